This design comes from an exercise in tuning for small area and a short achievable clock period on the open sky130 flow, not from production work. At most, simulation tests tie the RTL to the original design; equivalence was not proved. Runs are listed by start time; runs that overlapped did not see each other's results, and the first one shown may already differ from the original design. The series may have gaps, and a smaller design here may also do less where the tests do not look. For run 16, only the layout was checked, not whether the RTL still works. The clock port is modelled as an ideal driver, which makes a skipped or thinned clock tree look cheaper than it is; a real chip needs a root buffer or a tree. No activity file was given, so power comes from the tool's default toggle rates.

**constraint.sdc**
```tcl
create_clock -name core_clock -period 11.5 [get_ports {clk}]
set_input_delay 2.3000 -clock core_clock [delete_from_list [all_inputs] [get_ports {clk}]]
set_output_delay 2.3000 -clock core_clock [all_outputs]
set_load 0.01 [all_outputs]
```
**run.sh**
```bash
#!/bin/bash
# synth_recipe.tcl (not shown) runs the flow's synth.tcl, then flattens the netlist and writes it again
# the make line also repeats each setting of config.mk as NAME=value (left out here)
make -C /OpenROAD-flow-scripts/flow DESIGN_CONFIG=/design/flow/config.mk WORK_HOME=/design/flow/orfs CLKGATE_MAP_FILE= SYNTH_SCRIPT=/design/flow/synth_recipe.tcl finish
```
**config.mk**
```make
export PLATFORM = sky130hd
export DESIGN_NAME = xbar_alloc_top
export DESIGN_NICKNAME = xbar_alloc_top
export VERILOG_FILES = /design/flow/design.v
export SDC_FILE = /design/flow/constraint.sdc
export NUM_CORES = 4
export LEC_CHECK = 0
export CAP_MARGIN = 20
export CORE_MARGIN = 2
export CORE_UTILIZATION = 30
export SLEW_MARGIN = 20
```
**design.v**
```verilog
module xbar_alloc_top (
   input  logic         clk,
   input  logic         rst,
   input  logic [24:0]  req,
   input  logic [4:0]   req_tail,
   input  logic [4:0]   out_ready,
   output logic [24:0]  select,
   output logic [4:0]   grant
);
   lag_xbar_allocator #(.np(5), .max_links_num(1)) u_alloc (
      .clk       (clk),
      .rst       (rst),
      .req       (req),
      .req_tail  (req_tail),
      .out_ready (out_ready),
      .select    (select),
      .grant     (grant)
   );
endmodule

module lag_xbar_allocator #(
   parameter int np            = 5,
   parameter int max_links_num = 2,
   localparam int N            = np * max_links_num,
   localparam int W            = (N > 1) ? $clog2(N) : 1
) (
   input  logic                  clk,
   input  logic                  rst,
   input  logic [N-1:0][N-1:0]   req,
   input  logic [N-1:0]          req_tail,
   input  logic [N-1:0]          out_ready,
   output logic [N-1:0][N-1:0]   select,
   output logic [N-1:0]          grant
);
   logic [N-1:0][W-1:0] rr_ptr;
   logic [N-1:0][W-1:0] gidx;
   logic [N-1:0]        gvalid;
   logic [N-1:0]        lock;
   logic [N-1:0][W-1:0] owner;
   always_comb begin
      int  idx;
      logic found;
      select = '0;
      gidx   = '0;
      gvalid = '0;
      idx    = 0;
      found  = 1'b0;
      for (int o = 0; o < N; o++) begin
         found = 1'b0;
         if (out_ready[o] && !rst) begin
            if (lock[o]) begin
               if (req[owner[o]][o]) begin
                  select[o][owner[o]] = 1'b1;
                  gidx[o]             = owner[o];
                  gvalid[o]           = 1'b1;
               end
               found = 1'b1;
            end
            for (int k = 0; k < N; k++) begin
               idx = int'(rr_ptr[o]) + k;
               if (idx >= N) idx = idx - N;
               if (!found && req[idx][o]) begin
                  select[o][idx] = 1'b1;
                  gidx[o]        = W'(idx);
                  gvalid[o]      = 1'b1;
                  found          = 1'b1;
               end
            end
         end
      end
   end
   always_comb begin
      grant = '0;
      for (int o = 0; o < N; o++) begin
         grant = grant | select[o];
      end
   end
   always_ff @(posedge clk or posedge rst) begin
      if (rst) begin
         rr_ptr <= '0;
         lock   <= '0;
         owner  <= '0;
      end else begin
         for (int o = 0; o < N; o++) begin
            if (gvalid[o]) begin
               if (req_tail[gidx[o]]) begin
                  lock[o]   <= 1'b0;
                  rr_ptr[o] <= (gidx[o] == W'(N-1)) ? '0 : gidx[o] + 1'b1;
               end else if (!lock[o]) begin
                  lock[o]  <= 1'b1;
                  owner[o] <= gidx[o];
               end
            end
         end
      end
   end
endmodule
```
==> out/metrics.csv, run 1 <==
stage,metric,value,unit
place,io_buffers,66,
finish,fillers,13200,
die,die_h,355,um
setup_path,crit_required,9200,ps
setup_path,path_cells,"inv_2, ha_1, fa_1, a21boi_4, nor2_1, a21oi_1, inv_1, ha_1, xnor2_1, mux4_2, o21ai_0, o2111ai_1, nand4_1, nand4_1, nor4_1, or3_1, a2111oi_2, nand4_1, buf_4, or4_1, or4_1, clkdlybuf4s50_1",
synth,synth.area.top_cells,"ha_1 13%, mux2i_1 5.6%, mux4_2 5.6%, nand2_1 4.9%, nor2_1 3.7%",
routing,drt_iter0_markers,6380,
die,coreArea,122000,um^2
grt,grt_pass1_vias,41200,
place,gp_congestion,1.10,
timing,finalCritPeriodShare,97.1,%
finish,multiInputGateArea,33400,um^2
synth,synth_top_area_cell,ha_1,
grt,grt.overflow.total,0,
routing,drtAntennaViolNets,0,
die,die_w,355,um
setup_path,cp_data_arrival_time,8870,ps
timing,fmax,89.5,MHz
synth,netlist_area,36900,um^2
clocking,clock_path_buffers,2,
clocking,path_clk_slew,80,ps
finish,synthToLayoutAreaGrowth,6.42,%
routing,finalWirelength,192,mm
routing,drc,0,
place,dp_hpwl,148,mm
clocking,post_cts_resized,0,
synth,synth_warnings,1,
place,placed_area,39100,um^2
grt,grt_max_degree,76,
synth,avgSynthCellArea,7.12,um^2
grt,track_usage,29.0,%
synth,yosysTopAreaCellShare,13.0,%
setup_path,critPathKind,reg2out,
routing,firstDrtPassIters,7,
timing,setup_viol_count_final,0,
setup_path,critPathMaxStageDelay,680,ps
setup_path,path_max_fanout,20,
finish,layout_common_cells,"482 x nand2_1, 382 x ha_1, 362 x nor2_1, 278 x inv_1, 247 x a21oi_1",
clocking,hold_buffers,0,
finish,layout_commonest_cell,nand2_1,
clocking,cts-buffers-inserted,5,
die,ios,67,
grt,grt_pass1_wl,278,mm
synth,synth_cell_type_count,138,
synth,synth_flop_cell,dfrtp_1,
setup_path,end_kind,output pin,
die,dieArea,126000,um^2
synth,ys_seq_area_share,2.37,%
die,start_util,30.3,%
clocking,cts_post_setup_buffers_inserted,0,
setup_path,critical_path.most_common_cell,nand4_1,
clocking,cts_max_level,2,
die,rows,128,
status,status,no timing/DRC/antenna violations,
timing,slew_headroom,16.9,%
finish,drive_gt1_share,9.31,%
finish,nets,5503,
setup_path,cpLargestDelayFamily,simple AND/OR/NAND/NOR gates,
run,max_cap_violations,0,
synth,synth-seq-cells,35,
clocking,cts_tree,built,
setup_path,critPathBufInv,4,
routing,vias_per_cell,6.68,
routing,vias,44700,
finish,stdcell_area,39300,um^2
timing,timing.clock.skew,8.94,ps
clocking,clk_latency,340,ps
setup_path,cp_slowest_cell,xnor2_1,
timing,grt_setup_unrepaired,false,
worst_hold_path,hp-class,reg2reg,
grt,antenna_found_initial,14,
timing,finalHoldViolations,0,
synth,synthArstFlopShare,100,%
timing,drv_slew,0,
routing,wire_per_inst,28.6,um
synth,syn_inst,5184,
timing,min_period,11170,ps
timing,tightest_slew,1230,ps
setup_path,cp-start-kind,register,
clocking,clock-sinks,35,
clocking,clockRootBuffer,clkbuf_16,
synth,synth_edf_count,0,
finish,seq_area,881,um^2
==> worst reg2reg max path, stage by stage, from the launching register on <==
cell,delay [ps]
dfrtp_2,440
inv_2,360
ha_1,340
nand3b_2,250
nand2_1,240
o21ai_0,120
xnor2_1,680
ha_1,370
ha_1,350
and4b_1,250
a211oi_4,420
mux2i_1,230
mux4_2,260
nor2_1,50
o311ai_2,780
and3_1,470
and2_4,240
a221o_1,350
mux2i_1,230
o22ai_1,200
o21ai_0,680
a32o_1,320
==> sequential cells by signal, indices dropped and copies added (netlist names) <==
| signal | cells |
|---|---|
| u_alloc.lock | 5 |
| u_alloc.owner | 15 |
| u_alloc.rr_ptr | 15 |
==> metal layers <==
| metal | up-vias | track usage [%] | share of wire (%) |
|---|---|---|---|
| met4 | 16 | 17.0 | 7.2 |
| met5 | - | 0 | 0.060 |
| li1 | 19600 | - | - |
| met2 | 2948 | 43.1 | 41 |
| met1 | 21500 | 37.3 | 40 |
| met3 | 695 | 7.94 | 12 |
==> kinds of logic after synthesis <==
| kind of cell | Yosys count | synth area share [%] |
|---|---|---|
| XOR/XNOR | 201 | 5.02 |
| adder cells (fa/ha/maj) | 406 | 14.2 |
| other | 1 | 0.0102 |
| flip-flops | 35 | 2.37 |
| buffers and inverters | 645 | 7.35 |
| AND/OR/NAND/NOR | 2102 | 29.9 |
| AO/OA/AOI/OAI | 1449 | 28.4 |
| multiplexers | 345 | 12.7 |
==> synth_stat cells (25+ instances only) <==
| library cell | count |
|---|---|
| mux4_2 | 92 |
| nor3_1 | 220 |
| a211o_1 | 29 |
| a31oi_1 | 81 |
| nor3b_1 | 33 |
| nor2b_1 | 72 |
| nand2_1 | 482 |
| or2_2 | 26 |
| a21oi_1 | 247 |
| nor4_1 | 90 |
| a21o_1 | 40 |
| a221oi_1 | 34 |
| a32oi_1 | 35 |
| ha_1 | 383 |
| mux2_2 | 43 |
| o21ai_0 | 212 |
| and3_1 | 83 |
| nand4_1 | 86 |
| or4_1 | 30 |
| mux2i_1 | 207 |
| clkbuf_1 | 184 |
| buf_2 | 107 |
| xor2_1 | 70 |
| o32ai_1 | 25 |
| o21a_1 | 35 |
| a22oi_1 | 47 |
| dfrtp_1 | 35 |
| xnor2_1 | 122 |
| nor2_1 | 362 |
| and2_1 | 71 |
| inv_1 | 279 |
| o2111ai_1 | 26 |
| o221ai_1 | 39 |
| or3_1 | 57 |
| nand2b_1 | 119 |
| nand3_1 | 210 |
| a2111oi_0 | 35 |
| o211ai_1 | 62 |
| o22ai_1 | 48 |
| o31ai_1 | 61 |
| a211oi_1 | 68 |
==> final timing paths <==
path | start | to | slack, ps | cells past startpoint
min in group asynchronous | rst | u_alloc.owner[13] | 2680 | 2
worst min-delay path | u_alloc.owner[2] | u_alloc.owner[2] | 600 | 2
worst min register to register | u_alloc.owner[2] | u_alloc.owner[2] | 600 | 2
worst max-delay path | u_alloc.rr_ptr[9] | grant[3] | 330 | 22
max in group asynchronous | rst | u_alloc.rr_ptr[0] | 7920 | 3
worst max register to register | u_alloc.rr_ptr[9] | u_alloc.rr_ptr[9] | 3760 | 21
==> through the flow <==
step	instances	hold WS (ps)	utilization, %	setup slack (ps)	setup TNS (ps)
2_1_floorplan	5185	536	-	2380	0
3_3_place_gp	6676	572	32.0	-140	-140
3_5_place_dp	6678	570	32.1	1020	0
6_report	6696	598	32.2	330	0
4_1_cts	6686	593	32.2	613	0
5_1_grt	6686	619	32.2	121	0
==> final cells by class <==
cell class / count / area share, %
multi-input cells: 4505 / 84.9
well taps: 1625 / 5.18
repair buffers: 210 / 4.28
inverters: 303 / 2.90
flip-flops and latches: 35 / 2.24
clock buffers: 7 / 0.389
diodes: 10 / 0.0637
clock inverters: 1 / 0.0191
Power of run 1 is not shown: the default activity estimate is doubtful for this run.
==> inputs of run 2 (changes only) <==
==> design.v (replaced) <==
module xbar_alloc_top (
   input  logic         clk,
   input  logic         rst,
   input  logic [24:0]  req,
   input  logic [4:0]   req_tail,
   input  logic [4:0]   out_ready,
   output logic [24:0]  select,
   output logic [4:0]   grant
);
   lag_xbar_allocator #(.np(5), .max_links_num(1)) u_alloc (
      .clk       (clk),
      .rst       (rst),
      .req       (req),
      .req_tail  (req_tail),
      .out_ready (out_ready),
      .select    (select),
      .grant     (grant)
   );
endmodule

module lag_xbar_allocator #(
   parameter int np            = 5,
   parameter int max_links_num = 2,
   localparam int N            = np * max_links_num,
   localparam int W            = (N > 1) ? $clog2(N) : 1
) (
   input  logic                  clk,
   input  logic                  rst,
   input  logic [N-1:0][N-1:0]   req,
   input  logic [N-1:0]          req_tail,
   input  logic [N-1:0]          out_ready,
   output logic [N-1:0][N-1:0]   select,
   output logic [N-1:0]          grant
);
   logic [N-1:0][W-1:0] pos;
   logic [N-1:0]        lock;
   logic [N-1:0][W-1:0] pos_nxt;
   logic [N-1:0]        lock_nxt;
   always_comb begin
      logic [N-1:0] c;      
      logic [N-1:0] pd;     
      logic         win;
      logic         term;
      logic         free;
      select = '0;
      for (int o = 0; o < N; o++) begin
         for (int i = 0; i < N; i++) begin
            c[i]  = req[i][o];
            pd[i] = (pos[o] == W'(i));
         end
         free = !lock[o];
         for (int i = 0; i < N; i++) begin
            win = 1'b0;
            for (int d = 1; d < N; d++) begin
               term = pd[(i - d + N) % N];
               for (int e = 1; e <= d; e++) term = term & !c[(i - e + N) % N];
               win = win | term;
            end
            select[o][i] = out_ready[o] && !rst && c[i] && (pd[i] || (free && win));
         end
      end
   end
   always_comb begin
      grant = '0;
      for (int o = 0; o < N; o++) begin
         grant = grant | select[o];
      end
   end
   always_comb begin
      logic any;
      for (int o = 0; o < N; o++) begin
         any         = |select[o];
         pos_nxt[o]  = any ? '0 : pos[o];
         lock_nxt[o] = 1'b0;
         for (int i = 0; i < N; i++) begin
            if (select[o][i]) pos_nxt[o] = pos_nxt[o] | (req_tail[i] ? W'((i + 1) % N) : W'(i));
            lock_nxt[o] = lock_nxt[o] | (select[o][i] & !req_tail[i]);
         end
         if (!any) lock_nxt[o] = lock[o];
      end
   end
   always_ff @(posedge clk or posedge rst) begin
      if (rst) begin
         pos  <= '0;
         lock <= '0;
      end else begin
         pos  <= pos_nxt;
         lock <= lock_nxt;
      end
   end
endmodule
==> out/metrics.csv, run 2 <==
stage,metric,value,unit,change
routing,vias_per_cell,5.87,,-12%
synth,netlist_area,2450,um^2,-93%
place,io_buffers,66,,unchanged
timing,grt_setup_unrepaired,false,,
grt,grt_pass1_wl,13.4,mm,-95%
timing,timing.clock.skew,2.49,ps,-6.45 ps
synth,synthArstFlopShare,100,%,unchanged
clocking,cts_tree,built,,
setup_path,cp_slowest_cell,or4_2,,
routing,drc,0,,unchanged
place,placed_area,3150,um^2,-92%
routing,drt_iter0_markers,368,,-94%
worst_hold_path,hp-class,reg2reg,,
synth,yosysTopAreaCellShare,20.4,%,+7.5 points
grt,track_usage,18.6,%,-10 points
finish,layout_commonest_cell,clkdlybuf4s50_1,,
timing,fmax,139,MHz,+55%
power,power_frac_seq,33.4,%,
grt,grt_max_degree,21,,-72%
timing,tns,0,ps,unchanged
finish,seq_area,500,um^2,-43%
finish,synthToLayoutAreaGrowth,30.9,%,
clocking,clock-sinks,20,,-43%
clocking,hold_buffers,0,,unchanged
die,dieArea,8900,um^2,-93%
routing,firstDrtPassIters,5,,-2
clocking,cts-buffers-inserted,3,,-2
synth,synth-seq-cells,20,,-43%
synth,synth_flop_cell,dfrtp_1,,
clocking,post_cts_resized,0,,unchanged
timing,drv_slew,0,,unchanged
place,place_inst,475,,-93%
power,combPwrFrac,56.8,%,
finish,fin_cells,479,,-93%
worst_hold_path,min_from,u_alloc.pos[2],,
setup_path,path_cells,"clkdlybuf4s50_1, or4_2, nor4_1, a221o_1, nand3_2, inv_2, nor4_1, nand2_1, clkdlybuf4s50_1",,
setup_path,ff2ff_setup_slack,9080,ps,+5320 ps
finish,largest_reg_flops,15,,
power,leakagePower,1.32,nW,
worst_hold_path,hold_end,u_alloc.pos[2],,
setup_path,critPathKind,in2out,,
finish,fillers,805,,-94%
status,status,no timing/DRC/antenna violations,,
timing,hold_ws,576,ps,-22.3 ps
run,max_cap_violations,0,,unchanged
setup_path,cp-start-kind,input pin,,
clocking,clock_path_buffers,2,,unchanged
routing,vias,2813,,-94%
timing,finalCritPeriodShare,62.6,%,-34 points
timing,setup_viol_count_final,0,,unchanged
finish,diodes,0,,-10
die,ios,67,,unchanged
finish,drive_gt1_share,7.43,%,-1.9 points
synth,synth_top_area_cell,dfrtp_1,,
die,die_h,94.3,um,-73%
synth,syn_inst,325,,-94%
setup_path,r2r-start,u_alloc.pos[4],,
clocking,path_clk_slew,70,ps,about the same
worst_hold_path,hold_path_depth,1,,-1
timing,slew_headroom,47.0,%,+30 points
clocking,cts_max_level,1,,-1
grt,grt.overflow.total,0,,unchanged
clocking,cts_post_setup_buffers_inserted,0,,unchanged
synth,ys_seq_area_share,20.4,%,+18 points
synth,synth_cell_type_count,68,,-51%
synth,synth_most_common_cell,nand2_1,,
power,ir_drop,0.0815,mV,
finish,reg_top3,"u_alloc.pos (15), u_alloc.lock (5)",,
finish,layout_common_cells,"66 x clkdlybuf4s50_1, 25 x nand2_1, 23 x nor2_1, 21 x inv_1",,
synth,synth.area.top_cells,"dfrtp_1 20%, a221o_1 4.5%, o21ai_0 4.1%, nand2_1 3.8%, a22oi_1 3.7%",,
power,switching_share,45.5,%,
place,dp_hpwl,6.16,mm,-96%
routing,finalWirelength,8.13,mm,-96%
setup_path,cpLargestDelayFamily,simple AND/OR/NAND/NOR gates,,
setup_path,reg2reg_depth,7,,-67%
synth,avgSynthCellArea,7.53,um^2,+5.8%
setup_path,critPathBufInv,3,,-1
setup_path,end_kind,output pin,,
die,coreArea,7810,um^2,-94%
timing,tightest_slew,793,ps,-435 ps
timing,min_period,7200,ps,-3970 ps
power,intPower,0.000306,W,
clocking,clk_latency,260,ps,-80 ps
finish,largest-register,u_alloc.pos,,
routing,wire_per_inst,17.0,um,-41%
power,powerDensity,175,nW/um^2,
power,p_switching,0.000256,W,
die,start_util,31.3,%,+1.1 points
clocking,clockRootBuffer,clkbuf_8,,
synth,synth_common_cells,"25 x nand2_1, 23 x nor2_1, 21 x inv_1",,
grt,grt_pass1_vias,2665,,-94%
timing,finalHoldViolations,0,,unchanged
setup_path,crit_required,9200,ps,about the same
synth,synth_edf_count,0,,unchanged
finish,stdcell_area,3200,um^2,-92%
setup_path,path_max_fanout,7,,-65%
finish,nets,415,,-92%
die,rows,32,,-75%
grt,antenna_found_initial,0,,-14
setup_path,cp_data_arrival_time,4900,ps,-3970 ps
place,gp_congestion,0.939,,-15%
setup_path,critPathMaxStageDelay,730,ps,+50 ps
power,p_clk_share,9.8,%,
synth,synth_warnings,1,,unchanged
setup_path,r2r_end,u_alloc.lock[1],,
die,die_w,94.3,um,-73%
finish,multiInputGateArea,1770,um^2,-95%
routing,drtAntennaViolNets,0,,unchanged
-- run 2: cell count changes after synthesis, moves of 177 or more --
cell      before  now
nand2_1      482   25
nor3_1       220   11
nand3_1      210    6
inv_1        279   21
ha_1         383    0
mux2i_1      207    3
o21ai_0      212   20
a21oi_1      247    6
clkbuf_1     184    7
nor2_1       362   23
-- run 2: metrics by stage --
step,power [W],setup slack (ps),utilization [%]
3_3_place_gp,0.000503,4380,40.3
2_1_floorplan,0.000410,5480,-
3_5_place_dp,0.000503,4350,40.3
4_1_cts,0.000559,4310,41.0
5_1_grt,0.000611,4100,41.0
6_report,0.000561,4300,41.0
-- run 2: power groups by stage --
stage               Combinational (W)  Sequential (W)  Clock (W)
floorplan                    0.000287        0.000122          0
global placement             0.000316        0.000187          0
detailed placement           0.000317        0.000186          0
CTS                          0.000318        0.000185  0.0000561
global route                 0.000354        0.000198  0.0000594
finish                       0.000319        0.000188  0.0000548
-- run 2: cell families after synthesis --
logic type | Yosys count | synth area share, %
DFF | 20 | 20.4
buffers and inverters | 41 | 7.06
and+or+nand+nor | 149 | 35.5
muxes | 7 | 3.22
AOI/OAI and AO/OA | 108 | 33.8
-- run 2: per-layer routing --
| metal | routed length [um] | track usage [%] | vias up |
|---|---|---|---|
| met3 | 515 | 3.29 | 10 |
| met2 | 3840 | 30.2 | 113 |
| li1 | - | - | 1360 |
| met4 | 85 | 3.14 | 0 |
| met5 | 0 | 0 | - |
| met1 | 3690 | 26.2 | 1330 |
-- run 2: worst register-to-register path, stage by stage (launching register included) --
cell and delay [ps]:
dfrtp_1 520, or4_2 720, nor4_1 230, a221o_1 180, nand3_2 90, inv_2 130, or4b_4 150, mux2_4 290
-- run 2: layout make-up --
cell class | instances | share of cell area (%)
inverters | 23 | 2.69
repair buffers | 66 | 20.6
well taps | 102 | 3.98
multi-input cells | 264 | 55.4
flip-flops and latches | 20 | 15.6
clock buffers | 4 | 1.72
-- run 2: how the worst max path moves through the flow --
stage | from | to | slack, ps | depth (start not counted)
6_report | req[6] | grant[4] | 4300 | 9
5_1_grt | rst | grant[0] | 4100 | 7
4_1_cts | rst | grant[0] | 4310 | 7
3_5_place_dp | rst | grant[0] | 4350 | 7
3_3_place_gp | req[6] | grant[3] | 4380 | 7
2_1_floorplan | req[6] | grant[3] | 5480 | 5
==> inputs of run 3 (changes only) <==
--- a/design.v
+++ b/design.v
@@ -36,6 +36,18 @@
    logic [N-1:0]        lock;
    logic [N-1:0][W-1:0] pos_nxt;
    logic [N-1:0]        lock_nxt;
+   function automatic logic [W-1:0] care_mask(input int i);
+      logic [W-1:0] m;
+      logic         ok;
+      m = '1;
+      for (int b = W - 1; b >= 0; b--) begin
+         ok = 1'b1;
+         for (int v = 0; v < N; v++)
+            if (v != i && ((W'(v) ^ W'(i)) & m & ~(W'(1) << b)) == '0) ok = 1'b0;
+         if (ok) m[b] = 1'b0;
+      end
+      care_mask = m;
+   endfunction
    always_comb begin
       logic [N-1:0] c;      
       logic [N-1:0] pd;     
@@ -46,7 +58,7 @@
       for (int o = 0; o < N; o++) begin
          for (int i = 0; i < N; i++) begin
             c[i]  = req[i][o];
-            pd[i] = (pos[o] == W'(i));
+            pd[i] = ((pos[o] ^ W'(i)) & care_mask(i)) == '0;
          end
          free = !lock[o];
          for (int i = 0; i < N; i++) begin
==> flow/run.sh (new file) <==
#!/bin/bash
# The standard layout, with the port buffers made from the smallest plain buffer
# instead of the delay buffer buffer_ports picks by default.
set -euo pipefail
export BUFFER_PORTS_ARGS="-buffer_cell sky130_fd_sc_hd__buf_1"
bash standard.sh > standard.log 2>&1
==> standard.sh (new file) <==
#!/bin/bash
# synth_recipe.tcl (not shown) runs the flow's synth.tcl, then flattens the netlist and writes it again
# the make line also repeats each setting of config.mk as NAME=value (left out here)
make -C /OpenROAD-flow-scripts/flow DESIGN_CONFIG=/design/flow/config.mk WORK_HOME=/design/flow/orfs CLKGATE_MAP_FILE= SYNTH_SCRIPT=/design/flow/synth_recipe.tcl "${@:-finish}"
removed: run.sh
==> out/metrics.csv, run 3 <==
stage,metric,value,unit,change
status,status,no timing/DRC/antenna violations,,
synth,ys_seq_area_share,20.8,%,+0.34 points
finish,synthToLayoutAreaGrowth,12.9,%,
timing,setup_ws,5120,ps,+826 ps
grt,antenna_found_initial,0,,unchanged
place,dp_hpwl,5.95,mm,-3.5%
die,start_util,31.0,%,-0.35 points
power,leakagePower,1.16,nW,-12%
finish,seq_area,500,um^2,unchanged
finish,fillers,859,,+6.7%
die,coreArea,7770,um^2,-0.51%
setup_path,setup.worst_path.start,rst,,
timing,slew_headroom,48.6,%,+1.6 points
finish,stdcell_area,2720,um^2,-15%
clocking,path_clk_slew,80,ps,about the same
worst_hold_path,min_from,u_alloc.pos[12],,
finish,layout_commonest_cell,buf_1,,
grt,grt_pass1_wl,12.3,mm,-8.1%
synth,syn_inst,331,,+1.8%
clocking,clock-sinks,20,,unchanged
clocking,cts-buffers-inserted,3,,unchanged
finish,layout_common_cells,"66 x buf_1, 33 x nor2_1, 27 x nand2_1, 26 x inv_1, 24 x nor3_1",,
synth,synth_common_cells,"33 x nor2_1, 27 x nand2_1, 26 x inv_1",,
setup_path,critPathKind,in2out,,
synth,synthArstFlopShare,100,%,unchanged
grt,track_usage,17.3,%,-1.3 points
routing,drt_iter0_markers,205,,-44%
finish,largest_reg_flops,15,,unchanged
setup_path,critPathBufInv,2,,-1
synth,synth-seq-cells,20,,unchanged
finish,nets,418,,+0.72%
grt,grt_pass1_vias,2517,,-5.6%
timing,tns,0,ps,unchanged
setup_path,cp_data_arrival_time,4080,ps,-820 ps
synth,synth_cell_type_count,63,,-7.4%
setup_path,path_cells,"buf_1, nor2b_1, nand2_1, nor3_1, a21oi_1, nand2_1, or4_1, buf_1",,
place,io_buffers,66,,unchanged
finish,multiInputGateArea,1670,um^2,-5.9%
place,dpl_worst_slack,5190,ps,+841 ps
clocking,clk_latency,270,ps,about the same
clocking,clockRootBuffer,clkbuf_8,,
setup_path,ff2ff_setup_slack,9430,ps,+350 ps
finish,largest-register,u_alloc.pos,,
die,die_h,93.6,um,-0.78%
routing,drtAntennaViolNets,0,,unchanged
synth,synth_flop_cell,dfrtp_1,,
setup_path,critPathMaxStageDelay,420,ps,-310 ps
run,max_cap_violations,0,,unchanged
clocking,clock_path_buffers,2,,unchanged
timing,tightest_slew,770,ps,-23.7 ps
synth,synth_most_common_cell,nor2_1,,
setup_path,path_max_fanout,6,,-1
die,die_w,93.6,um,-0.78%
timing,grt_setup_unrepaired,false,,
setup_path,r2r-start,u_alloc.lock[3],,
grt,grt_max_degree,21,,unchanged
routing,finalWirelength,7.58,mm,-6.8%
synth,avgSynthCellArea,7.27,um^2,-3.4%
die,rows,32,,unchanged
setup_path,cp_slowest_cell,or4_1,,
clocking,cts_tree,built,,
timing,finalHoldViolations,0,,unchanged
power,ir_drop,0.0507,mV,-38%
timing,min_period,6380,ps,-826 ps
setup_path,crit_required,9200,ps,about the same
synth,synth_warnings,1,,unchanged
place,gp_congestion,0.926,,-1.4%
timing,drv_slew,0,,unchanged
synth,synth.area.top_cells,"dfrtp_1 21%, nor2_1 5.1%, nor3_1 5.0%, nor2b_1 4.4%, nand2_1 4.2%",,
timing,fmax,157,MHz,+13%
finish,fin_cells,482,,+0.63%
routing,drc,0,,unchanged
clocking,hold_buffers,0,,unchanged
synth,yosysTopAreaCellShare,20.8,%,+0.34 points
clocking,post_cts_resized,0,,unchanged
place,placed_area,2660,um^2,-15%
die,dieArea,8760,um^2,-1.6%
setup_path,end_kind,output pin,,
setup_path,cp-start-kind,input pin,,
die,ios,67,,unchanged
timing,timing.clock.skew,5.91,ps,+3.42 ps
grt,grt.overflow.total,0,,unchanged
timing,finalCritPeriodShare,55.5,%,-7.2 points
clocking,cts_max_level,1,,unchanged
routing,vias,2755,,-2.1%
worst_hold_path,hp-class,reg2reg,,
routing,wire_per_inst,15.7,um,-7.4%
synth,synth_top_area_cell,dfrtp_1,,
place,place_inst,478,,+0.63%
routing,firstDrtPassIters,8,,+3
setup_path,cpLargestDelayFamily,simple AND/OR/NAND/NOR gates,,
timing,setup_viol_count_final,0,,unchanged
finish,reg_top3,"u_alloc.pos (15), u_alloc.lock (5)",,
clocking,cts_post_setup_buffers_inserted,0,,unchanged
finish,diodes,0,,unchanged
power,powerDensity,180,nW/um^2,+2.9%
synth,netlist_area,2410,um^2,-1.6%
routing,vias_per_cell,5.72,,-2.7%
synth,synth_edf_count,0,,unchanged
finish,drive_gt1_share,7.11,%,-0.32 points
-- run 3: final timing paths --
| kind | cells after the start | to |
|---|---|---|
| setup / recovery | 8 | grant[0] |
| hold / removal | 2 | u_alloc.pos[12] |
| setup reg to reg | 6 | u_alloc.lock[3] |
| hold reg to reg | 2 | u_alloc.pos[12] |
| max in group asynchronous | 2 | u_alloc.pos[9] |
| min in group asynchronous | 2 | u_alloc.pos[12] |
-- run 3: kinds of logic after synthesis --
family / after synthesis / synth area share [%]
muxes: 5 / 2.39
AOI/OAI and AO/OA: 112 / 35.0
and+or+nand+nor: 142 / 32.0
buffers and inverters: 52 / 9.82
DFF: 20 / 20.8
-- run 3: area by class of cell --
type,instances,area share [%]
clock buffers,4,2.03
inverters,31,4.28
multi-input cells,259,61.5
flip-flops and latches,20,18.4
well taps,102,4.70
repair buffers,66,9.12
-- run 3: power by group --
group	leakage [nW]	switching [W]	internal (W)
clock network	0.0288	0.0000241	0.0000306
logic	0.873	0.000137	0.000119
registers	0.258	0.0000782	0.000101
-- run 3: through the flow --
step / utilization [%] / total power (W) / hold WS (ps)
finish: 35.0 / 0.000490 / 682
global route: 35.0 / 0.000535 / 726
CTS: 35.0 / 0.000488 / 671
detailed placement: 34.3 / 0.000433 / 659
global placement: 34.3 / 0.000428 / 644
floorplan: - / 0.000380 / 565
-- run 3: worst min-delay path: cells and delay by family (launching register included) --
family           cells  cell delay, ps
flip-flops           1             480
AND/OR/NAND/NOR      2             160
-- run 3: per-layer routing --
| metal | GRT usage, % | wire length (um) | share of wire (%) |
|---|---|---|---|
| met1 | 23.9 | 3420 | 45 |
| met2 | 27.6 | 3530 | 47 |
| met3 | 3.30 | 463 | 6.1 |
| met4 | 4.71 | 159 | 2.1 |
| met5 | 0 | 0 | 0 |
==> inputs of run 4 (changes only) <==
--- a/design.v
+++ b/design.v
@@ -51,8 +51,9 @@
    always_comb begin
       logic [N-1:0] c;      
       logic [N-1:0] pd;     
-      logic         win;
-      logic         term;
+      logic [N-1:0] m;      
+      logic [N-1:0] hi;     
+      logic         nhb, ncb, anyhi;
       logic         free;
       select = '0;
       for (int o = 0; o < N; o++) begin
@@ -60,15 +61,18 @@
             c[i]  = req[i][o];
             pd[i] = ((pos[o] ^ W'(i)) & care_mask(i)) == '0;
          end
+         m[0] = pd[0];
+         for (int i = 1; i < N; i++) m[i] = m[i-1] | pd[i];
+         hi = c & m;
+         anyhi = |hi;
          free = !lock[o];
+         nhb = 1'b1;
+         ncb = 1'b1;
          for (int i = 0; i < N; i++) begin
-            win = 1'b0;
-            for (int d = 1; d < N; d++) begin
-               term = pd[(i - d + N) % N];
-               for (int e = 1; e <= d; e++) term = term & !c[(i - e + N) % N];
-               win = win | term;
-            end
-            select[o][i] = out_ready[o] && !rst && c[i] && (pd[i] || (free && win));
+            select[o][i] = out_ready[o] && !rst && c[i] &&
+                           (pd[i] || (free && (m[i] ? nhb : (!anyhi && ncb))));
+            nhb = nhb & !hi[i];
+            ncb = ncb & !c[i];
          end
       end
    end
==> out/metrics.csv, run 4 <==
stage,metric,value,unit,change
status,status,no timing/DRC/antenna violations,,
die,ios,67,,unchanged
power,power_frac_seq,34.2,%,-2.4 points
routing,vias,2592,,-5.9%
grt,grt_pass1_wl,11.3,mm,-8.6%
clocking,clock_path_buffers,2,,unchanged
finish,stdcell_area,2560,um^2,-5.9%
clocking,clk_latency,250,ps,-20 ps
clocking,clockRootBuffer,clkbuf_8,,
routing,wire_per_inst,15.3,um,-2.7%
grt,grt_pass1_vias,2368,,-5.9%
die,start_util,31.4,%,+0.37 points
setup_path,critPathMaxStageDelay,730,ps,+310 ps
finish,layout_common_cells,"66 x buf_1, 42 x nand2_1, 27 x inv_1, 24 x nor2_1, 20 x dfrtp_1",,
die,dieArea,7910,um^2,-9.6%
power,leakagePower,1.11,nW,-4.4%
finish,diodes,0,,unchanged
setup_path,cp_data_arrival_time,4150,ps,+70 ps
power,powerDensity,183,nW/um^2,+1.5%
timing,finalHoldViolations,0,,unchanged
grt,antenna_found_initial,0,,unchanged
grt,grt_max_degree,21,,unchanged
place,io_buffers,66,,unchanged
clocking,cts_post_setup_buffers_inserted,0,,unchanged
die,die_w,89.0,um,-4.9%
timing,timing.clock.skew,4.74,ps,-1.17 ps
synth,synth_most_common_cell,nand2_1,,
setup_path,path_max_fanout,6,,unchanged
grt,track_usage,17.6,%,+0.30 points
timing,finalCritPeriodShare,56.1,%,+0.64 points
routing,drtAntennaViolNets,0,,unchanged
worst_hold_path,hp-class,reg2reg,,
synth,synth_common_cells,"42 x nand2_1, 27 x inv_1, 24 x nor2_1",,
synth,netlist_area,2170,um^2,-10%
timing,slew_headroom,40.1,%,-8.5 points
place,gp_congestion,0.995,,+7.5%
synth,synth.area.top_cells,"dfrtp_1 23%, nand2_1 7.3%, inv_1 4.7%, nor3_1 4.2%, nor2_1 4.2%",,
finish,largest_reg_flops,15,,unchanged
timing,grt_setup_unrepaired,false,,
setup_path,crit_required,9200,ps,about the same
run,max_cap_violations,0,,unchanged
power,switching_share,48.8,%,about the same
synth,ys_seq_area_share,23.1,%,+2.3 points
timing,min_period,6450,ps,+73.6 ps
timing,fmax,155,MHz,-1.1%
finish,synthToLayoutAreaGrowth,18.0,%,
setup_path,end_kind,output pin,,
synth,synthArstFlopShare,100,%,unchanged
place,place_inst,450,,-5.9%
routing,firstDrtPassIters,7,,-1
power,p_clk_share,9.7,%,-1.5 points
finish,layout_commonest_cell,buf_1,,
timing,tns,0,ps,unchanged
place,dp_hpwl,5.41,mm,-9.0%
clocking,post_cts_resized,0,,unchanged
synth,synth_warnings,1,,unchanged
place,placed_area,2510,um^2,-5.5%
finish,drive_gt1_share,5.32,%,-1.8 points
synth,synth_cell_type_count,65,,+3.2%
die,coreArea,6910,um^2,-11%
synth,synth_edf_count,0,,unchanged
routing,finalWirelength,6.93,mm,-8.6%
synth,synth_flop_cell,dfrtp_1,,
power,combPwrFrac,56.1,%,+3.9 points
power,intPower,0.000239,W,-4.6%
die,rows,30,,-6.3%
finish,fin_cells,453,,-6.0%
setup_path,critPathKind,in2out,,
die,die_h,89.0,um,-4.9%
clocking,path_clk_slew,70,ps,about the same
power,power,0.000468,W,-4.6%
synth,yosysTopAreaCellShare,23.1,%,+2.3 points
finish,largest-register,u_alloc.pos,,
clocking,cts_max_level,1,,unchanged
synth,avgSynthCellArea,7.42,um^2,+2.0%
synth,synth-seq-cells,20,,unchanged
timing,tightest_slew,886,ps,+117 ps
routing,drc,0,,unchanged
synth,syn_inst,292,,-12%
finish,nets,396,,-5.3%
timing,drv_slew,0,,unchanged
routing,drt_iter0_markers,328,,+60%
power,p_switching,0.000228,W,-4.5%
setup_path,cp_slowest_cell,o41ai_1,,
timing,setup_viol_count_final,0,,unchanged
grt,grt.overflow.total,0,,unchanged
power,ir_drop,0.0626,mV,+23%
setup_path,path_cells,"buf_1, nor2b_1, nand2_1, o41ai_1, nor4_1, nand2_1, buf_1",,
clocking,cts-buffers-inserted,3,,unchanged
finish,reg_top3,"u_alloc.pos (15), u_alloc.lock (5)",,
clocking,cts_tree,built,,
synth,synth_top_area_cell,dfrtp_1,,
clocking,clock-sinks,20,,unchanged
routing,vias_per_cell,5.72,,+0.11%
clocking,hold_buffers,0,,unchanged
setup_path,cp-start-kind,input pin,,
## run 4: cell count changes after synthesis, moves of 5 or more
cell       before  now
o211ai_1       11    4
o221ai_1        0    5
nor2_1         33   24
nand2b_1        7    2
nor3_1         24   18
nor2b_1        17   11
o2111ai_1       7    2
nand2_1        27   42
buf_2          12    3
inv_2           5    0
## run 4: kinds of logic after synthesis
group                  synth area share [%]
flip-flops                             23.1
AND/OR/NAND/NOR                        33.6
multiplexers                          0.462
buffers and inverters                  5.55
AO/OA/AOI/OAI                          37.3
## run 4: cell type report
| class | count | area, um^2 |
|---|---|---|
| fillers | 757 | 4350 |
| repair buffers | 66 | 248 |
| flip-flops and latches | 20 | 500 |
| well taps | 96 | 120 |
| inverters | 27 | 101 |
| multi-input cells | 241 | 1550 |
| clock buffers | 3 | 41.3 |
## run 4: worst max-delay path, delay by kind of cell
| kind | cells | cell delay (ps) |
|---|---|---|
| simple gates | 4 | 760 |
| compound gates | 1 | 730 |
| buf+inv | 2 | 360 |
## run 4: power by group through the flow
stage          Sequential (W)  Combinational (W)   Clock, W
6_report             0.000160           0.000262  0.0000455
5_1_grt              0.000168           0.000294  0.0000496
3_5_place_dp         0.000159           0.000259          0
2_1_floorplan        0.000138           0.000207          0
4_1_cts              0.000158           0.000261  0.0000467
3_3_place_gp         0.000159           0.000259          0
## run 4: per-layer routing
layer	global-route usage (%)	vias to the layer above	wire length, um
met4	3.66	0	96
met1	24.8	1202	3150
met3	2.40	12	552
li1	-	1250	-
met5	0	-	0
met2	28.8	128	3130
## run 4: path summary, 6_finish.rpt
path	startpoint	endpoint	slack, ps	cells past startpoint
worst max-delay path	rst	grant[0]	5050	7
worst min-delay path	u_alloc.pos[5]	u_alloc.pos[5]	620	1
worst max register to register	u_alloc.pos[1]	u_alloc.lock[0]	8980	7
worst min register to register	u_alloc.pos[5]	u_alloc.pos[5]	620	1
max in group asynchronous	rst	u_alloc.lock[4]	8670	2
min in group asynchronous	rst	u_alloc.lock[0]	2340	2
## run 4: per-stage QoR
step | worst slack, ps | utilization [%] | hold slack, ps
2_1_floorplan | 5530 | - | 528
3_3_place_gp | 5230 | 36.4 | 589
3_5_place_dp | 5160 | 36.4 | 589
4_1_cts | 5170 | 37.0 | 608
5_1_grt | 4970 | 37.0 | 650
6_report | 5050 | 37.0 | 616
==> inputs of run 5 (changes only) <==
==> flow/run.sh (replaced) <==
#!/bin/bash
# The standard layout, with the port buffers made from the smallest plain buffer
# instead of the delay buffer buffer_ports picks by default, and timing repair aimed
# at a setup slack of SETUP_SLACK_MARGIN ns.
set -euo pipefail
export BUFFER_PORTS_ARGS="-buffer_cell sky130_fd_sc_hd__buf_1"
export SETUP_SLACK_MARGIN=$(cat flow/margin)
bash standard.sh > standard.log 2>&1
==> flow/margin (new file) <==
5.5
==> out/metrics.csv, run 5 <==
stage,metric,value,unit,change
power,ir_drop,0.0642,mV,+2.6%
die,die_w,89.0,um,unchanged
routing,vias,2636,,+1.7%
synth,yosysTopAreaCellShare,23.1,%,unchanged
routing,firstDrtPassIters,5,,-2
run,max_cap_violations,0,,unchanged
die,rows,30,,unchanged
power,p_clk_share,9.2,%,-0.5 points
synth,netlist_area,2170,um^2,unchanged
finish,fillers,751,,-0.79%
routing,vias_per_cell,5.74,,+0.37%
power,combPwrFrac,57.6,%,+1.5 points
finish,layout_common_cells,"54 x buf_1, 42 x nand2_1, 27 x inv_1, 24 x nor2_1, 20 x dfrtp_1",,
setup_path,end_kind,output pin,,
clocking,clockRootBuffer,clkbuf_8,,
synth,synth_cell_type_count,65,,unchanged
grt,grt_pass1_vias,2401,,+1.4%
routing,finalWirelength,7.24,mm,+4.5%
clocking,cts-buffers-inserted,3,,unchanged
finish,layout_commonest_cell,buf_1,,
timing,setup_viol_count_final,0,,unchanged
die,die_h,89.0,um,unchanged
clocking,cts_max_level,1,,unchanged
die,coreArea,6910,um^2,unchanged
power,intPower,0.000252,W,+5.2%
setup_path,setup.worst_path.start,rst,,
synth,synth_common_cells,"42 x nand2_1, 27 x inv_1, 24 x nor2_1",,
clocking,hold_buffers,0,,unchanged
place,io_buffers,66,,unchanged
timing,min_period,6010,ps,-445 ps
timing,timing.clock.skew,3.22,ps,-1.52 ps
power,power_frac_seq,33.2,%,-1.0 points
clocking,cts_tree,built,,
clocking,clk_latency,250,ps,about the same
finish,drive_gt1_share,16.8,%,+11 points
die,dieArea,7910,um^2,unchanged
setup_path,path_max_fanout,6,,unchanged
synth,synth.area.top_cells,"dfrtp_1 23%, nand2_1 7.3%, inv_1 4.7%, nor3_1 4.2%, nor2_1 4.2%",,
timing,tightest_slew,782,ps,-104 ps
timing,finalHoldViolations,0,,unchanged
synth,synth_top_area_cell,dfrtp_1,,
grt,track_usage,18.2,%,+0.59 points
power,powerDensity,180,nW/um^2,-1.8%
status,status,no timing/DRC/antenna violations,,
setup_path,r2r_end,u_alloc.lock[0],,
finish,nets,402,,+1.5%
synth,synth-seq-cells,20,,unchanged
grt,antenna_found_initial,0,,unchanged
synth,synth_warnings,1,,unchanged
routing,drt_iter0_markers,296,,-9.8%
power,leakagePower,1.22,nW,+10%
timing,drv_slew,0,,unchanged
synth,synth_flop_cell,dfrtp_1,,
grt,grt_pass1_wl,11.5,mm,+2.5%
finish,reg_top3,"u_alloc.pos (15), u_alloc.lock (5)",,
power,p_switching,0.000242,W,+6.3%
finish,largest_reg_flops,15,,unchanged
die,start_util,31.4,%,unchanged
place,gp_congestion,0.995,,unchanged
die,ios,67,,unchanged
routing,wire_per_inst,15.8,um,+3.2%
worst_hold_path,hp-class,reg2reg,,
timing,finalCritPeriodShare,52.2,%,-3.9 points
routing,drc,0,,unchanged
place,dp_hpwl,5.41,mm,unchanged
setup_path,endpoint,grant[0],,
power,switching_share,49.0,%,+0.24 points
timing,fmax,166,MHz,+7.4%
setup_path,r2r-start,u_alloc.pos[1],,
setup_path,critPathKind,in2out,,
finish,synthToLayoutAreaGrowth,27.1,%,
finish,largest-register,u_alloc.pos,,
routing,drtAntennaViolNets,0,,unchanged
synth,syn_inst,292,,unchanged
setup_path,ff2ff_setup_slack,9030,ps,+50 ps
timing,slew_headroom,47.8,%,+7.7 points
setup_path,cp_data_arrival_time,3710,ps,-440 ps
timing,tns,0,ps,unchanged
timing,hold_ws,611,ps,-5.63 ps
synth,avgSynthCellArea,7.42,um^2,unchanged
finish,diodes,0,,unchanged
clocking,clock-sinks,20,,unchanged
synth,synth_most_common_cell,nand2_1,,
clocking,path_clk_slew,70,ps,about the same
setup_path,cp-start-kind,input pin,,
synth,synth_edf_count,0,,unchanged
synth,ys_seq_area_share,23.1,%,unchanged
synth,synthArstFlopShare,100,%,unchanged
timing,grt_setup_unrepaired,true,,
grt,grt.overflow.total,0,,unchanged
clocking,clock_path_buffers,2,,unchanged
setup_path,crit_required,9200,ps,about the same
setup_path,reg2reg_depth,8,,+1
grt,grt_max_degree,21,,unchanged
[run 5: cell counts after synthesis]
Identical to the previous run, type by type.
[run 5: cells by family after synthesis]
logic type	Yosys count	synth area share, %
mux	1	0.462
compound gates	101	37.3
simple gates	139	33.6
flops	20	23.1
buf+inv	31	5.55
[run 5: cell type report]
type / instances / area, um^2 / share of cell area, %
Tap cell: 96 / 120 / 4.36
Sequential cell: 20 / 500 / 18.2
Clock buffer: 3 / 41.3 / 1.50
Inverter: 27 / 101 / 3.68
Multi-Input combinational cell: 241 / 1670 / 60.6
Timing Repair Buffer: 72 / 320 / 11.6
[run 5: how the worst min path moves through the flow]
stage,start,endpoint,slack (ps),cells after the start
2_1_floorplan,u_alloc.pos[1],u_alloc.pos[1],530,1
3_3_place_gp,u_alloc.pos[5],u_alloc.pos[5],590,1
3_5_place_dp,u_alloc.pos[5],u_alloc.pos[5],590,1
4_1_cts,u_alloc.pos[5],u_alloc.pos[5],610,1
5_1_grt,u_alloc.pos[5],u_alloc.pos[5],620,1
6_report,u_alloc.pos[5],u_alloc.pos[5],610,1
[run 5: per-layer routing]
metal,wire length [um],GRT usage (%),up-vias
li1,-,-,1256
met1,3310,25.2,1239
met2,3360,30.7,130
met3,491,2.22,11
met4,82,3.53,0
met5,0,0,-
[run 5: worst max-delay path, stage by stage]
cell and delay, ps:
buf_4 160, nor2b_2 250, nor4bb_1 320, a32o_1 350
nor4_2 70, nand2_1 110, clkbuf_2 140
[run 5: timing repair]
item / 4_1_cts / 5_1_grt
endpoints found under the setup margin: 11 / 8
endpoints found under the hold margin: 0 / 0
pin swaps: 7 / 7
resized for setup: 25 / 20
setup buffers: 3 / 3
[run 5: through the flow]
step / total power (W) / std cells / utilization [%] / cell area [um^2] / worst slack (ps)
global placement: 0.000418 / 450 / 36.4 / 2510 / 5230
finish: 0.000494 / 459 / 39.9 / 2750 / 5490
floorplan: 0.000345 / 292 / - / 2170 / 5530
CTS: 0.000479 / 456 / 38.6 / 2670 / 5490
global route: 0.000538 / 459 / 39.9 / 2750 / 5430
detailed placement: 0.000419 / 450 / 36.4 / 2510 / 5160
[run 5: power groups by stage]
stage          clock (W)  combinational [W]  sequential (W)
5_1_grt        0.0000496           0.000317        0.000171
3_5_place_dp           0           0.000259        0.000159
6_report       0.0000454           0.000285        0.000164
2_1_floorplan          0           0.000207        0.000138
3_3_place_gp           0           0.000259        0.000159
4_1_cts        0.0000467           0.000272        0.000161
==> inputs of run 6 (changes only) <==
==> flow/run.sh (replaced) <==
#!/bin/bash
# The standard layout with two changes:
#  - synthesis maps logic with flow/abc_area.script (synth_recipe.tcl plus flow/abc_hook.tcl)
#  - the port buffers are the smallest plain buffer instead of the delay buffer
#    buffer_ports picks by default
set -euo pipefail
export BUFFER_PORTS_ARGS="-buffer_cell sky130_fd_sc_hd__buf_1"
export MY_ABC_SCRIPT=$PWD/flow/abc_area.script
{ head -n 1 synth_recipe.tcl; cat flow/abc_hook.tcl; tail -n +2 synth_recipe.tcl; } > my_synth.tcl
sed "s#SYNTH_SCRIPT=[^ ]*#SYNTH_SCRIPT=$PWD/my_synth.tcl#" standard.sh > my_standard.sh
grep -q "SYNTH_SCRIPT=$PWD/my_synth.tcl" my_standard.sh
bash my_standard.sh > standard.log 2>&1
==> flow/abc_area.script (new file) <==
strash
dch -f
map -a
mfs2
strash
dch -f
map -a
topo
buffer -c
upsize -c
dnsize -c
==> flow/abc_hook.tcl (new file) <==
# Map with flow/abc_area.script (area-oriented) in place of ORFS's speed script; the rest
# of the synthesis, registers included, is the standard synthesis unchanged.
proc abc {args} {
  set i [lsearch -exact $args -script]
  if { $i >= 0 } { lset args [expr {$i + 1}] $::env(MY_ABC_SCRIPT) }
  yosys abc {*}$args
}
removed: flow/margin
==> out/metrics.csv, run 6 <==
stage,metric,value,unit,change
finish,drive_gt1_share,4.83,%,-12 points
power,powerDensity,219,nW/um^2,+22%
clocking,post_cts_resized,0,,-100%
timing,drv_slew,0,,unchanged
setup_path,critPathMaxStageDelay,410,ps,+60 ps
routing,vias_per_cell,5.55,,-3.3%
finish,fin_cells,450,,-2.0%
timing,finalCritPeriodShare,56.4,%,+4.1 points
routing,finalWirelength,6.38,mm,-12%
synth,syn_inst,304,,+4.1%
timing,finalHoldViolations,0,,unchanged
place,dp_hpwl,5.16,mm,-4.6%
place,gp_congestion,0.913,,-8.2%
finish,largest-register,u_alloc.pos,,
finish,layout_common_cells,"66 x inv_1, 66 x buf_1, 44 x nand3_1, 34 x nand2_1",,
clocking,clk_latency,260,ps,about the same
synth,synth_cell_type_count,29,,-55%
setup_path,ff2ff_setup_slack,9020,ps,about the same
synth,synth_top_area_cell,dfrtp_1,,
clocking,cts_tree,built,,
clocking,clock-sinks,20,,unchanged
grt,track_usage,17.5,%,-0.72 points
synth,yosysTopAreaCellShare,26.2,%,+3.1 points
clocking,path_clk_slew,70,ps,about the same
setup_path,critPathKind,in2out,,
setup_path,r2r-start,u_alloc.pos[2],,
timing,tns,0,ps,unchanged
clocking,clockRootBuffer,clkbuf_8,,
finish,largest_reg_flops,15,,unchanged
place,place_inst,446,,-0.89%
timing,slew_headroom,57.8,%,+10 points
synth,synth_edf_count,0,,unchanged
synth,synth.area.top_cells,"dfrtp_1 26%, inv_1 13%, nand3_1 12%, nand2_1 6.7%, a21oi_1 5.2%",,
setup_path,r2r_end,u_alloc.pos[2],,
setup_path,end_kind,output pin,,
worst_hold_path,hp-class,reg2reg,,
setup_path,cp_slowest_cell,a211oi_4,,
run,max_cap_violations,0,,unchanged
setup_path,endpoint,grant[2],,
routing,firstDrtPassIters,5,,unchanged
setup_path,crit_required,9200,ps,about the same
die,start_util,30.6,%,-0.73 points
die,ios,67,,unchanged
die,coreArea,6240,um^2,-9.6%
grt,grt_max_degree,26,,+24%
die,die_w,83.8,um,-5.8%
grt,grt_pass1_wl,10.3,mm,-11%
clocking,cts-buffers-inserted,3,,unchanged
finish,synthToLayoutAreaGrowth,21.7,%,
status,status,no timing/DRC/antenna violations,,
setup_path,path_max_fanout,6,,unchanged
clocking,cts_post_setup_buffers_inserted,0,,-3
power,ir_drop,0.0761,mV,+19%
setup_path,reg2reg_depth,12,,+4
synth,netlist_area,1910,um^2,-12%
die,rows,29,,-3.3%
timing,setup_viol_count_final,0,,unchanged
timing,tightest_slew,628,ps,-154 ps
timing,timing.clock.skew,3.62,ps,+0.392 ps
setup_path,cp-start-kind,input pin,,
timing,min_period,6480,ps,+475 ps
routing,drtAntennaViolNets,0,,unchanged
finish,reg_top3,"u_alloc.pos (15), u_alloc.lock (5)",,
routing,vias,2498,,-5.2%
synth,synth_warnings,1,,unchanged
synth,synth_common_cells,"66 x inv_1, 44 x nand3_1, 34 x nand2_1",,
routing,wire_per_inst,14.2,um,-10%
grt,grt_pass1_vias,2328,,-3.0%
timing,grt_setup_unrepaired,false,,
synth,synth_most_common_cell,inv_1,,
synth,ys_seq_area_share,26.2,%,+3.1 points
setup_path,path_cells,"buf_1, inv_1, nor3_1, a21oi_1, o21ai_1, a21oi_2, nand3_2, o21ai_1, nand3_1, a211oi_4, nor3_1, nand3_1, buf_1",,
clocking,clock_path_buffers,2,,unchanged
synth,synthArstFlopShare,100,%,unchanged
clocking,hold_buffers,0,,unchanged
synth,synth_flop_cell,dfrtp_1,,
grt,antenna_found_initial,0,,unchanged
grt,grt.overflow.total,0,,unchanged
routing,drt_iter0_markers,148,,-50%
routing,drc,0,,unchanged
synth,avgSynthCellArea,6.29,um^2,-15%
setup_path,setup.worst_path.start,req[0],,
timing,fmax,154,MHz,-7.3%
power,leakagePower,1.16,nW,-4.9%
die,die_h,83.8,um,-5.8%
synth,synth-seq-cells,20,,unchanged
setup_path,cp_data_arrival_time,4180,ps,+470 ps
die,dieArea,7030,um^2,-11%
clocking,cts_max_level,1,,unchanged
place,io_buffers,66,,unchanged
finish,nets,411,,+2.2%
finish,diodes,0,,unchanged
## run 6: how the worst min path moves through the flow
stage                               start               to  slack (ps)  cells past startpoint
after floorplan           u_alloc.lock[0]  u_alloc.lock[0]         470                      2
after global placement    u_alloc.lock[0]  u_alloc.lock[0]         490                      2
after detailed placement  u_alloc.lock[0]  u_alloc.lock[0]         500                      2
after CTS                 u_alloc.lock[0]  u_alloc.lock[0]         520                      2
after global routing      u_alloc.lock[0]  u_alloc.lock[0]         570                      2
final                     u_alloc.lock[0]  u_alloc.lock[0]         510                      2
## run 6: through the flow
step / total power, W / setup WS (ps) / hold slack, ps / cell area, um^2 / util, %
2_1_floorplan: 0.000359 / 5420 / 467 / 1910 / -
3_3_place_gp: 0.000433 / 5160 / 486 / 2250 / 36.1
3_5_place_dp: 0.000434 / 5060 / 499 / 2250 / 36.1
4_1_cts: 0.000507 / 5060 / 516 / 2330 / 37.3
5_1_grt: 0.000560 / 4820 / 568 / 2330 / 37.3
6_report: 0.000511 / 5020 / 508 / 2330 / 37.3
## run 6: cell families after synthesis
| family | synth area share (%) |
|---|---|
| AO/OA/AOI/OAI | 30.4 |
| buffers and inverters | 14.6 |
| flip-flops | 26.2 |
| AND/OR/NAND/NOR | 28.8 |
## run 6: critical path, delay by kind of cell
kind            cells  cell delay, ps
buf+inv             3             340
simple gates        5             570
compound gates      5             980
## run 6: cell type report
class                   count  area [um^2]
clock inverters             1         30.0
repair buffers             67          255
inverters                  72          270
well taps                  77         96.3
fillers                   698         3920
flip-flops and latches     20          500
clock buffers               3         41.3
multi-input cells         210         1130
## run 6: report_power, final
group          switching [W]  total [W]  internal, W
sequential         0.0000343   0.000138     0.000103
combinational       0.000192   0.000302     0.000110
clock              0.0000241  0.0000705    0.0000465
total               0.000251   0.000511     0.000260
## run 6: metal layers
metal | wire length, um | up-vias | GRT usage (%)
li1 | - | 1210 | -
met1 | 2860 | 1143 | 22.8
met2 | 2860 | 123 | 28.8
met3 | 514 | 22 | 3.56
met4 | 135 | 0 | 5.87
met5 | 0 | - | 0
==> inputs of run 7 (changes only) <==
--- a/flow/run.sh
+++ b/flow/run.sh
@@ -5,6 +5,7 @@
 #    buffer_ports picks by default
 set -euo pipefail
 export BUFFER_PORTS_ARGS="-buffer_cell sky130_fd_sc_hd__buf_1"
+export SETUP_SLACK_MARGIN=$(cat flow/margin)
 export MY_ABC_SCRIPT=$PWD/flow/abc_area.script
 { head -n 1 synth_recipe.tcl; cat flow/abc_hook.tcl; tail -n +2 synth_recipe.tcl; } > my_synth.tcl
 sed "s#SYNTH_SCRIPT=[^ ]*#SYNTH_SCRIPT=$PWD/my_synth.tcl#" standard.sh > my_standard.sh
==> flow/margin (new file) <==
5.2
==> out/metrics.csv, run 7 <==
stage,metric,value,unit,change
grt,grt_max_degree,26,,unchanged
setup_path,critPathKind,in2out,,
die,ios,67,,unchanged
timing,timing.clock.skew,5.78,ps,+2.17 ps
grt,grt_pass1_vias,2344,,+0.69%
setup_path,r2r-start,u_alloc.pos[2],,
setup_path,r2r_end,u_alloc.pos[2],,
power,power_frac_seq,25.6,%,-1.4 points
finish,reg_top3,"u_alloc.pos (15), u_alloc.lock (5)",,
synth,synthArstFlopShare,100,%,unchanged
clocking,clock-sinks,20,,unchanged
finish,largest-register,u_alloc.pos,,
grt,grt_pass1_wl,10.4,mm,+0.81%
power,p_clk_share,13.1,%,-0.7 points
power,ir_drop,0.0793,mV,+4.1%
clocking,cts_tree,built,,
place,dpl_worst_slack,5060,ps,unchanged
place,dp_hpwl,5.16,mm,unchanged
die,start_util,30.6,%,unchanged
clocking,clockRootBuffer,clkbuf_8,,
finish,layout_common_cells,"61 x buf_1, 58 x inv_1, 40 x nand3_1, 34 x nand2_1, 20 x dfrtp_1",,
setup_path,reg2reg_depth,13,,+1
finish,nets,417,,+1.5%
routing,vias,2515,,+0.68%
place,gp_congestion,0.913,,unchanged
timing,min_period,6220,ps,-263 ps
timing,tns,0,ps,unchanged
status,status,no timing/DRC/antenna violations,,
synth,yosysTopAreaCellShare,26.2,%,unchanged
finish,largest_reg_flops,15,,unchanged
place,io_buffers,66,,unchanged
power,intPower,0.000274,W,+5.5%
clocking,hold_buffers,0,,unchanged
timing,finalCritPeriodShare,54.1,%,-2.3 points
die,die_w,83.8,um,unchanged
die,dieArea,7030,um^2,unchanged
routing,drtAntennaViolNets,0,,unchanged
setup_path,ff2ff_setup_slack,8960,ps,-60 ps
synth,synth-seq-cells,20,,unchanged
routing,finalWirelength,6.69,mm,+4.9%
grt,grt.overflow.total,0,,unchanged
synth,synth_most_common_cell,inv_1,,
synth,synth.area.top_cells,"dfrtp_1 26%, inv_1 13%, nand3_1 12%, nand2_1 6.7%, a21oi_1 5.2%",,
finish,layout_commonest_cell,buf_1,,
synth,synth_cell_type_count,29,,unchanged
run,max_cap_violations,0,,unchanged
worst_hold_path,hold_path_depth,2,,unchanged
synth,netlist_area,1910,um^2,unchanged
timing,setup_ws,5280,ps,+263 ps
setup_path,path_max_fanout,4,,-2
timing,setup_viol_count_final,0,,unchanged
clocking,cts_max_level,1,,unchanged
power,switching_share,49.5,%,+0.39 points
finish,synthToLayoutAreaGrowth,29.1,%,
clocking,cts-buffers-inserted,3,,unchanged
timing,drv_slew,0,,unchanged
timing,hold_ws,508,ps,-0.0210 ps
clocking,clock_path_buffers,2,,unchanged
setup_path,endpoint,grant[3],,
routing,wire_per_inst,14.7,um,+3.5%
synth,synth_top_area_cell,dfrtp_1,,
grt,antenna_found_initial,0,,unchanged
power,powerDensity,220,nW/um^2,+0.20%
finish,diodes,0,,unchanged
clocking,clk_latency,260,ps,about the same
synth,avgSynthCellArea,6.29,um^2,unchanged
setup_path,crit_required,9200,ps,about the same
die,die_h,83.8,um,unchanged
power,p_switching,0.000269,W,+7.2%
setup_path,end_kind,output pin,,
synth,synth_warnings,1,,unchanged
finish,drive_gt1_share,14.8,%,+9.9 points
timing,fmax,161,MHz,+4.2%
worst_hold_path,hp-class,reg2reg,,
grt,track_usage,17.6,%,+0.17 points
setup_path,cp_data_arrival_time,3920,ps,-260 ps
die,coreArea,6240,um^2,unchanged
synth,synth_edf_count,0,,unchanged
synth,synth_flop_cell,dfrtp_1,,
routing,vias_per_cell,5.52,,-0.64%
setup_path,setup.worst_path.start,req[3],,
timing,finalHoldViolations,0,,unchanged
clocking,path_clk_slew,70,ps,about the same
timing,tightest_slew,558,ps,-70.3 ps
synth,synth_common_cells,"66 x inv_1, 44 x nand3_1, 34 x nand2_1",,
synth,ys_seq_area_share,26.2,%,unchanged
power,leakagePower,1.21,nW,+4.1%
timing,slew_headroom,62.5,%,+4.7 points
power,combPwrFrac,61.3,%,+2.1 points
die,rows,29,,unchanged
routing,firstDrtPassIters,4,,-1
synth,syn_inst,304,,unchanged
timing,grt_setup_unrepaired,true,,
routing,drc,0,,unchanged
setup_path,cp-start-kind,input pin,,
routing,drt_iter0_markers,137,,-7.4%
-- run 7: repair_timing --
item,in CTS,in global routing
resized for setup,4,31
pin swaps,1,4
endpoints found under the setup margin,2,16
setup buffers,3,3
-- run 7: worst min path at each step --
stage                    startpoint              end  slack [ps]
floorplan           u_alloc.lock[0]  u_alloc.lock[0]         470
global placement    u_alloc.lock[0]  u_alloc.lock[0]         490
detailed placement  u_alloc.lock[0]  u_alloc.lock[0]         500
CTS                 u_alloc.lock[0]  u_alloc.lock[0]         520
global route        u_alloc.lock[0]  u_alloc.lock[0]         570
finish              u_alloc.lock[0]  u_alloc.lock[0]         510
-- run 7: cell type report --
type | count | area (um^2)
Fill cell | 687 | 3770
Multi-Input combinational cell | 210 | 1220
Sequential cell | 20 | 500
Timing Repair Buffer | 73 | 309
Inverter | 72 | 270
Tap cell | 77 | 96.3
Clock buffer | 3 | 41.3
Clock inverter | 1 | 30.0
-- run 7: cells by family (layout without fill, tap and decap cells) --
logic type | Yosys count | after routing | share of synthesized area [%]
simple gates | 120 | 120 | 28.8
compound gates | 90 | 90 | 30.4
buf+inv | 74 | 149 | 14.6
flops | 20 | 20 | 26.2
-- run 7: per-stage QoR --
step           total power (W)  utilization, %  cell area, um^2  std cells
6_report              0.000543            39.6             2470        456
5_1_grt               0.000592            39.6             2470        456
4_1_cts               0.000514            37.8             2360        453
3_5_place_dp          0.000434            36.1             2250        446
3_3_place_gp          0.000433            36.1             2250        446
2_1_floorplan         0.000359               -             1910        304
-- run 7: power groups by stage --
stage                     clock network, W  logic (W)  registers (W)
after global routing             0.0000755   0.000372       0.000144
final                            0.0000711   0.000333       0.000139
after CTS                        0.0000722   0.000305       0.000137
after floorplan                          0   0.000231       0.000128
after global placement                   0   0.000295       0.000138
after detailed placement                 0   0.000297       0.000137
-- run 7: layer usage --
metal | global-route usage, % | part of all wire [%] | vias up
li1 | - | - | 1222
met1 | 23.0 | 43 | 1144
met5 | 0 | 0 | -
met4 | 5.87 | 2.0 | 0
met3 | 3.46 | 8.3 | 14
met2 | 29.2 | 46 | 135
-- run 7: worst max-delay path, cell delays in order --
cell and delay, ps:
clkbuf_2 120, inv_1 40, nor2_1 160, a21oi_2 80, nand3_1 120, nor3_2 60, a21oi_1 120, o22ai_1 80
nand3_1 150, inv_1 110, nor3_1 280, nand3_1 120, buf_2 160
==> inputs of run 8 (changes only) <==
==> flow/margin (replaced) <==
5.4
==> out/metrics.csv, run 8 <==
stage,metric,value,unit,change
setup_path,crit_required,9200,ps,about the same
setup_path,critPathKind,in2out,,
finish,layout_common_cells,"52 x inv_1, 48 x buf_1, 42 x buf_4, 32 x nand3_1, 31 x nand2_1",,
run,max_cap_violations,0,,unchanged
synth,synth_most_common_cell,inv_1,,
timing,grt_setup_unrepaired,true,,
routing,wire_per_inst,15.9,um,+8.3%
status,status,no timing/DRC/antenna violations,,
clocking,clock_path_buffers,2,,unchanged
grt,antenna_found_initial,0,,unchanged
worst_hold_path,hp-class,reg2reg,,
place,place_inst,446,,unchanged
finish,fin_cells,509,,+12%
grt,grt_use_met3,3.07,%,-0.40 points
clocking,cts_tree,built,,
setup_path,cp-start-kind,input pin,,
die,coreArea,6240,um^2,unchanged
grt,use_met2,34.5,%,+5.3 points
timing,tns,0,ps,unchanged
grt,track_usage,19.9,%,+2.3 points
routing,firstDrtPassIters,5,,+1
clocking,clk_latency,260,ps,about the same
finish,largest-register,u_alloc.pos,,
synth,netlist_area,1910,um^2,unchanged
synth,synthArstFlopShare,100,%,unchanged
setup_path,cp_data_arrival_time,3930,ps,about the same
timing,finalCritPeriodShare,54.2,%,+0.12 points
finish,seq_area,500,um^2,unchanged
die,start_util,30.6,%,unchanged
die,die_h,83.8,um,unchanged
synth,synth_common_cells,"66 x inv_1, 44 x nand3_1, 34 x nand2_1",,
finish,layout_commonest_cell,inv_1,,
die,rows,29,,unchanged
clocking,cts_max_level,1,,unchanged
finish,nets,470,,+13%
place,io_buffers,66,,unchanged
timing,slew_headroom,69.0,%,+6.5 points
die,dieArea,7030,um^2,unchanged
grt,grt_util_met1,24.8,%,+1.8 points
synth,avgSynthCellArea,6.29,um^2,unchanged
synth,synth_warnings,1,,unchanged
finish,drive_gt1_share,35.6,%,+21 points
power,ir_drop,0.0854,mV,+7.8%
routing,drtAntennaViolNets,0,,unchanged
clocking,hold_buffers,0,,unchanged
routing,drc,0,,unchanged
synth,synth_cell_type_count,29,,unchanged
timing,finalHoldViolations,0,,unchanged
die,die_w,83.8,um,unchanged
setup_path,path_max_fanout,5,,+1
place,dp_hpwl,5.16,mm,unchanged
synth,syn_inst,304,,unchanged
power,powerDensity,203,nW/um^2,-7.8%
clocking,path_clk_slew,70,ps,about the same
place,gp_congestion,0.913,,unchanged
grt,grt_pass1_vias,2614,,+12%
setup_path,end_kind,output pin,,
finish,synthToLayoutAreaGrowth,66.6,%,
die,ios,67,,unchanged
grt,grt_pass1_wl,11.6,mm,+12%
timing,min_period,6230,ps,+13.3 ps
routing,vias,2753,,+9.5%
synth,synth-seq-cells,20,,unchanged
finish,diodes,0,,unchanged
synth,synth_top_area_cell,dfrtp_1,,
synth,synth_flop_cell,dfrtp_1,,
clocking,clock-sinks,20,,unchanged
finish,multiInputGateArea,1410,um^2,+16%
finish,fillers,605,,-12%
timing,drv_slew,0,,unchanged
synth,yosysTopAreaCellShare,26.2,%,unchanged
timing,tightest_slew,453,ps,-105 ps
timing,timing.clock.skew,6.52,ps,+0.734 ps
synth,synth.area.top_cells,"dfrtp_1 26%, inv_1 13%, nand3_1 12%, nand2_1 6.7%, a21oi_1 5.2%",,
routing,finalWirelength,8.08,mm,+21%
timing,fmax,160,MHz,-0.21%
clocking,cts-buffers-inserted,3,,unchanged
finish,reg_top3,"u_alloc.pos (15), u_alloc.lock (5)",,
power,leakagePower,1.59,nW,+31%
synth,ys_seq_area_share,26.2,%,unchanged
finish,largest_reg_flops,15,,unchanged
synth,synth_edf_count,0,,unchanged
grt,busiest_layer,met2,,
timing,setup_viol_count_final,0,,unchanged
routing,drt_iter0_markers,189,,+38%
clocking,clockRootBuffer,clkbuf_8,,
grt,grt.overflow.total,0,,unchanged
grt,grt_max_degree,26,,unchanged
routing,vias_per_cell,5.41,,-1.9%
run 8: final timing paths:
check | slack, ps | startpoint | to | depth (start not counted)
max | 5270 | req[4] | grant[2] | 15
min reg2reg | 520 | u_alloc.lock[0] | u_alloc.lock[0] | 2
min | 520 | u_alloc.lock[0] | u_alloc.lock[0] | 2
min in group asynchronous | 2040 | rst | u_alloc.pos[7] | 3
max in group asynchronous | 9210 | rst | u_alloc.pos[1] | 3
max reg2reg | 6660 | u_alloc.pos[14] | u_alloc.pos[14] | 35
run 8: layout make-up:
type,count,share of cell area (%)
tap,77,3.03
clock inverter,1,0.943
timing repair buffer,126,26.1
clock buffer,3,1.30
inverter,72,8.57
multi-input combinational,210,44.3
sequential,20,15.7
run 8: kinds of logic (layout without fill, tap and decap cells):
group           after synthesis  after routing  synth area share (%)
compound gates               90             90                  30.4
buf+inv                      74            202                  14.6
simple gates                120            120                  28.8
flops                        20             20                  26.2
run 8: per-stage QoR:
step	total power [W]	hold WS, ps	setup WS, ps	cell area (um^2)	util, %
after floorplan	0.000359	467	5420	1910	-
after global placement	0.000433	486	5160	2250	36.1
after detailed placement	0.000434	499	5060	2250	36.1
after CTS	0.000542	516	5330	2660	42.7
after global routing	0.000698	577	5190	3180	51.0
final	0.000646	521	5270	3180	51.0
run 8: what timing repair did:
| item | CTS | global route |
|---|---|---|
| resized for setup | 30 | 97 |
| cloned | 0 | 0 |
| setup buffers | 33 | 26 |
| pin swaps | 11 | 27 |
| endpoints found under the setup margin | 14 | 23 |
run 8: where the power goes:
group	total, W	switching, W	internal, W
Clock	0.0000715	0.0000250	0.0000465
Combinational	0.000432	0.000253	0.000179
Sequential	0.000143	0.0000393	0.000103
Total	0.000646	0.000317	0.000329
run 8: metal layers:
| layer | part of all wire (%) | vias to the layer above | wire (um) |
|---|---|---|---|
| li1 | - | 1318 | - |
| met1 | 42 | 1287 | 3360 |
| met2 | 49 | 119 | 3980 |
| met3 | 6.0 | 29 | 482 |
| met4 | 3.2 | 0 | 260 |
| met5 | 0 | - | 0 |
run 8: worst max-delay path, stage by stage:
cell	delay (ps)
buf_1	80
inv_2	70
nor3_4	50
a21oi_2	130
nand2_1	80
a21oi_2	160
nand3_1	90
o21ai_1	140
nand3_1	130
o21ai_0	130
nand3_1	150
inv_2	130
nor3_2	60
nand3_1	90
buf_2	140
==> inputs of run 9 (changes only) <==
--- a/flow/run.sh
+++ b/flow/run.sh
@@ -3,9 +3,10 @@
 #  - synthesis maps logic with flow/abc_area.script (synth_recipe.tcl plus flow/abc_hook.tcl)
 #  - the port buffers are the smallest plain buffer instead of the delay buffer
 #    buffer_ports picks by default
+#  - clock tree: small buffers, one sink cluster, no dummy load cells
 set -euo pipefail
 export BUFFER_PORTS_ARGS="-buffer_cell sky130_fd_sc_hd__buf_1"
-export SETUP_SLACK_MARGIN=$(cat flow/margin)
+export CTS_ARGS="-sink_clustering_enable -repair_clock_nets -dont_use_dummy_load -buf_list sky130_fd_sc_hd__clkbuf_8 -root_buf sky130_fd_sc_hd__clkbuf_8 -tree_buf sky130_fd_sc_hd__clkbuf_8 -sink_clustering_size 30 -sink_clustering_max_diameter 100"
 export MY_ABC_SCRIPT=$PWD/flow/abc_area.script
 { head -n 1 synth_recipe.tcl; cat flow/abc_hook.tcl; tail -n +2 synth_recipe.tcl; } > my_synth.tcl
 sed "s#SYNTH_SCRIPT=[^ ]*#SYNTH_SCRIPT=$PWD/my_synth.tcl#" standard.sh > my_standard.sh
--- a/config.mk
+++ b/config.mk
@@ -7,5 +7,6 @@
 export LEC_CHECK = 0
 export CAP_MARGIN = 20
 export CORE_MARGIN = 2
-export CORE_UTILIZATION = 30
+export CORE_UTILIZATION = 60
+export PLACE_DENSITY = 0.75
 export SLEW_MARGIN = 20
removed: flow/margin
==> out/metrics.csv, run 9 <==
stage,metric,value,unit,change
timing,finalCritPeriodShare,57.3,%,+3.1 points
synth,yosysTopAreaCellShare,26.2,%,unchanged
routing,firstDrtPassIters,6,,+1
grt,grt_max_degree,26,,unchanged
die,coreArea,3050,um^2,-51%
place,gp_congestion,0.972,,+6.5%
clocking,clock_path_buffers,2,,unchanged
synth,synthMuxAreaShare,0,%,unchanged
synth,synthArstFlopShare,100,%,unchanged
grt,grt_pass1_vias,2086,,-20%
finish,synthToLayoutAreaGrowth,17.5,%,
synth,synth-compound-area-share,30.4,%,unchanged
worst_hold_path,min_from,u_alloc.lock[0],,
grt,grt_pass1_wl,9.16,mm,-21%
die,die_h,60.5,um,-28%
worst_hold_path,hp-class,reg2reg,,
finish,drive_gt1_share,4.31,%,-31 points
synth,synthSimpleGateAreaFrac,28.8,%,unchanged
routing,route.met3.wl,589,um,+22%
clocking,hold_buffers,0,,unchanged
power,power,0.000480,W,-26%
setup_path,critPathKind,in2out,,
grt,antenna_found_initial,0,,unchanged
routing,dr_wl_met2,2.55,mm,-36%
timing,slew_headroom,39.8,%,-29 points
synth,synth_warnings,1,,unchanged
place,dp_hpwl,4.61,mm,-11%
synth,synth_common_cells,"66 x inv_1, 44 x nand3_1, 34 x nand2_1",,
routing,finalWirelength,5.67,mm,-30%
die,ios,67,,unchanged
power,leakagePower,1.14,nW,-28%
status,status,no timing/DRC/antenna violations,,
clocking,clock-sinks,20,,unchanged
finish,nets,410,,-13%
run,max_cap_violations,0,,unchanged
synth,synth_edf_count,0,,unchanged
routing,vias_per_cell,5.89,,+8.9%
routing,top_layer_used,met4,,
synth,netlist_area,1910,um^2,unchanged
power,powerDensity,214,nW/um^2,+5.3%
clocking,cts_max_level,1,,unchanged
finish,largest-register,u_alloc.pos,,
timing,fmax,152,MHz,-5.4%
synth,synth_cell_type_count,29,,unchanged
clocking,clk_latency,250,ps,about the same
setup_path,cp-start-kind,input pin,,
setup_path,cp_data_arrival_time,4280,ps,+350 ps
finish,reg_top3,"u_alloc.pos (15), u_alloc.lock (5)",,
setup_path,end_kind,output pin,,
clocking,cts_tree,built,,
synth,synth.area.top_cells,"dfrtp_1 26%, inv_1 13%, nand3_1 12%, nand2_1 6.7%, a21oi_1 5.2%",,
grt,track_usage,32.6,%,+13 points
timing,timing.clock.skew,12.6,ps,+6.11 ps
finish,diodes,0,,unchanged
timing,setup_viol_count_final,0,,unchanged
clocking,path_clk_slew,60,ps,about the same
setup_path,crit_required,9200,ps,about the same
timing,finalHoldViolations,0,,unchanged
clocking,clockRootBuffer,clkbuf_8,,
grt,grt.overflow.total,0,,unchanged
timing,tns,0,ps,unchanged
synth,synth_most_common_cell,inv_1,,
timing,grt_setup_unrepaired,false,,
timing,hold_ws,501,ps,-20.4 ps
finish,layout_common_cells,"66 x inv_1, 66 x buf_1, 44 x nand3_1, 34 x nand2_1",,
synth,avgSynthCellArea,6.29,um^2,unchanged
timing,min_period,6580,ps,+353 ps
setup_path,r2r-start,u_alloc.pos[13],,
timing,tightest_slew,902,ps,+449 ps
synth,yosys.area_share.adder,0,%,unchanged
timing,drv_slew,0,,unchanged
routing,drc,0,,unchanged
die,die_w,60.5,um,-28%
synth,synth_top_area_cell,dfrtp_1,,
routing,drtAntennaViolNets,0,,unchanged
synth,synth_xor_area_share,0,%,unchanged
synth,synth-seq-cells,20,,unchanged
synth,synth_comb_area_leader,compound AO/OA/AOI/OAI gates,,
routing,vias,2444,,-11%
die,dieArea,3650,um^2,-48%
routing,wire_per_inst,13.7,um,-14%
setup_path,setup.worst_path.start,rst,,
synth,syn_inst,304,,unchanged
finish,largest_reg_flops,15,,unchanged
clocking,cts_post_setup_buffers_inserted,0,,-100%
clocking,cts-buffers-inserted,3,,unchanged
clocking,post_cts_resized,0,,-100%
power,ir_drop,0.108,mV,+26%
synth,synth_flop_cell,dfrtp_1,,
die,rows,20,,-31%
die,start_util,62.6,%,+32 points
setup_path,path_max_fanout,25,,+20
routing,wl_met1,2.45,mm,-27%
place,io_buffers,66,,unchanged
synth,ys_seq_area_share,26.2,%,unchanged
routing,drt_iter0_markers,259,,+37%
-- run 9: cell count changes in the layout (fill, tap and decap cells not counted), sizes merged --
cell    before  now
buf        121   66
clkbuf       8    3
bufinv       1    0
-- run 9: power breakdown --
| group | internal, W | leakage [nW] | switching, W |
|---|---|---|---|
| Sequential | 0.000103 | 0.253 | 0.0000351 |
| Combinational | 0.000109 | 0.869 | 0.000188 |
| Clock | 0.0000233 | 0.0216 | 0.0000211 |
-- run 9: layout make-up --
type,instances,area [um^2]
tap,44,55.1
multi-input combinational,210,1130
inverter,72,270
fill,284,806
timing repair buffer,66,248
sequential,20,500
clock buffer,3,41.3
-- run 9: worst paths after layout --
check / endpoint / slack [ps] / cells after the start
worst max-delay path: grant[0] / 4920 / 7
worst min-delay path: u_alloc.lock[0] / 500 / 2
worst max register to register: u_alloc.pos[14] / 9020 / 10
worst min register to register: u_alloc.lock[0] / 500 / 2
max in group asynchronous: u_alloc.pos[14] / 8730 / 2
min in group asynchronous: u_alloc.pos[5] / 2200 / 2
-- run 9: routing by layer --
layer	vias up	track usage, %
met3	12	2.13
met5	-	0
li1	1212	-
met4	0	9.32
met1	1060	48.6
met2	160	51.6
-- run 9: per-stage QoR --
| step | std cells | instance area [um^2] | setup WS (ps) | utilization (%) |
|---|---|---|---|---|
| after floorplan | 304 | 1910 | 5420 | - |
| after global placement | 412 | 2210 | 5030 | 72.3 |
| after detailed placement | 412 | 2210 | 4960 | 72.3 |
| after CTS | 415 | 2250 | 4940 | 73.6 |
| after global routing | 415 | 2250 | 4680 | 73.6 |
| final | 415 | 2250 | 4920 | 73.6 |
-- run 9: cells by family (layout without fill, tap and decap cells) --
logic type / Yosys count / count (layout)
simple gates: 120 / 120
compound gates: 90 / 90
buf+inv: 74 / 141
flops: 20 / 20
-- run 9: critical path, stage by stage --
cell and delay [ps]:
buf_1 70, inv_1 650, nand2_1 240, nor3_1 630, nor3_1 120, nand3_1 120, buf_1 160
==> inputs of run 10 (changes only) <==
==> flow/abc_area.script (replaced) <==
strash
dch -f
map -a
mfs2
strash
dch -f
map -a
topo
upsize -c -D 1000
dnsize -c -D 1000
--- a/config.mk
+++ b/config.mk
@@ -7,6 +7,5 @@
 export LEC_CHECK = 0
 export CAP_MARGIN = 20
 export CORE_MARGIN = 2
-export CORE_UTILIZATION = 60
-export PLACE_DENSITY = 0.75
+export CORE_UTILIZATION = 30
 export SLEW_MARGIN = 20
==> out/metrics.csv, run 10 <==
stage,metric,value,unit,change
synth,synth_cell_type_count,27,,-6.9%
timing,drv_slew,0,,unchanged
grt,grt_pass1_wl,10.2,mm,+11%
finish,layout_commonest_cell,buf_1,,
clocking,cts_post_setup_buffers_inserted,0,,unchanged
clocking,hold_buffers,0,,unchanged
routing,vias,2445,,+0.041%
clocking,clock_path_buffers,2,,unchanged
clocking,clk_latency,260,ps,about the same
clocking,cts_max_level,1,,unchanged
routing,finalWirelength,6.34,mm,+12%
run,max_cap_violations,0,,unchanged
worst_hold_path,min_from,u_alloc.lock[0],,
power,leakagePower,0.911,nW,-20%
die,dieArea,6980,um^2,+91%
die,rows,28,,+40%
routing,wire_per_inst,14.2,um,+4.1%
timing,setup_viol_count_final,0,,unchanged
finish,nets,410,,unchanged
place,dp_hpwl,5.12,mm,+11%
timing,finalCritPeriodShare,59.1,%,+1.8 points
synth,yosysTopAreaCellShare,26.4,%,+0.19 points
clocking,cts-buffers-inserted,3,,unchanged
clocking,cts_tree,built,,
finish,drive_gt1_share,7.82,%,+3.5 points
setup_path,cp-start-kind,input pin,,
worst_hold_path,hp-class,reg2reg,,
clocking,clockRootBuffer,clkbuf_8,,
finish,multiInputGateArea,1130,um^2,-0.44%
die,die_w,83.5,um,+38%
power,ir_drop,0.0912,mV,-15%
routing,drtAntennaViolNets,0,,unchanged
place,gp_congestion,0.920,,-5.3%
finish,fillers,690,,+140%
power,power,0.000493,W,+2.7%
synth,synth_top_area_cell,dfrtp_1,,
synth,avgSynthCellArea,6.29,um^2,about the same
timing,fmax,147,MHz,-3.1%
setup_path,setup.worst_path.start,rst,,
place,io_buffers,66,,unchanged
die,ios,67,,unchanged
setup_path,path_max_fanout,25,,unchanged
synth,ys_seq_area_share,26.4,%,+0.19 points
synth,synth_warnings,1,,unchanged
timing,slew_headroom,39.4,%,-0.40 points
synth,synth_flop_cell,dfrtp_1,,
routing,drt_iter0_markers,212,,-18%
grt,grt.overflow.total,0,,unchanged
timing,min_period,6800,ps,+211 ps
finish,utilization,37.9,%,-36 points
grt,grt_pass1_vias,2234,,+7.1%
setup_path,critPathKind,in2out,,
clocking,path_clk_slew,80,ps,+20 ps
setup_path,crit_required,9200,ps,about the same
synth,synth_common_cells,"49 x clkinv_1, 45 x nand3_1, 34 x nand2_1",,
setup_path,cp_data_arrival_time,4500,ps,+220 ps
routing,firstDrtPassIters,5,,-1
grt,track_usage,17.3,%,-15 points
timing,hold_ws,527,ps,+25.6 ps
die,die_h,83.5,um,+38%
synth,synth.area.top_cells,"dfrtp_1 26%, nand3_1 12%, clkinv_1 9.7%, nand2_1 6.7%, o21ai_0 5.5%",,
place,placed_area,2240,um^2,+1.5%
finish,seq_area,500,um^2,unchanged
die,coreArea,6030,um^2,+97%
synth,netlist_area,1900,um^2,-0.72%
finish,synthToLayoutAreaGrowth,20.2,%,
setup_path,r2r-start,u_alloc.pos[13],,
finish,layout_common_cells,"66 x buf_1, 49 x clkinv_1, 45 x nand3_1, 34 x nand2_1, 21 x o21ai_0",,
grt,antenna_found_initial,0,,unchanged
die,start_util,31.5,%,-31 points
timing,timing.clock.skew,6.76,ps,-5.87 ps
timing,tightest_slew,903,ps,+1.38 ps
timing,finalHoldViolations,0,,unchanged
routing,drc,0,,unchanged
finish,diodes,0,,unchanged
status,status,no timing/DRC/antenna violations,,
timing,grt_setup_unrepaired,false,,
clocking,post_cts_resized,0,,unchanged
finish,largest-register,u_alloc.pos,,
synth,synth-seq-cells,20,,unchanged
finish,stdcell_area,2280,um^2,+1.5%
synth,syn_inst,302,,-0.66%
timing,tns,0,ps,unchanged
power,powerDensity,216,nW/um^2,+1.2%
routing,vias_per_cell,5.48,,-6.9%
finish,reg_top3,"u_alloc.pos (15), u_alloc.lock (5)",,
synth,synth_most_common_cell,clkinv_1,,
grt,grt_max_degree,26,,unchanged
synth,synth_edf_count,0,,unchanged
synth,synthArstFlopShare,100,%,unchanged
finish,largest_reg_flops,15,,unchanged
clocking,clock-sinks,20,,unchanged
setup_path,end_kind,output pin,,
[run 10: cell count changes after synthesis]
| cell | delta |
|---|---|
| inv_1 | -63 |
| clkinv_1 | +49 |
| inv_2 | +14 |
| o21ai_0 | +2 |
| o21ai_1 | -2 |
| buf_2 | -1 |
| clkbuf_1 | -1 |
| nand3_1 | +1 |
| nand3_2 | -1 |
[run 10: kinds of logic after synthesis]
logic type	share of synthesized area, %
compound gates	30.7
flops	26.4
buf+inv	14.2
simple gates	28.7
[run 10: per-stage QoR]
stage,std cells,worst slack (ps)
after detailed placement,443,4640
after CTS,446,4630
after global placement,443,4700
after floorplan,302,5330
final,446,4700
after global routing,446,4340
[run 10: layout make-up]
cell class / count / area share [%]
Multi-Input combinational cell: 210 / 49.4
Timing Repair Buffer: 66 / 10.9
Clock buffer: 3 / 1.81
Tap cell: 75 / 4.11
Sequential cell: 20 / 21.9
Inverter: 72 / 11.8
[run 10: path summary, 6_finish.rpt]
check | end | slack [ps] | depth (start not counted)
setup / recovery | grant[3] | 4700 | 9
hold / removal | u_alloc.lock[0] | 530 | 2
setup reg to reg | u_alloc.pos[14] | 9040 | 10
hold reg to reg | u_alloc.lock[0] | 530 | 2
max in group asynchronous | u_alloc.pos[4] | 8990 | 2
min in group asynchronous | u_alloc.lock[0] | 2100 | 2
[run 10: metal layers]
layer  track usage [%]  routed length [um]
met4              3.37                  57
met1              24.8                2950
met2              27.3                2640
met5                 0                   0
met3              3.17                 691
[run 10: where the power goes]
part           switching, W  internal, W
registers         0.0000382     0.000103
logic              0.000195     0.000111
clock network     0.0000223    0.0000233
total              0.000256     0.000238
[run 10: critical path: stages]
cell and delay, ps:
buf_1 70, clkinv_1 690, nand2_1 410, clkinv_1 150, nand3_1 130, clkinv_1 140
nor3_1 310, nand3_1 130, buf_1 150
==> inputs of run 11 (changes only) <==
==> flow/abc_area.script (replaced) <==
strash
dch -f
map -a
mfs2
strash
dch -f
map -a
topo
buffer -c
upsize -c
dnsize -c
==> out/metrics.csv, run 11 <==
stage,metric,value,unit,change
status,status,no timing/DRC/antenna violations,,
die,start_util,30.6,%,-0.87 points
grt,grt_pass1_vias,2313,,+3.5%
clocking,clock-sinks,20,,unchanged
setup_path,ff2ff_setup_slack,9010,ps,-30 ps
timing,min_period,6490,ps,-303 ps
routing,finalWirelength,6.32,mm,-0.33%
timing,finalCritPeriodShare,56.5,%,-2.6 points
synth,synth_edf_count,0,,unchanged
clocking,hold_buffers,0,,unchanged
clocking,clockRootBuffer,clkbuf_8,,
finish,layout_common_cells,"66 x inv_1, 66 x buf_1, 44 x nand3_1, 34 x nand2_1",,
die,die_w,83.8,um,+0.35%
clocking,path_clk_slew,60,ps,-20 ps
setup_path,path_cells,"buf_1, inv_1, nor3_1, a21oi_1, o21ai_1, a21oi_2, nand3_2, o21ai_1, nand3_1, a211oi_4, nor3_1, nand3_1, buf_1",,
die,coreArea,6240,um^2,+3.6%
die,ios,67,,unchanged
timing,drv_slew,0,,unchanged
routing,drtAntennaViolNets,0,,unchanged
grt,grt_pass1_wl,10.3,mm,+0.75%
clocking,post_cts_resized,0,,unchanged
routing,wire_per_inst,14.1,um,-1.0%
synth,avgSynthCellArea,6.29,um^2,about the same
timing,finalHoldViolations,0,,unchanged
grt,grt_max_degree,26,,unchanged
setup_path,critPathMaxStageDelay,400,ps,-290 ps
synth,syn_inst,304,,+0.66%
clocking,cts-buffers-inserted,3,,unchanged
setup_path,r2r-start,u_alloc.pos[2],,
finish,fillers,698,,+1.2%
routing,drt_iter0_markers,160,,-25%
clocking,clock_path_buffers,2,,unchanged
finish,synthToLayoutAreaGrowth,20.1,%,about the same
timing,tns,0,ps,unchanged
grt,track_usage,17.3,%,+0.027 points
setup_path,cp_data_arrival_time,4190,ps,-310 ps
setup_path,reg2reg_depth,12,,+2
setup_path,critPathBufInv,3,,-2
finish,diodes,0,,unchanged
synth,synth_common_cells,"66 x inv_1, 44 x nand3_1, 34 x nand2_1",,
synth,synth.area.top_cells,"dfrtp_1 26%, inv_1 13%, nand3_1 12%, nand2_1 6.7%, a21oi_1 5.2%",,
synth,synth_most_common_cell,inv_1,,
clocking,clk_latency,260,ps,about the same
power,ir_drop,0.0757,mV,-17%
finish,largest_reg_flops,15,,unchanged
timing,grt_setup_unrepaired,false,,
power,power,0.000485,W,-1.7%
synth,synth_cell_type_count,29,,+7.4%
die,die_h,83.8,um,+0.35%
setup_path,cpLargestDelayFamily,compound AO/OA/AOI/OAI gates,,
clocking,cts_tree,built,,
routing,drc,0,,unchanged
worst_hold_path,hold_path_depth,2,,unchanged
timing,slew_headroom,58.0,%,+19 points
power,powerDensity,211,nW/um^2,-2.4%
synth,synth_flop_cell,dfrtp_1,,
timing,timing.clock.skew,14.4,ps,+7.60 ps
setup_path,path_max_fanout,6,,-76%
grt,antenna_found_initial,0,,unchanged
clocking,cts_post_setup_buffers_inserted,0,,unchanged
place,io_buffers,66,,unchanged
synth,yosysTopAreaCellShare,26.2,%,-0.19 points
timing,setup_viol_count_final,0,,unchanged
setup_path,end_kind,output pin,,
routing,vias,2485,,+1.6%
synth,synth_top_area_cell,dfrtp_1,,
synth,synth_warnings,1,,unchanged
setup_path,cp-start-kind,input pin,,
finish,utilization,36.8,%,-1.1 points
synth,synthArstFlopShare,100,%,unchanged
place,gp_congestion,0.913,,-0.76%
worst_hold_path,min_from,u_alloc.lock[0],,
power,leakagePower,1.15,nW,+26%
worst_hold_path,hold_end,u_alloc.lock[0],,
setup_path,cp_slowest_cell,a211oi_4,,
clocking,cts_max_level,1,,unchanged
place,dp_hpwl,5.16,mm,+0.78%
timing,fmax,154,MHz,+4.7%
synth,ys_seq_area_share,26.2,%,-0.19 points
synth,netlist_area,1910,um^2,+0.73%
run,max_cap_violations,0,,unchanged
finish,nets,411,,+0.24%
synth,synth-seq-cells,20,,unchanged
finish,drive_gt1_share,4.57,%,-3.2 points
setup_path,r2r_end,u_alloc.pos[2],,
finish,reg_top3,"u_alloc.pos (15), u_alloc.lock (5)",,
setup_path,critPathKind,in2out,,
setup_path,crit_required,9200,ps,about the same
grt,grt.overflow.total,0,,unchanged
worst_hold_path,hp-class,reg2reg,,
die,rows,29,,+3.6%
timing,hold_ws,505,ps,-21.2 ps
die,dieArea,7030,um^2,+0.70%
timing,tightest_slew,625,ps,-278 ps
routing,vias_per_cell,5.53,,+0.96%
routing,firstDrtPassIters,4,,-1
finish,largest-register,u_alloc.pos,,
-- run 11: cells by family after synthesis --
group,Yosys count,synth area share (%)
DFF,20,26.2
buffers and inverters,74,14.6
AOI/OAI and AO/OA,90,30.4
and+or+nand+nor,120,28.8
-- run 11: stage by stage --
stage	cells	setup slack, ps	cell area [um^2]
6_report	449	5010	2300
5_1_grt	449	4820	2300
4_1_cts	449	5060	2300
3_5_place_dp	446	5060	2250
3_3_place_gp	446	5160	2250
2_1_floorplan	304	5420	1910
-- run 11: cell type report --
type	instances	area, um^2	area share (%)
Multi-Input combinational cell	210	1130	49.3
Inverter	72	270	11.8
Tap cell	77	96.3	4.20
Timing Repair Buffer	67	255	11.1
Clock buffer	3	41.3	1.80
Sequential cell	20	500	21.8
-- run 11: power by group --
| group | switching (W) | internal [W] |
|---|---|---|
| combinational | 0.000192 | 0.000110 |
| sequential | 0.0000344 | 0.000104 |
| clock | 0.0000218 | 0.0000233 |
-- run 11: metal layers --
layer,vias to the layer above,GRT usage [%],wire length (um)
met5,-,0,0
li1,1214,-,-
met2,114,28.9,2820
met1,1141,22.7,2890
met4,0,4.99,133
met3,16,3.46,477
-- run 11: worst max-delay path by stage --
stage | from | to | slack (ps) | depth (start not counted)
after floorplan | rst | grant[0] | 5420 | 5
after global placement | req[0] | grant[2] | 5160 | 13
after detailed placement | req[0] | grant[2] | 5060 | 13
after CTS | req[0] | grant[2] | 5060 | 13
after global routing | req[0] | grant[2] | 4820 | 13
final | req[0] | grant[2] | 5010 | 13
-- run 11: worst min-delay path, delay by kind of cell, from the launching register on --
kind               cells  cell delay [ps]
and+or+nand+nor        1               60
DFF                    1              350
AOI/OAI and AO/OA      1               70
==> inputs of run 12 (changes only) <==
==> flow/abc_area.script (replaced) <==
strash
&get -n
&deepsyn -T 60
&put
dch -f
map -a
mfs2
strash
dch -f
map -a
topo
upsize -c -D 1000
dnsize -c -D 1000
==> out/metrics.csv, run 12 <==
stage,metric,value,unit,change
clocking,cts-buffers-inserted,3,,unchanged
timing,setup_viol_count_final,0,,unchanged
finish,layout_common_cells,"66 x buf_1, 37 x nor2_1, 33 x nand2_1, 29 x a21oi_1, 27 x nand3_1",,
die,dieArea,6900,um^2,-1.8%
timing,fmax,154,MHz,+0.20%
die,die_w,83.1,um,-0.91%
power,p_switching,0.000222,W,-11%
setup_path,r2r-start,u_alloc.pos[3],,
power,leakagePower,1.01,nW,-12%
synth,syn_inst,291,,-4.3%
synth,synth_flop_cell,dfrtp_1,,
setup_path,reg2reg_depth,16,,+4
worst_hold_path,hp-class,reg2reg,,
die,start_util,31.3,%,+0.67 points
power,ir_drop,0.0853,mV,+13%
synth,synth-seq-cells,20,,unchanged
finish,largest-register,u_alloc.pos,,
synth,synth_warnings,1,,unchanged
finish,reg_top3,"u_alloc.pos (15), u_alloc.lock (5)",,
power,combPwrFrac,56.7,%,-5.6 points
setup_path,critPathMaxStageDelay,340,ps,-60 ps
timing,grt_setup_unrepaired,false,,
grt,track_usage,17.1,%,-0.26 points
power,powerDensity,196,nW/um^2,-7.2%
setup_path,path_max_fanout,6,,unchanged
clocking,clock_path_buffers,2,,unchanged
timing,setup_ws,5020,ps,+13.0 ps
place,dp_hpwl,4.89,mm,-5.3%
timing,slew_headroom,61.4,%,+3.3 points
setup_path,end_kind,output pin,,
grt,grt_pass1_wl,9.99,mm,-2.6%
finish,synthToLayoutAreaGrowth,20.4,%,
synth,synth_cell_type_count,33,,+14%
finish,largest_reg_flops,15,,unchanged
synth,synthArstFlopShare,100,%,unchanged
power,power_frac_seq,32.9,%,+4.5 points
synth,ys_seq_area_share,26.7,%,+0.51 points
setup_path,cp-start-kind,input pin,,
clocking,post_cts_resized,0,,unchanged
worst_hold_path,hold_end,u_alloc.lock[3],,
timing,hold_ws,514,ps,+8.23 ps
synth,synth_top_area_cell,dfrtp_1,,
clocking,path_clk_slew,80,ps,+20 ps
routing,finalWirelength,5.98,mm,-5.3%
place,gp_congestion,0.929,,+1.8%
synth,avgSynthCellArea,6.45,um^2,+2.5%
setup_path,crit_required,9200,ps,about the same
timing,finalHoldViolations,0,,unchanged
timing,timing.clock.skew,11.9,ps,-2.47 ps
grt,grt.overflow.total,0,,unchanged
die,ios,67,,unchanged
timing,min_period,6480,ps,-13.0 ps
setup_path,ff2ff_setup_slack,9130,ps,+120 ps
routing,vias,2297,,-7.6%
synth,synth.area.top_cells,"dfrtp_1 27%, a21oi_1 7.7%, nor2_1 7.4%, nand3_1 7.2%, nand2_1 6.6%",,
clocking,cts_max_level,1,,unchanged
routing,drtAntennaViolNets,0,,unchanged
synth,netlist_area,1880,um^2,-1.9%
clocking,clock-sinks,20,,unchanged
clocking,clk_latency,260,ps,about the same
grt,grt_pass1_vias,2104,,-9.0%
power,intPower,0.000220,W,-6.8%
worst_hold_path,hold_path_depth,2,,unchanged
synth,yosysTopAreaCellShare,26.7,%,+0.51 points
place,dpl_worst_slack,5030,ps,-36.9 ps
clocking,cts_tree,built,,
die,rows,28,,-3.4%
routing,firstDrtPassIters,4,,unchanged
synth,synth_edf_count,0,,unchanged
timing,finalCritPeriodShare,56.3,%,-0.11 points
power,switching_share,50.2,%,-1.0 points
finish,layout_commonest_cell,buf_1,,
clocking,clockRootBuffer,clkbuf_8,,
run,max_cap_violations,0,,unchanged
clocking,hold_buffers,0,,unchanged
synth,synth_most_common_cell,nor2_1,,
setup_path,setup.worst_path.start,req[9],,
power,p_clk_share,10.5,%,+1.2 points
die,coreArea,5990,um^2,-4.0%
grt,antenna_found_initial,0,,unchanged
grt,grt_max_degree,26,,unchanged
timing,drv_slew,0,,unchanged
routing,wire_per_inst,13.8,um,-2.2%
die,die_h,83.1,um,-0.91%
setup_path,cp_slowest_cell,nor3_2,,
synth,synth_common_cells,"37 x nor2_1, 33 x nand2_1, 29 x a21oi_1",,
setup_path,path_cells,"buf_1, o21ai_0, o2111ai_1, nand2_1, inv_1, nor2_1, inv_1, o21ai_2, a22oi_2, nor3_2, nor2_2, nor3_2, nor3_1, nand3_1, buf_1",,
routing,drc,0,,unchanged
routing,vias_per_cell,5.28,,-4.6%
place,io_buffers,66,,unchanged
finish,nets,399,,-2.9%
timing,tightest_slew,575,ps,-49.6 ps
finish,diodes,0,,unchanged
status,status,no timing/DRC/antenna violations,,
setup_path,r2r_end,u_alloc.pos[3],,
clocking,cts_post_setup_buffers_inserted,0,,unchanged
setup_path,cp_data_arrival_time,4180,ps,about the same
setup_path,critPathKind,in2out,,
finish,drive_gt1_share,11.9,%,+7.4 points
routing,drt_iter0_markers,159,,-0.63%
worst_hold_path,min_from,u_alloc.lock[3],,
timing,tns,0,ps,unchanged
run 12: changes by cell type after synthesis, sizes merged, moves of 7 or more:
| cell | before | now |
|---|---|---|
| clkinv | 0 | 24 |
| nand3 | 45 | 27 |
| nor2 | 20 | 41 |
| a21oi | 22 | 30 |
| inv | 72 | 43 |
| o21ai | 28 | 15 |
| o22ai | 10 | 3 |
run 12: through the flow:
stage / cells / util [%] / total power [W] / area, um^2
2_1_floorplan: 291 / - / 0.000328 / 1880
3_3_place_gp: 432 / 37.0 / 0.000393 / 2220
3_5_place_dp: 432 / 37.0 / 0.000394 / 2220
4_1_cts: 435 / 37.7 / 0.000442 / 2260
5_1_grt: 435 / 37.7 / 0.000484 / 2260
6_report: 435 / 37.7 / 0.000443 / 2260
run 12: power groups by stage:
stage / combinational [W] / sequential, W / clock [W]
floorplan: 0.000195 / 0.000133 / 0
global placement: 0.000247 / 0.000146 / 0
detailed placement: 0.000249 / 0.000145 / 0
CTS: 0.000250 / 0.000144 / 0.0000475
global route: 0.000282 / 0.000151 / 0.0000502
finish: 0.000251 / 0.000145 / 0.0000464
run 12: worst max path at each step:
stage	endpoint	slack (ps)	cells past startpoint
final	grant[2]	5020	15
after global routing	grant[2]	4760	15
after CTS	grant[2]	5020	15
after detailed placement	grant[2]	5030	15
after global placement	grant[2]	5130	15
after floorplan	grant[2]	5470	13
run 12: cells by family (layout without fill, tap and decap cells):
| group | count (synthesis) | count (layout) | share of synthesized area [%] |
|---|---|---|---|
| AOI/OAI and AO/OA | 77 | 77 | 27.4 |
| buffers and inverters | 67 | 136 | 13.4 |
| DFF | 20 | 20 | 26.7 |
| and+or+nand+nor | 127 | 127 | 32.5 |
run 12: routing by layer:
| metal | vias up | track usage [%] | share of wire (%) |
|---|---|---|---|
| met4 | 0 | 2.83 | 0.22 |
| met2 | 79 | 28.2 | 46 |
| met1 | 1078 | 23.6 | 48 |
| met5 | - | 0 | 0 |
| li1 | 1138 | - | - |
| met3 | 2 | 3.08 | 5.7 |
run 12: critical path: cells and delay by family:
family | cells | cell delay, ps
AO/OA/AOI/OAI | 4 | 540
buffers and inverters | 4 | 380
AND/OR/NAND/NOR | 7 | 950
run 12: layout make-up:
type	instances	area (um^2)
multi-input cells	204	1120
repair buffers	66	248
flip-flops and latches	20	500
well taps	75	93.8
fillers	693	3730
inverters	67	251
clock buffers	3	41.3
==> inputs of run 13 (changes only) <==
--- a/flow/run.sh
+++ b/flow/run.sh
@@ -3,10 +3,13 @@
 #  - synthesis maps logic with flow/abc_area.script (synth_recipe.tcl plus flow/abc_hook.tcl)
 #  - the port buffers are the smallest plain buffer instead of the delay buffer
 #    buffer_ports picks by default
-#  - clock tree: small buffers, one sink cluster, no dummy load cells
+#  - clock tree: no dummy load cells
+#  - after CTS, gate upsizing toward a setup slack of flow/margin ns (flow/post_cts.tcl)
 set -euo pipefail
 export BUFFER_PORTS_ARGS="-buffer_cell sky130_fd_sc_hd__buf_1"
 export CTS_ARGS="-sink_clustering_enable -repair_clock_nets -dont_use_dummy_load -buf_list sky130_fd_sc_hd__clkbuf_8 -root_buf sky130_fd_sc_hd__clkbuf_8 -tree_buf sky130_fd_sc_hd__clkbuf_8 -sink_clustering_size 30 -sink_clustering_max_diameter 100"
+export FLOW_DIR_OWN=$PWD/flow
+export POST_CTS_TCL=$PWD/flow/post_cts.tcl
 export MY_ABC_SCRIPT=$PWD/flow/abc_area.script
 { head -n 1 synth_recipe.tcl; cat flow/abc_hook.tcl; tail -n +2 synth_recipe.tcl; } > my_synth.tcl
 sed "s#SYNTH_SCRIPT=[^ ]*#SYNTH_SCRIPT=$PWD/my_synth.tcl#" standard.sh > my_standard.sh
==> flow/abc_area.script (replaced) <==
strash
dch -f
map -a
mfs2
strash
dch -f
map -a
topo
buffer -c
upsize -c
dnsize -c
==> flow/margin (new file) <==
5.2
==> flow/post_cts.tcl (new file) <==
# After CTS: upsize gates on the slowest input-to-output paths until the setup slack
# reaches flow/margin ns (gate sizing only: no buffers, no restructuring), then
# legalize the placement again.
set margin [string trim [exec cat $::env(FLOW_DIR_OWN)/margin]]
estimate_parasitics -placement
repair_timing -setup -setup_margin $margin -sequence sizeup -skip_last_gasp -verbose
detailed_placement
check_placement -verbose
==> out/metrics.csv, run 13 <==
stage,metric,value,unit,change
status,status,no timing/DRC/antenna violations,,
finish,reg_top3,"u_alloc.pos (15), u_alloc.lock (5)",,
power,power_frac_seq,28.1,%,-4.8 points
finish,synthToLayoutAreaGrowth,21.3,%,
synth,synth.area.top_cells,"dfrtp_1 26%, inv_1 13%, nand3_1 12%, nand2_1 6.7%, a21oi_1 5.2%",,
finish,stdcell_area,2320,um^2,+2.7%
synth,yosysTopAreaCellShare,26.2,%,-0.51 points
synth,synth_top_area_cell,dfrtp_1,,
synth,synth_most_common_cell,inv_1,,
finish,drive_gt1_share,6.72,%,-5.2 points
die,rows,29,,+3.6%
routing,drt_iter0_markers,138,,-13%
die,coreArea,6240,um^2,+4.2%
synth,synth-seq-cells,20,,unchanged
setup_path,path_max_fanout,6,,unchanged
worst_hold_path,hp-class,reg2reg,,
power,p_clk_share,9.2,%,-1.3 points
power,ir_drop,0.0757,mV,-11%
routing,vias,2451,,+6.7%
synth,synth_cell_type_count,29,,-12%
die,ios,67,,unchanged
synth,netlist_area,1910,um^2,+1.9%
power,powerDensity,212,nW/um^2,+8.1%
power,switching_share,51.3,%,+1.1 points
grt,grt_pass1_wl,10.4,mm,+3.9%
synth,synth_flop_cell,dfrtp_1,,
timing,finalCritPeriodShare,55.2,%,-1.2 points
die,start_util,30.6,%,-0.67 points
grt,grt_max_degree,26,,unchanged
place,io_buffers,66,,unchanged
place,dp_hpwl,5.16,mm,+5.6%
synth,syn_inst,304,,+4.5%
timing,slew_headroom,60.0,%,-1.3 points
die,die_w,83.8,um,+0.91%
setup_path,crit_required,9200,ps,about the same
power,combPwrFrac,62.7,%,+6.0 points
timing,tns,0,ps,unchanged
setup_path,critPathKind,in2out,,
routing,drc,0,,unchanged
place,placed_area,2250,um^2,+1.7%
power,intPower,0.000239,W,+8.5%
setup_path,end_kind,output pin,,
grt,antenna_found_initial,0,,unchanged
clocking,cts_tree,built,,
routing,firstDrtPassIters,4,,unchanged
timing,fmax,158,MHz,+2.1%
synth,avgSynthCellArea,6.29,um^2,-2.4%
finish,layout_common_cells,"65 x buf_1, 64 x inv_1, 43 x nand3_1, 34 x nand2_1",,
timing,min_period,6350,ps,-134 ps
finish,fin_cells,449,,+3.2%
power,leakagePower,1.15,nW,+14%
synth,synth_common_cells,"66 x inv_1, 44 x nand3_1, 34 x nand2_1",,
timing,setup_viol_count_final,0,,unchanged
routing,vias_per_cell,5.46,,+3.4%
timing,finalHoldViolations,0,,unchanged
routing,wire_per_inst,14.3,um,+3.8%
setup_path,cp_data_arrival_time,4050,ps,-130 ps
run,max_cap_violations,0,,unchanged
grt,grt_pass1_vias,2340,,+11%
place,gp_congestion,0.913,,-1.8%
routing,finalWirelength,6.41,mm,+7.1%
clocking,clock-sinks,20,,unchanged
synth,ys_seq_area_share,26.2,%,-0.51 points
setup_path,cp-start-kind,input pin,,
finish,largest_reg_flops,15,,unchanged
die,dieArea,7030,um^2,+1.8%
die,die_h,83.8,um,+0.91%
place,dpl_worst_slack,5060,ps,+36.9 ps
power,p_switching,0.000252,W,+13%
synth,synthArstFlopShare,100,%,unchanged
grt,grt.overflow.total,0,,unchanged
finish,layout_commonest_cell,buf_1,,
routing,drtAntennaViolNets,0,,unchanged
timing,setup_ws,5150,ps,+134 ps
timing,tightest_slew,595,ps,+19.9 ps
finish,nets,411,,+3.0%
clocking,path_clk_slew,60,ps,-20 ps
grt,track_usage,17.6,%,+0.49 points
place,place_inst,446,,+3.2%
timing,timing.clock.skew,15.4,ps,+3.50 ps
timing,hold_ws,510,ps,-3.53 ps
timing,grt_setup_unrepaired,false,,
finish,largest-register,u_alloc.pos,,
synth,synth_edf_count,0,,unchanged
timing,drv_slew,0,,unchanged
finish,diodes,0,,unchanged
clocking,clk_latency,260,ps,about the same
synth,synth_warnings,1,,unchanged
-- run 13: stage by stage --
step | total power, W | utilization (%)
6_report | 0.000491 | 37.2
5_1_grt | 0.000542 | 37.2
3_5_place_dp | 0.000434 | 36.1
3_3_place_gp | 0.000433 | 36.1
2_1_floorplan | 0.000359 | -
-- run 13: layout make-up --
| cell class | instances | area [um^2] |
|---|---|---|
| clock buffers | 3 | 41.3 |
| fillers | 697 | 3920 |
| inverters | 72 | 270 |
| multi-input cells | 210 | 1150 |
| flip-flops and latches | 20 | 500 |
| well taps | 77 | 96.3 |
| repair buffers | 67 | 256 |
-- run 13: cell families after synthesis --
logic type / share of synthesized area, %
and+or+nand+nor: 28.8
DFF: 26.2
AOI/OAI and AO/OA: 30.4
buffers and inverters: 14.6
-- run 13: final timing paths --
path | slack [ps] | from | cells after the start | endpoint
max in group asynchronous | 9190 | rst | 3 | u_alloc.lock[0]
setup / recovery | 5150 | req[0] | 13 | grant[2]
min in group asynchronous | 2040 | rst | 3 | u_alloc.pos[6]
hold / removal | 510 | u_alloc.lock[0] | 2 | u_alloc.lock[0]
setup reg to reg | 8930 | u_alloc.pos[2] | 12 | u_alloc.pos[2]
hold reg to reg | 510 | u_alloc.lock[0] | 2 | u_alloc.lock[0]
-- run 13: metal layers --
layer	track usage, %	part of all wire (%)	up-vias
met2	29.4	45	106
met1	22.9	45	1120
met4	5.28	1.8	0
met3	3.46	7.9	12
met5	0	0	-
li1	-	-	1213
-- run 13: power by group through the flow --
stage          registers [W]  clock network, W  logic [W]
6_report            0.000138         0.0000452   0.000308
2_1_floorplan       0.000128                 0   0.000231
3_3_place_gp        0.000138                 0   0.000295
5_1_grt             0.000143         0.0000502   0.000349
3_5_place_dp        0.000137                 0   0.000297
-- run 13: worst max-delay path, cell delays in order --
cell and delay, ps:
buf_1 80, inv_2 80, nor3_2 60, a21oi_2 140, o21ai_1 90, a21oi_2 180, nand3_2 110, o21ai_2 150
nand3_2 120, a211oi_4 400, nor3_2 100, nand3_1 100, buf_2 140
==> inputs of run 14 (changes only) <==
--- a/flow/run.sh
+++ b/flow/run.sh
@@ -1,5 +1,5 @@
 #!/bin/bash
-# The standard layout with two changes:
+# The standard layout with these changes:
 #  - synthesis maps logic with flow/abc_area.script (synth_recipe.tcl plus flow/abc_hook.tcl)
 #  - the port buffers are the smallest plain buffer instead of the delay buffer
 #    buffer_ports picks by default
==> flow/abc_area.script (replaced) <==
strash
&get -n
&deepsyn -T 60
&put
dch -f
map -a
mfs2
strash
dch -f
map -a
topo
upsize -c -D 1000
dnsize -c -D 1000
==> flow/margin (replaced) <==
5.3
==> out/metrics.csv, run 14 <==
stage,metric,value,unit,change
finish,layout_commonest_cell,buf_1,,
timing,timing.clock.skew,12.1,ps,-3.31 ps
routing,wire_per_inst,14.0,um,-1.6%
finish,fillers,694,,-0.43%
setup_path,setup.worst_path.start,req[0],,
die,start_util,31.3,%,+0.67 points
timing,fmax,158,MHz,+0.43%
clocking,path_clk_slew,80,ps,+20 ps
clocking,clock-sinks,20,,unchanged
synth,synth.area.top_cells,"dfrtp_1 27%, a21oi_1 7.7%, nor2_1 7.4%, nand3_1 7.2%, nand2_1 6.6%",,
finish,drive_gt1_share,14.7,%,+8.0 points
setup_path,end_kind,output pin,,
synth,netlist_area,1880,um^2,-1.9%
die,rows,28,,-3.4%
routing,vias,2299,,-6.2%
synth,synth-seq-cells,20,,unchanged
synth,synth_most_common_cell,nor2_1,,
finish,synthToLayoutAreaGrowth,23.7,%,
synth,synth_warnings,1,,unchanged
timing,finalHoldViolations,0,,unchanged
finish,utilization,38.7,%,+1.6 points
die,ios,67,,unchanged
setup_path,critPathKind,in2out,,
die,dieArea,6900,um^2,-1.8%
die,coreArea,5990,um^2,-4.0%
clocking,cts_tree,built,,
place,dpl_worst_slack,5030,ps,-36.9 ps
grt,grt.overflow.total,0,,unchanged
routing,vias_per_cell,5.29,,-3.2%
finish,nets,399,,-2.9%
power,ir_drop,0.0853,mV,+13%
timing,tns,0,ps,unchanged
synth,avgSynthCellArea,6.45,um^2,+2.5%
routing,drc,0,,unchanged
synth,synthArstFlopShare,100,%,unchanged
place,dp_hpwl,4.89,mm,-5.3%
power,powerDensity,195,nW/um^2,-7.9%
finish,largest_reg_flops,15,,unchanged
timing,setup_ws,5180,ps,+27.2 ps
place,placed_area,2220,um^2,-1.7%
setup_path,crit_required,9200,ps,about the same
place,io_buffers,66,,unchanged
timing,grt_setup_unrepaired,false,,
routing,drtAntennaViolNets,0,,unchanged
synth,synth_cell_type_count,33,,+14%
synth,synth_top_area_cell,dfrtp_1,,
finish,reg_top3,"u_alloc.pos (15), u_alloc.lock (5)",,
routing,finalWirelength,6.11,mm,-4.7%
finish,stdcell_area,2320,um^2,about the same
timing,drv_slew,0,,unchanged
synth,yosysTopAreaCellShare,26.7,%,+0.51 points
finish,fin_cells,435,,-3.1%
synth,synth_flop_cell,dfrtp_1,,
synth,syn_inst,291,,-4.3%
synth,synth_common_cells,"37 x nor2_1, 33 x nand2_1, 29 x a21oi_1",,
setup_path,cp_data_arrival_time,4020,ps,-30 ps
finish,largest-register,u_alloc.pos,,
finish,diodes,0,,unchanged
grt,grt_pass1_vias,2142,,-8.5%
timing,min_period,6320,ps,-27.2 ps
synth,synth_edf_count,0,,unchanged
finish,layout_common_cells,"61 x buf_1, 37 x nor2_1, 33 x nand2_1, 28 x a21oi_1, 26 x nand3_1",,
setup_path,ff2ff_setup_slack,9050,ps,+120 ps
worst_hold_path,min_from,u_alloc.lock[3],,
worst_hold_path,hp-class,reg2reg,,
place,gp_congestion,0.929,,+1.8%
grt,grt_max_degree,26,,unchanged
grt,track_usage,17.5,%,-0.089 points
synth,ys_seq_area_share,26.7,%,+0.51 points
timing,slew_headroom,62.5,%,+2.5 points
grt,antenna_found_initial,0,,unchanged
grt,grt_pass1_wl,10.2,mm,-1.7%
status,status,no timing/DRC/antenna violations,,
power,leakagePower,1.04,nW,-9.5%
clocking,clk_latency,260,ps,about the same
timing,finalCritPeriodShare,54.9,%,-0.24 points
place,place_inst,432,,-3.1%
run,max_cap_violations,0,,unchanged
die,die_w,83.1,um,-0.91%
timing,tightest_slew,558,ps,-36.9 ps
setup_path,r2r-start,u_alloc.pos[12],,
setup_path,path_max_fanout,5,,-1
timing,setup_viol_count_final,0,,unchanged
routing,firstDrtPassIters,4,,unchanged
setup_path,cp-start-kind,input pin,,
die,die_h,83.1,um,-0.91%
routing,drt_iter0_markers,150,,+8.7%
run 14: changes by cell type in the layout (fill, tap and decap cells not counted), moves of 5 or more:
cell / delta
clkinv_1: +24
nand4_1: +6
inv_2: +11
nand3_1: -17
nor3_1: -5
o22ai_1: -8
inv_1: -41
o21ai_0: -17
nor2_1: +17
a21oi_1: +9
run 14: metrics by stage:
| stage | total power, W | hold WS, ps |
|---|---|---|
| 6_report | 0.000453 | 514 |
| 5_1_grt | 0.000493 | 541 |
| 3_5_place_dp | 0.000394 | 490 |
| 3_3_place_gp | 0.000393 | 485 |
| 2_1_floorplan | 0.000328 | 460 |
run 14: cells by family (layout without fill, tap and decap cells):
family	after synthesis	in the layout	share of synthesized area [%]
AOI/OAI and AO/OA	77	77	27.4
and+or+nand+nor	127	127	32.5
DFF	20	20	26.7
buffers and inverters	67	136	13.4
run 14: where the power goes:
part	internal [W]	switching, W
Clock	0.0000234	0.0000228
Combinational	0.0000998	0.000161
Sequential	0.000103	0.0000435
Total	0.000226	0.000227
run 14: cell type report:
class	count	area, um^2	area share, %
repair buffers	66	283	12.2
inverters	67	254	10.9
clock buffers	3	41.3	1.78
well taps	75	93.8	4.04
flip-flops and latches	20	500	21.6
multi-input cells	204	1150	49.5
run 14: final timing paths:
kind                                   end  depth (start not counted)
max                               grant[2]                         15
min                        u_alloc.lock[3]                          2
max reg2reg                u_alloc.pos[14]                         17
min reg2reg                u_alloc.lock[3]                          2
max in group asynchronous   u_alloc.pos[7]                          2
min in group asynchronous   u_alloc.pos[3]                          2
run 14: critical path, cell delays in order:
cell and delay, ps:
buf_1 120, inv_1 80, o21bai_1 130, a21oi_1 100, nand2_1 100, nor2_1 60
inv_2 60, nor3_1 50, a31oi_1 180, o21ai_1 90, nand3_1 110, inv_2 80
nor3_1 270, nand3_2 130, buf_6 150
run 14: routing by layer:
metal | global-route usage (%) | share of wire (%)
met3 | 3.08 | 6.1
met1 | 24.0 | 46
met4 | 2.83 | 0.21
met2 | 29.2 | 47
met5 | 0 | 0
==> inputs of run 15 (changes only) <==
==> flow/margin (replaced) <==
5.2
==> out/metrics.csv, run 15 <==
stage,metric,value,unit,change
status,status,no timing/DRC/antenna violations,,
setup_path,path_max_fanout,4,,-1
synth,synth_common_cells,"37 x nor2_1, 33 x nand2_1, 29 x a21oi_1",,
routing,vias,2308,,+0.39%
timing,tightest_slew,569,ps,+10.7 ps
timing,min_period,6330,ps,+13.3 ps
routing,drc,0,,unchanged
finish,nets,399,,unchanged
setup_path,r2r-start,u_alloc.pos[13],,
synth,yosys.area_share.adder,0,%,unchanged
die,start_util,31.3,%,unchanged
worst_hold_path,hold_path_depth,2,,unchanged
power,leakagePower,1.03,nW,-1.2%
setup_path,ff2ff_setup_slack,9100,ps,+50 ps
finish,reg_top3,"u_alloc.pos (15), u_alloc.lock (5)",,
synth,syn_inst,291,,unchanged
synth,synth-compound-area-share,27.4,%,unchanged
setup_path,end_kind,output pin,,
setup_path,path_cells,"clkbuf_2, o21ai_1, o2111ai_1, nand2_1, inv_1, nor2_1, inv_1, o21ai_2, a22oi_2, nor3_2, nor2_2, inv_1, o21ai_1, o211ai_2, nand3_1, buf_2",,
synth,avgSynthCellArea,6.45,um^2,unchanged
grt,use_met2,28.4,%,-0.73 points
setup_path,cpLargestDelayFamily,compound AO/OA/AOI/OAI gates,,
place,dp_hpwl,4.89,mm,unchanged
synth,yosysTopAreaCellShare,26.7,%,unchanged
setup_path,reg2reg_depth,17,,unchanged
timing,grt_setup_unrepaired,false,,
timing,setup_viol_count_final,0,,unchanged
setup_path,critical_path_depth,16,,+1
setup_path,cp-start-kind,input pin,,
grt,grt_pass1_wl,10.1,mm,-1.3%
synth,synthSimpleGateAreaFrac,32.5,%,unchanged
power,powerDensity,196,nW/um^2,+0.67%
clocking,clk_latency,260,ps,about the same
finish,drive_gt1_share,13.6,%,-1.1 points
die,rows,28,,unchanged
grt,grt_util_met1,23.9,%,-0.061 points
synth,synth_cell_type_count,33,,unchanged
finish,synthToLayoutAreaGrowth,21.5,%,
grt,antenna_found_initial,0,,unchanged
synth,synth_xor_area_share,0,%,unchanged
synth,synthMuxAreaShare,0,%,unchanged
setup_path,setup.worst_path.start,req[9],,
synth,synth_warnings,1,,unchanged
die,dieArea,6900,um^2,unchanged
routing,vias_per_cell,5.31,,+0.39%
synth,synth_edf_count,0,,unchanged
synth,ys_seq_area_share,26.7,%,unchanged
setup_path,cp_data_arrival_time,4030,ps,about the same
synth,synth_comb_area_leader,simple AND/OR/NAND/NOR gates,,
run,max_cap_violations,0,,unchanged
clocking,path_clk_slew,80,ps,about the same
synth,synth-seq-cells,20,,unchanged
setup_path,critPathMaxStageDelay,170,ps,-100 ps
setup_path,endpoint,grant[3],,
setup_path,critPathKind,in2out,,
grt,grt_max_degree,26,,unchanged
timing,timing.clock.skew,12.4,ps,+0.339 ps
routing,drtAntennaViolNets,0,,unchanged
setup_path,crit_required,9200,ps,about the same
finish,layout_common_cells,"62 x buf_1, 37 x nor2_1, 33 x nand2_1, 28 x a21oi_1, 26 x nand3_1",,
clocking,clock-sinks,20,,unchanged
finish,largest_reg_flops,15,,unchanged
setup_path,r2r_end,u_alloc.pos[14],,
routing,drt_iter0_markers,135,,-10%
grt,busiest_layer,met2,,
routing,finalWirelength,6.04,mm,-1.1%
place,gp_congestion,0.929,,unchanged
timing,finalCritPeriodShare,55.1,%,+0.12 points
die,ios,67,,unchanged
die,die_h,83.1,um,unchanged
timing,hold_ws,511,ps,-2.07 ps
grt,grt_use_met3,3.08,%,unchanged
routing,firstDrtPassIters,5,,+1
setup_path,critPathBufInv,5,,unchanged
synth,synth_top_area_cell,dfrtp_1,,
place,io_buffers,66,,unchanged
grt,grt.overflow.total,0,,unchanged
finish,largest-register,u_alloc.pos,,
timing,tns,0,ps,unchanged
routing,wire_per_inst,13.9,um,-1.1%
timing,finalHoldViolations,0,,unchanged
synth,synth_most_common_cell,nor2_1,,
synth,netlist_area,1880,um^2,unchanged
worst_hold_path,hp-class,reg2reg,,
timing,drv_slew,0,,unchanged
setup_path,critical_path.most_common_cell,inv_1,,
timing,slew_headroom,61.8,%,-0.72 points
synth,synthArstFlopShare,100,%,unchanged
grt,track_usage,17.2,%,-0.23 points
die,die_w,83.1,um,unchanged
setup_path,cp_slowest_cell,o21ai_1,,
grt,grt_pass1_vias,2114,,-1.3%
finish,diodes,0,,unchanged
synth,synth.area.top_cells,"dfrtp_1 27%, a21oi_1 7.7%, nor2_1 7.4%, nand3_1 7.2%, nand2_1 6.6%",,
die,coreArea,5990,um^2,unchanged
synth,synth_flop_cell,dfrtp_1,,
timing,fmax,158,MHz,-0.21%
clocking,cts_tree,built,,
finish,layout_commonest_cell,buf_1,,
power,ir_drop,0.0856,mV,+0.36%
run 15: worst min path at each step:
| stage | startpoint | to | slack (ps) |
|---|---|---|---|
| global route | u_alloc.lock[3] | u_alloc.lock[3] | 540 |
| detailed placement | u_alloc.lock[3] | u_alloc.lock[3] | 490 |
| floorplan | u_alloc.lock[3] | u_alloc.lock[3] | 460 |
| global placement | u_alloc.lock[3] | u_alloc.lock[3] | 490 |
| finish | u_alloc.lock[3] | u_alloc.lock[3] | 510 |
run 15: per-layer routing:
metal | vias to the layer above | part of all wire (%)
met2 | 87 | 46
li1 | 1134 | -
met4 | 0 | 0.22
met5 | - | 0
met3 | 2 | 6.6
met1 | 1085 | 47
run 15: cell type report:
cell class | count | area [um^2]
Sequential cell | 20 | 500
Timing Repair Buffer | 66 | 253
Tap cell | 75 | 93.8
Clock buffer | 3 | 41.3
Multi-Input combinational cell | 204 | 1140
Fill cell | 694 | 3710
Inverter | 67 | 251
run 15: through the flow:
stage                     instances  total power, W  utilization, %  worst slack, ps  area [um^2]
final                           435        0.000447            38.0             5170         2280
after global routing            435        0.000488            38.0             4960         2280
after detailed placement        432        0.000394            37.0             5030         2220
after global placement          432        0.000393            37.0             5130         2220
after floorplan                 291        0.000328               -             5470         1880
run 15: power breakdown:
group	total, W	switching, W	internal (W)
Clock	0.0000465	0.0000231	0.0000234
Sequential	0.000146	0.0000431	0.000103
Combinational	0.000255	0.000159	0.0000962
Total	0.000447	0.000225	0.000222
run 15: tightest hold or removal path: stages, from the launching register on:
cell	delay, ps
dfrtp_1	360
nand2_1	60
nand3_1	60
run 15: logic make-up (layout without fill, tap and decap cells):
| group | after synthesis | after routing |
|---|---|---|
| DFF | 20 | 20 |
| and+or+nand+nor | 127 | 127 |
| buffers and inverters | 67 | 136 |
| AOI/OAI and AO/OA | 77 | 77 |
==> inputs of run 16 (changes only) <==
--- a/design.v
+++ b/design.v
@@ -86,13 +86,12 @@
       logic any;
       for (int o = 0; o < N; o++) begin
          any         = |select[o];
-         pos_nxt[o]  = any ? '0 : pos[o];
-         lock_nxt[o] = 1'b0;
+         pos_nxt[o]  = pos[o] & {W{!any}};
+         lock_nxt[o] = lock[o] & !any;
          for (int i = 0; i < N; i++) begin
             if (select[o][i]) pos_nxt[o] = pos_nxt[o] | (req_tail[i] ? W'((i + 1) % N) : W'(i));
             lock_nxt[o] = lock_nxt[o] | (select[o][i] & !req_tail[i]);
          end
-         if (!any) lock_nxt[o] = lock[o];
       end
    end
    always_ff @(posedge clk or posedge rst) begin
==> out/metrics.csv, run 16 <==
stage,metric,value,unit,change
timing,slew_headroom,58.4,%,-3.4 points
power,ir_drop,0.0725,mV,-15%
routing,vias,2246,,-2.7%
synth,synth_warnings,1,,unchanged
clocking,cts_tree,built,,
finish,layout_commonest_cell,buf_1,,
finish,utilization,38.4,%,+0.39 points
synth,synth_edf_count,0,,unchanged
timing,tightest_slew,619,ps,+50.3 ps
routing,vias_per_cell,5.18,,-2.5%
die,coreArea,5920,um^2,-1.2%
routing,drtAntennaViolNets,0,,unchanged
clocking,path_clk_slew,70,ps,about the same
grt,grt_pass1_wl,9.67,mm,-4.1%
finish,drive_gt1_share,10.6,%,-3.0 points
die,dieArea,6740,um^2,-2.4%
routing,drc,0,,unchanged
grt,grt_pass1_vias,2161,,+2.2%
finish,reg_top3,"u_alloc.pos (15), u_alloc.lock (5)",,
synth,netlist_area,1830,um^2,-2.5%
synth,avgSynthCellArea,6.33,um^2,-1.8%
synth,syn_inst,289,,-0.69%
finish,largest_reg_flops,15,,unchanged
finish,diodes,0,,unchanged
power,power,0.000431,W,-3.5%
run,max_cap_violations,0,,unchanged
routing,finalWirelength,5.95,mm,-1.5%
routing,wire_per_inst,13.7,um,-1.3%
timing,tns,0,ps,unchanged
timing,grt_setup_unrepaired,false,,
place,gp_congestion,0.843,,-9.3%
timing,fmax,156,MHz,-1.1%
grt,grt_max_degree,26,,unchanged
synth,synth_flop_cell,dfrtp_1,,
setup_path,path_max_fanout,6,,+2
routing,drt_iter0_markers,100,,-26%
place,place_inst,431,,-0.23%
synth,synth_top_area_cell,dfrtp_1,,
power,p_clk_share,10.5,%,about the same
grt,busiest_layer,met2,,
timing,drv_slew,0,,unchanged
die,rows,28,,unchanged
synth,synth_most_common_cell,nand2_1,,
place,io_buffers,66,,unchanged
setup_path,cp_data_arrival_time,4100,ps,+70 ps
timing,timing.clock.skew,3.39,ps,-9.03 ps
grt,grt_util_met1,23.0,%,-0.89 points
power,powerDensity,190,nW/um^2,-3.4%
clocking,clock-sinks,20,,unchanged
setup_path,end_kind,output pin,,
finish,nets,398,,-0.25%
finish,stdcell_area,2270,um^2,-0.17%
clocking,clk_latency,250,ps,about the same
finish,synthToLayoutAreaGrowth,24.4,%,
finish,fin_cells,434,,-0.23%
timing,finalHoldViolations,0,,unchanged
grt,antenna_found_initial,0,,unchanged
die,start_util,30.9,%,-0.41 points
die,die_h,82.1,um,-1.2%
power,intPower,0.000219,W,-1.7%
power,combPwrFrac,57.9,%,+0.9 points
place,dp_hpwl,4.78,mm,-2.3%
status,status,no timing/DRC/antenna violations,,
synth,synthArstFlopShare,100,%,unchanged
power,switching_share,49.4,%,-0.97 points
timing,min_period,6400,ps,+67.8 ps
timing,finalCritPeriodShare,55.6,%,+0.59 points
timing,setup_viol_count_final,0,,unchanged
die,ios,67,,unchanged
power,leakagePower,0.999,nW,-3.2%
synth,synth.area.top_cells,"dfrtp_1 27%, nand3_1 9.6%, nand2_1 8.4%, clkinv_1 6.8%, a21oi_1 6.0%",,
routing,firstDrtPassIters,4,,-1
synth,ys_seq_area_share,27.4,%,+0.68 points
finish,largest-register,u_alloc.pos,,
grt,grt_use_met3,2.64,%,-0.44 points
setup_path,critPathKind,in2out,,
synth,yosysTopAreaCellShare,27.4,%,+0.68 points
worst_hold_path,hp-class,reg2reg,,
die,die_w,82.1,um,-1.2%
power,power_frac_seq,31.6,%,-1.0 points
place,placed_area,2180,um^2,-1.7%
setup_path,cp-start-kind,input pin,,
synth,synth_common_cells,"41 x nand2_1, 35 x nand3_1, 33 x clkinv_1",,
finish,layout_common_cells,"64 x buf_1, 41 x nand2_1, 35 x nand3_1, 33 x clkinv_1, 24 x nor2_1",,
synth,synth-seq-cells,20,,unchanged
synth,synth_cell_type_count,34,,+3.0%
grt,use_met2,32.4,%,+4.0 points
grt,track_usage,18.2,%,+0.95 points
grt,grt.overflow.total,0,,unchanged
power,p_switching,0.000213,W,-5.4%
setup_path,crit_required,9200,ps,about the same
run 16: cell types whose count changed after synthesis, moves of 5 or more:
cell and delta:
clkinv_1 +9, nand3_1 +8, o211ai_1 +5, nor2_1 -13, nor3_2 -5, nand2_1 +8, a21oi_1 -7
run 16: logic make-up (layout without fill, tap and decap cells):
kind of cell | after synthesis | after routing | synth area share (%)
and+or+nand+nor | 119 | 119 | 29.9
AOI/OAI and AO/OA | 80 | 80 | 28.3
DFF | 20 | 20 | 27.4
buffers and inverters | 70 | 140 | 14.4
run 16: critical path: stages:
cell and delay, ps:
buf_1 80, inv_2 80, a21oi_2 60, a2111oi_4 210, o31ai_2 130, o21ai_2 170, a32oi_2 150, o32ai_2 230
inv_2 90, nor3_4 290, nor3_2 80, nand3_1 90, buf_2 140
run 16: power groups by stage:
stage / clock network [W] / logic (W) / registers, W
finish: 0.0000453 / 0.000250 / 0.000136
detailed placement: 0 / 0.000240 / 0.000133
floorplan: 0 / 0.000185 / 0.000125
global placement: 0 / 0.000237 / 0.000134
global route: 0.0000486 / 0.000285 / 0.000141
run 16: metrics by stage:
stage | hold slack [ps] | setup slack, ps
floorplan | 487 | 5290
global placement | 519 | 5000
detailed placement | 518 | 4990
global route | 558 | 4940
finish | 540 | 5100
run 16: area by class of cell:
class / count / area (um^2)
Tap cell: 75 / 93.8
Sequential cell: 20 / 500
Clock buffer: 3 / 41.3
Inverter: 70 / 264
Timing Repair Buffer: 67 / 264
Fill cell: 666 / 3650
Multi-Input combinational cell: 199 / 1110
run 16: final timing paths:
kind / start / to / slack, ps / depth (start not counted)
setup / recovery: req[12] / grant[2] / 5100 / 13
max in group asynchronous: rst / u_alloc.lock[2] / 9210 / 3
min in group asynchronous: rst / u_alloc.pos[6] / 2040 / 3
hold reg to reg: u_alloc.lock[1] / u_alloc.lock[1] / 540 / 2
setup reg to reg: u_alloc.pos[7] / u_alloc.pos[6] / 9110 / 11
hold / removal: u_alloc.lock[1] / u_alloc.lock[1] / 540 / 2
run 16: per-layer routing:
layer / vias up / share of wire (%)
met5: - / 0
met4: 0 / 1.1
met3: 6 / 6.2
met2: 74 / 49
met1: 1027 / 43
li1: 1139 / -
==> inputs of run 17 (changes only) <==
--- a/design.v
+++ b/design.v
@@ -86,12 +86,13 @@
       logic any;
       for (int o = 0; o < N; o++) begin
          any         = |select[o];
-         pos_nxt[o]  = pos[o] & {W{!any}};
-         lock_nxt[o] = lock[o] & !any;
+         pos_nxt[o]  = any ? '0 : pos[o];
+         lock_nxt[o] = 1'b0;
          for (int i = 0; i < N; i++) begin
             if (select[o][i]) pos_nxt[o] = pos_nxt[o] | (req_tail[i] ? W'((i + 1) % N) : W'(i));
             lock_nxt[o] = lock_nxt[o] | (select[o][i] & !req_tail[i]);
          end
+         if (!any) lock_nxt[o] = lock[o];
       end
    end
    always_ff @(posedge clk or posedge rst) begin
--- a/flow/run.sh
+++ b/flow/run.sh
@@ -3,7 +3,7 @@
 #  - synthesis maps logic with flow/abc_area.script (synth_recipe.tcl plus flow/abc_hook.tcl)
 #  - the port buffers are the smallest plain buffer instead of the delay buffer
 #    buffer_ports picks by default
-#  - clock tree: no dummy load cells
+#  - clock tree: no dummy load cells, and no root buffer (flow/post_cts.tcl)
 #  - after CTS, gate upsizing toward a setup slack of flow/margin ns (flow/post_cts.tcl)
 set -euo pipefail
 export BUFFER_PORTS_ARGS="-buffer_cell sky130_fd_sc_hd__buf_1"
==> flow/drop_clock_root.tcl (new file) <==
# Drop the clock tree's root buffer: the clock port then drives the first-level
# buffers directly (two pins, under the port's fan-out limit).
proc drop_clock_root {} {
  set block [ord::get_db_block]
  set root [$block findInst clkbuf_0_clk]
  if { $root == "NULL" } { return }
  set in_net ""
  set out_net ""
  foreach it [$root getITerms] {
    set mt [$it getMTerm]
    if { [$mt getSigType] != "SIGNAL" } { continue }
    if { [$mt getIoType] == "INPUT" } { set in_net [$it getNet] }
    if { [$mt getIoType] == "OUTPUT" } { set out_net [$it getNet] }
  }
  set loads {}
  foreach it [$out_net getITerms] {
    if { [$it getInst] != $root } { lappend loads $it }
  }
  if { [llength $loads] > 3 } { return }
  foreach it $loads {
    $it disconnect
    $it connect $in_net
  }
  odb::dbInst_destroy $root
  odb::dbNet_destroy $out_net
  puts "dropped clock root buffer; clock port now drives [llength $loads] buffers"
}
==> flow/post_cts.tcl (replaced) <==
# After CTS: drop the clock tree's root buffer (flow/drop_clock_root.tcl), then upsize
# gates on the slowest input-to-output paths until the setup slack reaches flow/margin
# ns (gate sizing only: no buffers, no restructuring), then legalize the placement again.
source $::env(FLOW_DIR_OWN)/drop_clock_root.tcl
drop_clock_root
set margin [string trim [exec cat $::env(FLOW_DIR_OWN)/margin]]
estimate_parasitics -placement
repair_timing -setup -setup_margin $margin -sequence sizeup -skip_last_gasp -verbose
detailed_placement
check_placement -verbose
==> out/metrics.csv, run 17 <==
stage,metric,value,unit,change
finish,layout_commonest_cell,buf_1,,
synth,synth_edf_count,0,,unchanged
power,powerDensity,192,nW/um^2,+1.1%
routing,drt_iter0_markers,173,,+73%
synth,synthArstFlopShare,100,%,unchanged
setup_path,cp_slowest_cell,o21ai_1,,
synth,synth_warnings,1,,unchanged
place,io_buffers,66,,unchanged
die,dieArea,6900,um^2,+2.4%
setup_path,crit_required,9200,ps,about the same
finish,layout_common_cells,"62 x buf_1, 37 x nor2_1, 33 x nand2_1, 28 x a21oi_1, 26 x nand3_1",,
power,ir_drop,0.0841,mV,+16%
setup_path,critPathMaxStageDelay,170,ps,-120 ps
timing,grt_setup_unrepaired,false,,
synth,netlist_area,1880,um^2,+2.5%
power,power,0.000434,W,+0.65%
setup_path,critical_path.most_common_cell,inv_1,,
die,die_w,83.1,um,+1.2%
grt,antenna_found_initial,0,,unchanged
synth,synth_flop_cell,dfrtp_1,,
finish,diodes,0,,unchanged
finish,drive_gt1_share,13.4,%,+2.8 points
clocking,path_clk_slew,80,ps,about the same
die,die_h,83.1,um,+1.2%
routing,top_layer_used,met4,,
place,gp_congestion,0.929,,+10%
timing,finalCritPeriodShare,55.0,%,-0.69 points
timing,tns,0,ps,unchanged
routing,drc,0,,unchanged
timing,timing.clock.skew,14.8,ps,+11.4 ps
timing,setup_viol_count_final,0,,unchanged
finish,largest-register,u_alloc.pos,,
worst_hold_path,hp-class,reg2reg,,
grt,grt_pass1_vias,2106,,-2.5%
grt,grt.overflow.total,0,,unchanged
worst_hold_path,hold_path_depth,2,,unchanged
synth,synth-seq-cells,20,,unchanged
finish,largest_reg_flops,15,,unchanged
timing,finalHoldViolations,0,,unchanged
setup_path,path_cells,"clkbuf_2, o21ai_1, o2111ai_1, nand2_1, inv_1, nor2_1, inv_1, o21ai_2, a22oi_2, nor3_2, nor2_2, inv_1, o21ai_1, o211ai_2, nand3_1, buf_2",,
grt,track_usage,17.0,%,-1.1 points
die,coreArea,5990,um^2,+1.2%
clocking,clock-sinks,20,,unchanged
run,max_cap_violations,0,,unchanged
routing,dr_wl_met2,2.78,mm,-4.9%
routing,firstDrtPassIters,4,,unchanged
setup_path,critPathKind,in2out,,
synth,ys_seq_area_share,26.7,%,-0.68 points
die,ios,67,,unchanged
finish,nets,398,,unchanged
grt,grt_pass1_wl,10.1,mm,+4.0%
routing,route.met3.wl,447,um,+21%
finish,fillers,697,,+4.7%
clocking,clk_latency,140,ps,-110 ps
setup_path,reg2reg_depth,17,,+6
die,start_util,31.3,%,+0.41 points
routing,wire_per_inst,13.8,um,+0.67%
timing,fmax,158,MHz,+1.3%
timing,drv_slew,0,,unchanged
finish,synthToLayoutAreaGrowth,20.7,%,
grt,grt_max_degree,26,,unchanged
routing,vias_per_cell,5.29,,+2.3%
routing,wl_met1,2.74,mm,+5.9%
place,dp_hpwl,4.89,mm,+2.4%
setup_path,cp_data_arrival_time,4020,ps,-80 ps
power,leakagePower,1.02,nW,+2.6%
routing,drtAntennaViolNets,0,,unchanged
die,rows,28,,unchanged
synth,yosysTopAreaCellShare,26.7,%,-0.68 points
setup_path,path_max_fanout,4,,-2
synth,synth_top_area_cell,dfrtp_1,,
synth,syn_inst,291,,+0.69%
synth,synth_common_cells,"37 x nor2_1, 33 x nand2_1, 29 x a21oi_1",,
timing,slew_headroom,61.6,%,+3.2 points
routing,vias,2297,,+2.3%
timing,min_period,6320,ps,-79.7 ps
timing,tightest_slew,572,ps,-47.5 ps
status,status,no timing/DRC/antenna violations,,
routing,finalWirelength,5.99,mm,+0.67%
synth,synth_most_common_cell,nor2_1,,
synth,avgSynthCellArea,6.45,um^2,+1.8%
setup_path,cp-start-kind,input pin,,
finish,reg_top3,"u_alloc.pos (15), u_alloc.lock (5)",,
synth,synth.area.top_cells,"dfrtp_1 27%, a21oi_1 7.7%, nor2_1 7.4%, nand3_1 7.2%, nand2_1 6.6%",,
synth,synth_cell_type_count,33,,-2.9%
setup_path,end_kind,output pin,,
## run 17: cell count changes in the layout (fill, tap and decap cells not counted), sizes merged, moves of 7 or more
cell,delta
inv,+7
nor2,+16
o21ai,-8
a21oi,+7
nand3,-8
nand2,-9
clkinv,-10
## run 17: where the power goes
group | internal, W | switching (W)
sequential | 0.000103 | 0.0000430
combinational | 0.0000962 | 0.000158
clock | 0.0000159 | 0.0000183
## run 17: worst paths after layout
| check | to | startpoint | slack (ps) |
|---|---|---|---|
| worst max-delay path | grant[3] | req[9] | 5180 |
| worst min-delay path | u_alloc.lock[3] | u_alloc.lock[3] | 510 |
| worst max register to register | u_alloc.pos[14] | u_alloc.pos[13] | 9110 |
| worst min register to register | u_alloc.lock[3] | u_alloc.lock[3] | 510 |
| max in group asynchronous | u_alloc.pos[7] | rst | 8940 |
| min in group asynchronous | u_alloc.pos[3] | rst | 2180 |
## run 17: cell families (layout without fill, tap and decap cells)
logic type | count (synthesis) | count (layout) | share of synthesized area (%)
buffers and inverters | 67 | 135 | 13.4
DFF | 20 | 20 | 26.7
AOI/OAI and AO/OA | 77 | 77 | 27.4
and+or+nand+nor | 127 | 127 | 32.5
## run 17: final cells by class
class	count	area, um^2	share of cell area [%]
multi-input combinational	204	1140	50.3
inverter	67	251	11.1
timing repair buffer	66	253	11.2
clock buffer	2	27.5	1.22
sequential	20	500	22.1
tap	75	93.8	4.14
## run 17: critical path: cells and delay by family
family | cells | cell delay (ps)
buffers and inverters | 5 | 450
AND/OR/NAND/NOR | 5 | 540
AO/OA/AOI/OAI | 6 | 730
## run 17: metrics by stage
step                cell area, um^2  setup WS [ps]  util [%]  hold WS [ps]  std cells
floorplan                      1880           5470         -           460        291
global placement               2220           5130      37.0           485        432
detailed placement             2220           5030      37.0           490        432
global route                   2260           4960      37.8           541        434
finish                         2260           5180      37.8           512        434
## run 17: per-layer routing
| metal | global-route usage [%] | up-vias |
|---|---|---|
| met3 | 2.49 | 3 |
| li1 | - | 1136 |
| met5 | 0 | - |
| met4 | 2.38 | 0 |
| met1 | 23.9 | 1073 |
| met2 | 28.4 | 85 |
==> inputs of run 18 (changes only) <==
==> flow/abc_area.script (replaced) <==
strash
&get -n
&deepsyn -T 60
&put
map -a
topo
upsize -c -D 1000
dnsize -c -D 1000
==> out/metrics.csv, run 18 <==
stage,metric,value,unit,change
setup_path,critical_path.most_common_cell,a21oi_2,,
setup_path,critPathKind,in2out,,
routing,vias,2168,,-5.6%
timing,finalCritPeriodShare,56.5,%,+1.6 points
routing,vias_per_cell,5.37,,+1.4%
synth,synth_xor_area_share,0,%,unchanged
grt,track_usage,18.4,%,+1.4 points
synth,synth-compound-area-share,34.4,%,+7.0 points
finish,utilization,39.3,%,+1.5 points
power,ir_drop,0.0739,mV,-12%
setup_path,critical_path_depth,16,,unchanged
synth,synthSimpleGateAreaFrac,25.3,%,-7.2 points
synth,synth_top_area_cell,dfrtp_1,,
setup_path,cp_data_arrival_time,4200,ps,+180 ps
synth,yosys.area_share.adder,0,%,unchanged
timing,drv_slew,0,,unchanged
finish,layout_common_cells,"61 x buf_1, 40 x clkinv_1, 36 x nand2_1, 24 x a21oi_1, 20 x dfrtp_1",,
run,max_cap_violations,0,,unchanged
routing,firstDrtPassIters,4,,unchanged
synth,synth_most_common_cell,clkinv_1,,
routing,drc,0,,unchanged
finish,nets,371,,-6.8%
worst_hold_path,hp-class,reg2reg,,
synth,yosysTopAreaCellShare,28.5,%,+1.8 points
setup_path,ff2ff_setup_slack,8900,ps,-210 ps
timing,fmax,154,MHz,-2.8%
finish,largest-register,u_alloc.pos,,
synth,synth_common_cells,"41 x clkinv_1, 36 x nand2_1, 27 x a21oi_1",,
clocking,clock-sinks,20,,unchanged
die,die_w,80.6,um,-3.0%
synth,synth_cell_type_count,37,,+12%
die,coreArea,5570,um^2,-7.0%
place,gp_congestion,0.906,,-2.5%
synth,synth-seq-cells,20,,unchanged
die,dieArea,6490,um^2,-6.0%
synth,netlist_area,1760,um^2,-6.3%
power,power,0.000410,W,-5.6%
power,p_switching,0.000199,W,-9.2%
synth,synth_edf_count,0,,unchanged
timing,finalHoldViolations,0,,unchanged
synth,synthArstFlopShare,100,%,unchanged
grt,antenna_found_initial,0,,unchanged
routing,wire_per_inst,14.0,um,+1.5%
place,dp_hpwl,4.66,mm,-4.8%
finish,largest_reg_flops,15,,unchanged
clocking,path_clk_slew,60,ps,-20 ps
synth,avgSynthCellArea,6.68,um^2,+3.7%
finish,multiInputGateArea,1080,um^2,-4.8%
power,powerDensity,187,nW/um^2,-2.4%
finish,diodes,0,,unchanged
synth,synth_warnings,1,,unchanged
power,p_clk_share,8.1,%,+0.2 points
grt,grt_max_degree,26,,unchanged
timing,slew_headroom,57.0,%,-4.6 points
clocking,clk_latency,140,ps,about the same
setup_path,reg2reg_depth,15,,-2
timing,tightest_slew,639,ps,+67.7 ps
timing,setup_viol_count_final,0,,unchanged
synth,synth_flop_cell,dfrtp_1,,
setup_path,path_max_fanout,5,,+1
setup_path,path_cells,"clkbuf_2, a21oi_2, nor2_1, nor2_1, a21oi_1, o32ai_2, nand2_1, o21ai_2, nor3b_2, a21oi_2, nor3_2, a21oi_2, o32ai_2, nand3_2, nand3_2, buf_6",,
finish,layout_commonest_cell,buf_1,,
synth,synthMuxAreaShare,0,%,unchanged
power,combPwrFrac,58.7,%,about the same
timing,tns,0,ps,unchanged
setup_path,crit_required,9200,ps,about the same
finish,synthToLayoutAreaGrowth,24.6,%,
synth,ys_seq_area_share,28.5,%,+1.8 points
timing,min_period,6500,ps,+180 ps
finish,seq_area,500,um^2,unchanged
synth,synth.area.top_cells,"dfrtp_1 28%, clkinv_1 8.8%, a21oi_1 7.7%, nand2_1 7.7%, o211ai_1 5.6%",,
worst_hold_path,hold_path_depth,2,,unchanged
finish,drive_gt1_share,9.34,%,-4.0 points
grt,grt.overflow.total,0,,unchanged
die,rows,27,,-3.6%
finish,reg_top3,"u_alloc.pos (15), u_alloc.lock (5)",,
setup_path,end_kind,output pin,,
synth,syn_inst,263,,-9.6%
routing,drtAntennaViolNets,0,,unchanged
setup_path,cpLargestDelayFamily,simple AND/OR/NAND/NOR gates,,
die,start_util,31.5,%,+0.23 points
timing,timing.clock.skew,18.0,ps,+3.18 ps
synth,synth_comb_area_leader,compound AO/OA/AOI/OAI gates,,
grt,grt_pass1_vias,2063,,-2.0%
die,ios,67,,unchanged
power,switching_share,48.6,%,-1.9 points
power,power_frac_seq,33.2,%,-0.4 points
status,status,no timing/DRC/antenna violations,,
finish,fillers,624,,-10%
routing,finalWirelength,5.66,mm,-5.5%
setup_path,critPathBufInv,2,,-3
grt,grt_pass1_wl,9.57,mm,-4.8%
setup_path,cp_slowest_cell,o32ai_2,,
setup_path,cp-start-kind,input pin,,
place,io_buffers,66,,unchanged
setup_path,critPathMaxStageDelay,230,ps,+60 ps
power,leakagePower,0.855,nW,-17%
routing,drt_iter0_markers,163,,-5.8%
timing,grt_setup_unrepaired,false,,
die,die_h,80.6,um,-3.0%
power,intPower,0.000211,W,-1.9%
run 18: cell types whose count changed in the layout (fill, tap and decap cells not counted), moves of 4 or more:
| cell | change |
|---|---|
| clkinv_1 | +16 |
| o21ai_0 | +8 |
| o21ai_1 | -6 |
| a22oi_1 | +4 |
| o211ai_1 | +9 |
| nand3_1 | -9 |
| nor2_2 | -4 |
| a21oi_1 | -4 |
| nand4_1 | -4 |
| inv_2 | -8 |
| nor2_1 | -18 |
| inv_1 | -21 |
| nor3_2 | -5 |
| nor4_1 | +4 |
run 18: cell families after synthesis:
logic type,Yosys count
buffers and inverters,55
flip-flops,20
AO/OA/AOI/OAI,91
AND/OR/NAND/NOR,97
run 18: tightest hold or removal path, cell delays in order, from the launching register on:
cell and delay [ps]:
dfrtp_1 370, nand3_1 90, nand2_1 60
run 18: power groups by stage:
stage / Clock [W] / Sequential [W] / Combinational [W]
after floorplan: 0 / 0.000127 / 0.000174
after global placement: 0 / 0.000134 / 0.000229
after detailed placement: 0 / 0.000134 / 0.000230
after global routing: 0.0000372 / 0.000142 / 0.000274
final: 0.0000331 / 0.000136 / 0.000241
run 18: worst paths after layout:
path                                  from               to
max                                 req[9]         grant[3]
min                         u_alloc.pos[5]   u_alloc.pos[5]
max reg2reg                u_alloc.pos[12]  u_alloc.pos[13]
min reg2reg                 u_alloc.pos[5]   u_alloc.pos[5]
max in group asynchronous              rst  u_alloc.pos[13]
min in group asynchronous              rst  u_alloc.pos[10]
run 18: final cells by class:
class | count | area share (%)
clock buffer | 2 | 1.26
tap | 72 | 4.11
inverter | 55 | 9.49
sequential | 20 | 22.9
multi-input combinational | 188 | 49.5
timing repair buffer | 67 | 12.8
run 18: routing by layer:
metal / track usage (%) / routed length [um] / part of all wire [%] / vias to the layer above
met3: 2.70 / 374 / 6.6 / 13
met1: 25.1 / 2550 / 45 / 976
met2: 30.1 / 2630 / 46 / 82
met5: 0 / 0 / 0 / -
met4: 5.42 / 104 / 1.8 / 0
li1: - / - / - / 1097
run 18: through the flow:
stage / cells / instance area [um^2] / hold WS, ps / setup WS (ps)
final: 404 / 2190 / 558 / 5000
after global routing: 404 / 2190 / 624 / 4830
after detailed placement: 402 / 2100 / 560 / 4880
after global placement: 402 / 2100 / 534 / 4970
after floorplan: 263 / 1760 / 491 / 5330
==> inputs of run 19 (changes only) <==
--- a/config.mk
+++ b/config.mk
@@ -7,5 +7,5 @@
 export LEC_CHECK = 0
 export CAP_MARGIN = 20
 export CORE_MARGIN = 2
-export CORE_UTILIZATION = 30
+export CORE_UTILIZATION = 50
 export SLEW_MARGIN = 20
==> out/metrics.csv, run 19 <==
stage,metric,value,unit,change
status,status,no timing/DRC/antenna violations,,
routing,wl_met1,2.37,mm,-7.1%
grt,track_usage,27.8,%,+9.4 points
worst_hold_path,hold_path_depth,2,,unchanged
timing,fmax,152,MHz,-1.4%
synth,yosysTopAreaCellShare,28.5,%,unchanged
setup_path,crit_required,9200,ps,about the same
setup_path,cp_slowest_cell,o32ai_2,,
synth,synth_top_area_cell,dfrtp_1,,
die,dieArea,4010,um^2,-38%
synth,synth-seq-cells,20,,unchanged
routing,wire_per_inst,14.0,um,about the same
synth,netlist_area,1760,um^2,unchanged
routing,top_layer_used,met4,,
routing,route.met3.wl,415,um,+11%
clocking,clock-sinks,20,,unchanged
setup_path,path_max_fanout,5,,unchanged
worst_hold_path,hp-class,reg2reg,,
place,dp_hpwl,4.17,mm,-10%
timing,finalHoldViolations,0,,unchanged
synth,syn_inst,263,,unchanged
setup_path,reg2reg_depth,15,,unchanged
place,io_buffers,66,,unchanged
synth,synth_common_cells,"41 x clkinv_1, 36 x nand2_1, 27 x a21oi_1",,
timing,finalCritPeriodShare,57.3,%,+0.78 points
finish,diodes,0,,unchanged
finish,layout_common_cells,"63 x buf_1, 40 x clkinv_1, 36 x nand2_1, 25 x a21oi_1, 20 x dfrtp_1",,
synth,ys_seq_area_share,28.5,%,unchanged
synth,avgSynthCellArea,6.68,um^2,unchanged
setup_path,critPathKind,in2out,,
setup_path,path_cells,"buf_8, a21oi_2, nor2_1, nor2_1, a21oi_1, o32ai_1, nand2_1, o21ai_2, nor3b_2, a21oi_1, nor3_1, a21oi_2, o32ai_2, nand3_2, inv_2, buf_6",,
timing,grt_setup_unrepaired,false,,
grt,grt_pass1_vias,2069,,+0.29%
place,gp_congestion,0.964,,+6.5%
die,rows,21,,-22%
die,start_util,52.3,%,+21 points
run,max_cap_violations,0,,unchanged
grt,grt_max_degree,26,,unchanged
synth,synth.area.top_cells,"dfrtp_1 28%, clkinv_1 8.8%, a21oi_1 7.7%, nand2_1 7.7%, o211ai_1 5.6%",,
setup_path,critPathMaxStageDelay,250,ps,+20 ps
die,die_w,63.3,um,-21%
routing,drt_iter0_markers,135,,-17%
power,ir_drop,0.0956,mV,+29%
die,die_h,63.3,um,-21%
setup_path,cp_data_arrival_time,4290,ps,+90 ps
routing,finalWirelength,5.30,mm,-6.5%
grt,grt.overflow.total,0,,unchanged
timing,timing.clock.skew,3.79,ps,-14.2 ps
grt,grt_pass1_wl,9.29,mm,-3.0%
synth,synth_flop_cell,dfrtp_1,,
clocking,path_clk_slew,70,ps,about the same
timing,min_period,6590,ps,+89.3 ps
finish,fillers,344,,-45%
synth,synthArstFlopShare,100,%,unchanged
finish,drive_gt1_share,7.83,%,-1.5 points
synth,synth_cell_type_count,37,,unchanged
die,coreArea,3360,um^2,-40%
synth,synth_warnings,1,,unchanged
worst_hold_path,hold_end,u_alloc.pos[5],,
setup_path,cp-start-kind,input pin,,
routing,drc,0,,unchanged
timing,tightest_slew,642,ps,+2.44 ps
timing,setup_viol_count_final,0,,unchanged
setup_path,ff2ff_setup_slack,8870,ps,-30 ps
setup_path,end_kind,output pin,,
grt,antenna_found_initial,0,,unchanged
routing,vias,2220,,+2.4%
worst_hold_path,min_from,u_alloc.pos[5],,
routing,vias_per_cell,5.87,,+9.4%
die,ios,67,,unchanged
setup_path,setup.worst_path.start,req[4],,
setup_path,r2r_end,u_alloc.pos[13],,
synth,synth_edf_count,0,,unchanged
finish,largest_reg_flops,15,,unchanged
routing,firstDrtPassIters,5,,+1
clocking,clk_latency,140,ps,about the same
synth,synth_most_common_cell,clkinv_1,,
finish,layout_commonest_cell,buf_1,,
power,leakagePower,0.845,nW,-1.1%
finish,nets,371,,unchanged
routing,dr_wl_met2,2.49,mm,-5.4%
power,powerDensity,190,nW/um^2,+1.7%
finish,reg_top3,"u_alloc.pos (15), u_alloc.lock (5)",,
timing,hold_ws,574,ps,+15.3 ps
finish,synthToLayoutAreaGrowth,21.9,%,
timing,drv_slew,0,,unchanged
timing,tns,0,ps,unchanged
timing,slew_headroom,56.9,%,-0.16 points
finish,largest-register,u_alloc.pos,,
routing,drtAntennaViolNets,0,,unchanged
setup_path,r2r-start,u_alloc.pos[12],,
[run 19: cell counts after synthesis]
No cell type changed its count.
[run 19: layout make-up]
class / count / area, um^2 / share of cell area [%]
clock buffers: 2 / 27.5 / 1.29
flip-flops and latches: 20 / 500 / 23.4
multi-input cells: 188 / 1070 / 49.8
repair buffers: 67 / 282 / 13.1
inverters: 55 / 208 / 9.70
well taps: 46 / 57.6 / 2.69
[run 19: critical path, delay by kind of cell]
family	cells	cell delay [ps]
compound gates	7	860
buf+inv	3	310
simple gates	6	830
[run 19: per-layer routing]
metal  GRT usage, %  vias up
met3           3.39        5
met2           46.8      100
li1               -     1095
met5              0        -
met1           39.4     1020
met4           3.53        0
[run 19: worst max-delay path by stage]
stage / end / depth (start not counted)
floorplan: grant[3] / 14
global placement: grant[3] / 16
global route: select[23] / 16
finish: select[23] / 16
detailed placement: grant[3] / 16
[run 19: logic make-up (layout without fill, tap and decap cells)]
family	count (synthesis)	count (layout)	synth area share (%)
buffers and inverters	55	124	11.8
AND/OR/NAND/NOR	97	97	25.3
AO/OA/AOI/OAI	91	91	34.4
flip-flops	20	20	28.5
[run 19: power by group]
| part | total, W | switching [W] | internal (W) |
|---|---|---|---|
| clock network | 0.0000356 | 0.0000197 | 0.0000159 |
| registers | 0.000135 | 0.0000319 | 0.000103 |
| logic | 0.000238 | 0.000148 | 0.0000903 |
| total | 0.000408 | 0.000199 | 0.000209 |
[run 19: metrics by stage]
stage	setup WS, ps	power [W]	instances	util, %	area [um^2]
2_1_floorplan	5330	0.000302	263	-	1760
3_3_place_gp	4990	0.000365	376	61.6	2070
6_report	4910	0.000408	378	63.7	2140
3_5_place_dp	4920	0.000363	376	61.6	2070
5_1_grt	4660	0.000450	378	63.7	2140
==> inputs of run 20 (changes only) <==
==> flow/abc_area.script (replaced) <==
strash
&get -n
&deepsyn -T 60
&put
map -D 2000
topo
upsize -c -D 1000
dnsize -c -D 1000
--- a/config.mk
+++ b/config.mk
@@ -7,5 +7,5 @@
 export LEC_CHECK = 0
 export CAP_MARGIN = 20
 export CORE_MARGIN = 2
-export CORE_UTILIZATION = 50
+export CORE_UTILIZATION = 30
 export SLEW_MARGIN = 20
==> out/metrics.csv, run 20 <==
stage,metric,value,unit,change
synth,avgSynthCellArea,6.71,um^2,+0.41%
routing,drc,0,,unchanged
setup_path,ff2ff_setup_slack,8900,ps,+30 ps
grt,grt.overflow.total,0,,unchanged
finish,nets,369,,-0.54%
timing,setup_viol_count_final,0,,unchanged
finish,layout_commonest_cell,buf_1,,
setup_path,cp-start-kind,input pin,,
synth,synth.area.top_cells,"dfrtp_1 29%, nand2_1 8.6%, a21oi_1 7.1%, clkinv_1 6.2%, o211ai_1 5.1%",,
finish,layout_common_cells,"62 x buf_1, 40 x nand2_1, 28 x clkinv_1, 22 x nor2_1, 22 x a21oi_1",,
finish,synthToLayoutAreaGrowth,25.1,%,
setup_path,crit_required,9200,ps,about the same
timing,finalHoldViolations,0,,unchanged
setup_path,path_max_fanout,5,,unchanged
synth,yosysTopAreaCellShare,28.6,%,+0.10 points
synth,syn_inst,261,,-0.76%
place,gp_congestion,0.916,,-5.0%
timing,hold_ws,555,ps,-18.8 ps
routing,drtAntennaViolNets,0,,unchanged
routing,drt_iter0_markers,176,,+30%
timing,slew_headroom,57.7,%,+0.85 points
setup_path,reg2reg_depth,14,,-1
finish,largest_reg_flops,15,,unchanged
finish,reg_top3,"u_alloc.pos (15), u_alloc.lock (5)",,
die,die_w,80.4,um,+27%
timing,grt_setup_unrepaired,false,,
synth,synth_edf_count,0,,unchanged
timing,min_period,6450,ps,-142 ps
timing,drv_slew,0,,unchanged
grt,grt_pass1_wl,9.36,mm,+0.74%
finish,diodes,0,,unchanged
die,start_util,31.4,%,-21 points
clocking,clock-sinks,20,,unchanged
place,io_buffers,66,,unchanged
grt,use_met2,29.7,%,-17 points
timing,tns,0,ps,unchanged
finish,stdcell_area,2190,um^2,+2.3%
place,placed_area,2100,um^2,+1.3%
finish,fin_cells,402,,+6.3%
setup_path,cp_slowest_cell,o32ai_2,,
grt,grt_util_met1,25.0,%,-14 points
finish,largest-register,u_alloc.pos,,
timing,finalCritPeriodShare,56.1,%,-1.2 points
synth,synth_common_cells,"40 x nand2_1, 29 x clkinv_1, 25 x a21oi_1",,
synth,synth_top_area_cell,dfrtp_1,,
timing,fmax,155,MHz,+2.2%
setup_path,critPathMaxStageDelay,240,ps,about the same
die,dieArea,6470,um^2,+61%
timing,tightest_slew,629,ps,-12.6 ps
power,leakagePower,0.879,nW,+4.0%
die,coreArea,5570,um^2,+66%
grt,busiest_layer,met2,,
die,die_h,80.4,um,+27%
power,ir_drop,0.0666,mV,-30%
synth,synth_most_common_cell,nand2_1,,
grt,grt_max_degree,26,,unchanged
setup_path,critPathKind,in2out,,
place,dp_hpwl,4.59,mm,+10%
finish,drive_gt1_share,8.79,%,+0.96 points
synth,netlist_area,1750,um^2,-0.36%
setup_path,endpoint,grant[3],,
clocking,path_clk_slew,70,ps,about the same
routing,finalWirelength,5.64,mm,+6.6%
routing,vias,2157,,-2.8%
grt,grt_pass1_vias,1982,,-4.2%
setup_path,r2r-start,u_alloc.pos[12],,
synth,synthArstFlopShare,100,%,unchanged
grt,track_usage,18.1,%,-9.7 points
synth,ys_seq_area_share,28.6,%,+0.10 points
grt,grt_use_met3,3.15,%,-0.25 points
routing,firstDrtPassIters,4,,-1
setup_path,r2r_end,u_alloc.pos[13],,
clocking,clk_latency,130,ps,about the same
setup_path,setup.worst_path.start,req[4],,
worst_hold_path,hp-class,reg2reg,,
synth,synth_warnings,1,,unchanged
status,status,no timing/DRC/antenna violations,,
place,place_inst,400,,+6.4%
die,ios,67,,unchanged
routing,vias_per_cell,5.37,,-8.6%
routing,wire_per_inst,14.0,um,+0.19%
timing,timing.clock.skew,4.03,ps,+0.237 ps
die,rows,27,,+29%
grt,antenna_found_initial,0,,unchanged
setup_path,cp_data_arrival_time,4150,ps,-140 ps
power,powerDensity,186,nW/um^2,-2.6%
run,max_cap_violations,0,,unchanged
synth,synth-seq-cells,20,,unchanged
setup_path,path_cells,"buf_8, a21oi_2, nor2_1, nor2_1, a21oi_1, o32ai_2, nand2_1, o32a_1, nor3_2, a21oi_2, o32ai_2, nand2_1, o21ai_1, nand3_2, nand3_2, buf_6",,
setup_path,end_kind,output pin,,
synth,synth_cell_type_count,35,,-5.4%
synth,synth_flop_cell,dfrtp_1,,
run 20: changes by cell type in the layout (fill, tap and decap cells not counted), moves of 2 or more:
cell | previous run | this run
o21ai_1 | 6 | 8
nor2_1 | 19 | 22
inv_1 | 3 | 13
a21oi_1 | 25 | 22
nand2_1 | 36 | 40
clkinv_1 | 40 | 28
nor3_1 | 11 | 7
run 20: worst max-delay path: cells and delay by family:
family / cells / cell delay [ps]
compound gates: 7 / 910
simple gates: 7 / 730
buf+inv: 2 / 200
run 20: cells by family (layout without fill, tap and decap cells):
group	Yosys count	count (layout)	share of synthesized area, %
and+or+nand+nor	99	99	25.2
AOI/OAI and AO/OA	91	91	35.3
buffers and inverters	51	120	10.9
DFF	20	20	28.6
run 20: per-stage QoR:
stage               utilization [%]  total power [W]  worst slack, ps
detailed placement             37.6         0.000362             4950
global placement               37.6         0.000361             5020
global route                   39.3         0.000445             4900
finish                         39.3         0.000407             5050
floorplan                         -         0.000299             5350
run 20: worst min path at each step:
stage,slack [ps],start,endpoint,cells after the start
after floorplan,490,u_alloc.pos[5],u_alloc.pos[5],2
after global placement,540,u_alloc.pos[5],u_alloc.pos[5],2
after detailed placement,540,u_alloc.pos[5],u_alloc.pos[5],2
after global routing,610,u_alloc.pos[5],u_alloc.pos[5],2
final,550,u_alloc.pos[5],u_alloc.pos[5],2
run 20: metal layers:
layer	vias to the layer above	part of all wire (%)
li1	1087	-
met1	980	47
met2	83	45
met3	7	7.0
met4	0	1.0
met5	-	0
run 20: layout make-up:
type	count	area, um^2
Fill cell	639	3380
Multi-Input combinational cell	190	1090
Sequential cell	20	500
Clock buffer	2	27.5
Timing Repair Buffer	67	289
Inverter	51	191
Tap cell	72	90.1
run 20: report_power, final:
| part | switching (W) | internal [W] | total (W) |
|---|---|---|---|
| combinational | 0.000147 | 0.0000902 | 0.000237 |
| clock | 0.0000174 | 0.0000158 | 0.0000332 |
| sequential | 0.0000343 | 0.000102 | 0.000136 |
==> inputs of run 21 (changes only) <==
==> flow/abc_area.script (replaced) <==
strash
&get -n
&deepsyn -T 60
&put
map -D 2200
topo
upsize -c -D 1000
dnsize -c -D 1000
==> out/metrics.csv, run 21 <==
stage,metric,value,unit,change
setup_path,cp-start-kind,input pin,,
grt,grt_max_degree,26,,unchanged
timing,setup_viol_count_final,0,,unchanged
finish,layout_commonest_cell,buf_1,,
finish,drive_gt1_share,8.76,%,-0.027 points
power,leakagePower,0.833,nW,-5.2%
timing,drv_slew,0,,unchanged
status,status,no timing/DRC/antenna violations,,
die,dieArea,6470,um^2,about the same
power,p_clk_share,8.3,%,about the same
die,die_w,80.4,um,about the same
timing,min_period,6310,ps,-135 ps
routing,drtAntennaViolNets,0,,unchanged
timing,timing.clock.skew,7.61,ps,+3.58 ps
routing,drc,0,,unchanged
grt,antenna_found_initial,0,,unchanged
setup_path,critPathMaxStageDelay,540,ps,+300 ps
power,ir_drop,0.0742,mV,+12%
setup_path,cp_slowest_cell,nor3_1,,
grt,grt_pass1_wl,9.03,mm,-3.5%
power,power_frac_seq,33.2,%,-0.3 points
synth,synth-seq-cells,20,,unchanged
timing,tns,0,ps,unchanged
place,dp_hpwl,4.58,mm,-0.13%
synth,synth_cell_type_count,36,,+2.9%
worst_hold_path,hp-class,reg2reg,,
die,rows,27,,unchanged
synth,avgSynthCellArea,6.67,um^2,-0.69%
grt,track_usage,17.6,%,-0.55 points
finish,reg_top3,"u_alloc.pos (15), u_alloc.lock (5)",,
clocking,clock-sinks,20,,unchanged
clocking,clk_latency,140,ps,about the same
setup_path,end_kind,output pin,,
routing,wire_per_inst,13.8,um,-1.5%
finish,nets,370,,+0.27%
run,max_cap_violations,0,,unchanged
power,combPwrFrac,58.5,%,+0.2 points
finish,layout_common_cells,"64 x buf_1, 38 x clkinv_1, 36 x nand2_1, 24 x a21oi_1, 22 x nor2_1",,
place,gp_congestion,0.904,,-1.3%
setup_path,cp_data_arrival_time,4010,ps,-140 ps
power,switching_share,48.9,%,+0.061 points
synth,synth_edf_count,0,,unchanged
timing,grt_setup_unrepaired,false,,
routing,finalWirelength,5.57,mm,-1.2%
finish,largest_reg_flops,15,,unchanged
synth,synth_most_common_cell,clkinv_1,,
worst_hold_path,hold_path_depth,2,,unchanged
synth,synth_common_cells,"43 x clkinv_1, 38 x nand2_1, 25 x a21oi_1",,
synth,synth.area.top_cells,"dfrtp_1 29%, clkinv_1 9.2%, nand2_1 8.1%, a21oi_1 7.1%, o211ai_1 5.6%",,
place,io_buffers,66,,unchanged
finish,diodes,0,,unchanged
synth,syn_inst,263,,+0.77%
synth,synthArstFlopShare,100,%,unchanged
power,powerDensity,189,nW/um^2,+1.8%
setup_path,path_max_fanout,5,,unchanged
setup_path,crit_required,9200,ps,about the same
die,start_util,31.4,%,about the same
finish,stdcell_area,2160,um^2,-1.5%
synth,synth_warnings,1,,unchanged
clocking,path_clk_slew,60,ps,about the same
finish,largest-register,u_alloc.pos,,
timing,fmax,158,MHz,+2.1%
synth,synth_flop_cell,dfrtp_1,,
routing,drt_iter0_markers,139,,-21%
die,ios,67,,unchanged
synth,yosysTopAreaCellShare,28.6,%,about the same
power,power,0.000408,W,+0.26%
routing,firstDrtPassIters,4,,unchanged
power,intPower,0.000208,W,+0.14%
synth,synth_top_area_cell,dfrtp_1,,
timing,finalHoldViolations,0,,unchanged
timing,finalCritPeriodShare,54.9,%,-1.2 points
grt,grt.overflow.total,0,,unchanged
synth,ys_seq_area_share,28.6,%,about the same
routing,vias_per_cell,5.44,,+1.4%
die,die_h,80.4,um,about the same
die,coreArea,5570,um^2,unchanged
grt,grt_pass1_vias,1916,,-3.3%
timing,slew_headroom,54.4,%,-3.3 points
setup_path,reg2reg_depth,14,,unchanged
setup_path,critPathKind,in2out,,
setup_path,path_cells,"buf_1, a21oi_1, o2111a_1, nor2_1, o22ai_1, a22oi_1, nor3_1, nor3_1, nand3_1, buf_1",,
finish,synthToLayoutAreaGrowth,23.1,%,
power,p_switching,0.000199,W,+0.38%
routing,vias,2193,,+1.7%
synth,netlist_area,1750,um^2,about the same
place,placed_area,2090,um^2,-0.30%
timing,tightest_slew,679,ps,+49.8 ps
run 21: routing by layer:
layer | GRT usage [%] | part of all wire (%) | up-vias
met4 | 4.07 | 1.3 | 0
met1 | 25.5 | 48 | 1011
met5 | 0 | 0 | -
met3 | 2.81 | 6.8 | 7
met2 | 27.3 | 44 | 81
li1 | - | - | 1094
run 21: final timing paths:
| path | slack, ps | start | end |
|---|---|---|---|
| hold reg to reg | 550 | u_alloc.pos[5] | u_alloc.pos[5] |
| hold / removal | 550 | u_alloc.pos[5] | u_alloc.pos[5] |
| min in group asynchronous | 2200 | rst | u_alloc.pos[10] |
| setup reg to reg | 9100 | u_alloc.pos[12] | u_alloc.pos[13] |
| setup / recovery | 5190 | req[1] | grant[1] |
| max in group asynchronous | 8990 | rst | u_alloc.pos[13] |
run 21: cell type report:
class | instances | area (um^2)
inverter | 53 | 203
multi-input combinational | 190 | 1090
fill | 632 | 3420
tap | 72 | 90.1
sequential | 20 | 500
clock buffer | 2 | 27.5
timing repair buffer | 66 | 250
run 21: logic make-up after synthesis:
logic type | share of synthesized area (%)
DFF | 28.6
and+or+nand+nor | 25.1
buffers and inverters | 11.3
AOI/OAI and AO/OA | 35.0
run 21: power groups by stage:
stage / Sequential (W) / Clock, W / Combinational [W]
finish: 0.000135 / 0.0000337 / 0.000239
global route: 0.000141 / 0.0000378 / 0.000271
detailed placement: 0.000135 / 0 / 0.000231
global placement: 0.000136 / 0 / 0.000233
floorplan: 0.000128 / 0 / 0.000176
run 21: metrics by stage:
stage	util, %	hold slack (ps)	setup slack (ps)	cells
after floorplan	-	491	5410	263
after global placement	37.5	533	4850	401
after detailed placement	37.5	533	4800	401
after global routing	38.7	596	4880	403
final	38.7	548	5190	403
run 21: critical path: cells and delay by family:
| kind | cells | cell delay [ps] |
|---|---|---|
| buffers and inverters | 2 | 270 |
| AND/OR/NAND/NOR | 4 | 830 |
| AO/OA/AOI/OAI | 4 | 630 |
==> inputs of run 22 (changes only) <==
==> flow/margin (replaced) <==
5.35
==> out/metrics.csv, run 22 <==
stage,metric,value,unit,change
setup_path,crit_required,9200,ps,about the same
routing,drc,0,,unchanged
grt,grt_util_met1,25.6,%,+0.069 points
routing,drtAntennaViolNets,0,,unchanged
finish,largest-register,u_alloc.pos,,
setup_path,end_kind,output pin,,
setup_path,critPathMaxStageDelay,230,ps,-310 ps
die,start_util,31.4,%,unchanged
setup_path,critPathBufInv,2,,unchanged
timing,tightest_slew,555,ps,-124 ps
synth,synth_cell_type_count,36,,unchanged
synth,avgSynthCellArea,6.67,um^2,unchanged
finish,utilization,40.6,%,+1.9 points
synth,synth_flop_cell,dfrtp_1,,
setup_path,cp-start-kind,input pin,,
grt,track_usage,18.3,%,+0.71 points
synth,ys_seq_area_share,28.6,%,unchanged
timing,slew_headroom,62.9,%,+8.5 points
place,dp_hpwl,4.58,mm,unchanged
die,rows,27,,unchanged
status,status,no timing/DRC/antenna violations,,
place,io_buffers,66,,unchanged
timing,timing.clock.skew,11.6,ps,+4.01 ps
synth,synth-seq-cells,20,,unchanged
finish,reg_top3,"u_alloc.pos (15), u_alloc.lock (5)",,
finish,drive_gt1_share,17.2,%,+8.5 points
synth,netlist_area,1750,um^2,unchanged
setup_path,path_max_fanout,5,,unchanged
timing,grt_setup_unrepaired,false,,
worst_hold_path,hp-class,reg2reg,,
grt,grt.overflow.total,0,,unchanged
timing,min_period,6270,ps,-47.6 ps
finish,layout_commonest_cell,buf_1,,
setup_path,cp_slowest_cell,o32ai_2,,
timing,finalCritPeriodShare,54.5,%,-0.41 points
setup_path,path_cells,"buf_6, a21oi_2, nor2_1, nor2_1, a21oi_1, o32ai_2, nand2_1, o21ai_2, a22oi_2, o32ai_2, nand2_1, o21ai_1, nand3_2, nand3_2, buf_6",,
routing,finalWirelength,5.81,mm,+4.3%
timing,setup_viol_count_final,0,,unchanged
finish,layout_common_cells,"56 x buf_1, 34 x nand2_1, 31 x clkinv_1, 22 x a21oi_1, 21 x nor2_1",,
synth,syn_inst,263,,unchanged
grt,use_met2,30.0,%,+2.7 points
setup_path,cpLargestDelayFamily,compound AO/OA/AOI/OAI gates,,
synth,synth_edf_count,0,,unchanged
routing,firstDrtPassIters,4,,unchanged
grt,grt_max_degree,26,,unchanged
grt,grt_use_met3,2.81,%,unchanged
finish,seq_area,500,um^2,unchanged
finish,fillers,631,,-0.16%
power,leakagePower,0.909,nW,+9.1%
finish,diodes,0,,unchanged
finish,synthToLayoutAreaGrowth,29.2,%,
synth,yosysTopAreaCellShare,28.6,%,unchanged
synth,synth.area.top_cells,"dfrtp_1 29%, clkinv_1 9.2%, nand2_1 8.1%, a21oi_1 7.1%, o211ai_1 5.6%",,
die,coreArea,5570,um^2,unchanged
power,powerDensity,188,nW/um^2,-0.44%
die,dieArea,6470,um^2,unchanged
timing,finalHoldViolations,0,,unchanged
grt,grt_pass1_wl,9.37,mm,+3.8%
finish,multiInputGateArea,1160,um^2,+6.7%
grt,busiest_layer,met2,,
setup_path,critPathKind,in2out,,
timing,setup_ws,5230,ps,+47.6 ps
finish,largest_reg_flops,15,,unchanged
clocking,path_clk_slew,60,ps,about the same
synth,synth_top_area_cell,dfrtp_1,,
power,ir_drop,0.0838,mV,+13%
timing,drv_slew,0,,unchanged
routing,wire_per_inst,14.4,um,+4.3%
synth,synthArstFlopShare,100,%,unchanged
place,dpl_worst_slack,4800,ps,unchanged
synth,synth_most_common_cell,clkinv_1,,
finish,nets,370,,unchanged
clocking,clock-sinks,20,,unchanged
timing,fmax,160,MHz,+0.76%
clocking,clk_latency,140,ps,about the same
routing,vias,2194,,+0.046%
routing,vias_per_cell,5.44,,about the same
routing,drt_iter0_markers,157,,+13%
timing,tns,0,ps,unchanged
die,die_h,80.4,um,unchanged
place,gp_congestion,0.904,,unchanged
setup_path,cp_data_arrival_time,3970,ps,-40 ps
die,ios,67,,unchanged
timing,hold_ws,550,ps,+1.56 ps
synth,synth_common_cells,"43 x clkinv_1, 38 x nand2_1, 25 x a21oi_1",,
grt,grt_pass1_vias,1965,,+2.6%
run,max_cap_violations,0,,unchanged
synth,synth_warnings,1,,unchanged
die,die_w,80.4,um,unchanged
grt,antenna_found_initial,0,,unchanged
-- run 22: cell count changes in the layout (fill, tap and decap cells not counted), moves of 2 or more --
cell,delta
a21oi_1,-2
buf_1,-8
buf_2,+2
buf_6,+4
clkbuf_2,+2
clkinv_1,-7
inv_2,+7
nand2_1,-2
nand2_2,+2
o21ai_1,-2
o21ai_2,+2
-- run 22: worst min-delay path: stages, from the launching register on --
cell	delay, ps
dfrtp_1	370
nand3_1	80
nand2_1	60
-- run 22: area by class of cell --
class / count / area share (%)
well taps: 72 / 3.98
inverters: 53 / 8.95
flip-flops and latches: 20 / 22.1
repair buffers: 66 / 12.6
multi-input cells: 190 / 51.2
clock buffers: 2 / 1.22
-- run 22: metal layers --
metal  routed length (um)  vias up
li1                     -     1091
met1                 2640     1017
met2                 2710       81
met3                  405        5
met4                   52        0
met5                    0        -
-- run 22: worst paths after layout --
check,startpoint,end,slack (ps),cells after the start
min in group asynchronous,rst,u_alloc.pos[12],2190,2
worst max-delay path,req[4],grant[3],5230,15
worst min-delay path,u_alloc.pos[5],u_alloc.pos[5],550,2
max in group asynchronous,rst,u_alloc.pos[14],8970,2
worst min register to register,u_alloc.pos[5],u_alloc.pos[5],550,2
worst max register to register,u_alloc.pos[12],u_alloc.pos[13],9080,14
-- run 22: report_power, final --
group | switching (W) | internal [W] | total (W)
combinational | 0.000159 | 0.0000976 | 0.000256
clock | 0.0000172 | 0.0000158 | 0.0000331
sequential | 0.0000336 | 0.000103 | 0.000137
-- run 22: through the flow --
stage	cells	area, um^2	power [W]
finish	403	2260	0.000426
global route	403	2260	0.000468
detailed placement	401	2090	0.000367
global placement	401	2090	0.000369
floorplan	263	1750	0.000304
-- run 22: logic make-up after synthesis --
group                  share of synthesized area (%)
AOI/OAI and AO/OA                               35.0
buffers and inverters                           11.3
DFF                                             28.6
and+or+nand+nor                                 25.1
==> inputs of run 23 (changes only) <==
==> flow/margin (replaced) <==
5.25
==> out/metrics.csv, run 23 <==
stage,metric,value,unit,change
status,status,no timing/DRC/antenna violations,,
die,rows,27,,unchanged
clocking,clk_latency,140,ps,about the same
synth,syn_inst,263,,unchanged
routing,drc,0,,unchanged
finish,stdcell_area,2210,um^2,-2.5%
timing,finalCritPeriodShare,54.8,%,+0.35 points
routing,vias,2194,,unchanged
routing,finalWirelength,5.70,mm,-1.9%
timing,finalHoldViolations,0,,unchanged
setup_path,critPathKind,in2out,,
power,combPwrFrac,59.4,%,-0.8 points
grt,grt_pass1_wl,9.20,mm,-1.8%
finish,drive_gt1_share,13.0,%,-4.2 points
setup_path,cp-start-kind,input pin,,
timing,min_period,6300,ps,+39.7 ps
grt,track_usage,17.9,%,-0.40 points
die,die_h,80.4,um,unchanged
synth,synth_edf_count,0,,unchanged
finish,diodes,0,,unchanged
synth,synth.area.top_cells,"dfrtp_1 29%, clkinv_1 9.2%, nand2_1 8.1%, a21oi_1 7.1%, o211ai_1 5.6%",,
finish,largest_reg_flops,15,,unchanged
timing,timing.clock.skew,12.6,ps,+0.958 ps
routing,wire_per_inst,14.1,um,-1.9%
routing,drtAntennaViolNets,0,,unchanged
finish,largest-register,u_alloc.pos,,
synth,synth_flop_cell,dfrtp_1,,
run,max_cap_violations,0,,unchanged
grt,grt_max_degree,26,,unchanged
synth,synth_warnings,1,,unchanged
finish,nets,370,,unchanged
synth,synth_most_common_cell,clkinv_1,,
synth,synth-seq-cells,20,,unchanged
finish,synthToLayoutAreaGrowth,25.9,%,
grt,grt.overflow.total,0,,unchanged
power,switching_share,49.1,%,-0.092 points
finish,layout_common_cells,"62 x buf_1, 35 x nand2_1, 34 x clkinv_1, 22 x a21oi_1, 21 x nor2_1",,
timing,setup_viol_count_final,0,,unchanged
die,start_util,31.4,%,unchanged
die,coreArea,5570,um^2,unchanged
power,ir_drop,0.0747,mV,-11%
power,powerDensity,188,nW/um^2,+0.17%
place,io_buffers,66,,unchanged
synth,synth_top_area_cell,dfrtp_1,,
synth,synth_cell_type_count,36,,unchanged
power,p_switching,0.000204,W,-2.6%
timing,drv_slew,0,,unchanged
synth,ys_seq_area_share,28.6,%,unchanged
die,die_w,80.4,um,unchanged
power,leakagePower,0.872,nW,-4.0%
power,intPower,0.000212,W,-2.2%
timing,tightest_slew,652,ps,+96.9 ps
worst_hold_path,hold_path_depth,2,,unchanged
routing,drt_iter0_markers,149,,-5.1%
place,gp_congestion,0.904,,unchanged
finish,fillers,629,,-0.32%
setup_path,crit_required,9200,ps,about the same
timing,hold_ws,547,ps,-2.52 ps
setup_path,path_max_fanout,5,,unchanged
power,power,0.000416,W,-2.4%
routing,vias_per_cell,5.44,,unchanged
grt,antenna_found_initial,0,,unchanged
timing,slew_headroom,56.2,%,-6.7 points
power,power_frac_seq,32.7,%,+0.7 points
worst_hold_path,hp-class,reg2reg,,
setup_path,cp_data_arrival_time,4000,ps,+30 ps
die,dieArea,6470,um^2,unchanged
timing,fmax,159,MHz,-0.63%
power,p_clk_share,7.9,%,about the same
setup_path,reg2reg_depth,14,,unchanged
clocking,clock-sinks,20,,unchanged
synth,netlist_area,1750,um^2,unchanged
synth,synthArstFlopShare,100,%,unchanged
synth,yosysTopAreaCellShare,28.6,%,unchanged
finish,layout_commonest_cell,buf_1,,
timing,tns,0,ps,unchanged
finish,reg_top3,"u_alloc.pos (15), u_alloc.lock (5)",,
setup_path,end_kind,output pin,,
die,ios,67,,unchanged
place,dp_hpwl,4.58,mm,unchanged
grt,grt_pass1_vias,1949,,-0.81%
synth,synth_common_cells,"43 x clkinv_1, 38 x nand2_1, 25 x a21oi_1",,
place,placed_area,2090,um^2,unchanged
timing,grt_setup_unrepaired,false,,
synth,avgSynthCellArea,6.67,um^2,unchanged
clocking,path_clk_slew,60,ps,about the same
routing,firstDrtPassIters,4,,unchanged
==> run 23: cell counts after synthesis <==
Identical to the previous run, type by type.
==> run 23: metal layers <==
metal,track usage (%),part of all wire (%),up-vias
met2,28.2,45,75
li1,-,-,1088
met1,25.3,47,1024
met3,3.26,6.5,7
met4,4.07,1.2,0
met5,0,0,-
==> run 23: logic make-up after synthesis <==
group           synth area share [%]
simple gates                    25.1
compound gates                  35.0
buf+inv                         11.3
flops                           28.6
==> run 23: critical path, stage by stage <==
cell and delay [ps]:
buf_1 80, clkinv_1 80, o21ai_0 70, a21oi_1 210, nand2_1 130, nor2_2 140
clkinv_1 110, nor3_1 140, a31oi_1 70, o21ai_0 100, nand3_1 140, inv_2 140
nor4_2 50, nand2_1 80, buf_1 160
==> run 23: layout make-up <==
class / instances / area (um^2) / share of cell area [%]
sequential: 20 / 500 / 22.7
timing repair buffer: 66 / 265 / 12.0
tap: 72 / 90.1 / 4.08
inverter: 53 / 203 / 9.18
clock buffer: 2 / 27.5 / 1.25
multi-input combinational: 190 / 1120 / 50.8
==> run 23: worst paths after layout <==
kind                                 startpoint               to  slack [ps]
min in group asynchronous                   rst  u_alloc.pos[12]        2200
worst max register to register  u_alloc.pos[12]  u_alloc.pos[13]        9080
worst min-delay path             u_alloc.pos[5]   u_alloc.pos[5]         550
worst max-delay path                     req[0]         grant[2]        5200
worst min register to register   u_alloc.pos[5]   u_alloc.pos[5]         550
max in group asynchronous                   rst  u_alloc.pos[14]        8970
==> run 23: power groups by stage <==
stage / sequential [W] / clock (W) / combinational (W)
6_report: 0.000136 / 0.0000329 / 0.000247
5_1_grt: 0.000141 / 0.0000378 / 0.000278
3_5_place_dp: 0.000135 / 0 / 0.000231
3_3_place_gp: 0.000136 / 0 / 0.000233
2_1_floorplan: 0.000128 / 0 / 0.000176
==> run 23: per-stage QoR <==
stage                     instances  utilization, %  worst slack [ps]
after floorplan                 263               -              5410
after global placement          401            37.5              4850
after detailed placement        401            37.5              4800
after global routing            403            39.6              4930
final                           403            39.6              5200
==> inputs of run 24 (changes only) <==
==> flow/margin (replaced) <==
4.95
==> out/metrics.csv, run 24 <==
stage,metric,value,unit,change
grt,grt.overflow.total,0,,unchanged
timing,fmax,156,MHz,-1.4%
timing,timing.clock.skew,9.04,ps,-3.54 ps
synth,synth.area.top_cells,"dfrtp_1 29%, clkinv_1 9.2%, nand2_1 8.1%, a21oi_1 7.1%, o211ai_1 5.6%",,
routing,firstDrtPassIters,4,,unchanged
synth,synth_common_cells,"43 x clkinv_1, 38 x nand2_1, 25 x a21oi_1",,
routing,drtAntennaViolNets,0,,unchanged
grt,grt_max_degree,26,,unchanged
synth,synthArstFlopShare,100,%,unchanged
finish,nets,370,,unchanged
routing,drc,0,,unchanged
finish,layout_common_cells,"66 x buf_1, 42 x clkinv_1, 38 x nand2_1, 25 x a21oi_1, 22 x nor2_1",,
synth,synth-seq-cells,20,,unchanged
routing,wire_per_inst,13.8,um,-2.4%
worst_hold_path,hp-class,reg2reg,,
synth,synth_edf_count,0,,unchanged
synth,synth_cell_type_count,36,,unchanged
setup_path,critical_path_depth,11,,-4
setup_path,end_kind,output pin,,
setup_path,path_cells,"buf_1, clkinvlp_4, nand2_1, clkinv_1, nand2_1, nor2_1, nand2_1, clkinv_1, nor3_1, nand3_1, buf_1",,
timing,finalHoldViolations,0,,unchanged
timing,finalCritPeriodShare,55.6,%,+0.75 points
timing,grt_setup_unrepaired,false,,
place,gp_congestion,0.904,,unchanged
routing,vias,2167,,-1.2%
setup_path,endpoint,grant[3],,
setup_path,path_max_fanout,25,,+20
die,die_h,80.4,um,unchanged
synth,synth_flop_cell,dfrtp_1,,
die,ios,67,,unchanged
timing,setup_ws,5110,ps,-86.7 ps
setup_path,crit_required,9200,ps,about the same
clocking,clk_latency,140,ps,about the same
synth,synth_most_common_cell,clkinv_1,,
setup_path,critPathMaxStageDelay,450,ps,+240 ps
timing,slew_headroom,55.9,%,-0.29 points
setup_path,cp_data_arrival_time,4090,ps,+90 ps
setup_path,r2r_end,u_alloc.pos[13],,
finish,largest-register,u_alloc.pos,,
timing,tightest_slew,657,ps,+4.30 ps
die,rows,27,,unchanged
setup_path,r2r-start,u_alloc.pos[12],,
run,max_cap_violations,0,,unchanged
clocking,path_clk_slew,60,ps,about the same
place,io_buffers,66,,unchanged
power,powerDensity,189,nW/um^2,+0.43%
power,leakagePower,0.802,nW,-8.1%
finish,diodes,0,,unchanged
timing,tns,0,ps,unchanged
grt,track_usage,17.5,%,-0.42 points
setup_path,setup.worst_path.start,rst,,
synth,synth_top_area_cell,dfrtp_1,,
place,dpl_worst_slack,4800,ps,unchanged
synth,avgSynthCellArea,6.67,um^2,unchanged
status,status,no timing/DRC/antenna violations,,
timing,drv_slew,0,,unchanged
setup_path,critPathKind,in2out,,
finish,layout_commonest_cell,buf_1,,
timing,min_period,6390,ps,+86.7 ps
synth,yosysTopAreaCellShare,28.6,%,unchanged
routing,finalWirelength,5.56,mm,-2.4%
synth,netlist_area,1750,um^2,unchanged
setup_path,cp-start-kind,input pin,,
finish,reg_top3,"u_alloc.pos (15), u_alloc.lock (5)",,
setup_path,cp_slowest_cell,clkinvlp_4,,
place,dp_hpwl,4.58,mm,unchanged
synth,synth_warnings,1,,unchanged
routing,vias_per_cell,5.38,,-1.2%
setup_path,reg2reg_depth,14,,unchanged
die,die_w,80.4,um,unchanged
die,start_util,31.4,%,unchanged
finish,largest_reg_flops,15,,unchanged
clocking,clock-sinks,20,,unchanged
grt,grt_pass1_wl,8.98,mm,-2.4%
die,coreArea,5570,um^2,unchanged
grt,grt_pass1_vias,1899,,-2.6%
synth,ys_seq_area_share,28.6,%,unchanged
setup_path,critPathBufInv,5,,unchanged
setup_path,ff2ff_setup_slack,9070,ps,about the same
routing,drt_iter0_markers,134,,-10%
finish,drive_gt1_share,4.83,%,-8.2 points
synth,syn_inst,263,,unchanged
timing,setup_viol_count_final,0,,unchanged
power,ir_drop,0.0769,mV,+3.0%
setup_path,critical_path.most_common_cell,nand2_1,,
finish,synthToLayoutAreaGrowth,21.1,%,
die,dieArea,6470,um^2,unchanged
grt,antenna_found_initial,0,,unchanged
setup_path,cpLargestDelayFamily,buffers and inverters,,
==> run 24: cell counts after synthesis <==
Identical to the previous run, type by type.
==> run 24: power breakdown <==
| group | leakage [nW] | total [W] | switching (W) | internal, W |
|---|---|---|---|---|
| logic | 0.534 | 0.000234 | 0.000146 | 0.0000873 |
| clock network | 0.0144 | 0.0000334 | 0.0000175 | 0.0000158 |
| registers | 0.254 | 0.000135 | 0.0000316 | 0.000103 |
| total | 0.802 | 0.000402 | 0.000195 | 0.000206 |
==> run 24: logic make-up (layout without fill, tap and decap cells) <==
kind of cell	count (synthesis)	count (layout)	synth area share (%)
DFF	20	20	28.6
and+or+nand+nor	99	99	25.1
AOI/OAI and AO/OA	91	91	35.0
buffers and inverters	53	121	11.3
==> run 24: worst min path at each step <==
stage	end	start	slack, ps	cells after the start
2_1_floorplan	u_alloc.pos[5]	u_alloc.pos[5]	490	2
3_3_place_gp	u_alloc.pos[5]	u_alloc.pos[5]	530	2
3_5_place_dp	u_alloc.pos[5]	u_alloc.pos[5]	530	2
5_1_grt	u_alloc.pos[5]	u_alloc.pos[5]	600	2
6_report	u_alloc.pos[5]	u_alloc.pos[5]	550	2
==> run 24: tightest hold or removal path: stages (launching register included) <==
cell     delay (ps)
dfrtp_1         370
nand3_1          80
nand2_1          60
==> run 24: stage by stage <==
step | util [%] | power, W | cell area [um^2] | hold slack (ps) | instances
2_1_floorplan | - | 0.000304 | 1750 | 491 | 263
3_3_place_gp | 37.5 | 0.000369 | 2090 | 533 | 401
3_5_place_dp | 37.5 | 0.000367 | 2090 | 533 | 401
5_1_grt | 38.1 | 0.000444 | 2120 | 596 | 403
6_report | 38.1 | 0.000402 | 2120 | 547 | 403
==> run 24: final cells by class <==
class / count / area [um^2]
repair buffers: 66 / 248
fillers: 643 / 3450
flip-flops and latches: 20 / 500
multi-input cells: 190 / 1050
well taps: 72 / 90.1
inverters: 53 / 203
clock buffers: 2 / 27.5
==> run 24: layer usage <==
metal  vias to the layer above  wire (um)  global-route usage [%]
met5                         -          0                       0
met4                         0         53                    3.56
met3                         5        350                    2.92
met2                        85       2420                    27.3
met1                       982       2740                    25.3
li1                       1095          -                       -
==> inputs of run 25 (changes only) <==
==> flow/margin (replaced) <==
0
==> out/metrics.csv, run 25 <==
stage,metric,value,unit,change
power,intPower,0.000206,W,about the same
finish,drive_gt1_share,4.53,%,-0.30 points
timing,min_period,6620,ps,+230 ps
timing,grt_setup_unrepaired,false,,
routing,wire_per_inst,13.8,um,unchanged
setup_path,cp_slowest_cell,clkinv_1,,
routing,drt_iter0_markers,134,,unchanged
setup_path,ff2ff_setup_slack,9070,ps,about the same
finish,largest-register,u_alloc.pos,,
synth,synth_top_area_cell,dfrtp_1,,
setup_path,critPathMaxStageDelay,660,ps,+210 ps
synth,synth_common_cells,"43 x clkinv_1, 38 x nand2_1, 25 x a21oi_1",,
synth,avgSynthCellArea,6.67,um^2,unchanged
finish,synthToLayoutAreaGrowth,20.8,%,
power,p_switching,0.000195,W,about the same
finish,layout_commonest_cell,buf_1,,
die,rows,27,,unchanged
timing,drv_slew,0,,unchanged
grt,grt_pass1_vias,1899,,unchanged
power,power_frac_seq,33.5,%,about the same
run,max_cap_violations,0,,unchanged
die,die_h,80.4,um,unchanged
timing,finalCritPeriodShare,57.6,%,+2.0 points
finish,layout_common_cells,"66 x buf_1, 43 x clkinv_1, 38 x nand2_1, 25 x a21oi_1, 22 x nor2_1",,
setup_path,critical_path_depth,9,,-2
grt,track_usage,17.5,%,unchanged
timing,fmax,151,MHz,-3.5%
die,start_util,31.4,%,unchanged
synth,synth_cell_type_count,36,,unchanged
synth,synth_flop_cell,dfrtp_1,,
setup_path,r2r-start,u_alloc.pos[12],,
setup_path,cp-start-kind,input pin,,
synth,synth.area.top_cells,"dfrtp_1 29%, clkinv_1 9.2%, nand2_1 8.1%, a21oi_1 7.1%, o211ai_1 5.6%",,
power,powerDensity,190,nW/um^2,+0.15%
clocking,clk_latency,140,ps,about the same
finish,reg_top3,"u_alloc.pos (15), u_alloc.lock (5)",,
synth,synth-seq-cells,20,,unchanged
timing,slew_headroom,43.6,%,-12 points
grt,grt_max_degree,26,,unchanged
synth,yosysTopAreaCellShare,28.6,%,unchanged
die,ios,67,,unchanged
setup_path,cp_data_arrival_time,4320,ps,+230 ps
setup_path,crit_required,9200,ps,about the same
finish,utilization,38.0,%,-0.067 points
setup_path,setup.worst_path.start,rst,,
power,p_clk_share,8.3,%,about the same
place,io_buffers,66,,unchanged
power,combPwrFrac,58.2,%,about the same
setup_path,end_kind,output pin,,
die,dieArea,6470,um^2,unchanged
routing,drc,0,,unchanged
timing,hold_ws,547,ps,unchanged
place,gp_congestion,0.904,,unchanged
status,status,no timing/DRC/antenna violations,,
setup_path,path_cells,"buf_1, clkinv_1, nand2_1, clkinv_1, o211ai_1, clkinv_1, nor4_1, nand2_1, buf_1",,
setup_path,r2r_end,u_alloc.pos[13],,
worst_hold_path,hp-class,reg2reg,,
place,place_inst,401,,unchanged
setup_path,critical_path.most_common_cell,clkinv_1,,
synth,synth_edf_count,0,,unchanged
clocking,path_clk_slew,60,ps,about the same
synth,synth_warnings,1,,unchanged
setup_path,reg2reg_depth,14,,unchanged
setup_path,cpLargestDelayFamily,buffers and inverters,,
power,power,0.000402,W,about the same
power,switching_share,48.7,%,about the same
worst_hold_path,min_from,u_alloc.pos[5],,
synth,synthArstFlopShare,100,%,unchanged
finish,fin_cells,403,,unchanged
synth,synth_most_common_cell,clkinv_1,,
finish,diodes,0,,unchanged
finish,largest_reg_flops,15,,unchanged
routing,drtAntennaViolNets,0,,unchanged
power,leakagePower,0.803,nW,+0.18%
grt,grt_pass1_wl,8.98,mm,unchanged
routing,vias_per_cell,5.38,,unchanged
routing,finalWirelength,5.56,mm,unchanged
finish,nets,370,,unchanged
setup_path,path_max_fanout,25,,unchanged
die,coreArea,5570,um^2,unchanged
timing,tightest_slew,840,ps,+184 ps
setup_path,critPathBufInv,5,,unchanged
timing,tns,0,ps,unchanged
place,dp_hpwl,4.58,mm,unchanged
setup_path,endpoint,grant[4],,
timing,setup_viol_count_final,0,,unchanged
die,die_w,80.4,um,unchanged
synth,ys_seq_area_share,28.6,%,unchanged
timing,timing.clock.skew,9.04,ps,unchanged
timing,finalHoldViolations,0,,unchanged
power,ir_drop,0.0769,mV,about the same
routing,firstDrtPassIters,4,,unchanged
setup_path,critPathKind,in2out,,
synth,syn_inst,263,,unchanged
clocking,clock-sinks,20,,unchanged
grt,antenna_found_initial,0,,unchanged
synth,netlist_area,1750,um^2,unchanged
routing,vias,2167,,unchanged
grt,grt.overflow.total,0,,unchanged
## run 25: kinds of logic after synthesis
| group | after synthesis | share of synthesized area, % |
|---|---|---|
| AO/OA/AOI/OAI | 91 | 35.0 |
| flip-flops | 20 | 28.6 |
| AND/OR/NAND/NOR | 99 | 25.1 |
| buffers and inverters | 53 | 11.3 |
## run 25: layer usage
layer  track usage, %  part of all wire [%]  vias to the layer above  routed length (um)
li1                 -                     -                     1095                   -
met1             25.3                    49                      982                2740
met2             27.3                    44                       85                2420
met3             2.92                   6.3                        5                 350
met4             3.56                  0.95                        0                  53
met5                0                     0                        -                   0
## run 25: power groups by stage
stage                     Sequential (W)   Clock, W  Combinational (W)
final                           0.000135  0.0000334           0.000234
after detailed placement        0.000135          0           0.000231
after global routing            0.000140  0.0000378           0.000266
after floorplan                 0.000128          0           0.000176
after global placement          0.000136          0           0.000233
## run 25: area by class of cell
cell class                 instances  area [um^2]
sequential                        20          500
multi-input combinational        190         1050
clock buffer                       2         27.5
timing repair buffer              66          248
tap                               72         90.1
inverter                          53          199
fill                             645         3460
## run 25: worst min path at each step
stage	to	slack, ps	cells after the start
2_1_floorplan	u_alloc.pos[5]	490	2
3_3_place_gp	u_alloc.pos[5]	530	2
3_5_place_dp	u_alloc.pos[5]	530	2
5_1_grt	u_alloc.pos[5]	600	2
6_report	u_alloc.pos[5]	550	2
## run 25: worst register-to-register path: stages (launching register included)
cell and delay, ps:
dfrtp_1 460, inv_2 90, a21oi_1 150, nor2_1 50, nor2_1 90, a21oi_1 50
o32ai_1 160, nand2_1 140, o21ai_2 170, a22oi_2 80, o32ai_2 230, nand2_1 80
o21ai_1 100, nand3_2 130, a311o_1 350
## run 25: per-stage QoR
step           worst slack [ps]  cell area (um^2)
2_1_floorplan              5410              1750
3_3_place_gp               4850              2090
3_5_place_dp               4800              2090
5_1_grt                    4450              2120
6_report                   4880              2120
==> inputs of run 26 (changes only) <==
==> flow/margin (replaced) <==
5.0
==> out/metrics.csv, run 26 <==
stage,metric,value,unit,change
routing,drc,0,,unchanged
finish,largest_reg_flops,15,,unchanged
routing,wire_per_inst,13.8,um,unchanged
clocking,clk_latency,140,ps,about the same
timing,finalHoldViolations,0,,unchanged
die,rows,27,,unchanged
setup_path,cp-start-kind,input pin,,
setup_path,critPathBufInv,5,,unchanged
synth,synth_flop_cell,dfrtp_1,,
timing,tightest_slew,657,ps,-184 ps
synth,synth_top_area_cell,dfrtp_1,,
synth,netlist_area,1750,um^2,unchanged
grt,grt_pass1_wl,8.98,mm,unchanged
synth,synth_cell_type_count,36,,unchanged
grt,track_usage,17.5,%,unchanged
setup_path,critical_path.most_common_cell,nand2_1,,
synth,synth.area.top_cells,"dfrtp_1 29%, clkinv_1 9.2%, nand2_1 8.1%, a21oi_1 7.1%, o211ai_1 5.6%",,
timing,grt_setup_unrepaired,false,,
power,powerDensity,189,nW/um^2,-0.15%
die,dieArea,6470,um^2,unchanged
setup_path,end_kind,output pin,,
synth,synth_edf_count,0,,unchanged
timing,min_period,6390,ps,-230 ps
run,max_cap_violations,0,,unchanged
setup_path,cp_slowest_cell,clkinvlp_4,,
die,die_h,80.4,um,unchanged
setup_path,r2r-start,u_alloc.pos[12],,
finish,utilization,38.1,%,+0.067 points
synth,synth_warnings,1,,unchanged
worst_hold_path,hold_path_depth,2,,unchanged
routing,drtAntennaViolNets,0,,unchanged
grt,antenna_found_initial,0,,unchanged
place,dp_hpwl,4.58,mm,unchanged
routing,firstDrtPassIters,4,,unchanged
finish,synthToLayoutAreaGrowth,21.1,%,
status,status,no timing/DRC/antenna violations,,
timing,fmax,156,MHz,+3.6%
timing,finalCritPeriodShare,55.6,%,-2.0 points
synth,synth_common_cells,"43 x clkinv_1, 38 x nand2_1, 25 x a21oi_1",,
setup_path,cp_data_arrival_time,4090,ps,-230 ps
setup_path,cpLargestDelayFamily,buffers and inverters,,
timing,setup_viol_count_final,0,,unchanged
synth,ys_seq_area_share,28.6,%,unchanged
setup_path,path_cells,"buf_1, clkinvlp_4, nand2_1, clkinv_1, nand2_1, nor2_1, nand2_1, clkinv_1, nor3_1, nand3_1, buf_1",,
power,ir_drop,0.0769,mV,about the same
synth,avgSynthCellArea,6.67,um^2,unchanged
die,die_w,80.4,um,unchanged
finish,diodes,0,,unchanged
synth,synthArstFlopShare,100,%,unchanged
setup_path,r2r_end,u_alloc.pos[13],,
place,io_buffers,66,,unchanged
setup_path,crit_required,9200,ps,about the same
finish,layout_commonest_cell,buf_1,,
routing,finalWirelength,5.56,mm,unchanged
worst_hold_path,min_from,u_alloc.pos[5],,
finish,drive_gt1_share,4.83,%,+0.30 points
grt,grt_max_degree,26,,unchanged
setup_path,path_max_fanout,25,,unchanged
timing,tns,0,ps,unchanged
die,coreArea,5570,um^2,unchanged
power,leakagePower,0.802,nW,-0.18%
routing,vias_per_cell,5.38,,unchanged
finish,layout_common_cells,"66 x buf_1, 42 x clkinv_1, 38 x nand2_1, 25 x a21oi_1, 22 x nor2_1",,
routing,vias,2167,,unchanged
clocking,path_clk_slew,60,ps,about the same
timing,slew_headroom,55.9,%,+12 points
finish,reg_top3,"u_alloc.pos (15), u_alloc.lock (5)",,
synth,syn_inst,263,,unchanged
finish,nets,370,,unchanged
synth,yosysTopAreaCellShare,28.6,%,unchanged
worst_hold_path,hold_end,u_alloc.pos[5],,
timing,drv_slew,0,,unchanged
timing,timing.clock.skew,9.04,ps,unchanged
finish,fin_cells,403,,unchanged
die,ios,67,,unchanged
power,power,0.000402,W,about the same
worst_hold_path,hp-class,reg2reg,,
setup_path,reg2reg_depth,14,,unchanged
setup_path,critPathMaxStageDelay,450,ps,-210 ps
routing,drt_iter0_markers,134,,unchanged
timing,hold_ws,547,ps,unchanged
place,place_inst,401,,unchanged
die,start_util,31.4,%,unchanged
grt,grt.overflow.total,0,,unchanged
clocking,clock-sinks,20,,unchanged
grt,grt_pass1_vias,1899,,unchanged
synth,synth-seq-cells,20,,unchanged
setup_path,critPathKind,in2out,,
synth,synth_most_common_cell,clkinv_1,,
setup_path,ff2ff_setup_slack,9070,ps,about the same
place,gp_congestion,0.904,,unchanged
finish,largest-register,u_alloc.pos,,
run 26: changes by cell type in the layout (fill, tap and decap cells not counted):
cell | previous run | this run
clkinv_1 | 43 | 42
clkinvlp_4 | 0 | 1
run 26: power breakdown:
part	switching [W]	internal (W)	total (W)
clock	0.0000175	0.0000158	0.0000334
combinational	0.000146	0.0000873	0.000234
sequential	0.0000316	0.000103	0.000135
run 26: stage by stage:
| step | instance area [um^2] | setup slack [ps] |
|---|---|---|
| detailed placement | 2090 | 4800 |
| global placement | 2090 | 4850 |
| global route | 2120 | 4760 |
| finish | 2120 | 5110 |
| floorplan | 1750 | 5410 |
run 26: cell families after synthesis:
family / share of synthesized area, %
AO/OA/AOI/OAI: 35.0
AND/OR/NAND/NOR: 25.1
flip-flops: 28.6
buffers and inverters: 11.3
run 26: worst min-delay path: stages (launching register included):
cell     delay (ps)
dfrtp_1         370
nand3_1          80
nand2_1          60
run 26: area by class of cell:
type | count | area [um^2]
Tap cell | 72 | 90.1
Multi-Input combinational cell | 190 | 1050
Clock buffer | 2 | 27.5
Timing Repair Buffer | 66 | 248
Sequential cell | 20 | 500
Inverter | 53 | 203
Fill cell | 643 | 3450
run 26: routing by layer:
metal,vias to the layer above,share of wire (%),global-route usage [%]
li1,1095,-,-
met1,982,49,25.3
met2,85,44,27.3
met3,5,6.3,2.92
met4,0,0.95,3.56
met5,-,0,0
run 26: worst max-delay path by stage:
stage	endpoint	cells past startpoint	slack, ps	start
floorplan	grant[4]	7	5410	rst
global placement	grant[2]	9	4850	rst
detailed placement	grant[4]	9	4800	rst
global route	grant[2]	9	4760	rst
finish	grant[3]	11	5110	rst
==> inputs of run 27 (changes only) <==
==> flow/margin (replaced) <==
5.1
==> out/metrics.csv, run 27 <==
stage,metric,value,unit,change
synth,synthArstFlopShare,100,%,unchanged
grt,grt_max_degree,26,,unchanged
status,status,no timing/DRC/antenna violations,,
finish,largest_reg_flops,15,,unchanged
timing,finalHoldViolations,0,,unchanged
routing,firstDrtPassIters,4,,unchanged
setup_path,crit_required,9200,ps,about the same
synth,synth_most_common_cell,clkinv_1,,
timing,finalCritPeriodShare,55.5,%,-0.062 points
finish,diodes,0,,unchanged
timing,drv_slew,0,,unchanged
place,dp_hpwl,4.58,mm,unchanged
finish,stdcell_area,2130,um^2,+0.24%
die,start_util,31.4,%,unchanged
synth,synth_edf_count,0,,unchanged
finish,reg_top3,"u_alloc.pos (15), u_alloc.lock (5)",,
die,coreArea,5570,um^2,unchanged
synth,synth_common_cells,"43 x clkinv_1, 38 x nand2_1, 25 x a21oi_1",,
timing,min_period,6380,ps,-7.16 ps
synth,synth_cell_type_count,36,,unchanged
clocking,clock-sinks,20,,unchanged
setup_path,setup.worst_path.start,req[1],,
die,ios,67,,unchanged
place,dpl_worst_slack,4800,ps,unchanged
grt,grt_pass1_wl,8.98,mm,unchanged
setup_path,end_kind,output pin,,
finish,layout_commonest_cell,buf_1,,
place,gp_congestion,0.904,,unchanged
grt,grt_pass1_vias,1899,,unchanged
clocking,path_clk_slew,60,ps,about the same
synth,synth.area.top_cells,"dfrtp_1 29%, clkinv_1 9.2%, nand2_1 8.1%, a21oi_1 7.1%, o211ai_1 5.6%",,
worst_hold_path,min_from,u_alloc.pos[5],,
synth,ys_seq_area_share,28.6,%,unchanged
worst_hold_path,hold_end,u_alloc.pos[5],,
clocking,clk_latency,140,ps,about the same
die,die_w,80.4,um,unchanged
synth,synth_top_area_cell,dfrtp_1,,
setup_path,cp_data_arrival_time,4080,ps,about the same
setup_path,cp-start-kind,input pin,,
run,max_cap_violations,0,,unchanged
timing,setup_viol_count_final,0,,unchanged
setup_path,path_max_fanout,6,,-76%
grt,grt.overflow.total,0,,unchanged
synth,netlist_area,1750,um^2,unchanged
finish,largest-register,u_alloc.pos,,
routing,drc,0,,unchanged
die,die_h,80.4,um,unchanged
place,io_buffers,66,,unchanged
routing,drt_iter0_markers,152,,+13%
finish,fillers,642,,-0.16%
timing,fmax,157,MHz,+0.11%
power,powerDensity,189,nW/um^2,-0.24%
power,ir_drop,0.0771,mV,+0.25%
finish,nets,370,,unchanged
timing,hold_ws,548,ps,+1.13 ps
place,placed_area,2090,um^2,unchanged
timing,timing.clock.skew,8.56,ps,-0.476 ps
grt,antenna_found_initial,0,,unchanged
timing,setup_ws,5120,ps,+7.16 ps
routing,wire_per_inst,13.7,um,-0.52%
routing,vias,2169,,+0.092%
routing,drtAntennaViolNets,0,,unchanged
synth,avgSynthCellArea,6.67,um^2,unchanged
setup_path,r2r-start,u_alloc.pos[12],,
power,leakagePower,0.807,nW,+0.63%
worst_hold_path,hp-class,reg2reg,,
setup_path,critPathKind,in2out,,
setup_path,r2r_end,u_alloc.pos[13],,
synth,synth_warnings,1,,unchanged
synth,synth-seq-cells,20,,unchanged
timing,tightest_slew,659,ps,+2.14 ps
synth,syn_inst,263,,unchanged
synth,synth_flop_cell,dfrtp_1,,
synth,yosysTopAreaCellShare,28.6,%,unchanged
die,rows,27,,unchanged
timing,slew_headroom,55.8,%,-0.071 points
routing,vias_per_cell,5.38,,about the same
finish,layout_common_cells,"66 x buf_1, 41 x clkinv_1, 38 x nand2_1, 25 x a21oi_1, 22 x nor2_1",,
worst_hold_path,hold_path_depth,2,,unchanged
routing,finalWirelength,5.53,mm,-0.52%
grt,track_usage,17.5,%,unchanged
finish,synthToLayoutAreaGrowth,21.3,%,
die,dieArea,6470,um^2,unchanged
setup_path,ff2ff_setup_slack,9070,ps,about the same
setup_path,reg2reg_depth,14,,unchanged
finish,drive_gt1_share,5.44,%,+0.60 points
timing,tns,0,ps,unchanged
timing,grt_setup_unrepaired,false,,
## run 27: cell types whose count changed in the layout (fill, tap and decap cells not counted)
cell	delta
nor3_2	+1
clkinv_1	-1
inv_2	+1
nor3_1	-1
## run 27: cell families after synthesis
family / Yosys count / share of synthesized area, %
AND/OR/NAND/NOR: 99 / 25.1
flip-flops: 20 / 28.6
AO/OA/AOI/OAI: 91 / 35.0
buffers and inverters: 53 / 11.3
## run 27: stage by stage
| step | power (W) | util [%] | cells |
|---|---|---|---|
| final | 0.000402 | 38.2 | 403 |
| after global routing | 0.000444 | 38.2 | 403 |
| after floorplan | 0.000304 | - | 263 |
| after detailed placement | 0.000367 | 37.5 | 401 |
| after global placement | 0.000369 | 37.5 | 401 |
## run 27: cell type report
type,count,area [um^2],area share (%)
Multi-Input combinational cell,190,1060,49.8
Sequential cell,20,500,23.5
Timing Repair Buffer,66,248,11.6
Inverter,53,203,9.53
Tap cell,72,90.1,4.24
Clock buffer,2,27.5,1.29
## run 27: worst max-delay path by stage
stage	end	slack, ps	cells past startpoint
5_1_grt	grant[3]	4780	15
2_1_floorplan	grant[4]	5410	7
3_5_place_dp	grant[4]	4800	9
3_3_place_gp	grant[2]	4850	9
6_report	grant[2]	5120	12
## run 27: report_power, final
part / total (W) / switching, W / leakage [nW] / internal, W
clock: 0.0000336 / 0.0000178 / 0.0144 / 0.0000158
combinational: 0.000234 / 0.000146 / 0.539 / 0.0000875
sequential: 0.000134 / 0.0000312 / 0.254 / 0.000103
total: 0.000402 / 0.000195 / 0.807 / 0.000206
## run 27: per-layer routing
metal	GRT usage [%]	up-vias	wire [um]
met1	25.3	990	2710
met2	27.3	79	2420
met3	2.92	5	348
met5	0	-	0
li1	-	1095	-
met4	3.56	0	53
## run 27: worst max-delay path, cell delays in order
cell and delay, ps:
buf_1 100, a21oi_1 150, o2111a_1 220, nor2_1 50, o22ai_1 130, a22oi_1 110
o21ai_1 140, nand2_1 80, a21oi_1 430, nor4_1 120, nand2_1 90, buf_1 160

port drivers added, routing unchanged:
In the flow no input, the clock included, has a driving cell. The finished layouts below were timed again as built, in two steps. Step 1 sets driving cells, clkbuf_16 on the clock port and buf_2 on the other inputs (assumed; they add their load-dependent delay and slew). Step 2 adds t to the input delays and takes it off the output delays; t is the mean of the earliest and latest rising clock arrival at the registers after step 1. Input paths then give back, and output paths get back, about the clock's delay inside the block. a / b / c = no drivers / after step 1 / after step 2; a / b = the first two.
| run | t (ns) | setup WS [ns] | hold WS [ns] | slew at the worst register clock pin (ns) |
|---|---|---|---|---|
| run 1 | 0.399 | 0.330 / 0.269 / 0.668 | 0.598 / 0.598 / 0.598 | 0.08 / 0.08 |
| run 2 | 0.291 | 4.296 / 4.269 / 4.269 | 0.576 / 0.576 / 0.576 | 0.08 / 0.08 |
| run 3 | 0.288 | 5.122 / 5.099 / 5.099 | 0.682 / 0.682 / 0.682 | 0.08 / 0.08 |
| run 4 | 0.279 | 5.048 / 5.026 / 5.026 | 0.616 / 0.616 / 0.616 | 0.07 / 0.07 |
| run 5 | 0.279 | 5.494 / 5.470 / 5.470 | 0.611 / 0.611 / 0.611 | 0.07 / 0.07 |
| run 6 | 0.282 | 5.018 / 4.994 / 4.994 | 0.508 / 0.508 / 0.508 | 0.08 / 0.08 |
| run 7 | 0.282 | 5.281 / 5.256 / 5.256 | 0.508 / 0.508 / 0.508 | 0.08 / 0.08 |
| run 8 | 0.285 | 5.268 / 5.247 / 5.110 | 0.521 / 0.521 / 0.521 | 0.08 / 0.08 |
| run 9 | 0.273 | 4.915 / 4.896 / 4.896 | 0.501 / 0.501 / 0.501 | 0.08 / 0.08 |
| run 10 | 0.279 | 4.705 / 4.683 / 4.683 | 0.527 / 0.527 / 0.527 | 0.08 / 0.08 |
| run 11 | 0.274 | 5.008 / 4.984 / 4.984 | 0.505 / 0.505 / 0.505 | 0.08 / 0.08 |
| run 12 | 0.282 | 5.021 / 5.001 / 5.001 | 0.514 / 0.514 / 0.514 | 0.08 / 0.08 |
| run 13 | 0.273 | 5.155 / 5.131 / 5.131 | 0.510 / 0.510 / 0.510 | 0.08 / 0.08 |
| run 14 | 0.280 | 5.182 / 5.145 / 5.145 | 0.514 / 0.514 / 0.514 | 0.08 / 0.08 |
| run 15 | 0.281 | 5.169 / 5.148 / 5.148 | 0.511 / 0.511 / 0.511 | 0.08 / 0.08 |
| run 16 | 0.277 | 5.101 / 5.081 / 5.081 | 0.540 / 0.540 / 0.540 | 0.07 / 0.07 |
| run 17 | 0.168 | 5.181 / 5.160 / 5.160 | 0.512 / 0.512 / 0.512 | 0.08 / 0.08 |
| run 18 | 0.164 | 5.000 / 4.975 / 4.975 | 0.558 / 0.558 / 0.558 | 0.08 / 0.08 |
| run 19 | 0.167 | 4.911 / 4.873 / 4.873 | 0.574 / 0.574 / 0.574 | 0.08 / 0.08 |
| run 20 | 0.165 | 5.053 / 5.008 / 5.008 | 0.555 / 0.555 / 0.555 | 0.07 / 0.07 |
| run 21 | 0.168 | 5.187 / 5.165 / 5.165 | 0.548 / 0.548 / 0.548 | 0.07 / 0.07 |
| run 22 | 0.168 | 5.235 / 5.193 / 5.193 | 0.550 / 0.550 / 0.550 | 0.07 / 0.07 |
| run 23 | 0.167 | 5.195 / 5.170 / 5.170 | 0.547 / 0.547 / 0.547 | 0.07 / 0.07 |
| run 24 | 0.168 | 5.108 / 5.087 / 5.087 | 0.547 / 0.547 / 0.547 | 0.07 / 0.07 |
| run 25 | 0.168 | 4.878 / 4.857 / 4.857 | 0.547 / 0.547 / 0.547 | 0.07 / 0.07 |
| run 26 | 0.168 | 5.108 / 5.087 / 5.087 | 0.547 / 0.547 / 0.547 | 0.07 / 0.07 |
| run 27 | 0.168 | 5.116 / 5.094 / 5.094 | 0.548 / 0.548 / 0.548 | 0.07 / 0.07 |
After both steps every run listed still meets setup and hold. For run 8, which loses most, drivers alone change the setup slack by -0.021 ns; drivers and shift together by -0.158 ns.
